Source: an optimization exercise on an open RTL-to-GDS flow (aim: a short achievable clock period and few clock cycles per item). Production flows keep margins and buffers that such runs may drop. Function was checked by simulation only, so behaviour that the tests miss may differ from the original. The runs stand in the order in which they began. Some may have run side by side, so a run need not build on the results above it, and the first need not be the original design. Not every run is shown, and edits may drop behaviour that the tests do not exercise.

==> flow/design.v <==
`timescale 1ns/10ps
`default_nettype none
package rv_isa_pkg;
  localparam int XLEN = 32;
  typedef logic [XLEN-1:0] word_t;
  localparam int REG_AW = 5;
  typedef logic [REG_AW-1:0] reg_idx_t;
  localparam logic [6:0] OP_LOAD   = 7'b0000011;
  localparam logic [6:0] OP_STORE  = 7'b0100011;
  localparam logic [6:0] OP_BRANCH = 7'b1100011;
  localparam logic [6:0] OP_JALR   = 7'b1100111;
  localparam logic [6:0] OP_JAL    = 7'b1101111;
  localparam logic [6:0] OP_IMM    = 7'b0010011;
  localparam logic [6:0] OP_REG    = 7'b0110011;
  localparam logic [6:0] OP_SYSTEM = 7'b1110011;
  localparam logic [6:0] OP_AUIPC  = 7'b0010111;
  localparam logic [6:0] OP_LUI    = 7'b0110111;
  typedef struct packed {
    logic [6:0] funct7;
    reg_idx_t   rs2;
    reg_idx_t   rs1;
    logic [2:0] funct3;
    reg_idx_t   rd;
    logic [6:0] opcode;
  } r_fmt_t;
  typedef struct packed {
    logic [11:0] imm;
    reg_idx_t    rs1;
    logic [2:0]  funct3;
    reg_idx_t    rd;
    logic [6:0]  opcode;
  } i_fmt_t;
  typedef struct packed {
    logic [6:0] imm_hi;
    reg_idx_t   rs2;
    reg_idx_t   rs1;
    logic [2:0] funct3;
    logic [4:0] imm_lo;
    logic [6:0] opcode;
  } s_fmt_t;
  typedef struct packed {
    logic       imm_12;
    logic [5:0] imm_10_5;
    reg_idx_t   rs2;
    reg_idx_t   rs1;
    logic [2:0] funct3;
    logic [3:0] imm_4_1;
    logic       imm_11;
    logic [6:0] opcode;
  } b_fmt_t;
  typedef struct packed {
    logic [19:0] imm;
    reg_idx_t    rd;
    logic [6:0]  opcode;
  } u_fmt_t;
  typedef struct packed {
    logic       imm_20;
    logic [9:0] imm_10_1;
    logic       imm_11;
    logic [7:0] imm_19_12;
    reg_idx_t   rd;
    logic [6:0] opcode;
  } j_fmt_t;
  typedef union packed {
    r_fmt_t r_fmt;
    i_fmt_t i_fmt;
    s_fmt_t s_fmt;
    b_fmt_t b_fmt;
    u_fmt_t u_fmt;
    j_fmt_t j_fmt;
  } inst_t;
endpackage
`default_nettype wire
`timescale 1ns/10ps
`default_nettype none
package rv_ctrl_pkg;
  localparam int ALU_OP_W = 4;
  localparam logic [ALU_OP_W-1:0] ALU_ADD    = 4'd0;
  localparam logic [ALU_OP_W-1:0] ALU_SUB    = 4'd1;
  localparam logic [ALU_OP_W-1:0] ALU_AND    = 4'd2;
  localparam logic [ALU_OP_W-1:0] ALU_OR     = 4'd3;
  localparam logic [ALU_OP_W-1:0] ALU_XOR    = 4'd4;
  localparam logic [ALU_OP_W-1:0] ALU_SLL    = 4'd5;
  localparam logic [ALU_OP_W-1:0] ALU_SRL    = 4'd6;
  localparam logic [ALU_OP_W-1:0] ALU_SRA    = 4'd7;
  localparam logic [ALU_OP_W-1:0] ALU_SLT    = 4'd8;
  localparam logic [ALU_OP_W-1:0] ALU_SLTU   = 4'd9;
  localparam logic [ALU_OP_W-1:0] ALU_PASS_B = 4'd10;
  localparam logic [ALU_OP_W-1:0] ALU_LINK   = 4'd11;
  localparam int BR_OP_W = 3;
  localparam logic [BR_OP_W-1:0] BR_NONE = 3'd0;
  localparam logic [BR_OP_W-1:0] BR_EQ   = 3'd1;
  localparam logic [BR_OP_W-1:0] BR_NE   = 3'd2;
  localparam logic [BR_OP_W-1:0] BR_LT   = 3'd3;
  localparam logic [BR_OP_W-1:0] BR_GE   = 3'd4;
  localparam logic [BR_OP_W-1:0] BR_LTU  = 3'd5;
  localparam logic [BR_OP_W-1:0] BR_GEU  = 3'd6;
  localparam int FWD_W = 2;
  localparam logic [FWD_W-1:0] FWD_REG = 2'd0;
  localparam logic [FWD_W-1:0] FWD_MEM = 2'd1;
  localparam logic [FWD_W-1:0] FWD_WB  = 2'd2;
  localparam logic [31:0] NOP_WORD = 32'h0000_0013;
endpackage
`default_nettype wire
`timescale 1ns/10ps
`default_nettype none
module rv_regfile (
  input  logic                 clk,
  input  logic                 rst,
  input  rv_isa_pkg::reg_idx_t rs1,
  input  rv_isa_pkg::reg_idx_t rs2,
  input  rv_isa_pkg::reg_idx_t rd,
  input  rv_isa_pkg::word_t    rd_data,
  input  logic                 we,
  output rv_isa_pkg::word_t    rs1_data,
  output rv_isa_pkg::word_t    rs2_data
);
  rv_isa_pkg::word_t regs [1:2**rv_isa_pkg::REG_AW-1];
  function automatic rv_isa_pkg::word_t read_port(input rv_isa_pkg::reg_idx_t idx);
    if (idx == '0) begin
      read_port = '0;
    end else if (we && idx == rd) begin
      read_port = rd_data;
    end else begin
      read_port = regs[idx];
    end
  endfunction
  always_ff @(posedge clk) begin
    if (rst) begin
      for (int i = 1; i < 2**rv_isa_pkg::REG_AW; i++) begin
        regs[i] <= '0;
      end
    end else if (we) begin
      regs[rd] <= rd_data;
    end
  end
  always_comb begin
    rs1_data = read_port(rs1);
    rs2_data = read_port(rs2);
  end
endmodule
`default_nettype wire
`timescale 1ns/10ps
`default_nettype none
module rv_decoder (
  input  rv_isa_pkg::inst_t                inst,
  output rv_isa_pkg::reg_idx_t             rd,
  output rv_isa_pkg::reg_idx_t             rs1,
  output rv_isa_pkg::reg_idx_t             rs2,
  output rv_isa_pkg::word_t                imm,
  output logic [rv_ctrl_pkg::ALU_OP_W-1:0] alu_op,
  output logic [rv_ctrl_pkg::BR_OP_W-1:0]  br_op,
  output logic                             use_imm,
  output logic                             a_is_pc,
  output logic                             reg_we,
  output logic                             mem_rd,
  output logic                             mem_we,
  output logic                             is_jump,
  output logic                             is_jalr,
  output logic                             is_ecall
);
  logic [6:0] funct7;
  logic [2:0] funct3;
  logic       valid;
  function automatic logic [rv_ctrl_pkg::ALU_OP_W-1:0] alu_from_f3(input logic [2:0] f3, input logic alt);
    case (f3)
      3'b000:  alu_from_f3 = alt ? rv_ctrl_pkg::ALU_SUB : rv_ctrl_pkg::ALU_ADD;
      3'b001:  alu_from_f3 = rv_ctrl_pkg::ALU_SLL;
      3'b010:  alu_from_f3 = rv_ctrl_pkg::ALU_SLT;
      3'b011:  alu_from_f3 = rv_ctrl_pkg::ALU_SLTU;
      3'b100:  alu_from_f3 = rv_ctrl_pkg::ALU_XOR;
      3'b101:  alu_from_f3 = alt ? rv_ctrl_pkg::ALU_SRA : rv_ctrl_pkg::ALU_SRL;
      3'b110:  alu_from_f3 = rv_ctrl_pkg::ALU_OR;
      default: alu_from_f3 = rv_ctrl_pkg::ALU_AND;
    endcase
  endfunction
  assign funct7 = inst.r_fmt.funct7;
  assign funct3 = inst.r_fmt.funct3;
  always_comb begin
    rd       = inst.r_fmt.rd;
    rs1      = '0;
    rs2      = '0;
    imm      = '0;
    alu_op   = rv_ctrl_pkg::ALU_ADD;
    br_op    = rv_ctrl_pkg::BR_NONE;
    use_imm  = 1'b0;
    a_is_pc  = 1'b0;
    reg_we   = 1'b0;
    mem_rd   = 1'b0;
    mem_we   = 1'b0;
    is_jump  = 1'b0;
    is_jalr  = 1'b0;
    is_ecall = 1'b0;
    valid    = 1'b1;
    case (inst.r_fmt.opcode)
      rv_isa_pkg::OP_REG: begin
        rs1    = inst.r_fmt.rs1;
        rs2    = inst.r_fmt.rs2;
        reg_we = 1'b1;
        alu_op = alu_from_f3(funct3, funct7[5]);
        valid  = funct7 == 7'h00 ||
                 (funct7 == 7'h20 && (funct3 == 3'b000 || funct3 == 3'b101));
      end
      rv_isa_pkg::OP_IMM: begin
        rs1     = inst.i_fmt.rs1;
        imm     = {{20{inst.i_fmt.imm[11]}}, inst.i_fmt.imm};
        use_imm = 1'b1;
        reg_we  = 1'b1;
        alu_op  = alu_from_f3(funct3, funct3 == 3'b101 && funct7[5]);
        if (funct3 == 3'b001) begin
          valid = funct7 == 7'h00;
        end else if (funct3 == 3'b101) begin
          valid = funct7 == 7'h00 || funct7 == 7'h20;
        end
      end
      rv_isa_pkg::OP_LOAD: begin
        rs1     = inst.i_fmt.rs1;
        imm     = {{20{inst.i_fmt.imm[11]}}, inst.i_fmt.imm};
        use_imm = 1'b1;
        reg_we  = 1'b1;
        mem_rd  = 1'b1;
        valid   = funct3 == 3'b010;
      end
      rv_isa_pkg::OP_STORE: begin
        rs1     = inst.s_fmt.rs1;
        rs2     = inst.s_fmt.rs2;
        imm     = {{20{inst.s_fmt.imm_hi[6]}}, inst.s_fmt.imm_hi, inst.s_fmt.imm_lo};
        use_imm = 1'b1;
        mem_we  = 1'b1;
        valid   = funct3 == 3'b010;
      end
      rv_isa_pkg::OP_BRANCH: begin
        rs1 = inst.b_fmt.rs1;
        rs2 = inst.b_fmt.rs2;
        imm = {{19{inst.b_fmt.imm_12}}, inst.b_fmt.imm_12, inst.b_fmt.imm_11,
               inst.b_fmt.imm_10_5, inst.b_fmt.imm_4_1, 1'b0};
        case (funct3)
          3'b000:  br_op = rv_ctrl_pkg::BR_EQ;
          3'b001:  br_op = rv_ctrl_pkg::BR_NE;
          3'b100:  br_op = rv_ctrl_pkg::BR_LT;
          3'b101:  br_op = rv_ctrl_pkg::BR_GE;
          3'b110:  br_op = rv_ctrl_pkg::BR_LTU;
          3'b111:  br_op = rv_ctrl_pkg::BR_GEU;
          default: valid = 1'b0;
        endcase
      end
      rv_isa_pkg::OP_JAL: begin
        imm     = {{11{inst.j_fmt.imm_20}}, inst.j_fmt.imm_20, inst.j_fmt.imm_19_12,
                   inst.j_fmt.imm_11, inst.j_fmt.imm_10_1, 1'b0};
        alu_op  = rv_ctrl_pkg::ALU_LINK;
        a_is_pc = 1'b1;
        reg_we  = 1'b1;
        is_jump = 1'b1;
      end
      rv_isa_pkg::OP_JALR: begin
        rs1     = inst.i_fmt.rs1;
        imm     = {{20{inst.i_fmt.imm[11]}}, inst.i_fmt.imm};
        alu_op  = rv_ctrl_pkg::ALU_LINK;
        a_is_pc = 1'b1;
        reg_we  = 1'b1;
        is_jump = 1'b1;
        is_jalr = 1'b1;
        valid   = funct3 == 3'b000;
      end
      rv_isa_pkg::OP_LUI: begin
        imm     = {inst.u_fmt.imm, 12'h000};
        alu_op  = rv_ctrl_pkg::ALU_PASS_B;
        use_imm = 1'b1;
        reg_we  = 1'b1;
      end
      rv_isa_pkg::OP_AUIPC: begin
        imm     = {inst.u_fmt.imm, 12'h000};
        use_imm = 1'b1;
        a_is_pc = 1'b1;
        reg_we  = 1'b1;
      end
      rv_isa_pkg::OP_SYSTEM: begin
        is_ecall = inst == 32'h0000_0073;
        valid    = is_ecall;
      end
      default: valid = 1'b0;
    endcase
    if (!valid) begin
      rs1     = '0;
      rs2     = '0;
      br_op   = rv_ctrl_pkg::BR_NONE;
      reg_we  = 1'b0;
      mem_rd  = 1'b0;
      mem_we  = 1'b0;
      is_jump = 1'b0;
      is_jalr = 1'b0;
    end
    if (rd == '0) begin
      reg_we = 1'b0;
      mem_rd = 1'b0;
    end
  end
endmodule
`default_nettype wire
`timescale 1ns/10ps
`default_nettype none
module rv_alu (
  input  rv_isa_pkg::word_t                op_a,
  input  rv_isa_pkg::word_t                op_b,
  input  rv_isa_pkg::word_t                cmp_a,
  input  rv_isa_pkg::word_t                cmp_b,
  input  logic [rv_ctrl_pkg::ALU_OP_W-1:0] alu_op,
  input  logic [rv_ctrl_pkg::BR_OP_W-1:0]  br_op,
  output rv_isa_pkg::word_t                result,
  output logic                             take_branch
);
  logic [4:0] shamt;
  assign shamt = op_b[4:0];
  always_comb begin
    case (alu_op)
      rv_ctrl_pkg::ALU_ADD:    result = op_a + op_b;
      rv_ctrl_pkg::ALU_SUB:    result = op_a - op_b;
      rv_ctrl_pkg::ALU_AND:    result = op_a & op_b;
      rv_ctrl_pkg::ALU_OR:     result = op_a | op_b;
      rv_ctrl_pkg::ALU_XOR:    result = op_a ^ op_b;
      rv_ctrl_pkg::ALU_SLL:    result = op_a << shamt;
      rv_ctrl_pkg::ALU_SRL:    result = op_a >> shamt;
      rv_ctrl_pkg::ALU_SRA:    result = $signed(op_a) >>> shamt;
      rv_ctrl_pkg::ALU_SLT:    result = {{(rv_isa_pkg::XLEN-1){1'b0}}, $signed(op_a) < $signed(op_b)};
      rv_ctrl_pkg::ALU_SLTU:   result = {{(rv_isa_pkg::XLEN-1){1'b0}}, op_a < op_b};
      rv_ctrl_pkg::ALU_PASS_B: result = op_b;
      rv_ctrl_pkg::ALU_LINK:   result = op_a + 32'd4;
      default:    result = '0;
    endcase
  end
  always_comb begin
    case (br_op)
      rv_ctrl_pkg::BR_EQ:   take_branch = cmp_a == cmp_b;
      rv_ctrl_pkg::BR_NE:   take_branch = cmp_a != cmp_b;
      rv_ctrl_pkg::BR_LT:   take_branch = $signed(cmp_a) < $signed(cmp_b);
      rv_ctrl_pkg::BR_GE:   take_branch = $signed(cmp_a) >= $signed(cmp_b);
      rv_ctrl_pkg::BR_LTU:  take_branch = cmp_a < cmp_b;
      rv_ctrl_pkg::BR_GEU:  take_branch = cmp_a >= cmp_b;
      default: take_branch = 1'b0;
    endcase
  end
endmodule
`default_nettype wire
`timescale 1ns/10ps
`default_nettype none
module rv_hazard (
  input  rv_isa_pkg::reg_idx_t          d_rs1,
  input  rv_isa_pkg::reg_idx_t          d_rs2,
  input  rv_isa_pkg::reg_idx_t          x_rs1,
  input  rv_isa_pkg::reg_idx_t          x_rs2,
  input  rv_isa_pkg::reg_idx_t          x_rd,
  input  rv_isa_pkg::reg_idx_t          m_rd,
  input  rv_isa_pkg::reg_idx_t          w_rd,
  input  logic                          x_mem_rd,
  input  logic                          m_reg_we,
  input  logic                          w_reg_we,
  input  logic                          redirect,
  output logic [rv_ctrl_pkg::FWD_W-1:0] fwd_a,
  output logic [rv_ctrl_pkg::FWD_W-1:0] fwd_b,
  output logic                          stall,
  output logic                          flush_d,
  output logic                          flush_x
);
  logic load_use;
  function automatic logic [rv_ctrl_pkg::FWD_W-1:0] fwd_sel(input rv_isa_pkg::reg_idx_t rs);
    if (m_reg_we && m_rd == rs) begin
      fwd_sel = rv_ctrl_pkg::FWD_MEM;
    end else if (w_reg_we && w_rd == rs) begin
      fwd_sel = rv_ctrl_pkg::FWD_WB;
    end else begin
      fwd_sel = rv_ctrl_pkg::FWD_REG;
    end
  endfunction
  always_comb begin
    fwd_a    = fwd_sel(x_rs1);
    fwd_b    = fwd_sel(x_rs2);
    load_use = x_mem_rd && (x_rd == d_rs1 || x_rd == d_rs2);
    stall    = load_use && !redirect;
    flush_d  = redirect;
    flush_x  = redirect || load_use;
  end
endmodule
`default_nettype wire
`timescale 1ns/10ps
`default_nettype none
module rv_core #(
  parameter rv_isa_pkg::word_t RESET_PC = 32'h0000_0100
) (
  input  logic              clk,
  input  logic              rst,
  output rv_isa_pkg::word_t imem_addr,
  input  rv_isa_pkg::word_t imem_data,
  output rv_isa_pkg::word_t dmem_addr,
  output rv_isa_pkg::word_t dmem_wdata,
  output logic              dmem_we,
  input  rv_isa_pkg::word_t dmem_rdata,
  output logic              halt,
  output rv_isa_pkg::word_t trace_pc,
  output rv_isa_pkg::word_t trace_inst
);
  function automatic rv_isa_pkg::word_t fwd_mux(input logic [rv_ctrl_pkg::FWD_W-1:0] sel, input rv_isa_pkg::word_t reg_val,
                                    input rv_isa_pkg::word_t mem_val, input rv_isa_pkg::word_t wb_val);
    case (sel)
      rv_ctrl_pkg::FWD_MEM: fwd_mux = mem_val;
      rv_ctrl_pkg::FWD_WB:  fwd_mux = wb_val;
      default: fwd_mux = reg_val;
    endcase
  endfunction
  logic [rv_ctrl_pkg::FWD_W-1:0] fwd_a;
  logic [rv_ctrl_pkg::FWD_W-1:0] fwd_b;
  logic             stall;
  logic             flush_d;
  logic             flush_x;
  logic             redirect;
  rv_isa_pkg::word_t pc;
  rv_isa_pkg::word_t pc_target;
  rv_isa_pkg::word_t d_pc;
  rv_isa_pkg::inst_t d_inst;
  always_ff @(posedge clk) begin
    if (rst) begin
      pc <= RESET_PC;
    end else if (!stall) begin
      pc <= redirect ? pc_target : pc + 32'd4;
    end
  end
  assign imem_addr = pc;
  always_ff @(posedge clk) begin
    if (rst || flush_d) begin
      d_pc   <= '0;
      d_inst <= rv_ctrl_pkg::NOP_WORD;
    end else if (!stall) begin
      d_pc   <= pc;
      d_inst <= imem_data;
    end
  end
  rv_isa_pkg::reg_idx_t              d_rd;
  rv_isa_pkg::reg_idx_t              d_rs1;
  rv_isa_pkg::reg_idx_t              d_rs2;
  rv_isa_pkg::word_t                 d_imm;
  rv_isa_pkg::word_t                 d_rs1_data;
  rv_isa_pkg::word_t                 d_rs2_data;
  logic [rv_ctrl_pkg::ALU_OP_W-1:0]   d_alu_op;
  logic [rv_ctrl_pkg::BR_OP_W-1:0]    d_br_op;
  logic                  d_use_imm;
  logic                  d_a_is_pc;
  logic                  d_reg_we;
  logic                  d_mem_rd;
  logic                  d_mem_we;
  logic                  d_is_jump;
  logic                  d_is_jalr;
  logic                  d_is_ecall;
  rv_isa_pkg::reg_idx_t              w_rd;
  rv_isa_pkg::word_t                 w_data;
  logic                  w_reg_we;
  rv_decoder i_rv_decoder (
    .inst     (d_inst),
    .rd       (d_rd),
    .rs1      (d_rs1),
    .rs2      (d_rs2),
    .imm      (d_imm),
    .alu_op   (d_alu_op),
    .br_op    (d_br_op),
    .use_imm  (d_use_imm),
    .a_is_pc  (d_a_is_pc),
    .reg_we   (d_reg_we),
    .mem_rd   (d_mem_rd),
    .mem_we   (d_mem_we),
    .is_jump  (d_is_jump),
    .is_jalr  (d_is_jalr),
    .is_ecall (d_is_ecall)
  );
  rv_regfile i_rv_regfile (
    .clk      (clk),
    .rst      (rst),
    .rs1      (d_rs1),
    .rs2      (d_rs2),
    .rd       (w_rd),
    .rd_data  (w_data),
    .we       (w_reg_we),
    .rs1_data (d_rs1_data),
    .rs2_data (d_rs2_data)
  );
  rv_isa_pkg::word_t              x_pc;
  rv_isa_pkg::word_t              x_inst;
  logic [rv_ctrl_pkg::BR_OP_W-1:0] x_br_op;
  logic               x_reg_we;
  logic               x_mem_rd;
  logic               x_mem_we;
  logic               x_is_jump;
  logic               x_is_jalr;
  logic               x_is_ecall;
  always_ff @(posedge clk) begin
    if (rst || flush_x) begin
      x_pc       <= '0;
      x_inst     <= rv_ctrl_pkg::NOP_WORD;
      x_br_op    <= rv_ctrl_pkg::BR_NONE;
      x_reg_we   <= 1'b0;
      x_mem_rd   <= 1'b0;
      x_mem_we   <= 1'b0;
      x_is_jump  <= 1'b0;
      x_is_jalr  <= 1'b0;
      x_is_ecall <= 1'b0;
    end else begin
      x_pc       <= d_pc;
      x_inst     <= d_inst;
      x_br_op    <= d_br_op;
      x_reg_we   <= d_reg_we;
      x_mem_rd   <= d_mem_rd;
      x_mem_we   <= d_mem_we;
      x_is_jump  <= d_is_jump;
      x_is_jalr  <= d_is_jalr;
      x_is_ecall <= d_is_ecall;
    end
  end
  rv_isa_pkg::word_t               x_rs1_data;
  rv_isa_pkg::word_t               x_rs2_data;
  rv_isa_pkg::word_t               x_imm;
  rv_isa_pkg::reg_idx_t            x_rd;
  rv_isa_pkg::reg_idx_t            x_rs1;
  rv_isa_pkg::reg_idx_t            x_rs2;
  logic [rv_ctrl_pkg::ALU_OP_W-1:0] x_alu_op;
  logic                x_use_imm;
  logic                x_a_is_pc;
  always_ff @(posedge clk) begin
    x_rs1_data <= d_rs1_data;
    x_rs2_data <= d_rs2_data;
    x_imm      <= d_imm;
    x_rd       <= d_rd;
    x_rs1      <= d_rs1;
    x_rs2      <= d_rs2;
    x_alu_op   <= d_alu_op;
    x_use_imm  <= d_use_imm;
    x_a_is_pc  <= d_a_is_pc;
  end
  rv_isa_pkg::word_t    m_result;
  rv_isa_pkg::reg_idx_t m_rd;
  logic     m_reg_we;
  rv_isa_pkg::word_t    fwd_a_val;
  rv_isa_pkg::word_t    fwd_b_val;
  rv_isa_pkg::word_t    x_result;
  rv_isa_pkg::word_t    jalr_sum;
  logic     take_branch;
  assign fwd_a_val = fwd_mux(fwd_a, x_rs1_data, m_result, w_data);
  assign fwd_b_val = fwd_mux(fwd_b, x_rs2_data, m_result, w_data);
  rv_alu i_rv_alu (
    .op_a        (x_a_is_pc ? x_pc : fwd_a_val),
    .op_b        (x_use_imm ? x_imm : fwd_b_val),
    .cmp_a       (fwd_a_val),
    .cmp_b       (fwd_b_val),
    .alu_op      (x_alu_op),
    .br_op       (x_br_op),
    .result      (x_result),
    .take_branch (take_branch)
  );
  assign redirect  = take_branch || x_is_jump || x_is_ecall;
  assign jalr_sum  = fwd_a_val + x_imm;
  assign pc_target = x_is_jalr ? {jalr_sum[rv_isa_pkg::XLEN-1:1], 1'b0} : x_pc + x_imm;
  rv_hazard i_rv_hazard (
    .d_rs1    (d_rs1),
    .d_rs2    (d_rs2),
    .x_rs1    (x_rs1),
    .x_rs2    (x_rs2),
    .x_rd     (x_rd),
    .m_rd     (m_rd),
    .w_rd     (w_rd),
    .x_mem_rd (x_mem_rd),
    .m_reg_we (m_reg_we),
    .w_reg_we (w_reg_we),
    .redirect (redirect),
    .fwd_a    (fwd_a),
    .fwd_b    (fwd_b),
    .stall    (stall),
    .flush_d  (flush_d),
    .flush_x  (flush_x)
  );
  rv_isa_pkg::word_t m_pc;
  rv_isa_pkg::word_t m_inst;
  rv_isa_pkg::word_t m_wdata;
  logic  m_mem_rd;
  logic  m_mem_we;
  logic  m_is_ecall;
  always_ff @(posedge clk) begin
    if (rst) begin
      m_pc       <= '0;
      m_inst     <= rv_ctrl_pkg::NOP_WORD;
      m_reg_we   <= 1'b0;
      m_mem_rd   <= 1'b0;
      m_mem_we   <= 1'b0;
      m_is_ecall <= 1'b0;
    end else begin
      m_pc       <= x_pc;
      m_inst     <= x_inst;
      m_reg_we   <= x_reg_we;
      m_mem_rd   <= x_mem_rd;
      m_mem_we   <= x_mem_we;
      m_is_ecall <= x_is_ecall;
    end
  end
  always_ff @(posedge clk) begin
    m_result <= x_result;
    m_wdata  <= fwd_b_val;
    m_rd     <= x_rd;
  end
  assign dmem_addr  = m_result;
  assign dmem_wdata = m_wdata;
  assign dmem_we    = m_mem_we;
  rv_isa_pkg::word_t w_pc;
  rv_isa_pkg::word_t w_inst;
  logic  w_is_ecall;
  always_ff @(posedge clk) begin
    if (rst) begin
      w_pc       <= '0;
      w_inst     <= rv_ctrl_pkg::NOP_WORD;
      w_reg_we   <= 1'b0;
      w_is_ecall <= 1'b0;
    end else begin
      w_pc       <= m_pc;
      w_inst     <= m_inst;
      w_reg_we   <= m_reg_we;
      w_is_ecall <= m_is_ecall;
    end
  end
  always_ff @(posedge clk) begin
    w_data <= m_mem_rd ? dmem_rdata : m_result;
    w_rd   <= m_rd;
  end
  assign halt       = w_is_ecall;
  assign trace_pc   = w_pc;
  assign trace_inst = w_inst;
endmodule
`default_nettype wire
==> flow/run.sh <==
#!/bin/bash
# synth_recipe.tcl (not shown) runs the flow's synth.tcl, then flattens the netlist and writes it again
# the make line also repeats each setting of config.mk as NAME=value (left out here)
make -C /OpenROAD-flow-scripts/flow DESIGN_CONFIG=/design/flow/config.mk WORK_HOME=/design/flow/orfs CLKGATE_MAP_FILE= SYNTH_SCRIPT=/design/flow/synth_recipe.tcl finish
==> flow/config.mk <==
export PLATFORM = sky130hd
export DESIGN_NAME = rv_core
export DESIGN_NICKNAME = rv_core
export VERILOG_FILES = /design/flow/design.v
export SDC_FILE = /design/flow/constraint.sdc
export NUM_CORES = 4
export LEC_CHECK = 0
export CAP_MARGIN = 20
export CORE_MARGIN = 2
export CORE_UTILIZATION = 40
export SLEW_MARGIN = 20
==> flow/constraint.sdc <==
create_clock -name core_clock -period 8.0 [get_ports {clk}]
set_input_delay 1.6000 -clock core_clock [delete_from_list [all_inputs] [get_ports {clk}]]
set_output_delay 1.6000 -clock core_clock [all_outputs]
set_load 0.01 [all_outputs]
==> results of run 1 <==
layout make-up:
class | instances | share of cell area
inverter | 166 | 0.00661
timing repair buffer | 481 | 0.0453
sequential | 1550 | 0.418
clock inverter | 83 | 0.00843
clock buffer | 236 | 0.0493
antenna | 8 | 0.000203
tap | 2854 | 0.0362
multi-input combinational | 6011 | 0.436
worst max-delay path by stage:
stage	from	end	slack, ns	cells after the start
after global routing	w_rd[3]	x_reg_we	0.38	18
after global placement	w_rd[3]	x_br_op[0]	1.17	18
after detailed placement	w_rd[3]	x_br_op[0]	0.98	18
after floorplan	m_rd[0]	m_result[30]	2.32	22
final	w_rd[3]	x_br_op[0]	0.67	18
after CTS	w_rd[3]	x_br_op[0]	0.95	18
stage by stage:
| stage | setup WS [ns] | area, um2 | hold slack, ns | cells | util |
|---|---|---|---|---|---|
| after floorplan | 2.32 | 87400 | 0.372 | 8526 | - |
| after global placement | 1.17 | 93000 | 0.386 | 11100 | 0.428 |
| after detailed placement | 0.984 | 93000 | 0.389 | 11100 | 0.428 |
| after CTS | 0.947 | 98700 | 0.398 | 11400 | 0.454 |
| after global routing | 0.377 | 98700 | 0.403 | 11400 | 0.454 |
| final | 0.668 | 98700 | 0.398 | 11400 | 0.454 |
logic make-up after synthesis:
| logic type | synth area share |
|---|---|
| AND/OR/NAND/NOR | 0.176 |
| flip-flops | 0.472 |
| AO/OA/AOI/OAI | 0.168 |
| buffers and inverters | 0.0433 |
| adder cells (fa/ha/maj) | 0.0283 |
| XOR/XNOR | 0.0155 |
| multiplexers | 0.0970 |
cells in the final DEF, fill, tap and decap left out, drive strengths merged, types with 47 or more instances in the layout:
master,netlist,routed
o22ai,50,50
a311oi,87,87
dfxtp,526,526
a22oi,96,96
edfxtp,1024,1024
a31oi,144,144
nor2,253,253
clkdlybuf4s50,0,226
o221ai,265,265
a21o,74,74
inv,164,172
o211ai,202,202
buf,172,255
mux2i,449,449
a211oi,191,191
nand2,757,757
xnor2,113,113
nor3,111,111
and2,1089,1089
nand4,47,47
a32o,51,51
clkinv,2,66
o21ai,413,413
ha,191,191
mux4,152,152
nor2b,242,242
clkbuf,627,236
mux2,50,50
nand3,240,240
a21oi,282,282
state kept, by name, summed over array words and instances (netlist names), 32 cells and up:
| register | flops |
|---|---|
| w_data | 32 |
| d_pc | 32 |
| x_rs1_data | 32 |
| d_inst | 32 |
| m_inst | 32 |
| m_pc | 32 |
| pc | 32 |
| i_rv_regfile.regs | 1024 |
| m_result | 32 |
| x_rs2_data | 32 |
| x_inst | 32 |
| x_pc | 32 |
| x_imm | 32 |
| m_wdata | 32 |
| w_inst | 32 |
| w_pc | 32 |
cell usage after synthesis (202+ instances only):
| cell type | n | area, um2 |
|---|---|---|
| edfxtp_1 | 1024 | 30700 |
| dfxtp_1 | 526 | 10500 |
| nand2_1 | 757 | 2840 |
| and2_1 | 1087 | 6800 |
| o21ai_0 | 402 | 2010 |
| a21oi_1 | 280 | 1400 |
| clkbuf_1 | 624 | 2340 |
| mux2i_1 | 449 | 4490 |
| nand3_1 | 240 | 1200 |
| nor2_1 | 253 | 950 |
| nor2b_1 | 242 | 1510 |
| o221ai_1 | 265 | 2320 |
| o211ai_1 | 202 | 1520 |
per-layer routing:
metal | routed length (um) | global-route usage | vias to the layer above
met1 | 146000 | 0.427 | 36500
met2 | 165000 | 0.500 | 4405
met3 | 38300 | 0.0697 | 854
li1 | - | - | 31400
met5 | 208 | 0 | -
met4 | 19900 | 0.154 | 24
worst max-delay path, cell delays in order, from the launching register on:
cell and delay, ns:
dfxtp_1 0.63, xnor2_1 0.19, and4_1 0.93, buf_4 0.40, nand3_1 0.11, a31oi_1 0.32
ha_1 0.34, nand4_1 0.22, nor4_1 0.65, nand4_1 0.27, or2_2 0.34, o32ai_1 0.48
o21ai_0 0.14, nor3b_1 0.18, or4_1 0.91, nor3_4 0.29, buf_4 0.37, nand4_1 0.20
nor3_1 0.22
==> summary.txt, run 1 <==
Layout
  – Layout cell share with drive strength beyond 1: 0.101
  – Area growth syn-to-layout: 12.9%
  – Filler Cell Count: roughly 20000
  – Multi-input gate area: 43000 um2
  – Register area: 41300 um2
  – Final nets: 8645

Critical path
  – Crit start category: register
  – R2r setup slk: 0.67 ns
  – R2R depth: 18
  – CP Data Arrival Time: 8.08 ns
  – Critical Path End Type: register
  – Worst r2r dst: x_br_op[0]
  – Reg2reg start: w_rd[3]
  – Worst path required time: approximately 8.7 ns
  – Worst setup path class: reg2reg
  – CP max FO: 38

Routing
  – Vias per cell: 6.42
  – Drt total wl: 370000 um
  – Antenna-violating nets left: 0
  – First-pass iteration count of the detailed router: 6
  – Mean routed wirelength per cell: 32.5 um
  – Iter 0 DRT Violations: 9379
  – Vias: approximately 73000
  – DR DRC count: 0

Hold path
  – WHS Path Cells: 0
  – Worst Hold End: w_rd[1]
  – HP Start: m_rd[1]
  – Hold crit path type: reg2reg

Floorplanning
  – Starting Density: 0.402
  – Row count: 171
  – Core area: 217000 um2
  – Die Footprint: 222000 um2
  – Overall die width: 471 um
  – Chip height: 471 um
  – I/O pins: about 230

Synth
  – Synth Flop Type: edfxtp_1
  – Synth Area per Inst: 10.3 um2
  – Synthesized cell area: 87400 um2
  – Synth warnings: 5
  – Flops & latches, synth: 1550
  – Synth unique cells: 99
  – EDFF count, synth: 1024
  – Post-synth ARST share: 0
  – Post-synthesis instance total: 8526
  – Net Count, Synth: roughly 8800
  – Sequential-to-total area share from yosys stat: 0.472

Clocking
  – CTS tree: built
  – CTS Sinks: ~1600
  – Total CTS buffers: 174
  – Post-CTS Setup Bufs: 0
  – CTS root buf: clkbuf_16
  – Worst-case clock buffer depth: 3
  – CTS clk-pin slew, worst paths: 0.06 ns
  – CTS HTree Levels: 4
  – CTS Hold Bufs: 0
  – Clock latency (worst-skew pair): 0.87 ns
  – # resized after CTS: 0

Global route
  – Initial antenna violation count: 36
  – Global route overflow: 0
  – Number of global-route vias before repair: approximately 69000
  – Global Route Usage Sum: 0.322
  – Largest net degree at the start of global routing: 146
  – Global-route wire length before repair: 522000 um

Place
  – Post-DP HPWL: 252000 um
  – RePlAce Congestion: approximately 1.0
  – Port Buf Inserts: between 200 and 250

STA
  – FMAX: 0.136 GHz
  – Tcrit/Tclk final: 0.917
  – Setup violators final: 0
  – Relative slew slack: 0.213
  – Final hold vios: 0
  – Minimum clock period: 7.33 ns
  – Worst Skew: 0.0585 ns
  – Max Transition Viols Final: 0
  – RSZ-0062 raised after global routing: no
  – Worst Tran Pin Value: 1.17 ns
  – Setup tns final: 0 ns

Flow run
  – Max-cap violations: 0

Status
  – Status: no timing/DRC/antenna violations
Testbench counts, summed over its fixed seeds: cycles 232,378, instrs 157,230.
Power of run 1 is not shown: the default activity estimate is doubtful for this run.
==> inputs of run 2 (changes only) <==
--- a/flow/design.v
+++ b/flow/design.v
@@ -398,77 +398,232 @@
   output rv_isa_pkg::word_t trace_pc,
   output rv_isa_pkg::word_t trace_inst
 );
-  function automatic rv_isa_pkg::word_t fwd_mux(input logic [rv_ctrl_pkg::FWD_W-1:0] sel, input rv_isa_pkg::word_t reg_val,
-                                    input rv_isa_pkg::word_t mem_val, input rv_isa_pkg::word_t wb_val);
-    case (sel)
-      rv_ctrl_pkg::FWD_MEM: fwd_mux = mem_val;
-      rv_ctrl_pkg::FWD_WB:  fwd_mux = wb_val;
-      default: fwd_mux = reg_val;
-    endcase
-  endfunction
-  logic [rv_ctrl_pkg::FWD_W-1:0] fwd_a;
-  logic [rv_ctrl_pkg::FWD_W-1:0] fwd_b;
-  logic             stall;
-  logic             flush_d;
-  logic             flush_x;
-  logic             redirect;
-  rv_isa_pkg::word_t pc;
-  rv_isa_pkg::word_t pc_target;
-  rv_isa_pkg::word_t d_pc;
-  rv_isa_pkg::inst_t d_inst;
+  localparam logic [6:0] OP_LOAD   = 7'b0000011;
+  localparam logic [6:0] OP_STORE  = 7'b0100011;
+  localparam logic [6:0] OP_BRANCH = 7'b1100011;
+  localparam logic [6:0] OP_JALR   = 7'b1100111;
+  localparam logic [6:0] OP_JAL    = 7'b1101111;
+  localparam logic [6:0] OP_IMM    = 7'b0010011;
+  localparam logic [6:0] OP_REG    = 7'b0110011;
+  localparam logic [6:0] OP_AUIPC  = 7'b0010111;
+  localparam logic [6:0] OP_LUI    = 7'b0110111;
+  localparam int R_ADD = 0;
+  localparam int R_SUB = 1;
+  localparam int R_AND = 2;
+  localparam int R_OR  = 3;
+  localparam int R_XOR = 4;
+  localparam int R_SLL = 5;
+  localparam int R_SRL = 6;
+  localparam int R_SLT = 7;
+  localparam int R_SLTU = 8;
+  localparam int R_ALT = 9;
+  localparam int R_W   = 10;
+  logic        x_redirect;
+  logic [31:0] x_redirect_pc;
+  logic        stall;
+  logic [31:0] pc;
+  logic [31:0] f_inst;
+  logic        f_is_jal;
+  logic        f_is_br;
+  logic        f_take;
+  logic [31:0] f_imm;
+  logic [31:0] f_tgt;
+  logic [31:0] pc_next;
+  assign imem_addr = pc;
+  assign f_inst    = imem_data;
+  always_comb begin
+    f_is_jal = f_inst[6:0] == OP_JAL;
+    f_is_br  = f_inst[6:0] == OP_BRANCH && f_inst[14:13] != 2'b01;
+    f_take   = f_is_jal ||
+               (f_is_br && (f_inst[31] || f_inst[14:12] == 3'b001 || f_inst[14:12] == 3'b101));
+    if (f_inst[2])
+      f_imm = {{12{f_inst[31]}}, f_inst[19:12], f_inst[20], f_inst[30:21], 1'b0};
+    else
+      f_imm = {{20{f_inst[31]}}, f_inst[7], f_inst[30:25], f_inst[11:8], 1'b0};
+    f_tgt = pc + f_imm;
+  end
+  always_comb begin
+    if (x_redirect)  pc_next = x_redirect_pc;
+    else if (stall)  pc_next = pc;
+    else if (f_take) pc_next = f_tgt;
+    else             pc_next = pc + 32'd4;
+  end
   always_ff @(posedge clk) begin
-    if (rst) begin
-      pc <= RESET_PC;
+    if (rst) pc <= RESET_PC;
+    else     pc <= pc_next;
+  end
+  logic        d_valid;
+  logic [31:0] d_pc;
+  logic [31:0] d_inst;
+  logic        d_pred;
+  always_ff @(posedge clk) begin
+    if (rst || x_redirect) begin
+      d_valid <= 1'b0;
     end else if (!stall) begin
-      pc <= redirect ? pc_target : pc + 32'd4;
+      d_valid <= 1'b1;
     end
   end
-  assign imem_addr = pc;
   always_ff @(posedge clk) begin
-    if (rst || flush_d) begin
-      d_pc   <= '0;
-      d_inst <= rv_ctrl_pkg::NOP_WORD;
-    end else if (!stall) begin
+    if (!stall) begin
       d_pc   <= pc;
-      d_inst <= imem_data;
+      d_inst <= f_inst;
+      d_pred <= f_take;
     end
   end
-  rv_isa_pkg::reg_idx_t              d_rd;
-  rv_isa_pkg::reg_idx_t              d_rs1;
-  rv_isa_pkg::reg_idx_t              d_rs2;
-  rv_isa_pkg::word_t                 d_imm;
-  rv_isa_pkg::word_t                 d_rs1_data;
-  rv_isa_pkg::word_t                 d_rs2_data;
-  logic [rv_ctrl_pkg::ALU_OP_W-1:0]   d_alu_op;
-  logic [rv_ctrl_pkg::BR_OP_W-1:0]    d_br_op;
-  logic                  d_use_imm;
-  logic                  d_a_is_pc;
-  logic                  d_reg_we;
-  logic                  d_mem_rd;
-  logic                  d_mem_we;
-  logic                  d_is_jump;
-  logic                  d_is_jalr;
-  logic                  d_is_ecall;
-  rv_isa_pkg::reg_idx_t              w_rd;
-  rv_isa_pkg::word_t                 w_data;
-  logic                  w_reg_we;
-  rv_decoder i_rv_decoder (
-    .inst     (d_inst),
-    .rd       (d_rd),
-    .rs1      (d_rs1),
-    .rs2      (d_rs2),
-    .imm      (d_imm),
-    .alu_op   (d_alu_op),
-    .br_op    (d_br_op),
-    .use_imm  (d_use_imm),
-    .a_is_pc  (d_a_is_pc),
-    .reg_we   (d_reg_we),
-    .mem_rd   (d_mem_rd),
-    .mem_we   (d_mem_we),
-    .is_jump  (d_is_jump),
-    .is_jalr  (d_is_jalr),
-    .is_ecall (d_is_ecall)
-  );
+  logic [6:0]  d_op;
+  logic [2:0]  d_f3;
+  logic [6:0]  d_f7;
+  logic [4:0]  d_rd;
+  logic [4:0]  d_rs1;
+  logic [4:0]  d_rs2;
+  logic        d_ok;
+  logic        d_use1;
+  logic        d_use2;
+  logic        d_use_imm;
+  logic        d_we;
+  logic        d_load;
+  logic        d_store;
+  logic        d_is_br;
+  logic        d_is_jalr;
+  logic        d_ecall;
+  logic [31:0] d_imm;
+  logic [R_W-1:0] d_rsel;
+  logic [1:0]  d_alt_sel;    
+  logic [31:0] d_target;
+  logic [31:0] d_pc4;
+  logic [31:0] d_alt;
+  assign d_op  = d_inst[6:0];
+  assign d_f3  = d_inst[14:12];
+  assign d_f7  = d_inst[31:25];
+  assign d_rd  = d_inst[11:7];
+  always_comb begin
+    d_ok      = 1'b0;
+    d_use1    = 1'b0;
+    d_use2    = 1'b0;
+    d_use_imm = 1'b0;
+    d_we      = 1'b0;
+    d_load    = 1'b0;
+    d_store   = 1'b0;
+    d_is_br   = 1'b0;
+    d_is_jalr = 1'b0;
+    d_ecall   = 1'b0;
+    d_imm     = {{20{d_inst[31]}}, d_inst[31:20]};
+    d_rsel    = '0;
+    d_alt_sel = 2'd0;
+    case (d_op)
+      OP_REG: begin
+        d_ok   = d_f7 == 7'h00 || (d_f7 == 7'h20 && (d_f3 == 3'b000 || d_f3 == 3'b101));
+        d_use1 = 1'b1;
+        d_use2 = 1'b1;
+        d_we   = 1'b1;
+      end
+      OP_IMM: begin
+        d_ok      = d_f3 == 3'b001 ? d_f7 == 7'h00 :
+                    d_f3 == 3'b101 ? (d_f7 == 7'h00 || d_f7 == 7'h20) : 1'b1;
+        d_use1    = 1'b1;
+        d_use_imm = 1'b1;
+        d_we      = 1'b1;
+      end
+      OP_LOAD: begin
+        d_ok      = d_f3 == 3'b010;
+        d_use1    = 1'b1;
+        d_use_imm = 1'b1;
+        d_we      = 1'b1;
+        d_load    = 1'b1;
+      end
+      OP_STORE: begin
+        d_ok      = d_f3 == 3'b010;
+        d_use1    = 1'b1;
+        d_use2    = 1'b1;
+        d_use_imm = 1'b1;
+        d_store   = 1'b1;
+        d_imm     = {{20{d_inst[31]}}, d_inst[31:25], d_inst[11:7]};
+      end
+      OP_BRANCH: begin
+        d_ok    = d_f3[2:1] != 2'b01;
+        d_use1  = 1'b1;
+        d_use2  = 1'b1;
+        d_is_br = 1'b1;
+        d_imm   = {{20{d_inst[31]}}, d_inst[7], d_inst[30:25], d_inst[11:8], 1'b0};
+      end
+      OP_JAL: begin
+        d_ok      = 1'b1;
+        d_we      = 1'b1;
+        d_imm     = {{12{d_inst[31]}}, d_inst[19:12], d_inst[20], d_inst[30:21], 1'b0};
+        d_alt_sel = 2'd2;
+      end
+      OP_JALR: begin
+        d_ok      = d_f3 == 3'b000;
+        d_use1    = 1'b1;
+        d_use_imm = 1'b1;
+        d_we      = 1'b1;
+        d_is_jalr = 1'b1;
+        d_alt_sel = 2'd2;
+      end
+      OP_LUI: begin
+        d_ok      = 1'b1;
+        d_we      = 1'b1;
+        d_imm     = {d_inst[31:12], 12'h000};
+        d_alt_sel = 2'd0;
+      end
+      OP_AUIPC: begin
+        d_ok      = 1'b1;
+        d_we      = 1'b1;
+        d_imm     = {d_inst[31:12], 12'h000};
+        d_alt_sel = 2'd1;
+      end
+      default: begin
+        d_ok    = 1'b0;
+        d_ecall = d_inst == 32'h0000_0073;
+      end
+    endcase
+    if (d_op == OP_REG || d_op == OP_IMM) begin
+      case (d_f3)
+        3'b000: d_rsel[(d_op == OP_REG && d_f7[5]) ? R_SUB : R_ADD] = 1'b1;
+        3'b001: d_rsel[R_SLL]  = 1'b1;
+        3'b010: d_rsel[R_SLT]  = 1'b1;
+        3'b011: d_rsel[R_SLTU] = 1'b1;
+        3'b100: d_rsel[R_XOR]  = 1'b1;
+        3'b101: d_rsel[R_SRL]  = 1'b1;
+        3'b110: d_rsel[R_OR]   = 1'b1;
+        default: d_rsel[R_AND] = 1'b1;
+      endcase
+    end else if (d_op == OP_LUI || d_op == OP_AUIPC || d_op == OP_JAL || d_op == OP_JALR) begin
+      d_rsel[R_ALT] = 1'b1;
+    end else begin
+      d_rsel[R_ADD] = 1'b1;
+    end
+    if (!d_ok || !d_valid) begin
+      d_use1    = 1'b0;
+      d_use2    = 1'b0;
+      d_we      = 1'b0;
+      d_load    = 1'b0;
+      d_store   = 1'b0;
+      d_is_br   = 1'b0;
+      d_is_jalr = 1'b0;
+    end
+    if (!d_valid) d_ecall = 1'b0;
+    if (d_rd == 5'd0) begin
+      d_we   = 1'b0;
+      d_load = 1'b0;
+    end
+  end
+  assign d_rs1 = d_use1 ? d_inst[19:15] : 5'd0;
+  assign d_rs2 = d_use2 ? d_inst[24:20] : 5'd0;
+  assign d_target = d_pc + d_imm;
+  assign d_pc4    = d_pc + 32'd4;
+  always_comb begin
+    case (d_alt_sel)
+      2'd1:    d_alt = d_target;
+      2'd2:    d_alt = d_pc4;
+      default: d_alt = d_imm;
+    endcase
+  end
+  logic [4:0]  w_rd;
+  logic [31:0] w_data;
+  logic        w_we;
+  logic [31:0] rf1;
+  logic [31:0] rf2;
   rv_regfile i_rv_regfile (
     .clk      (clk),
     .rst      (rst),
@@ -476,155 +631,190 @@
     .rs2      (d_rs2),
     .rd       (w_rd),
     .rd_data  (w_data),
-    .we       (w_reg_we),
-    .rs1_data (d_rs1_data),
-    .rs2_data (d_rs2_data)
+    .we       (w_we),
+    .rs1_data (rf1),
+    .rs2_data (rf2)
   );
-  rv_isa_pkg::word_t              x_pc;
-  rv_isa_pkg::word_t              x_inst;
-  logic [rv_ctrl_pkg::BR_OP_W-1:0] x_br_op;
-  logic               x_reg_we;
-  logic               x_mem_rd;
-  logic               x_mem_we;
-  logic               x_is_jump;
-  logic               x_is_jalr;
-  logic               x_is_ecall;
-  always_ff @(posedge clk) begin
-    if (rst || flush_x) begin
-      x_pc       <= '0;
-      x_inst     <= rv_ctrl_pkg::NOP_WORD;
-      x_br_op    <= rv_ctrl_pkg::BR_NONE;
-      x_reg_we   <= 1'b0;
-      x_mem_rd   <= 1'b0;
-      x_mem_we   <= 1'b0;
-      x_is_jump  <= 1'b0;
-      x_is_jalr  <= 1'b0;
-      x_is_ecall <= 1'b0;
+  logic [31:0] m_result;
+  logic [4:0]  m_rd;
+  logic        m_we;
+  logic        m_load;
+  logic [31:0] m_wbval;
+  logic [31:0] d_op1;
+  logic [31:0] d_op2;
+  logic        x_we;
+  logic        x_load;
+  logic [4:0]  x_rd;
+  assign m_wbval = m_load ? dmem_rdata : m_result;
+  assign d_op1   = (m_we && m_rd == d_rs1) ? m_wbval : rf1;
+  assign d_op2   = (m_we && m_rd == d_rs2) ? m_wbval : rf2;
+  logic d_fwd1;
+  logic d_fwd2;
+  assign d_fwd1 = x_we && x_rd == d_rs1;
+  assign d_fwd2 = x_we && x_rd == d_rs2;
+  assign stall = x_load && (d_fwd1 || d_fwd2) && !x_redirect;
+  logic        x_valid;
+  logic        x_store;
+  logic        x_is_br;
+  logic        x_is_jalr;
+  logic        x_ecall;
+  logic        x_pred;
+  logic [2:0]  x_f3;
+  logic [31:0] x_pc;
+  logic [31:0] x_inst;
+  logic [31:0] x_a;
+  logic [31:0] x_b;
+  logic [31:0] x_sd;
+  logic        x_fa;
+  logic        x_fb;
+  logic        x_fsd;
+  logic [31:0] x_alt;
+  logic [31:0] x_target;
+  logic [31:0] x_pc4;
+  logic [R_W-1:0] x_rsel;
+  logic        x_sra;
+  logic d_kill;
+  assign d_kill = !d_valid || stall || x_redirect;
+  always_ff @(posedge clk) begin
+    if (rst || d_kill) begin
+      x_valid   <= 1'b0;
+      x_we      <= 1'b0;
+      x_load    <= 1'b0;
+      x_store   <= 1'b0;
+      x_is_br   <= 1'b0;
+      x_is_jalr <= 1'b0;
+      x_ecall   <= 1'b0;
     end else begin
-      x_pc       <= d_pc;
-      x_inst     <= d_inst;
-      x_br_op    <= d_br_op;
-      x_reg_we   <= d_reg_we;
-      x_mem_rd   <= d_mem_rd;
-      x_mem_we   <= d_mem_we;
-      x_is_jump  <= d_is_jump;
-      x_is_jalr  <= d_is_jalr;
-      x_is_ecall <= d_is_ecall;
-    end
-  end
-  rv_isa_pkg::word_t               x_rs1_data;
-  rv_isa_pkg::word_t               x_rs2_data;
-  rv_isa_pkg::word_t               x_imm;
-  rv_isa_pkg::reg_idx_t            x_rd;
-  rv_isa_pkg::reg_idx_t            x_rs1;
-  rv_isa_pkg::reg_idx_t            x_rs2;
-  logic [rv_ctrl_pkg::ALU_OP_W-1:0] x_alu_op;
-  logic                x_use_imm;
-  logic                x_a_is_pc;
-  always_ff @(posedge clk) begin
-    x_rs1_data <= d_rs1_data;
-    x_rs2_data <= d_rs2_data;
-    x_imm      <= d_imm;
-    x_rd       <= d_rd;
-    x_rs1      <= d_rs1;
-    x_rs2      <= d_rs2;
-    x_alu_op   <= d_alu_op;
-    x_use_imm  <= d_use_imm;
-    x_a_is_pc  <= d_a_is_pc;
-  end
-  rv_isa_pkg::word_t    m_result;
-  rv_isa_pkg::reg_idx_t m_rd;
-  logic     m_reg_we;
-  rv_isa_pkg::word_t    fwd_a_val;
-  rv_isa_pkg::word_t    fwd_b_val;
-  rv_isa_pkg::word_t    x_result;
-  rv_isa_pkg::word_t    jalr_sum;
-  logic     take_branch;
-  assign fwd_a_val = fwd_mux(fwd_a, x_rs1_data, m_result, w_data);
-  assign fwd_b_val = fwd_mux(fwd_b, x_rs2_data, m_result, w_data);
-  rv_alu i_rv_alu (
-    .op_a        (x_a_is_pc ? x_pc : fwd_a_val),
-    .op_b        (x_use_imm ? x_imm : fwd_b_val),
-    .cmp_a       (fwd_a_val),
-    .cmp_b       (fwd_b_val),
-    .alu_op      (x_alu_op),
-    .br_op       (x_br_op),
-    .result      (x_result),
-    .take_branch (take_branch)
-  );
-  assign redirect  = take_branch || x_is_jump || x_is_ecall;
-  assign jalr_sum  = fwd_a_val + x_imm;
-  assign pc_target = x_is_jalr ? {jalr_sum[rv_isa_pkg::XLEN-1:1], 1'b0} : x_pc + x_imm;
-  rv_hazard i_rv_hazard (
-    .d_rs1    (d_rs1),
-    .d_rs2    (d_rs2),
-    .x_rs1    (x_rs1),
-    .x_rs2    (x_rs2),
-    .x_rd     (x_rd),
-    .m_rd     (m_rd),
-    .w_rd     (w_rd),
-    .x_mem_rd (x_mem_rd),
-    .m_reg_we (m_reg_we),
-    .w_reg_we (w_reg_we),
-    .redirect (redirect),
-    .fwd_a    (fwd_a),
-    .fwd_b    (fwd_b),
-    .stall    (stall),
-    .flush_d  (flush_d),
-    .flush_x  (flush_x)
-  );
-  rv_isa_pkg::word_t m_pc;
-  rv_isa_pkg::word_t m_inst;
-  rv_isa_pkg::word_t m_wdata;
-  logic  m_mem_rd;
-  logic  m_mem_we;
-  logic  m_is_ecall;
+      x_valid   <= 1'b1;
+      x_we      <= d_we;
+      x_load    <= d_load;
+      x_store   <= d_store;
+      x_is_br   <= d_is_br;
+      x_is_jalr <= d_is_jalr;
+      x_ecall   <= d_ecall;
+    end
+  end
+  always_ff @(posedge clk) begin
+    x_pred   <= d_pred;
+    x_f3     <= d_f3;
+    x_pc     <= d_pc;
+    x_inst   <= d_inst;
+    x_rd     <= d_rd;
+    x_a      <= d_op1;
+    x_b      <= d_use_imm ? d_imm : d_op2;
+    x_sd     <= d_op2;
+    x_fa     <= d_fwd1;
+    x_fb     <= d_fwd2 && !d_use_imm;
+    x_fsd    <= d_fwd2;
+    x_alt    <= d_alt;
+    x_target <= d_target;
+    x_pc4    <= d_pc4;
+    x_rsel   <= d_rsel;
+    x_sra    <= d_f7[5];
+  end
+  logic [31:0] a;
+  logic [31:0] b;
+  logic [31:0] sd;
+  logic [31:0] sum;
+  logic [32:0] diff;
+  logic        eq;
+  logic        lt;
+  logic        ltu;
+  logic        cond;
+  logic [31:0] shl;
+  logic [31:0] shr;
+  logic [31:0] x_result;
+  assign a  = x_fa  ? m_result : x_a;
+  assign b  = x_fb  ? m_result : x_b;
+  assign sd = x_fsd ? m_result : x_sd;
+  assign sum  = a + b;
+  assign diff = {1'b0, a} - {1'b0, b};
+  assign eq   = a == b;
+  assign ltu  = diff[32];
+  assign lt   = (a[31] != b[31]) ? a[31] : diff[31];
+  assign shl  = a << b[4:0];
+  assign shr  = $signed({x_sra & a[31], a}) >>> b[4:0];
+  always_comb begin
+    x_result = '0;
+    if (x_rsel[R_ADD])  x_result = x_result | sum;
+    if (x_rsel[R_SUB])  x_result = x_result | diff[31:0];
+    if (x_rsel[R_AND])  x_result = x_result | (a & b);
+    if (x_rsel[R_OR])   x_result = x_result | (a | b);
+    if (x_rsel[R_XOR])  x_result = x_result | (a ^ b);
+    if (x_rsel[R_SLL])  x_result = x_result | shl;
+    if (x_rsel[R_SRL])  x_result = x_result | shr;
+    if (x_rsel[R_SLT])  x_result = x_result | {31'd0, lt};
+    if (x_rsel[R_SLTU]) x_result = x_result | {31'd0, ltu};
+    if (x_rsel[R_ALT])  x_result = x_result | x_alt;
+  end
+  always_comb begin
+    case (x_f3)
+      3'b000:  cond = eq;
+      3'b001:  cond = !eq;
+      3'b100:  cond = lt;
+      3'b101:  cond = !lt;
+      3'b110:  cond = ltu;
+      default: cond = !ltu;
+    endcase
+  end
+  assign x_redirect = x_ecall || x_is_jalr || (x_is_br && cond != x_pred);
+  always_comb begin
+    if (x_ecall)        x_redirect_pc = x_pc;
+    else if (x_is_jalr) x_redirect_pc = {sum[31:1], 1'b0};
+    else if (x_pred)    x_redirect_pc = x_pc4;
+    else                x_redirect_pc = x_target;
+  end
+  logic        m_valid;
+  logic        m_store;
+  logic        m_ecall;
+  logic [31:0] m_pc;
+  logic [31:0] m_inst;
+  logic [31:0] m_sd;
   always_ff @(posedge clk) begin
     if (rst) begin
-      m_pc       <= '0;
-      m_inst     <= rv_ctrl_pkg::NOP_WORD;
-      m_reg_we   <= 1'b0;
-      m_mem_rd   <= 1'b0;
-      m_mem_we   <= 1'b0;
-      m_is_ecall <= 1'b0;
+      m_valid <= 1'b0;
+      m_we    <= 1'b0;
+      m_load  <= 1'b0;
+      m_store <= 1'b0;
+      m_ecall <= 1'b0;
     end else begin
-      m_pc       <= x_pc;
-      m_inst     <= x_inst;
-      m_reg_we   <= x_reg_we;
-      m_mem_rd   <= x_mem_rd;
-      m_mem_we   <= x_mem_we;
-      m_is_ecall <= x_is_ecall;
+      m_valid <= x_valid;
+      m_we    <= x_we;
+      m_load  <= x_load;
+      m_store <= x_store;
+      m_ecall <= x_ecall;
     end
   end
   always_ff @(posedge clk) begin
     m_result <= x_result;
-    m_wdata  <= fwd_b_val;
+    m_sd     <= sd;
     m_rd     <= x_rd;
+    m_pc     <= x_pc;
+    m_inst   <= x_inst;
   end
   assign dmem_addr  = m_result;
-  assign dmem_wdata = m_wdata;
-  assign dmem_we    = m_mem_we;
-  rv_isa_pkg::word_t w_pc;
-  rv_isa_pkg::word_t w_inst;
-  logic  w_is_ecall;
+  assign dmem_wdata = m_sd;
+  assign dmem_we    = m_store;
+  logic [31:0] w_pc;
+  logic [31:0] w_inst;
+  logic        w_ecall;
   always_ff @(posedge clk) begin
     if (rst) begin
-      w_pc       <= '0;
-      w_inst     <= rv_ctrl_pkg::NOP_WORD;
-      w_reg_we   <= 1'b0;
-      w_is_ecall <= 1'b0;
+      w_pc    <= '0;
+      w_we    <= 1'b0;
+      w_ecall <= 1'b0;
     end else begin
-      w_pc       <= m_pc;
-      w_inst     <= m_inst;
-      w_reg_we   <= m_reg_we;
-      w_is_ecall <= m_is_ecall;
+      w_pc    <= m_valid ? m_pc : 32'd0;
+      w_we    <= m_we;
+      w_ecall <= m_ecall;
     end
   end
   always_ff @(posedge clk) begin
-    w_data <= m_mem_rd ? dmem_rdata : m_result;
+    w_data <= m_wbval;
     w_rd   <= m_rd;
+    w_inst <= m_inst;
   end
-  assign halt       = w_is_ecall;
+  assign halt       = w_ecall;
   assign trace_pc   = w_pc;
   assign trace_inst = w_inst;
 endmodule
--- a/flow/config.mk
+++ b/flow/config.mk
@@ -5,7 +5,9 @@
 export SDC_FILE = /design/flow/constraint.sdc
 export NUM_CORES = 4
 export LEC_CHECK = 0
+export ABC_CLOCK_PERIOD_IN_PS = 3000
 export CAP_MARGIN = 20
 export CORE_MARGIN = 2
 export CORE_UTILIZATION = 40
+export SETUP_SLACK_MARGIN = 5
 export SLEW_MARGIN = 20
==> run 2 against run 1 <==
  * Still clean on timing, DRC and antenna
  * Cell count increased by 4.2%
  * Die area increased by 0.47%
  * Global-route usage up 5.5 points
  * First-iteration DRC count increased by 11%
  * Setup slack gained 2.0 ns
  * Non-clock buffer count grew 558
  * Critical path depth grew 3
  * Synthesized area rose by 0.47%
  * Wire length increased by 19%
  * Sequential share of layout area decreased by 3.1 points
  * Utilization increased by 6.3 points
  * Sequential cell count up 78
  * Critical endpoint is now pc[8]
  * Largest cell class unchanged
==> summary.txt, run 2 <==
Synth
  – Most common cell in the netlist: edfxtp_1
  – Synthesized cell area: 87800 um2
  – Post-synth ARST share: 0
  – Synth warnings: 2
  – Synth top area cells: edfxtp_1 37%, dfxtp_1 12%, mux2i_1 8.1%
  – Top cells by count, synth: 1089 x edfxtp_1, 1046 x and2_1, 707 x mux2i_1, 597 x clkbuf_1, 539 x dfxtp_1
  – Net Count, Synth: 8553
  – Synth unique cells: just under 100
  – Flops & latches, synth: 1628
  – Post-synthesis instance total: 8315
  – Post-synth top area share: 0.372
  – EDFF count, synth: ~1100
  – Sequential-to-total area share from yosys stat: 0.495
  – Cell taking the most area after synthesis: edfxtp_1
  – Synth Flop Type: edfxtp_1
  – Synth Area per Inst: 10.6 um2

Critical path
  – Slowest-stage cell, CP: or4_4
  – Crit start category: register
  – CP Data Arrival Time: between 6 and 7 ns
  – CP max FO: 8
  – Critical Path End Type: register
  – Crit path cell chain: buf_8 -> mux2i_4 -> ha_4 -> or4_4 -> or4_4 -> or3_4 -> nand2_4 -> a221o_2 -> a21oi_2 -> o2bb2ai_2 -> fa_2 -> a21oi_2 -> xnor2_1 -> o21ai_1 -> a211o_4 -> buf_12 -> o21ai_4 -> buf_8 -> buf_12 -> o211ai_1 -> a21o_1
  – Worst setup path class: reg2reg
  – Highest cell delay on the worst timing path: 0.52 ns
  – Buf/Inv on CP: 4
  – Top Family by Delay on Critical Path: compound AO/OA/AOI/OAI gates
  – Worst path required time: slightly below 9 ns

Global route
  – Global route overflow: 0
  – Global-route wire length before repair: ~600000 um
  – Initial antenna violation count: 31
  – Largest net degree at the start of global routing: 108
  – Number of global-route vias before repair: 74200
  – Global Route Usage Sum: 0.377

Clocking
  – Worst-case clock buffer depth: 3
  – Clock latency (worst-skew pair): 0.91 ns
  – CTS Sinks: approximately 1600
  – Total CTS buffers: 183
  – CTS clk-pin slew, worst paths: 0.06 ns
  – CTS HTree Levels: 4
  – CTS tree: built
  – CTS Hold Bufs: 0
  – CTS root buf: clkbuf_16

Flow run
  – Max-cap violations: 0

Hold path
  – Hold crit path type: reg2reg

Routing
  – Vias: 78100
  – Routed wl met3: about 50000 um
  – Wire length on met2: 194000 um
  – First-pass iteration count of the detailed router: 8
  – Met1 wire length: 160000 um
  – DR top layer: met5
  – Iter 0 DRT Violations: 10400
  – Antenna-violating nets left: 0
  – Mean routed wirelength per cell: 37.0 um
  – Vias per cell: 6.59
  – DR DRC count: 0
  – Drt total wl: 439000 um

Layout
  – Final nets: 9054
  – Layout cell share with drive strength beyond 1: 0.274
  – Layout Cells excl Fill: 11900
  – Most frequent cells in the layout: 1089 x edfxtp_1, 1039 x and2_1, 642 x mux2i_1, 469 x buf_4, 456 x nand2_1
  – Most flop-heavy register: i_rv_regfile.regs
  – Most common cell after layout, fill and taps aside: edfxtp_1
  – Area growth syn-to-layout: 28.9%
  – Max reg flops: just over 1000

Status
  – Status: no timing/DRC/antenna violations

STA
  – RSZ-0062 raised after global routing: yes
  – FMAX: 0.187 GHz
  – Tcrit/Tclk final: 0.669
  – Relative slew slack: 0.192
  – Setup tns final: 0 ns
  – Final hold vios: 0
  – Worst Tran Pin Value: roughly 1.2 ns
  – Minimum clock period: 5.35 ns
  – Worst Skew: roughly 0.084 ns
  – Max Transition Viols Final: 0
  – Setup violators final: 0

Floorplanning
  – Chip height: ~470 um
  – Starting Density: 0.401
  – Die Footprint: about 220000 um2
  – Row count: 172
  – I/O pins: 228
  – Overall die width: 473 um
  – Core area: 219000 um2

Place
  – Post-DP HPWL: approximately 260000 um
  – Cell Count Post-Placement: between 10000 and 15000
  – Port Buf Inserts: 227
  – RePlAce Congestion: 0.962
[run 2: per-stage QoR]
step,hold slack (ns),setup WS (ns),utilization,instance area [um2]
3_5_place_dp,0.312,1.19,0.433,94700
3_3_place_gp,0.310,1.20,0.433,94700
2_1_floorplan,0.310,2.74,-,90400
4_1_cts,0.299,2.69,0.502,110000
5_1_grt,0.316,2.56,0.517,113000
6_report,0.304,2.65,0.517,113000
[run 2: final cells by class]
cell class	count	area (um2)
sequential	1628	43800
clock buffer	251	5040
clock inverter	86	861
fill	19000	106000
timing repair buffer	1039	11900
multi-input combinational	5799	47300
tap	2871	3590
antenna	24	60.1
inverter	165	666
[run 2: worst paths after layout]
kind,start,to,slack (ns),depth (start not counted)
max reg2reg,x_fa,pc[8],2.65,21
min,m_inst[26],w_inst[26],0.30,0
max,x_fa,pc[8],2.65,21
min reg2reg,m_inst[26],w_inst[26],0.30,0
[run 2: metal layers]
metal,GRT usage,vias to the layer above
li1,-,32100
met1,0.461,39000
met2,0.582,5512
met3,0.105,1498
met4,0.248,14
met5,0,-
[run 2: logic make-up after synthesis]
kind of cell,synth area share
fa+ha+maj,0.0249
xor+xnor,0.0140
simple gates,0.141
flops,0.495
buf+inv,0.0403
mux,0.112
compound gates,0.172
[run 2: timing repair]
action                     4_1_cts  5_1_grt
resized for setup             1764      447
cloned                          74       10
setup buffers                  392      125
pin swaps                      279      221
setup endpoints to repair      888      725
[run 2: worst register-to-register path: cells and delay by family, from the launching register on]
kind | cells | cell delay [ns]
AOI/OAI and AO/OA | 9 | 1.56
and+or+nand+nor | 4 | 1.53
buffers and inverters | 4 | 0.66
adders and majority gates | 2 | 0.61
DFF | 1 | 0.45
muxes | 1 | 0.35
xor gates and xnor gates | 1 | 0.13
Testbench counts for the RTL of run 2, summed over its fixed seeds: cycles 199,614, instrs 157,230.
Power of run 2 is not shown: the default activity estimate is doubtful for this run.
==> inputs of run 3 (changes only) <==
--- a/flow/design.v
+++ b/flow/design.v
@@ -299,45 +299,58 @@
 `default_nettype wire
 `timescale 1ns/10ps
 `default_nettype none
-module rv_alu (
-  input  rv_isa_pkg::word_t                op_a,
-  input  rv_isa_pkg::word_t                op_b,
-  input  rv_isa_pkg::word_t                cmp_a,
-  input  rv_isa_pkg::word_t                cmp_b,
-  input  logic [rv_ctrl_pkg::ALU_OP_W-1:0] alu_op,
-  input  logic [rv_ctrl_pkg::BR_OP_W-1:0]  br_op,
-  output rv_isa_pkg::word_t                result,
-  output logic                             take_branch
+module rv_add32 (
+  input  logic [31:0] a,
+  input  logic [31:0] b,
+  input  logic        cin,
+  output logic [31:0] s
 );
-  logic [4:0] shamt;
-  assign shamt = op_b[4:0];
+  logic [31:0] g [6];
+  logic [31:0] p [6];
   always_comb begin
-    case (alu_op)
-      rv_ctrl_pkg::ALU_ADD:    result = op_a + op_b;
-      rv_ctrl_pkg::ALU_SUB:    result = op_a - op_b;
-      rv_ctrl_pkg::ALU_AND:    result = op_a & op_b;
-      rv_ctrl_pkg::ALU_OR:     result = op_a | op_b;
-      rv_ctrl_pkg::ALU_XOR:    result = op_a ^ op_b;
-      rv_ctrl_pkg::ALU_SLL:    result = op_a << shamt;
-      rv_ctrl_pkg::ALU_SRL:    result = op_a >> shamt;
-      rv_ctrl_pkg::ALU_SRA:    result = $signed(op_a) >>> shamt;
-      rv_ctrl_pkg::ALU_SLT:    result = {{(rv_isa_pkg::XLEN-1){1'b0}}, $signed(op_a) < $signed(op_b)};
-      rv_ctrl_pkg::ALU_SLTU:   result = {{(rv_isa_pkg::XLEN-1){1'b0}}, op_a < op_b};
-      rv_ctrl_pkg::ALU_PASS_B: result = op_b;
-      rv_ctrl_pkg::ALU_LINK:   result = op_a + 32'd4;
-      default:    result = '0;
-    endcase
+    g[0] = a & b;
+    p[0] = a ^ b;
+    g[0][0] = (a[0] & b[0]) | ((a[0] ^ b[0]) & cin);
+    for (int l = 0; l < 5; l++) begin
+      for (int i = 0; i < 32; i++) begin
+        if (i >= (1 << l)) begin
+          g[l+1][i] = g[l][i] | (p[l][i] & g[l][i-(1<<l)]);
+          p[l+1][i] = p[l][i] & p[l][i-(1<<l)];
+        end else begin
+          g[l+1][i] = g[l][i];
+          p[l+1][i] = p[l][i];
+        end
+      end
+    end
+    s = (a ^ b) ^ {g[5][30:0], cin};
   end
+endmodule
+module rv_cmp32 (
+  input  logic [31:0] a,
+  input  logic [31:0] b,
+  output logic        eq,
+  output logic        lt,
+  output logic        ltu
+);
+  logic [30:0] l [6];
+  logic [30:0] e [6];
   always_comb begin
-    case (br_op)
-      rv_ctrl_pkg::BR_EQ:   take_branch = cmp_a == cmp_b;
-      rv_ctrl_pkg::BR_NE:   take_branch = cmp_a != cmp_b;
-      rv_ctrl_pkg::BR_LT:   take_branch = $signed(cmp_a) < $signed(cmp_b);
-      rv_ctrl_pkg::BR_GE:   take_branch = $signed(cmp_a) >= $signed(cmp_b);
-      rv_ctrl_pkg::BR_LTU:  take_branch = cmp_a < cmp_b;
-      rv_ctrl_pkg::BR_GEU:  take_branch = cmp_a >= cmp_b;
-      default: take_branch = 1'b0;
-    endcase
+    l[0] = ~a[30:0] & b[30:0];
+    e[0] = ~(a[30:0] ^ b[30:0]);
+    for (int k = 0; k < 5; k++) begin
+      for (int i = 0; i < 31; i++) begin
+        if (i % (2 << k) == 0 && i + (1 << k) < 31) begin
+          l[k+1][i] = l[k][i+(1<<k)] | (e[k][i+(1<<k)] & l[k][i]);
+          e[k+1][i] = e[k][i+(1<<k)] & e[k][i];
+        end else begin
+          l[k+1][i] = l[k][i];
+          e[k+1][i] = e[k][i];
+        end
+      end
+    end
+    eq  = (a[31] == b[31]) && e[5][0];
+    ltu = (!a[31] && b[31]) || ((a[31] == b[31]) && l[5][0]);
+    lt  = (a[31] && !b[31]) || ((a[31] == b[31]) && l[5][0]);
   end
 endmodule
 `default_nettype wire
@@ -431,16 +444,42 @@
   logic [31:0] pc_next;
   assign imem_addr = pc;
   assign f_inst    = imem_data;
+  localparam int BP_AW = 6;
+  localparam int BP_N  = 2**BP_AW;
+  localparam int JP_AW = 4;
+  localparam int JP_N  = 2**JP_AW;
+  logic [3:0]  bt_cnt  [BP_N];
+  logic [3:0]  bt_trip [BP_N];
+  logic        bt_tv   [BP_N];
+  logic        bt_back [BP_N];
+  logic [1:0]  bt_ctr  [BP_N];
+  logic        bt_cv   [BP_N];
+  logic        jt_v    [JP_N];
+  logic [31:1] jt_tgt  [JP_N];
+  logic [BP_AW-1:0] f_bidx;
+  logic [JP_AW-1:0] f_jidx;
+  logic        f_is_jalr;
+  logic        f_br_take;
+  logic [31:0] f_ptgt;
+  assign f_bidx = pc[BP_AW+1:2];
+  assign f_jidx = pc[JP_AW+1:2];
+  assign f_ptgt = {jt_tgt[f_jidx], 1'b0};
   always_comb begin
-    f_is_jal = f_inst[6:0] == OP_JAL;
-    f_is_br  = f_inst[6:0] == OP_BRANCH && f_inst[14:13] != 2'b01;
-    f_take   = f_is_jal ||
-               (f_is_br && (f_inst[31] || f_inst[14:12] == 3'b001 || f_inst[14:12] == 3'b101));
+    f_is_jal  = f_inst[6:0] == OP_JAL;
+    f_is_br   = f_inst[6:0] == OP_BRANCH && f_inst[14:13] != 2'b01;
+    f_is_jalr = f_inst[6:0] == OP_JALR && f_inst[14:12] == 3'b000;
+    if (f_inst[31])
+      f_br_take = bt_back[f_bidx];
+    else if (bt_cv[f_bidx])
+      f_br_take = bt_ctr[f_bidx][1];
+    else
+      f_br_take = f_inst[14:12] == 3'b001 || f_inst[14:12] == 3'b101;
+    f_take = f_is_jal || (f_is_br && f_br_take) || (f_is_jalr && jt_v[f_jidx]);
     if (f_inst[2])
       f_imm = {{12{f_inst[31]}}, f_inst[19:12], f_inst[20], f_inst[30:21], 1'b0};
     else
       f_imm = {{20{f_inst[31]}}, f_inst[7], f_inst[30:25], f_inst[11:8], 1'b0};
-    f_tgt = pc + f_imm;
+    f_tgt = f_is_jalr ? f_ptgt : pc + f_imm;
   end
   always_comb begin
     if (x_redirect)  pc_next = x_redirect_pc;
@@ -456,6 +495,7 @@
   logic [31:0] d_pc;
   logic [31:0] d_inst;
   logic        d_pred;
+  logic [31:1] d_ptgt;
   always_ff @(posedge clk) begin
     if (rst || x_redirect) begin
       d_valid <= 1'b0;
@@ -468,6 +508,7 @@
       d_pc   <= pc;
       d_inst <= f_inst;
       d_pred <= f_take;
+      d_ptgt <= f_ptgt[31:1];
     end
   end
   logic [6:0]  d_op;
@@ -652,13 +693,14 @@
   logic d_fwd2;
   assign d_fwd1 = x_we && x_rd == d_rs1;
   assign d_fwd2 = x_we && x_rd == d_rs2;
-  assign stall = x_load && (d_fwd1 || d_fwd2) && !x_redirect;
+  assign stall = x_load && (d_fwd1 || d_fwd2);
   logic        x_valid;
   logic        x_store;
   logic        x_is_br;
   logic        x_is_jalr;
   logic        x_ecall;
   logic        x_pred;
+  logic [31:1] x_ptgt;
   logic [2:0]  x_f3;
   logic [31:0] x_pc;
   logic [31:0] x_inst;
@@ -673,6 +715,12 @@
   logic [31:0] x_pc4;
   logic [R_W-1:0] x_rsel;
   logic        x_sra;
+  logic        x_sub;
+  logic [2:0]  x_bsel;
+  logic        x_binv;
+  logic [31:0] x_rpc;
+  logic        d_sub;
+  assign d_sub = d_op == OP_REG && d_f3 == 3'b000 && d_f7[5];
   logic d_kill;
   assign d_kill = !d_valid || stall || x_redirect;
   always_ff @(posedge clk) begin
@@ -696,12 +744,13 @@
   end
   always_ff @(posedge clk) begin
     x_pred   <= d_pred;
+    x_ptgt   <= d_ptgt;
     x_f3     <= d_f3;
     x_pc     <= d_pc;
     x_inst   <= d_inst;
     x_rd     <= d_rd;
     x_a      <= d_op1;
-    x_b      <= d_use_imm ? d_imm : d_op2;
+    x_b      <= d_use_imm ? d_imm : (d_sub ? ~d_op2 : d_op2);
     x_sd     <= d_op2;
     x_fa     <= d_fwd1;
     x_fb     <= d_fwd2 && !d_use_imm;
@@ -711,33 +760,60 @@
     x_pc4    <= d_pc4;
     x_rsel   <= d_rsel;
     x_sra    <= d_f7[5];
+    x_sub    <= d_sub;
+    x_bsel   <= {d_f3[2] & d_f3[1], d_f3[2] & !d_f3[1], !d_f3[2]};
+    x_binv   <= d_f3[0] ^ d_pred;
+    x_rpc    <= d_ecall ? d_pc : (d_pred ? d_pc4 : d_target);
   end
   logic [31:0] a;
   logic [31:0] b;
   logic [31:0] sd;
+  logic [31:0] mb;
+  logic [31:0] sum00, sum10, sum01, sum11;
   logic [31:0] sum;
-  logic [32:0] diff;
+  logic        eq00, eq10, eq01;
+  logic        lt00, lt10, lt01;
+  logic        ltu00, ltu10, ltu01;
   logic        eq;
   logic        lt;
   logic        ltu;
-  logic        cond;
+  logic        cond_raw;
+  logic        x_mispredict;
   logic [31:0] shl;
   logic [31:0] shr;
   logic [31:0] x_result;
   assign a  = x_fa  ? m_result : x_a;
   assign b  = x_fb  ? m_result : x_b;
   assign sd = x_fsd ? m_result : x_sd;
-  assign sum  = a + b;
-  assign diff = {1'b0, a} - {1'b0, b};
-  assign eq   = a == b;
-  assign ltu  = diff[32];
-  assign lt   = (a[31] != b[31]) ? a[31] : diff[31];
-  assign shl  = a << b[4:0];
-  assign shr  = $signed({x_sra & a[31], a}) >>> b[4:0];
+  assign mb = x_sub ? ~m_result : m_result;
+  rv_add32 i_add00 (.a(x_a),      .b(x_b), .cin(x_sub), .s(sum00));
+  rv_add32 i_add10 (.a(m_result), .b(x_b), .cin(x_sub), .s(sum10));
+  rv_add32 i_add01 (.a(x_a),      .b(mb),  .cin(x_sub), .s(sum01));
+  rv_add32 i_add11 (.a(m_result), .b(mb),  .cin(x_sub), .s(sum11));
+  always_comb begin
+    case ({x_fa, x_fb})
+      2'b00:   sum = sum00;
+      2'b10:   sum = sum10;
+      2'b01:   sum = sum01;
+      default: sum = sum11;
+    endcase
+  end
+  rv_cmp32 i_cmp00 (.a(x_a),      .b(x_b),      .eq(eq00), .lt(lt00), .ltu(ltu00));
+  rv_cmp32 i_cmp10 (.a(m_result), .b(x_b),      .eq(eq10), .lt(lt10), .ltu(ltu10));
+  rv_cmp32 i_cmp01 (.a(x_a),      .b(m_result), .eq(eq01), .lt(lt01), .ltu(ltu01));
+  always_comb begin
+    case ({x_fa, x_fb})
+      2'b00:   begin eq = eq00; lt = lt00; ltu = ltu00; end
+      2'b10:   begin eq = eq10; lt = lt10; ltu = ltu10; end
+      2'b01:   begin eq = eq01; lt = lt01; ltu = ltu01; end
+      default: begin eq = 1'b1; lt = 1'b0; ltu = 1'b0; end
+    endcase
+  end
+  assign shl = a << b[4:0];
+  assign shr = $signed({x_sra & a[31], a}) >>> b[4:0];
   always_comb begin
     x_result = '0;
-    if (x_rsel[R_ADD])  x_result = x_result | sum;
-    if (x_rsel[R_SUB])  x_result = x_result | diff[31:0];
+    if (x_rsel[R_ADD] || x_rsel[R_SUB]) x_result = x_result | sum;
     if (x_rsel[R_AND])  x_result = x_result | (a & b);
     if (x_rsel[R_OR])   x_result = x_result | (a | b);
     if (x_rsel[R_XOR])  x_result = x_result | (a ^ b);
@@ -747,22 +823,133 @@
     if (x_rsel[R_SLTU]) x_result = x_result | {31'd0, ltu};
     if (x_rsel[R_ALT])  x_result = x_result | x_alt;
   end
-  always_comb begin
-    case (x_f3)
-      3'b000:  cond = eq;
-      3'b001:  cond = !eq;
-      3'b100:  cond = lt;
-      3'b101:  cond = !lt;
-      3'b110:  cond = ltu;
-      default: cond = !ltu;
-    endcase
+  assign cond_raw = (x_bsel[0] & eq) | (x_bsel[1] & lt) | (x_bsel[2] & ltu);
+  function automatic logic jalr_check(input logic [31:0] ra, input logic [31:0] rb,
+                                      input logic [31:1] pt);
+    logic [31:1] jk;
+    logic [30:1] jco;
+    jk  = ra[31:1] ^ rb[31:1] ^ pt;
+    jco = (ra[30:1] & rb[30:1]) | ((ra[30:1] ^ rb[30:1]) & jk[30:1]);
+    jalr_check = (jk[1] == (ra[0] & rb[0])) && (jco == jk[31:2]);
+  endfunction
+  logic jalr_ok;
+  logic jalr_ok_x;
+  logic jalr_ok_m;
+  assign jalr_ok_x = jalr_check(x_a, x_b, x_ptgt);
+  assign jalr_ok_m = jalr_check(m_result, x_b, x_ptgt);
+  assign jalr_ok   = x_fa ? jalr_ok_m : jalr_ok_x;
+  assign x_mispredict = x_is_br && (cond_raw ^ x_binv);
+  assign x_redirect   = x_ecall || (x_is_jalr && !(x_pred && jalr_ok)) || x_mispredict;
+  assign x_redirect_pc = x_is_jalr ? {sum[31:1], 1'b0} : x_rpc;
+  logic             m_bu;
+  logic             m_back;
+  logic             m_taken;
+  logic             m_stat;
+  logic [BP_AW-1:0] m_bidx;
+  logic             m_ju;
+  logic [JP_AW-1:0] m_jidx;
+  logic [31:1]      m_jtgt;
+  always_ff @(posedge clk) begin
+    if (rst) begin
+      m_bu <= 1'b0;
+      m_ju <= 1'b0;
+    end else begin
+      m_bu <= x_is_br;
+      m_ju <= x_is_jalr;
+    end
   end
-  assign x_redirect = x_ecall || x_is_jalr || (x_is_br && cond != x_pred);
+  always_ff @(posedge clk) begin
+    m_back  <= x_inst[31];
+    m_taken <= cond_raw ^ x_f3[0];
+    m_stat  <= x_f3 == 3'b001 || x_f3 == 3'b101;
+    m_bidx  <= x_pc[BP_AW+1:2];
+    m_jidx  <= x_pc[JP_AW+1:2];
+    m_jtgt  <= sum[31:1];
+  end
+  logic [3:0] u_cnt;
+  logic [3:0] u_trip;
+  logic       u_tv;
+  logic [1:0] u_ctr;
+  logic [3:0] n_cnt;
+  logic [3:0] n_trip;
+  logic       n_tv;
+  logic [1:0] n_ctr;
+  logic       n_back;
+  logic             w_bu;
+  logic             w_back;
+  logic [BP_AW-1:0] w_bidx;
+  logic [3:0]       w_cnt;
+  logic [3:0]       w_trip;
+  logic             w_tv;
+  logic             w_bk;
+  logic [1:0]       w_ctr;
+  logic             w_hit;
+  assign w_hit  = w_bu && w_bidx == m_bidx;
+  assign u_cnt  = (w_hit && w_back) ? w_cnt  : bt_cnt[m_bidx];
+  assign u_trip = (w_hit && w_back) ? w_trip : bt_trip[m_bidx];
+  assign u_tv   = (w_hit && w_back) ? w_tv   : bt_tv[m_bidx];
+  assign u_ctr  = (w_hit && !w_back) ? w_ctr :
+                  bt_cv[m_bidx] ? bt_ctr[m_bidx] : (m_stat ? 2'd2 : 2'd1);
   always_comb begin
-    if (x_ecall)        x_redirect_pc = x_pc;
-    else if (x_is_jalr) x_redirect_pc = {sum[31:1], 1'b0};
-    else if (x_pred)    x_redirect_pc = x_pc4;
-    else                x_redirect_pc = x_target;
+    n_cnt  = u_cnt;
+    n_trip = u_trip;
+    n_tv   = u_tv;
+    if (m_taken) begin
+      if (u_cnt != 4'hf) n_cnt = u_cnt + 4'd1;
+      else               n_tv  = 1'b0;
+    end else begin
+      n_cnt  = 4'd0;
+      n_trip = u_cnt + 4'd1;
+      n_tv   = u_cnt != 4'hf;
+    end
+    n_back = !n_tv || ({1'b0, n_cnt} + 5'd1 < {1'b0, n_trip});
+    if (m_taken) n_ctr = u_ctr == 2'd3 ? 2'd3 : u_ctr + 2'd1;
+    else         n_ctr = u_ctr == 2'd0 ? 2'd0 : u_ctr - 2'd1;
+  end
+  always_ff @(posedge clk) begin
+    if (rst) w_bu <= 1'b0;
+    else     w_bu <= m_bu;
+  end
+  always_ff @(posedge clk) begin
+    w_back <= m_back;
+    w_bidx <= m_bidx;
+    w_cnt  <= n_cnt;
+    w_trip <= n_trip;
+    w_tv   <= n_tv;
+    w_bk   <= n_back;
+    w_ctr  <= n_ctr;
+  end
+  always_ff @(posedge clk) begin
+    if (rst) begin
+      for (int i = 0; i < BP_N; i++) begin
+        bt_cnt[i]  <= 4'd0;
+        bt_tv[i]   <= 1'b0;
+        bt_back[i] <= 1'b1;
+        bt_cv[i]   <= 1'b0;
+      end
+    end else if (w_bu) begin
+      if (w_back) begin
+        bt_cnt[w_bidx]  <= w_cnt;
+        bt_tv[w_bidx]   <= w_tv;
+        bt_back[w_bidx] <= w_bk;
+      end else begin
+        bt_cv[w_bidx]   <= 1'b1;
+      end
+    end
+  end
+  always_ff @(posedge clk) begin
+    if (w_bu && w_back)  bt_trip[w_bidx] <= w_trip;
+    if (w_bu && !w_back) bt_ctr[w_bidx]  <= w_ctr;
+  end
+  always_ff @(posedge clk) begin
+    if (rst) begin
+      for (int i = 0; i < JP_N; i++) jt_v[i] <= 1'b0;
+    end else if (m_ju) begin
+      jt_v[m_jidx] <= 1'b1;
+    end
+  end
+  always_ff @(posedge clk) begin
+    if (m_ju) jt_tgt[m_jidx] <= m_jtgt;
   end
   logic        m_valid;
   logic        m_store;
==> run 3 against run 2 <==
  * The layout now fails its checks (antenna violations)
  * Sequential cell count rose by 1441
  * Clock skew fell by 0.0040 ns
  * Critical path depth did not move
  * Cell area rose by 75%
==> summary.txt, run 3 <==
STA
  – Worst Skew: 0.0800 ns
  – Final WS setup: 3.44 ns
  – Worst Tran Pin Value: 1.37 ns
  – Max Transition Viols Final: 0
  – Final hold vios: 0
  – Minimum clock period: 4.56 ns
  – Relative slew slack: 0.0790
  – Setup violators final: 0
  – FMAX: 0.219 GHz
  – Setup tns final: 0 ns
  – RSZ-0062 raised after global routing: yes
  – Tcrit/Tclk final: 0.571

Synth
  – Adder-cell share of the synthesized area: 0.0380
  – Synth Area per Inst: 11.2 um2
  – Synth Flop Type: edfxtp_1
  – Synth unique cells: 105
  – Post-synth top area share: 0.448
  – Simple-Gate Fraction of Synth Area: 0.164
  – Cell taking the most area after synthesis: edfxtp_1
  – Synthesized cell area: 155000 um2
  – Flops & latches, synth: 3069
  – Post-synthesis instance total: 13800
  – Post-synth ARST share: 0
  – Sequential-to-total area share from yosys stat: 0.544
  – Most common cell in the netlist: edfxtp_1
  – Net Count, Synth: 14300
  – Synth warnings: 8
  – Post-synthesis mux area share: 0.0895
  – Top cells by count, synth: 2320 x edfxtp_1, 1943 x nand2_1, 1201 x and2_1, 879 x clkbuf_1, 749 x dfxtp_1
  – Largest family of logic cells by synthesized area: simple AND/OR/NAND/NOR gates
  – EDFF count, synth: 2320
  – Synth top area cells: edfxtp_1 45%, dfxtp_1 9.6%, mux4_2 6.9%
  – Compound-cell area share of the yosys netlist: 0.108
  – Fraction of synthesized cell area in xor and xnor cells: 0.0180

Status
  – SO Faults: antenna violations
  – Status: failed layout checks

Place
  – Post-DP HPWL: 384000 um
  – Port Buf Inserts: 227
  – Placement Cell Area: around 170000 um2
  – RePlAce Congestion: around 1
  – Pre-CTS WS: between 1.5 and 2 ns

Floorplanning
  – I/O pins: ~230
  – Core area: just under 400000 um2
  – Overall die width: between 600 and 700 um
  – Starting Density: 0.403
  – Die Footprint: 394000 um2
  – Chip height: 627 um
  – Row count: between 200 and 250

Clocking
  – CTS Sinks: roughly 3100
  – CTS tree: built
  – CTS HTree Levels: 5
  – Clock latency (worst-skew pair): a little under 1 ns
  – CTS root buf: clkbuf_16
  – Worst-case clock buffer depth: 4
  – CTS clk-pin slew, worst paths: 0.06 ns
  – Total CTS buffers: 323

Critical path
  – CP Data Arrival Time: 5.40 ns
  – Reg2reg start: d_inst[3]
  – Worst path required time: 8.83 ns
  – CP max FO: 5
  – Slowest-stage cell, CP: edfxtp_1
  – Crit start category: register
  – Top Family by Delay on Critical Path: buffers and inverters
  – CP startpoint: d_inst[3]
  – Highest cell delay on the worst timing path: 0.48 ns
  – Critical Path End Type: register
  – Worst setup path class: reg2reg
  – Buf/Inv on CP: 10
  – Crit-path most repeated cell: buf_4
  – Crit path cell chain: buf_4 -> and4bb_4 -> nand4_1 -> buf_4 -> buf_4 -> o22ai_4 -> buf_12 -> buf_6 -> buf_6 -> o31ai_4 -> buf_12 -> buf_4 -> nor3_4 -> buf_4 -> a311oi_1 -> nand4_1 -> o22ai_4 -> a222oi_1 -> buf_4 -> nor2b_2 -> a221oi_2
  – R2r setup slk: around 3.4 ns

Routing
  – DR DRC count: 0
  – Mean routed wirelength per cell: 33.8 um
  – Drt total wl: ~690000 um
  – First-pass iteration count of the detailed router: 10
  – Antenna-violating nets left: 1
  – Vias: 130000
  – Vias per cell: roughly 6.4
  – Iter 0 DRT Violations: between 20000 and 25000

Global route
  – Global-route wire length before repair: 931000 um
  – Largest net degree at the start of global routing: 103
  – Global Route Usage Sum: 0.333
  – Initial antenna violation count: 62
  – Number of global-route vias before repair: 120000
  – Global route overflow: 0

Layout
  – Area growth syn-to-layout: 27.5%
  – Multi-input gate area: 73900 um2
  – Final Cell Area: around 200000 um2
  – Max reg flops: 1024
  – Most flop-heavy register: i_rv_regfile.regs
  – Filler Cell Count: ~33000
  – Layout cell share with drive strength beyond 1: 0.270
  – Final nets: 15200
  – Register area: 85200 um2
  – Most frequent cells in the layout: 2320 x edfxtp_1, 1891 x nand2_1, 1192 x and2_1, 746 x buf_4, 633 x nand3_1
  – Most common cell after layout, fill and taps aside: edfxtp_1

Hold path
  – Hold crit path type: reg2reg
  – HP Start: m_inst[23]

Flow run
  – Max-cap violations: 0
run 3: worst paths after layout:
| check | endpoint | cells after the start |
|---|---|---|
| setup / recovery | x_b[9] | 21 |
| setup reg to reg | x_b[9] | 21 |
| hold / removal | w_inst[23] | 0 |
| hold reg to reg | w_inst[23] | 0 |
run 3: cell type report:
type	instances	area share
clock buffers	432	0.0449
repair buffers	1645	0.101
clock inverters	158	0.00849
flip-flops and latches	3069	0.429
multi-input cells	9307	0.373
inverters	390	0.00835
diodes	60	0.000757
well taps	5175	0.0327
repair inverters	16	0.00129
run 3: kinds of logic after synthesis:
| logic type | after synthesis |
|---|---|
| compound gates | 2505 |
| xor+xnor | 320 |
| fa+ha+maj | 432 |
| buf+inv | 1484 |
| flops | 3069 |
| mux | 792 |
| simple gates | 5239 |
run 3: routing by layer:
layer	wire, um	global-route usage	part of all wire	up-vias
li1	-	-	-	52900
met1	250000	0.436	0.36	63600
met2	278000	0.466	0.41	10500
met3	103000	0.123	0.15	2616
met4	53700	0.203	0.078	24
met5	283	0.00272	0.00041	-
run 3: timing repair:
item / 4_1_cts / 5_1_grt
gates cloned: 139 / 22
setup buffers: 764 / 202
endpoints found under the setup margin: 3531 / 846
resized for setup: 2670 / 544
pin swaps: 433 / 324
hold buffers: 0 / 0
run 3: per-stage QoR:
step	std cells	hold WS [ns]	utilization
2_1_floorplan	13800	0.310	-
3_3_place_gp	18500	0.311	0.427
3_5_place_dp	18500	0.312	0.427
4_1_cts	20000	0.313	0.501
5_1_grt	20200	0.315	0.513
6_report	20300	0.309	0.513
Testbench counts for the RTL of run 3, summed over its fixed seeds: cycles 176,086, instrs 157,230.
Power of run 3 is not shown: the default activity estimate is doubtful for this run.
==> inputs of run 4 (changes only) <==
--- a/flow/design.v
+++ b/flow/design.v
@@ -444,12 +444,12 @@
   logic [31:0] pc_next;
   assign imem_addr = pc;
   assign f_inst    = imem_data;
-  localparam int BP_AW = 6;
+  localparam int BP_AW = 5;
   localparam int BP_N  = 2**BP_AW;
-  localparam int JP_AW = 4;
+  localparam int JP_AW = 3;
   localparam int JP_N  = 2**JP_AW;
-  logic [3:0]  bt_cnt  [BP_N];
-  logic [3:0]  bt_trip [BP_N];
+  logic [2:0]  bt_cnt  [BP_N];
+  logic [2:0]  bt_trip [BP_N];
   logic        bt_tv   [BP_N];
   logic        bt_back [BP_N];
   logic [1:0]  bt_ctr  [BP_N];
@@ -463,7 +463,16 @@
   logic [31:0] f_ptgt;
   assign f_bidx = pc[BP_AW+1:2];
   assign f_jidx = pc[JP_AW+1:2];
-  assign f_ptgt = {jt_tgt[f_jidx], 1'b0};
+  localparam int LV_N = 8;
+  logic        lv_v   [LV_N];
+  logic [1:0]  lv_tag [LV_N];
+  logic [31:1] lv_val [LV_N];
+  logic [4:0]  f_rs1;
+  logic        f_lv_hit;
+  assign f_rs1    = f_inst[19:15];
+  assign f_lv_hit = lv_v[f_rs1[2:0]] && lv_tag[f_rs1[2:0]] == f_rs1[4:3] &&
+                    f_inst[31:20] == 12'd0;
+  assign f_ptgt   = f_lv_hit ? {lv_val[f_rs1[2:0]], 1'b0} : {jt_tgt[f_jidx], 1'b0};
   always_comb begin
     f_is_jal  = f_inst[6:0] == OP_JAL;
     f_is_br   = f_inst[6:0] == OP_BRANCH && f_inst[14:13] != 2'b01;
@@ -474,7 +483,7 @@
       f_br_take = bt_ctr[f_bidx][1];
     else
       f_br_take = f_inst[14:12] == 3'b001 || f_inst[14:12] == 3'b101;
-    f_take = f_is_jal || (f_is_br && f_br_take) || (f_is_jalr && jt_v[f_jidx]);
+    f_take = f_is_jal || (f_is_br && f_br_take) || (f_is_jalr && (f_lv_hit || jt_v[f_jidx]));
     if (f_inst[2])
       f_imm = {{12{f_inst[31]}}, f_inst[19:12], f_inst[20], f_inst[30:21], 1'b0};
     else
@@ -693,7 +702,20 @@
   logic d_fwd2;
   assign d_fwd1 = x_we && x_rd == d_rs1;
   assign d_fwd2 = x_we && x_rd == d_rs2;
-  assign stall = x_load && (d_fwd1 || d_fwd2);
+  logic       stall_q;
+  logic [6:0] f_op;
+  logic       f_use1;
+  logic       f_use2;
+  assign f_op   = f_inst[6:0];
+  assign f_use1 = f_op == OP_REG || f_op == OP_IMM || f_op == OP_LOAD || f_op == OP_STORE ||
+                  f_op == OP_BRANCH || f_op == OP_JALR;
+  assign f_use2 = f_op == OP_REG || f_op == OP_STORE || f_op == OP_BRANCH;
+  always_ff @(posedge clk) begin
+    if (rst) stall_q <= 1'b0;
+    else     stall_q <= !stall && !x_redirect && d_load &&
+                        ((f_use1 && f_inst[19:15] == d_rd) || (f_use2 && f_inst[24:20] == d_rd));
+  end
+  assign stall = stall_q;
   logic        x_valid;
   logic        x_store;
   logic        x_is_br;
@@ -841,10 +863,27 @@
   assign x_mispredict = x_is_br && (cond_raw ^ x_binv);
   assign x_redirect   = x_ecall || (x_is_jalr && !(x_pred && jalr_ok)) || x_mispredict;
   assign x_redirect_pc = x_is_jalr ? {sum[31:1], 1'b0} : x_rpc;
+  logic x_link;
+  assign x_link = x_rsel[R_ALT] && (x_inst[6:0] == OP_JAL || x_inst[6:0] == OP_JALR);
+  always_ff @(posedge clk) begin
+    if (rst) begin
+      for (int i = 0; i < LV_N; i++) lv_v[i] <= 1'b0;
+    end else if (x_we) begin
+      if (x_link)
+        lv_v[x_rd[2:0]] <= 1'b1;
+      else if (lv_tag[x_rd[2:0]] == x_rd[4:3])
+        lv_v[x_rd[2:0]] <= 1'b0;
+    end
+  end
+  always_ff @(posedge clk) begin
+    if (x_we && x_link) begin
+      lv_tag[x_rd[2:0]] <= x_rd[4:3];
+      lv_val[x_rd[2:0]] <= x_pc4[31:1];
+    end
+  end
   logic             m_bu;
   logic             m_back;
   logic             m_taken;
-  logic             m_stat;
   logic [BP_AW-1:0] m_bidx;
   logic             m_ju;
   logic [JP_AW-1:0] m_jidx;
@@ -858,51 +897,63 @@
       m_ju <= x_is_jalr;
     end
   end
+  logic             w_bu;
+  logic             w_back;
+  logic [BP_AW-1:0] w_bidx;
+  logic [2:0]       w_cnt;
+  logic [2:0]       w_trip;
+  logic             w_tv;
+  logic             w_bk;
+  logic [1:0]       w_ctr;
+  logic [BP_AW-1:0] x_bidx;
+  logic             xw_hit;
+  logic [2:0]       m_cnt;
+  logic [2:0]       m_trip;
+  logic             m_tv;
+  logic [1:0]       m_ctr;
+  assign x_bidx = x_pc[BP_AW+1:2];
+  assign xw_hit = w_bu && w_bidx == x_bidx;
   always_ff @(posedge clk) begin
     m_back  <= x_inst[31];
     m_taken <= cond_raw ^ x_f3[0];
-    m_stat  <= x_f3 == 3'b001 || x_f3 == 3'b101;
-    m_bidx  <= x_pc[BP_AW+1:2];
+    m_bidx  <= x_bidx;
     m_jidx  <= x_pc[JP_AW+1:2];
     m_jtgt  <= sum[31:1];
-  end
-  logic [3:0] u_cnt;
-  logic [3:0] u_trip;
+    m_cnt   <= (xw_hit && w_back) ? w_cnt  : bt_cnt[x_bidx];
+    m_trip  <= (xw_hit && w_back) ? w_trip : bt_trip[x_bidx];
+    m_tv    <= (xw_hit && w_back) ? w_tv   : bt_tv[x_bidx];
+    m_ctr   <= (xw_hit && !w_back) ? w_ctr :
+               bt_cv[x_bidx] ? bt_ctr[x_bidx] :
+               (x_f3 == 3'b001 || x_f3 == 3'b101) ? 2'd2 : 2'd1;
+  end
+  logic       mw_hit;
+  logic [2:0] u_cnt;
+  logic [2:0] u_trip;
   logic       u_tv;
   logic [1:0] u_ctr;
-  logic [3:0] n_cnt;
-  logic [3:0] n_trip;
+  logic [2:0] n_cnt;
+  logic [2:0] n_trip;
   logic       n_tv;
   logic [1:0] n_ctr;
   logic       n_back;
-  logic             w_bu;
-  logic             w_back;
-  logic [BP_AW-1:0] w_bidx;
-  logic [3:0]       w_cnt;
-  logic [3:0]       w_trip;
-  logic             w_tv;
-  logic             w_bk;
-  logic [1:0]       w_ctr;
-  logic             w_hit;
-  assign w_hit  = w_bu && w_bidx == m_bidx;
-  assign u_cnt  = (w_hit && w_back) ? w_cnt  : bt_cnt[m_bidx];
-  assign u_trip = (w_hit && w_back) ? w_trip : bt_trip[m_bidx];
-  assign u_tv   = (w_hit && w_back) ? w_tv   : bt_tv[m_bidx];
-  assign u_ctr  = (w_hit && !w_back) ? w_ctr :
-                  bt_cv[m_bidx] ? bt_ctr[m_bidx] : (m_stat ? 2'd2 : 2'd1);
+  assign mw_hit = w_bu && w_bidx == m_bidx;
+  assign u_cnt  = (mw_hit && w_back) ? w_cnt  : m_cnt;
+  assign u_trip = (mw_hit && w_back) ? w_trip : m_trip;
+  assign u_tv   = (mw_hit && w_back) ? w_tv   : m_tv;
+  assign u_ctr  = (mw_hit && !w_back) ? w_ctr : m_ctr;
   always_comb begin
     n_cnt  = u_cnt;
     n_trip = u_trip;
     n_tv   = u_tv;
     if (m_taken) begin
-      if (u_cnt != 4'hf) n_cnt = u_cnt + 4'd1;
+      if (u_cnt != 3'd7) n_cnt = u_cnt + 3'd1;
       else               n_tv  = 1'b0;
     end else begin
-      n_cnt  = 4'd0;
-      n_trip = u_cnt + 4'd1;
-      n_tv   = u_cnt != 4'hf;
+      n_cnt  = 3'd0;
+      n_trip = u_cnt + 3'd1;
+      n_tv   = u_cnt != 3'd7;
     end
-    n_back = !n_tv || ({1'b0, n_cnt} + 5'd1 < {1'b0, n_trip});
+    n_back = !n_tv || ({1'b0, n_cnt} + 4'd1 < {1'b0, n_trip});
     if (m_taken) n_ctr = u_ctr == 2'd3 ? 2'd3 : u_ctr + 2'd1;
     else         n_ctr = u_ctr == 2'd0 ? 2'd0 : u_ctr - 2'd1;
   end
@@ -922,7 +973,7 @@
   always_ff @(posedge clk) begin
     if (rst) begin
       for (int i = 0; i < BP_N; i++) begin
-        bt_cnt[i]  <= 4'd0;
+        bt_cnt[i]  <= 3'd0;
         bt_tv[i]   <= 1'b0;
         bt_back[i] <= 1'b1;
         bt_cv[i]   <= 1'b0;
==> run 4 against run 3 <==
  * The run now finishes clean
  * Register-to-register slack about the same
  * Wire length decreased by 6.9%
  * Clock-buffer cell count decreased by 41
  * Global-route usage increased by 2.1 points
  * Critical endpoint is now x_b[15]
==> summary.txt, run 4 <==
Hold path
  – Hold crit path type: reg2reg

Floorplanning
  – Core area: 339000 um2
  – Starting Density: 0.401
  – Chip height: roughly 590 um
  – I/O pins: 228
  – Row count: 214
  – Die Footprint: 345000 um2
  – Overall die width: between 500 and 600 um

Routing
  – Drt total wl: ~640000 um
  – Vias: 113000
  – Antenna-violating nets left: 0
  – Vias per cell: 6.42
  – DR DRC count: 0
  – Iter 0 DRT Violations: 16600
  – First-pass iteration count of the detailed router: 7
  – Mean routed wirelength per cell: 36.2 um

Critical path
  – Buf/Inv on CP: 4
  – Top Family by Delay on Critical Path: simple AND/OR/NAND/NOR gates
  – CP max FO: 5
  – Critical Path End Type: register
  – Worst path required time: 8.82 ns
  – Slowest-stage cell, CP: edfxtp_1
  – Worst setup path class: reg2reg
  – CP Data Arrival Time: 5.39 ns
  – Crit path cell chain: nand4bb_4 -> or3_4 -> o311ai_4 -> buf_6 -> o311ai_4 -> buf_12 -> or3_4 -> buf_12 -> bufbuf_16 -> a211oi_4 -> a221oi_2 -> nand3_4 -> o21ai_4 -> a221o_1 -> mux2i_1 -> nand2_1
  – Highest cell delay on the worst timing path: 0.51 ns
  – Crit start category: register

Synth
  – Net Count, Synth: roughly 12000
  – Post-synth top area share: 0.426
  – Synthesized cell area: around 140000 um2
  – Synth unique cells: 101
  – Synth Flop Type: edfxtp_1
  – Cell taking the most area after synthesis: edfxtp_1
  – Flops & latches, synth: about 2600
  – Post-synth ARST share: 0
  – Post-synthesis instance total: approximately 12000
  – Sequential-to-total area share from yosys stat: 0.530
  – Synth Area per Inst: 11.6 um2
  – Synth top area cells: edfxtp_1 43%, dfxtp_1 10%, mux2i_1 5.6%
  – Synth warnings: 8
  – Top cells by count, synth: 1928 x edfxtp_1, 1221 x and2_1, 800 x nand2_1, 767 x mux2i_1, 745 x clkbuf_1
  – EDFF count, synth: roughly 1900
  – Most common cell in the netlist: edfxtp_1

Clocking
  – CTS Hold Bufs: 0
  – Total CTS buffers: 300
  – CTS Sinks: 2637
  – Clock latency (worst-skew pair): 1.00 ns
  – CTS tree: built
  – CTS root buf: clkbuf_16
  – CTS HTree Levels: 5
  – CTS clk-pin slew, worst paths: about 0.06 ns
  – Worst-case clock buffer depth: 4

STA
  – Hold slack: 0.306 ns
  – Minimum clock period: ~4.6 ns
  – Tcrit/Tclk final: 0.572
  – Setup tns final: 0 ns
  – Worst Tran Pin Value: 1.37 ns
  – Setup violators final: 0
  – Relative slew slack: 0.0871
  – Final hold vios: 0
  – RSZ-0062 raised after global routing: yes
  – Worst Skew: 0.0820 ns
  – Max Transition Viols Final: 0
  – FMAX: 0.219 GHz

Layout
  – Final Cell Area: 180000 um2
  – Max reg flops: just over 1000
  – Final nets: 13300
  – Area growth syn-to-layout: 32.0%
  – Most frequent cells in the layout: 1928 x edfxtp_1, 1212 x and2_1, 831 x buf_4, 766 x nand2_1, 698 x mux2i_1
  – Layout cell share with drive strength beyond 1: 0.328
  – Most flop-heavy register: i_rv_regfile.regs
  – Fin util: 0.529
  – Filler Cell Count: 28100
  – Most common cell after layout, fill and taps aside: edfxtp_1

Place
  – Post-DP HPWL: 383000 um
  – Port Buf Inserts: around 230
  – RePlAce Congestion: 0.997
  – Placement Cell Area: ~150000 um2

Global route
  – Largest net degree at the start of global routing: between 100 and 150
  – Global route overflow: 0
  – Global Route Usage Sum: 0.354
  – Initial antenna violation count: 52
  – Number of global-route vias before repair: 108000
  – Global-route wire length before repair: 864000 um

Flow run
  – Max-cap violations: 0

Status
  – Status: no timing/DRC/antenna violations
run 4: final timing paths:
| check | from | to | slack [ns] | cells after the start |
|---|---|---|---|---|
| worst max-delay path | d_inst[2] | x_b[15] | 3.43 | 16 |
| worst min-delay path | x_pc[9] | m_pc[9] | 0.31 | 0 |
| worst max register to register | d_inst[2] | x_b[15] | 3.43 | 16 |
| worst min register to register | x_pc[9] | m_pc[9] | 0.31 | 0 |
run 4: final cells by class:
type	instances	area, um2	share of cell area
Timing Repair inverter	5	73.8	0.000411
Timing Repair Buffer	1655	18900	0.105
Clock buffer	391	8250	0.0459
Inverter	327	1350	0.00751
Tap cell	4536	5680	0.0316
Antenna cell	24	60.1	0.000334
Clock inverter	161	1700	0.00947
Multi-Input combinational cell	7899	70900	0.395
Sequential cell	2637	72700	0.404
run 4: through the flow:
step	std cells	worst slack, ns
finish	17600	3.43
CTS	17300	3.49
global route	17600	3.31
detailed placement	15900	1.69
floorplan	11800	3.17
global placement	15900	1.57
run 4: timing repair:
action                                   CTS  global route
resized for setup                       2782           701
hold endpoints to repair                   0             0
setup buffers                            785           250
pin swaps                                567           449
cloned                                    90            17
endpoints found under the setup margin  1800           509
run 4: cells by family after synthesis:
group	Yosys count	synth area share
compound gates	2448	0.123
xor+xnor	344	0.0221
buf+inv	1231	0.0352
simple gates	3479	0.133
mux	1178	0.114
flops	2637	0.530
fa+ha+maj	434	0.0436
run 4: per-layer routing:
layer | vias up | share of wire | global-route usage
met3 | 2169 | 0.13 | 0.105
li1 | 46000 | - | -
met5 | - | 0.00026 | 0
met2 | 8467 | 0.42 | 0.516
met4 | 26 | 0.088 | 0.255
met1 | 56500 | 0.36 | 0.448
Testbench counts for the RTL of run 4, summed over its fixed seeds: cycles 173,934, instrs 157,230.
Power of run 4 is not shown: the default activity estimate is doubtful for this run.
==> inputs of run 5 (changes only) <==
--- a/flow/design.v
+++ b/flow/design.v
@@ -432,8 +432,9 @@
   localparam int R_ALT = 9;
   localparam int R_W   = 10;
   logic        x_redirect;
+  logic        d_redirect;
+  logic [31:0] d_redirect_pc;
   logic [31:0] x_redirect_pc;
-  logic        stall;
   logic [31:0] pc;
   logic [31:0] f_inst;
   logic        f_is_jal;
@@ -473,11 +474,22 @@
   assign f_lv_hit = lv_v[f_rs1[2:0]] && lv_tag[f_rs1[2:0]] == f_rs1[4:3] &&
                     f_inst[31:20] == 12'd0;
   assign f_ptgt   = f_lv_hit ? {lv_val[f_rs1[2:0]], 1'b0} : {jt_tgt[f_jidx], 1'b0};
+  logic f_lp_ok;
+  logic d_addi;
+  logic d_lp_zero;
+  logic [31:0] d_lp_k;
+  assign d_addi    = d_we && d_op == OP_IMM && d_f3 == 3'b000 && !d_fwd1;
+  assign d_lp_k    = d_op1 ^ d_imm;
+  assign d_lp_zero = !d_lp_k[0] && (d_lp_k[31:1] == (d_op1[30:0] | d_imm[30:0]));
+  assign f_lp_ok   = d_addi && f_inst[24:20] == 5'd0 && f_inst[14:13] == 2'b00 &&
+                     f_inst[19:15] == d_rd;
   always_comb begin
     f_is_jal  = f_inst[6:0] == OP_JAL;
     f_is_br   = f_inst[6:0] == OP_BRANCH && f_inst[14:13] != 2'b01;
     f_is_jalr = f_inst[6:0] == OP_JALR && f_inst[14:12] == 3'b000;
-    if (f_inst[31])
+    if (f_lp_ok)
+      f_br_take = f_inst[12] ^ d_lp_zero;
+    else if (f_inst[31])
       f_br_take = bt_back[f_bidx];
     else if (bt_cv[f_bidx])
       f_br_take = bt_ctr[f_bidx][1];
@@ -491,9 +503,9 @@
     f_tgt = f_is_jalr ? f_ptgt : pc + f_imm;
   end
   always_comb begin
-    if (x_redirect)  pc_next = x_redirect_pc;
-    else if (stall)  pc_next = pc;
-    else if (f_take) pc_next = f_tgt;
+    if (x_redirect)      pc_next = x_redirect_pc;
+    else if (d_redirect) pc_next = d_redirect_pc;
+    else if (f_take)     pc_next = f_tgt;
     else             pc_next = pc + 32'd4;
   end
   always_ff @(posedge clk) begin
@@ -505,20 +517,20 @@
   logic [31:0] d_inst;
   logic        d_pred;
   logic [31:1] d_ptgt;
+  logic [31:0] d_ftgt;
   always_ff @(posedge clk) begin
-    if (rst || x_redirect) begin
+    if (rst || x_redirect || d_redirect) begin
       d_valid <= 1'b0;
-    end else if (!stall) begin
+    end else begin
       d_valid <= 1'b1;
     end
   end
   always_ff @(posedge clk) begin
-    if (!stall) begin
-      d_pc   <= pc;
-      d_inst <= f_inst;
-      d_pred <= f_take;
-      d_ptgt <= f_ptgt[31:1];
-    end
+    d_pc   <= pc;
+    d_inst <= f_inst;
+    d_pred <= f_take;
+    d_ptgt <= f_ptgt[31:1];
+    d_ftgt <= f_tgt;
   end
   logic [6:0]  d_op;
   logic [2:0]  d_f3;
@@ -538,7 +550,8 @@
   logic        d_ecall;
   logic [31:0] d_imm;
   logic [R_W-1:0] d_rsel;
-  logic [1:0]  d_alt_sel;    
+  logic        d_link;
+  logic        d_auipc;
   logic [31:0] d_target;
   logic [31:0] d_pc4;
   logic [31:0] d_alt;
@@ -559,7 +572,8 @@
     d_ecall   = 1'b0;
     d_imm     = {{20{d_inst[31]}}, d_inst[31:20]};
     d_rsel    = '0;
-    d_alt_sel = 2'd0;
+    d_link    = 1'b0;
+    d_auipc   = 1'b0;
     case (d_op)
       OP_REG: begin
         d_ok   = d_f7 == 7'h00 || (d_f7 == 7'h20 && (d_f3 == 3'b000 || d_f3 == 3'b101));
@@ -600,7 +614,7 @@
         d_ok      = 1'b1;
         d_we      = 1'b1;
         d_imm     = {{12{d_inst[31]}}, d_inst[19:12], d_inst[20], d_inst[30:21], 1'b0};
-        d_alt_sel = 2'd2;
+        d_link    = 1'b1;
       end
       OP_JALR: begin
         d_ok      = d_f3 == 3'b000;
@@ -608,19 +622,19 @@
         d_use_imm = 1'b1;
         d_we      = 1'b1;
         d_is_jalr = 1'b1;
-        d_alt_sel = 2'd2;
+        d_link    = 1'b1;
       end
       OP_LUI: begin
         d_ok      = 1'b1;
         d_we      = 1'b1;
         d_imm     = {d_inst[31:12], 12'h000};
-        d_alt_sel = 2'd0;
       end
       OP_AUIPC: begin
         d_ok      = 1'b1;
         d_we      = 1'b1;
+        d_use_imm = 1'b1;
         d_imm     = {d_inst[31:12], 12'h000};
-        d_alt_sel = 2'd1;
+        d_auipc   = 1'b1;
       end
       default: begin
         d_ok    = 1'b0;
@@ -638,7 +652,7 @@
         3'b110: d_rsel[R_OR]   = 1'b1;
         default: d_rsel[R_AND] = 1'b1;
       endcase
-    end else if (d_op == OP_LUI || d_op == OP_AUIPC || d_op == OP_JAL || d_op == OP_JALR) begin
+    end else if (d_op == OP_LUI || d_op == OP_JAL || d_op == OP_JALR) begin
       d_rsel[R_ALT] = 1'b1;
     end else begin
       d_rsel[R_ADD] = 1'b1;
@@ -660,31 +674,35 @@
   end
   assign d_rs1 = d_use1 ? d_inst[19:15] : 5'd0;
   assign d_rs2 = d_use2 ? d_inst[24:20] : 5'd0;
-  assign d_target = d_pc + d_imm;
+  assign d_target = d_ftgt;
   assign d_pc4    = d_pc + 32'd4;
-  always_comb begin
-    case (d_alt_sel)
-      2'd1:    d_alt = d_target;
-      2'd2:    d_alt = d_pc4;
-      default: d_alt = d_imm;
-    endcase
-  end
+  assign d_alt    = d_link ? d_pc4 : d_imm;
   logic [4:0]  w_rd;
   logic [31:0] w_data;
   logic        w_we;
+  logic [4:0]  f_rs1i;
+  logic [4:0]  f_rs2i;
   logic [31:0] rf1;
   logic [31:0] rf2;
+  logic [31:0] d_rf1;
+  logic [31:0] d_rf2;
+  assign f_rs1i = f_inst[19:15];
+  assign f_rs2i = f_inst[24:20];
   rv_regfile i_rv_regfile (
     .clk      (clk),
     .rst      (rst),
-    .rs1      (d_rs1),
-    .rs2      (d_rs2),
+    .rs1      (f_rs1i),
+    .rs2      (f_rs2i),
     .rd       (w_rd),
     .rd_data  (w_data),
     .we       (w_we),
     .rs1_data (rf1),
     .rs2_data (rf2)
   );
+  always_ff @(posedge clk) begin
+    d_rf1 <= rf1;
+    d_rf2 <= rf2;
+  end
   logic [31:0] m_result;
   logic [4:0]  m_rd;
   logic        m_we;
@@ -696,26 +714,42 @@
   logic        x_load;
   logic [4:0]  x_rd;
   assign m_wbval = m_load ? dmem_rdata : m_result;
-  assign d_op1   = (m_we && m_rd == d_rs1) ? m_wbval : rf1;
-  assign d_op2   = (m_we && m_rd == d_rs2) ? m_wbval : rf2;
+  logic d_fx1, d_fx2;
+  logic d_fm1, d_fm2;
+  logic d_fw1, d_fw2;
+  always_ff @(posedge clk) begin
+    d_fx1 <= d_we && d_rd == f_rs1i;
+    d_fx2 <= d_we && d_rd == f_rs2i;
+    d_fm1 <= x_we && x_rd == f_rs1i;
+    d_fm2 <= x_we && x_rd == f_rs2i;
+    d_fw1 <= m_we && m_rd == f_rs1i;
+    d_fw2 <= m_we && m_rd == f_rs2i;
+  end
+  assign d_op1 = d_fm1 ? m_wbval : (d_fw1 ? w_data : d_rf1);
+  assign d_op2 = d_fm2 ? m_wbval : (d_fw2 ? w_data : d_rf2);
   logic d_fwd1;
   logic d_fwd2;
-  assign d_fwd1 = x_we && x_rd == d_rs1;
-  assign d_fwd2 = x_we && x_rd == d_rs2;
-  logic       stall_q;
-  logic [6:0] f_op;
-  logic       f_use1;
-  logic       f_use2;
-  assign f_op   = f_inst[6:0];
-  assign f_use1 = f_op == OP_REG || f_op == OP_IMM || f_op == OP_LOAD || f_op == OP_STORE ||
-                  f_op == OP_BRANCH || f_op == OP_JALR;
-  assign f_use2 = f_op == OP_REG || f_op == OP_STORE || f_op == OP_BRANCH;
-  always_ff @(posedge clk) begin
-    if (rst) stall_q <= 1'b0;
-    else     stall_q <= !stall && !x_redirect && d_load &&
-                        ((f_use1 && f_inst[19:15] == d_rd) || (f_use2 && f_inst[24:20] == d_rd));
+  assign d_fwd1 = d_fx1;
+  assign d_fwd2 = d_fx2;
+  logic d_eq;
+  logic d_lt;
+  logic d_ltu;
+  logic d_cond;
+  logic d_br_res;
+  logic d_pred_fix;
+  rv_cmp32 i_cmp_d (.a(d_op1), .b(d_op2), .eq(d_eq), .lt(d_lt), .ltu(d_ltu));
+  always_comb begin
+    case (d_f3[2:1])
+      2'b00:   d_cond = d_eq;
+      2'b10:   d_cond = d_lt;
+      default: d_cond = d_ltu;
+    endcase
+    d_cond = d_cond ^ d_f3[0];
   end
-  assign stall = stall_q;
+  assign d_br_res      = d_is_br && !d_fwd1 && !d_fwd2;
+  assign d_pred_fix    = d_br_res ? d_cond : d_pred;
+  assign d_redirect    = d_br_res && d_cond != d_pred;
+  assign d_redirect_pc = d_cond ? d_target : d_pc4;
   logic        x_valid;
   logic        x_store;
   logic        x_is_br;
@@ -732,6 +766,9 @@
   logic        x_fa;
   logic        x_fb;
   logic        x_fsd;
+  logic        x_fla;
+  logic        x_flb;
+  logic        x_flsd;
   logic [31:0] x_alt;
   logic [31:0] x_target;
   logic [31:0] x_pc4;
@@ -744,7 +781,7 @@
   logic        d_sub;
   assign d_sub = d_op == OP_REG && d_f3 == 3'b000 && d_f7[5];
   logic d_kill;
-  assign d_kill = !d_valid || stall || x_redirect;
+  assign d_kill = !d_valid || x_redirect;
   always_ff @(posedge clk) begin
     if (rst || d_kill) begin
       x_valid   <= 1'b0;
@@ -765,18 +802,21 @@
     end
   end
   always_ff @(posedge clk) begin
-    x_pred   <= d_pred;
+    x_pred   <= d_pred_fix;
     x_ptgt   <= d_ptgt;
     x_f3     <= d_f3;
     x_pc     <= d_pc;
     x_inst   <= d_inst;
     x_rd     <= d_rd;
-    x_a      <= d_op1;
+    x_a      <= d_auipc ? d_pc : d_op1;
     x_b      <= d_use_imm ? d_imm : (d_sub ? ~d_op2 : d_op2);
     x_sd     <= d_op2;
-    x_fa     <= d_fwd1;
-    x_fb     <= d_fwd2 && !d_use_imm;
-    x_fsd    <= d_fwd2;
+    x_fa     <= d_fwd1 && d_use1 && !x_load;
+    x_fb     <= d_fwd2 && !d_use_imm && !x_load;
+    x_fsd    <= d_fwd2 && !x_load;
+    x_fla    <= d_fwd1 && d_use1 && x_load;
+    x_flb    <= d_fwd2 && !d_use_imm && x_load;
+    x_flsd   <= d_fwd2 && x_load;
     x_alt    <= d_alt;
     x_target <= d_target;
     x_pc4    <= d_pc4;
@@ -784,18 +824,19 @@
     x_sra    <= d_f7[5];
     x_sub    <= d_sub;
     x_bsel   <= {d_f3[2] & d_f3[1], d_f3[2] & !d_f3[1], !d_f3[2]};
-    x_binv   <= d_f3[0] ^ d_pred;
-    x_rpc    <= d_ecall ? d_pc : (d_pred ? d_pc4 : d_target);
+    x_binv   <= d_f3[0] ^ d_pred_fix;
+    x_rpc    <= d_ecall ? d_pc : (d_pred_fix ? d_pc4 : d_target);
   end
   logic [31:0] a;
   logic [31:0] b;
   logic [31:0] sd;
-  logic [31:0] mb;
-  logic [31:0] sum00, sum10, sum01, sum11;
+  logic [31:0] ld;
+  logic [31:0] sum00, sum10, sum01, sum11, sumL0, sum0L, sumLL;
+  logic [31:0] dif01, dif0L;
   logic [31:0] sum;
-  logic        eq00, eq10, eq01;
-  logic        lt00, lt10, lt01;
-  logic        ltu00, ltu10, ltu01;
+  logic        eq00, eq10, eq01, eqL0, eq0L;
+  logic        lt00, lt10, lt01, ltL0, lt0L;
+  logic        ltu00, ltu10, ltu01, ltuL0, ltu0L;
   logic        eq;
   logic        lt;
   logic        ltu;
@@ -804,31 +845,43 @@
   logic [31:0] shl;
   logic [31:0] shr;
   logic [31:0] x_result;
-  assign a  = x_fa  ? m_result : x_a;
-  assign b  = x_fb  ? m_result : x_b;
-  assign sd = x_fsd ? m_result : x_sd;
-  assign mb = x_sub ? ~m_result : m_result;
-  rv_add32 i_add00 (.a(x_a),      .b(x_b), .cin(x_sub), .s(sum00));
-  rv_add32 i_add10 (.a(m_result), .b(x_b), .cin(x_sub), .s(sum10));
-  rv_add32 i_add01 (.a(x_a),      .b(mb),  .cin(x_sub), .s(sum01));
-  rv_add32 i_add11 (.a(m_result), .b(mb),  .cin(x_sub), .s(sum11));
+  assign ld = dmem_rdata;
+  assign a  = x_fa  ? m_result : (x_fla  ? ld : x_a);
+  assign b  = x_fb  ? m_result : (x_flb  ? ld : x_b);
+  assign sd = x_fsd ? m_result : (x_flsd ? ld : x_sd);
+  rv_add32 i_add00 (.a(x_a),      .b(x_b),       .cin(x_sub), .s(sum00));
+  rv_add32 i_add10 (.a(m_result), .b(x_b),       .cin(x_sub), .s(sum10));
+  rv_add32 i_add01 (.a(x_a),      .b(m_result),  .cin(1'b0),  .s(sum01));
+  rv_add32 i_dif01 (.a(x_a),      .b(~m_result), .cin(1'b1),  .s(dif01));
+  rv_add32 i_add11 (.a(m_result), .b(m_result),  .cin(1'b0),  .s(sum11));
+  rv_add32 i_addL0 (.a(ld),       .b(x_b),       .cin(x_sub), .s(sumL0));
+  rv_add32 i_add0L (.a(x_a),      .b(ld),        .cin(1'b0),  .s(sum0L));
+  rv_add32 i_dif0L (.a(x_a),      .b(~ld),       .cin(1'b1),  .s(dif0L));
+  rv_add32 i_addLL (.a(ld),       .b(ld),        .cin(1'b0),  .s(sumLL));
   always_comb begin
-    case ({x_fa, x_fb})
-      2'b00:   sum = sum00;
-      2'b10:   sum = sum10;
-      2'b01:   sum = sum01;
-      default: sum = sum11;
+    case ({x_fa, x_fla, x_fb, x_flb})
+      4'b1000: sum = sum10;
+      4'b0010: sum = x_sub ? dif01 : sum01;
+      4'b1010: sum = x_sub ? 32'd0 : sum11;
+      4'b0100: sum = sumL0;
+      4'b0001: sum = x_sub ? dif0L : sum0L;
+      4'b0101: sum = x_sub ? 32'd0 : sumLL;
+      default: sum = sum00;
     endcase
   end
   rv_cmp32 i_cmp00 (.a(x_a),      .b(x_b),      .eq(eq00), .lt(lt00), .ltu(ltu00));
   rv_cmp32 i_cmp10 (.a(m_result), .b(x_b),      .eq(eq10), .lt(lt10), .ltu(ltu10));
   rv_cmp32 i_cmp01 (.a(x_a),      .b(m_result), .eq(eq01), .lt(lt01), .ltu(ltu01));
+  rv_cmp32 i_cmpL0 (.a(ld),       .b(x_b),      .eq(eqL0), .lt(ltL0), .ltu(ltuL0));
+  rv_cmp32 i_cmp0L (.a(x_a),      .b(ld),       .eq(eq0L), .lt(lt0L), .ltu(ltu0L));
   always_comb begin
-    case ({x_fa, x_fb})
-      2'b00:   begin eq = eq00; lt = lt00; ltu = ltu00; end
-      2'b10:   begin eq = eq10; lt = lt10; ltu = ltu10; end
-      2'b01:   begin eq = eq01; lt = lt01; ltu = ltu01; end
-      default: begin eq = 1'b1; lt = 1'b0; ltu = 1'b0; end
+    case ({x_fa, x_fla, x_fb, x_flb})
+      4'b1000: begin eq = eq10; lt = lt10; ltu = ltu10; end
+      4'b0010: begin eq = eq01; lt = lt01; ltu = ltu01; end
+      4'b0100: begin eq = eqL0; lt = ltL0; ltu = ltuL0; end
+      4'b0001: begin eq = eq0L; lt = lt0L; ltu = ltu0L; end
+      4'b1010, 4'b0101: begin eq = 1'b1; lt = 1'b0; ltu = 1'b0; end
+      default: begin eq = eq00; lt = lt00; ltu = ltu00; end
     endcase
   end
   assign shl = a << b[4:0];
@@ -857,9 +910,11 @@
   logic jalr_ok;
   logic jalr_ok_x;
   logic jalr_ok_m;
+  logic jalr_ok_l;
   assign jalr_ok_x = jalr_check(x_a, x_b, x_ptgt);
   assign jalr_ok_m = jalr_check(m_result, x_b, x_ptgt);
-  assign jalr_ok   = x_fa ? jalr_ok_m : jalr_ok_x;
+  assign jalr_ok_l = jalr_check(ld, x_b, x_ptgt);
+  assign jalr_ok   = x_fa ? jalr_ok_m : (x_fla ? jalr_ok_l : jalr_ok_x);
   assign x_mispredict = x_is_br && (cond_raw ^ x_binv);
   assign x_redirect   = x_ecall || (x_is_jalr && !(x_pred && jalr_ok)) || x_mispredict;
   assign x_redirect_pc = x_is_jalr ? {sum[31:1], 1'b0} : x_rpc;
==> run 5 against run 4 <==
  * Register-to-register slack lost 0.16 ns
  * First-iteration DRC count grew 0.74%
  * Clock-buffer cell count grew 7
  * Synthesized cell count grew 3.5%
  * Global-route usage grew 0.92 points
  * Sequential share of layout area shrank 1.5 points
  * Die area grew 7.4%
  * Cell area grew 5.3%
  * Cell count grew 4.0%
  * Largest cell class is now multi-input combinational cells
==> summary.txt, run 5 <==
Status
  – Status: no timing/DRC/antenna violations

Clocking
  – CTS Hold Bufs: 0
  – CTS tree: built
  – Total CTS buffers: 305
  – CTS HTree Levels: 5
  – Clock latency (worst-skew pair): 0.97 ns
  – CTS root buf: clkbuf_16
  – Worst-case clock buffer depth: 4
  – CTS clk-pin slew, worst paths: 0.06 ns
  – CTS Sinks: 2736

Synth
  – Synth unique cells: 108
  – Cell taking the most area after synthesis: edfxtp_1
  – Synth Area per Inst: 12.0 um2
  – Top cells by count, synth: 1832 x edfxtp_1, 1169 x and2_1, 904 x dfxtp_1, 818 x nor2_1, 770 x mux4_2
  – Synthesized cell area: 146000 um2
  – Synth top area cells: edfxtp_1 38%, dfxtp_1 12%, mux4_2 12%
  – Sequential-to-total area share from yosys stat: 0.500
  – Most common cell in the netlist: edfxtp_1
  – Net Count, Synth: 12900
  – Post-synth ARST share: 0
  – Synth warnings: 8
  – Flops & latches, synth: 2736
  – EDFF count, synth: between 1500 and 2000
  – Post-synthesis instance total: 12200
  – Synth Flop Type: edfxtp_1
  – Post-synth top area share: 0.376

STA
  – Setup tns final: 0 ns
  – Worst Tran Pin Value: ~1.4 ns
  – Worst Skew: just under 0.08 ns
  – RSZ-0062 raised after global routing: yes
  – Tcrit/Tclk final: 0.592
  – Final hold vios: 0
  – Setup violators final: 0
  – Max Transition Viols Final: 0
  – FMAX: 0.211 GHz
  – Relative slew slack: 0.0526
  – Minimum clock period: ~4.7 ns

Hold path
  – Worst Hold End: m_inst[21]
  – WHS Path Cells: 0
  – HP Start: x_inst[21]
  – Hold crit path type: reg2reg

Critical path
  – R2r setup slk: 3.27 ns
  – Worst setup path class: reg2reg
  – CP max FO: 8
  – CP Data Arrival Time: 5.54 ns
  – Reg2reg start: d_inst[6]
  – R2R depth: 23
  – Worst r2r dst: pc[2]
  – Critical Path End Type: register
  – Crit start category: register
  – Worst path required time: 8.81 ns

Routing
  – Vias per cell: 6.32
  – Antenna-violating nets left: 0
  – Drt total wl: 701000 um
  – First-pass iteration count of the detailed router: 6
  – Mean routed wirelength per cell: around 38 um
  – Vias: roughly 120k
  – DR DRC count: 0
  – Iter 0 DRT Violations: 16700

Place
  – RePlAce Congestion: roughly 1.0
  – Placement Cell Area: approximately 160000 um2
  – Port Buf Inserts: ~230
  – Post-DP HPWL: 460000 um

Floorplanning
  – Row count: 222
  – I/O pins: 228
  – Overall die width: slightly above 600 um
  – Core area: around 360000 um2
  – Chip height: ~600 um
  – Starting Density: 0.401
  – Die Footprint: 370000 um2

Layout
  – Most common cell after layout, fill and taps aside: edfxtp_1
  – Filler Cell Count: 30900
  – Most flop-heavy register: i_rv_regfile.regs
  – Most frequent cells in the layout: 1832 x edfxtp_1, 1163 x and2_1, 823 x buf_4, 770 x mux4_2, 702 x dfxtp_1
  – Fin util: 0.519
  – Final nets: 14000
  – Final Cell Area: 189000 um2
  – Layout cell share with drive strength beyond 1: 0.334
  – Area growth syn-to-layout: 29.4%
  – Max reg flops: between 1000 and 1500

Global route
  – Global Route Usage Sum: 0.363
  – Largest net degree at the start of global routing: 67
  – Global-route wire length before repair: 935000 um
  – Number of global-route vias before repair: 111000
  – Global route overflow: 0
  – Initial antenna violation count: 50

Flow run
  – Max-cap violations: 0
## run 5: cell types whose count changed in the layout (fill, tap and decap cells not counted), sizes merged, moves of 96 or more
cell    change
a21oi     +166
dfxtp     +195
edfxtp     -96
mux2i     -276
nor2      +230
ha        +192
a221oi    -280
mux4      +491
## run 5: repair_timing
item                                   in CTS  in global routing
setup buffers                             594                272
endpoints found under the hold margin       0                  0
gates resized for setup                  3017                602
pin swaps                                 366                217
setup endpoints to repair                1895                509
gates cloned                               82                 37
## run 5: worst max-delay path: stages, from the launching register on
cell	delay (ns)
dfxtp_2	0.34
buf_6	0.14
nand2_4	0.07
nor4b_4	0.33
nand2_1	0.13
and3_4	0.21
mux2_4	0.25
a31oi_1	0.16
buf_4	0.20
ha_4	0.22
xnor2_2	0.13
nor4_2	0.34
nand4_1	0.22
nor3_4	0.41
xor2_2	0.16
a2111oi_4	0.33
buf_4	0.20
buf_12	0.17
buf_6	0.13
nand2_2	0.05
o21ai_1	0.08
mux2i_1	0.08
mux2i_1	0.15
nor2_1	0.05
## run 5: kinds of logic (layout without fill, tap and decap cells)
logic type	after synthesis	count (layout)	synth area share
AO/OA/AOI/OAI	2231	2232	0.0985
XOR/XNOR	431	431	0.0259
adder cells (fa/ha/maj)	660	660	0.0616
buffers and inverters	1271	2592	0.0338
flip-flops	2736	2736	0.500
multiplexers	1330	1330	0.158
other	0	35	0
AND/OR/NAND/NOR	3506	3512	0.123
## run 5: metrics by stage
stage / worst slack (ns) / hold slack [ns] / std cells
5_1_grt: 3.24 / 0.279 / 18300
2_1_floorplan: 2.91 / 0.310 / 12200
3_3_place_gp: 0.805 / 0.313 / 16800
4_1_cts: 3.36 / 0.269 / 18000
6_report: 3.27 / 0.261 / 18300
3_5_place_dp: 0.767 / 0.312 / 16800
## run 5: cell type report
type                       count  area, um2  share of cell area
multi-input combinational   8165      77900               0.412
sequential                  2736      73600               0.389
clock inverter               155       1730             0.00913
timing repair inverter         5       76.3            0.000403
inverter                     390       1740             0.00919
clock buffer                 398       8350              0.0441
tap                         4816       6030              0.0319
antenna                       35       87.6            0.000463
timing repair buffer        1644      19600               0.104
## run 5: worst max-delay path by stage
stage / startpoint / endpoint / slack [ns] / cells past startpoint
after global placement: dmem_rdata[17] / x_rpc[15] / 0.80 / 16
after detailed placement: dmem_rdata[17] / x_rpc[20] / 0.77 / 16
after global routing: d_inst[6] / pc[2] / 3.24 / 23
final: d_inst[6] / pc[2] / 3.27 / 23
after CTS: d_inst[6] / pc[14] / 3.36 / 21
after floorplan: imem_data[21] / pc[29] / 2.91 / 20
## run 5: layer usage
metal  GRT usage  share of wire
met5           0        0.00020
met3      0.0745           0.10
met4       0.225          0.077
met1       0.476           0.38
met2       0.553           0.44
Testbench counts for the RTL of run 5, summed over its fixed seeds: cycles 161,516, instrs 157,230.
Power of run 5 is not shown: the default activity estimate is doubtful for this run.
==> inputs of run 6 (changes only) <==
--- a/flow/design.v
+++ b/flow/design.v
@@ -432,6 +432,7 @@
   localparam int R_ALT = 9;
   localparam int R_W   = 10;
   logic        x_redirect;
+  logic        x_squash;
   logic        d_redirect;
   logic [31:0] d_redirect_pc;
   logic [31:0] x_redirect_pc;
@@ -518,6 +519,7 @@
   logic        d_pred;
   logic [31:1] d_ptgt;
   logic [31:0] d_ftgt;
+  logic        d_fbr;
   always_ff @(posedge clk) begin
     if (rst || x_redirect || d_redirect) begin
       d_valid <= 1'b0;
@@ -531,6 +533,7 @@
     d_pred <= f_take;
     d_ptgt <= f_ptgt[31:1];
     d_ftgt <= f_tgt;
+    d_fbr  <= f_is_br;
   end
   logic [6:0]  d_op;
   logic [2:0]  d_f3;
@@ -720,8 +723,8 @@
   always_ff @(posedge clk) begin
     d_fx1 <= d_we && d_rd == f_rs1i;
     d_fx2 <= d_we && d_rd == f_rs2i;
-    d_fm1 <= x_we && x_rd == f_rs1i;
-    d_fm2 <= x_we && x_rd == f_rs2i;
+    d_fm1 <= x_we && !x_squash && x_rd == f_rs1i;
+    d_fm2 <= x_we && !x_squash && x_rd == f_rs2i;
     d_fw1 <= m_we && m_rd == f_rs1i;
     d_fw2 <= m_we && m_rd == f_rs2i;
   end
@@ -746,7 +749,7 @@
     endcase
     d_cond = d_cond ^ d_f3[0];
   end
-  assign d_br_res      = d_is_br && !d_fwd1 && !d_fwd2;
+  assign d_br_res      = d_valid && d_fbr && !d_fwd1 && !d_fwd2;
   assign d_pred_fix    = d_br_res ? d_cond : d_pred;
   assign d_redirect    = d_br_res && d_cond != d_pred;
   assign d_redirect_pc = d_cond ? d_target : d_pc4;
@@ -780,10 +783,12 @@
   logic [31:0] x_rpc;
   logic        d_sub;
   assign d_sub = d_op == OP_REG && d_f3 == 3'b000 && d_f7[5];
-  logic d_kill;
-  assign d_kill = !d_valid || x_redirect;
   always_ff @(posedge clk) begin
-    if (rst || d_kill) begin
+    if (rst) x_squash <= 1'b0;
+    else     x_squash <= x_redirect;
+  end
+  always_ff @(posedge clk) begin
+    if (rst || !d_valid) begin
       x_valid   <= 1'b0;
       x_we      <= 1'b0;
       x_load    <= 1'b0;
@@ -915,15 +920,16 @@
   assign jalr_ok_m = jalr_check(m_result, x_b, x_ptgt);
   assign jalr_ok_l = jalr_check(ld, x_b, x_ptgt);
   assign jalr_ok   = x_fa ? jalr_ok_m : (x_fla ? jalr_ok_l : jalr_ok_x);
-  assign x_mispredict = x_is_br && (cond_raw ^ x_binv);
-  assign x_redirect   = x_ecall || (x_is_jalr && !(x_pred && jalr_ok)) || x_mispredict;
+  assign x_mispredict = x_is_br && (cond_raw ^ x_binv) && !x_squash;
+  assign x_redirect   = ((x_ecall || (x_is_jalr && !(x_pred && jalr_ok))) && !x_squash) ||
+                        x_mispredict;
   assign x_redirect_pc = x_is_jalr ? {sum[31:1], 1'b0} : x_rpc;
   logic x_link;
   assign x_link = x_rsel[R_ALT] && (x_inst[6:0] == OP_JAL || x_inst[6:0] == OP_JALR);
   always_ff @(posedge clk) begin
     if (rst) begin
       for (int i = 0; i < LV_N; i++) lv_v[i] <= 1'b0;
-    end else if (x_we) begin
+    end else if (x_we && !x_squash) begin
       if (x_link)
         lv_v[x_rd[2:0]] <= 1'b1;
       else if (lv_tag[x_rd[2:0]] == x_rd[4:3])
@@ -931,7 +937,7 @@
     end
   end
   always_ff @(posedge clk) begin
-    if (x_we && x_link) begin
+    if (x_we && !x_squash && x_link) begin
       lv_tag[x_rd[2:0]] <= x_rd[4:3];
       lv_val[x_rd[2:0]] <= x_pc4[31:1];
     end
@@ -948,8 +954,8 @@
       m_bu <= 1'b0;
       m_ju <= 1'b0;
     end else begin
-      m_bu <= x_is_br;
-      m_ju <= x_is_jalr;
+      m_bu <= x_is_br && !x_squash;
+      m_ju <= x_is_jalr && !x_squash;
     end
   end
   logic             w_bu;
@@ -1071,11 +1077,11 @@
       m_store <= 1'b0;
       m_ecall <= 1'b0;
     end else begin
-      m_valid <= x_valid;
-      m_we    <= x_we;
-      m_load  <= x_load;
-      m_store <= x_store;
-      m_ecall <= x_ecall;
+      m_valid <= x_valid && !x_squash;
+      m_we    <= x_we && !x_squash;
+      m_load  <= x_load && !x_squash;
+      m_store <= x_store && !x_squash;
+      m_ecall <= x_ecall && !x_squash;
     end
   end
   always_ff @(posedge clk) begin
==> run 6 against run 5 <==
  * Still clean
  * Cell count shrank 0.14%
  * Synthesized cell count shrank 0.12%
  * Via count grew 1.4%
  * Maximum frequency shrank 1.3%
  * First-iteration DRC count grew 1.1%
  * Critical path depth shrank 10
  * Critical endpoint is now pc[31]
  * Largest cell class unchanged
  * Highest routed layer unchanged
==> summary.txt, run 6 <==
Status
  – Status: no timing/DRC/antenna violations

Layout
  – Most common cell after layout, fill and taps aside: edfxtp_1
  – Layout cell share with drive strength beyond 1: 0.335
  – Final Cell Area: 189000 um2
  – Max reg flops: approximately 1000
  – Most flop-heavy register: i_rv_regfile.regs
  – Area growth syn-to-layout: 28.8%
  – Final nets: 13900
  – Most frequent cells in the layout: 1832 x edfxtp_1, 1166 x and2_1, 844 x buf_4, 783 x mux4_2, 748 x nor2_1
  – Filler Cell Count: ~31000

STA
  – RSZ-0062 raised after global routing: yes
  – Setup tns final: 0 ns
  – Hold slack: 0.313 ns
  – Setup violators final: 0
  – Worst Tran Pin Value: 1.31 ns
  – Tcrit/Tclk final: 0.600
  – Final hold vios: 0
  – Relative slew slack: 0.128
  – FMAX: 0.208 GHz
  – Max Transition Viols Final: 0
  – Worst Skew: 0.0785 ns
  – Minimum clock period: 4.80 ns

Floorplanning
  – Core area: 366000 um2
  – Die Footprint: roughly 370000 um2
  – Starting Density: 0.402
  – Row count: 222
  – Chip height: a little over 600 um
  – I/O pins: ~230
  – Overall die width: 610 um

Global route
  – Largest net degree at the start of global routing: 78
  – Initial antenna violation count: between 70 and 80
  – Global-route wire length before repair: approximately 950000 um
  – Number of global-route vias before repair: around 110k
  – Global Route Usage Sum: 0.370
  – Global route overflow: 0

Routing
  – Vias: 118000
  – Iter 0 DRT Violations: ~17000
  – Met1 wire length: ~260000 um
  – DR DRC count: 0
  – Routed wl met3: around 80000 um
  – Mean routed wirelength per cell: 38.8 um
  – Wire length on met2: 312000 um
  – DR top layer: met5
  – Antenna-violating nets left: 0
  – Drt total wl: 710000 um
  – Vias per cell: around 6.4
  – First-pass iteration count of the detailed router: 7

Synth
  – Cell taking the most area after synthesis: edfxtp_1
  – Net Count, Synth: ~13000
  – EDFF count, synth: 1832
  – Synth warnings: 8
  – Top cells by count, synth: 1832 x edfxtp_1, 1172 x and2_1, 906 x dfxtp_1, 841 x nor2_1, 783 x mux4_2
  – Synth unique cells: ~110
  – Synth top area cells: edfxtp_1 37%, dfxtp_1 12%, mux4_2 12%
  – Synth Area per Inst: 12.1 um2
  – Post-synth ARST share: 0
  – Synthesized cell area: 147000 um2
  – Most common cell in the netlist: edfxtp_1
  – Sequential-to-total area share from yosys stat: 0.498
  – Synth Flop Type: edfxtp_1
  – Post-synthesis instance total: 12200
  – Flops & latches, synth: 2738
  – Post-synth top area share: 0.375

Clocking
  – CTS HTree Levels: 5
  – CTS root buf: clkbuf_16
  – Worst-case clock buffer depth: 4
  – CTS tree: built
  – CTS Sinks: 2738
  – Total CTS buffers: 306
  – Clock latency (worst-skew pair): 0.97 ns
  – CTS clk-pin slew, worst paths: approximately 0.07 ns
  – CTS Hold Bufs: 0

Critical path
  – Buf/Inv on CP: 2
  – Slowest-stage cell, CP: a2111oi_4
  – Critical Path End Type: register
  – CP max FO: 8
  – R2r setup slk: between 3 and 4 ns
  – Highest cell delay on the worst timing path: 0.79 ns
  – CP Data Arrival Time: 5.62 ns
  – Worst setup path class: in2reg
  – Worst path required time: 8.82 ns
  – Crit start category: input port
  – Crit path cell chain: buf_4 -> buf_4 -> ha_1 -> a2111oi_4 -> o211ai_1 -> a211o_4 -> o21ai_4 -> a21oi_2 -> a2111o_1 -> and4b_1 -> or4_4 -> a2111oi_4 -> o32ai_2
  – Top Family by Delay on Critical Path: compound AO/OA/AOI/OAI gates

Place
  – Placement Cell Area: ~160000 um2
  – RePlAce Congestion: 1.07
  – Post-DP HPWL: 458000 um
  – Port Buf Inserts: 227

Hold path
  – Hold crit path type: reg2reg

Flow run
  – Max-cap violations: 0
run 6: cell types whose count changed after synthesis, moves of 17 or more:
cell,before,now
nand3_1,104,132
nor2_1,818,841
a211oi_1,207,150
mux2i_1,491,564
o211ai_1,96,79
nand2_1,742,660
run 6: stage by stage:
step / util / std cells / setup WS (ns)
after floorplan: - / 12200 / 3.11
after global placement: 0.431 / 16800 / 0.852
after detailed placement: 0.432 / 16800 / 0.716
after CTS: 0.502 / 18000 / 3.30
after global routing: 0.517 / 18300 / 3.28
final: 0.517 / 18300 / 3.20
run 6: path summary, 6_finish.rpt:
kind	from	to	cells after the start
worst max-delay path	dmem_rdata[12]	pc[31]	13
worst min-delay path	m_inst[1]	w_inst[1]	0
worst max register to register	x_b[8]	pc[31]	12
worst min register to register	m_inst[1]	w_inst[1]	0
run 6: timing repair:
action	in CTS	in global routing
gates cloned	93	19
pin swaps	333	270
setup buffers	591	244
endpoints found under the setup margin	1834	835
resized for setup	2827	674
hold endpoints to repair	0	0
run 6: logic make-up (layout without fill, tap and decap cells):
kind of cell / Yosys count / after routing / synth area share
simple gates: 3479 / 3483 / 0.122
flops: 2738 / 2738 / 0.498
compound gates: 2161 / 2164 / 0.0946
mux: 1426 / 1426 / 0.165
buf+inv: 1262 / 2568 / 0.0339
fa+ha+maj: 659 / 659 / 0.0612
xor+xnor: 426 / 426 / 0.0255
other cells: 0 / 38 / 0
run 6: per-layer routing:
| layer | vias up | global-route usage |
|---|---|---|
| met4 | 22 | 0.265 |
| met1 | 59600 | 0.463 |
| met3 | 2188 | 0.0901 |
| li1 | 47300 | - |
| met2 | 8465 | 0.561 |
| met5 | - | 0 |
run 6: layout make-up:
type / count / area [um2] / share of cell area
inverter: 386 / 1740 / 0.00917
antenna: 38 / 95.1 / 0.000503
clock inverter: 174 / 1870 / 0.00987
sequential: 2738 / 73600 / 0.389
tap: 4816 / 6030 / 0.0319
timing repair inverter: 1 / 11.3 / 0.0000595
timing repair buffer: 1616 / 18900 / 0.100
multi-input combinational: 8158 / 78600 / 0.416
clock buffer: 391 / 8260 / 0.0437
Testbench counts for the RTL of run 6, summed over its fixed seeds: cycles 161,516, instrs 157,230.
Power of run 6 is not shown: the default activity estimate is doubtful for this run.
==> inputs of run 7 (changes only) <==
--- a/flow/design.v
+++ b/flow/design.v
@@ -433,6 +433,9 @@
   localparam int R_W   = 10;
   logic        x_redirect;
   logic        x_squash;
+  logic        r_q;
+  logic [31:0] r_pc;
+  logic        d_v;
   logic        d_redirect;
   logic [31:0] d_redirect_pc;
   logic [31:0] x_redirect_pc;
@@ -504,9 +507,8 @@
     f_tgt = f_is_jalr ? f_ptgt : pc + f_imm;
   end
   always_comb begin
-    if (x_redirect)      pc_next = x_redirect_pc;
-    else if (d_redirect) pc_next = d_redirect_pc;
-    else if (f_take)     pc_next = f_tgt;
+    if (r_q)         pc_next = r_pc;
+    else if (f_take) pc_next = f_tgt;
     else             pc_next = pc + 32'd4;
   end
   always_ff @(posedge clk) begin
@@ -520,8 +522,9 @@
   logic [31:1] d_ptgt;
   logic [31:0] d_ftgt;
   logic        d_fbr;
+  assign d_v = d_valid && !r_q;
   always_ff @(posedge clk) begin
-    if (rst || x_redirect || d_redirect) begin
+    if (rst || r_q) begin
       d_valid <= 1'b0;
     end else begin
       d_valid <= 1'b1;
@@ -660,7 +663,7 @@
     end else begin
       d_rsel[R_ADD] = 1'b1;
     end
-    if (!d_ok || !d_valid) begin
+    if (!d_ok || !d_v) begin
       d_use1    = 1'b0;
       d_use2    = 1'b0;
       d_we      = 1'b0;
@@ -669,7 +672,7 @@
       d_is_br   = 1'b0;
       d_is_jalr = 1'b0;
     end
-    if (!d_valid) d_ecall = 1'b0;
+    if (!d_v) d_ecall = 1'b0;
     if (d_rd == 5'd0) begin
       d_we   = 1'b0;
       d_load = 1'b0;
@@ -749,7 +752,7 @@
     endcase
     d_cond = d_cond ^ d_f3[0];
   end
-  assign d_br_res      = d_valid && d_fbr && !d_fwd1 && !d_fwd2;
+  assign d_br_res      = d_v && d_fbr && !d_fwd1 && !d_fwd2;
   assign d_pred_fix    = d_br_res ? d_cond : d_pred;
   assign d_redirect    = d_br_res && d_cond != d_pred;
   assign d_redirect_pc = d_cond ? d_target : d_pc4;
@@ -788,7 +791,14 @@
     else     x_squash <= x_redirect;
   end
   always_ff @(posedge clk) begin
-    if (rst || !d_valid) begin
+    if (rst) r_q <= 1'b0;
+    else     r_q <= x_redirect || d_redirect;
+  end
+  always_ff @(posedge clk) begin
+    r_pc <= x_redirect ? x_redirect_pc : d_redirect_pc;
+  end
+  always_ff @(posedge clk) begin
+    if (rst || !d_v) begin
       x_valid   <= 1'b0;
       x_we      <= 1'b0;
       x_load    <= 1'b0;
==> run 7 against run 6 <==
  * Still clean
  * Highest routed layer unchanged
  * Non-clock buffer count is 13 lower
  * Utilization hardly changed
  * Synthesized cell count is 0.14% higher
  * Critical endpoint is now pc[6]
  * Cell count hardly changed
==> summary.txt, run 7 <==
Routing
  – Vias: 118000
  – Mean routed wirelength per cell: 39.5 um
  – First-pass iteration count of the detailed router: 9
  – Antenna-violating nets left: 0
  – DR DRC count: 0
  – Iter 0 DRT Violations: about 18000
  – Vias per cell: 6.44
  – Drt total wl: around 720000 um

Critical path
  – Top Family by Delay on Critical Path: simple AND/OR/NAND/NOR gates
  – Crit path cell chain: nand4b_1 -> nor2_4 -> nand2_2 -> nand2_4 -> nor2_4 -> buf_12 -> mux2_4 -> a31oi_4 -> buf_12 -> ha_4 -> xnor2_2 -> nor4_2 -> nand4_1 -> nor3_4 -> xor2_1 -> mux2_4 -> a32o_2 -> buf_12 -> nor2_4 -> buf_12 -> mux2i_1 -> o22ai_1
  – Highest cell delay on the worst timing path: approximately 0.45 ns
  – Crit start category: register
  – Critical Path End Type: register
  – Crit-path most repeated cell: buf_12
  – Slowest-stage cell, CP: nor3_4
  – Worst r2r dst: pc[6]
  – Reg2reg start: d_inst[4]
  – R2r setup slk: about 3.4 ns
  – CP max FO: 7
  – R2R depth: 22
  – Buf/Inv on CP: 4
  – Worst setup path class: reg2reg
  – CP Data Arrival Time: 5.44 ns
  – Worst path required time: 8.83 ns

STA
  – Setup violators final: 0
  – RSZ-0062 raised after global routing: yes
  – Setup tns final: 0 ns
  – Minimum clock period: 4.61 ns
  – Final hold vios: 0
  – Worst Skew: 0.103 ns
  – Tcrit/Tclk final: 0.576
  – FMAX: 0.217 GHz
  – Final WS setup: 3.39 ns
  – Max Transition Viols Final: 0
  – Worst Tran Pin Value: around 1.4 ns
  – Relative slew slack: 0.0426

Flow run
  – Max-cap violations: 0

Synth
  – Most common cell in the netlist: edfxtp_1
  – Post-synthesis mux area share: 0.162
  – Simple-Gate Fraction of Synth Area: 0.121
  – Synth Flop Type: edfxtp_1
  – Adder-cell share of the synthesized area: 0.0613
  – Post-synth top area share: 0.374
  – EDFF count, synth: 1832
  – Post-synth ARST share: 0
  – Flops & latches, synth: 2771
  – Synth unique cells: 95
  – Net Count, Synth: about 13000
  – Largest family of logic cells by synthesized area: multiplexers
  – Cell taking the most area after synthesis: edfxtp_1
  – Sequential-to-total area share from yosys stat: 0.502
  – Post-synthesis instance total: approximately 12000
  – Top cells by count, synth: 1832 x edfxtp_1, 1160 x and2_1, 939 x dfxtp_1, 796 x mux4_2, 755 x nor2_1
  – Synthesized cell area: 147000 um2
  – Fraction of synthesized cell area in xor and xnor cells: 0.0255
  – Synth Area per Inst: 12.1 um2
  – Compound-cell area share of the yosys netlist: 0.0948
  – Synth warnings: 8
  – Synth top area cells: edfxtp_1 37%, dfxtp_1 13%, mux4_2 12%

Layout
  – Layout Cells excl Fill: 18300
  – Most common cell after layout, fill and taps aside: edfxtp_1
  – Most frequent cells in the layout: 1832 x edfxtp_1, 1154 x and2_1, 818 x buf_4, 796 x mux4_2, 754 x dfxtp_1
  – Layout cell share with drive strength beyond 1: 0.327
  – Most flop-heavy register: i_rv_regfile.regs
  – Area growth syn-to-layout: 28.7%
  – Final nets: 13900
  – Max reg flops: 1024
  – Final Cell Area: 189000 um2

Place
  – Post-DP HPWL: 476000 um
  – RePlAce Congestion: 1.09
  – Placement Cell Area: 158000 um2
  – Pre-CTS WS: 0.452 ns
  – Port Buf Inserts: 227
  – Cell Count Post-Placement: 16800

Clocking
  – Worst-case clock buffer depth: 4
  – CTS Sinks: 2771
  – CTS tree: built
  – CTS root buf: clkbuf_16
  – Total CTS buffers: between 300 and 400
  – CTS clk-pin slew, worst paths: about 0.060 ns
  – Clock latency (worst-skew pair): 0.99 ns
  – CTS Hold Bufs: 0
  – CTS HTree Levels: 5

Hold path
  – WHS Path Cells: 0
  – Hold crit path type: reg2reg
  – Worst Hold End: x_ptgt[30]
  – HP Start: d_ptgt[30]

Global route
  – Global route overflow: 0
  – Global-route wire length before repair: 965000 um
  – Global Route Usage Sum: 0.377
  – Initial antenna violation count: between 70 and 80
  – Largest net degree at the start of global routing: 67
  – Number of global-route vias before repair: 114000

Floorplanning
  – Overall die width: 610 um
  – Chip height: approximately 600 um
  – I/O pins: between 200 and 250
  – Row count: 222
  – Die Footprint: ~370000 um2
  – Starting Density: 0.402
  – Core area: 366000 um2

Status
  – Status: no timing/DRC/antenna violations
## run 7: worst max-delay path by stage
stage,endpoint,cells after the start,start,slack (ns)
3_5_place_dp,x_rpc[29],18,dmem_rdata[27],0.45
5_1_grt,pc[13],21,d_inst[4],3.34
6_report,pc[6],22,d_inst[4],3.39
2_1_floorplan,pc[31],20,imem_data[21],3.03
3_3_place_gp,x_rpc[29],18,dmem_rdata[27],0.40
4_1_cts,m_result[26],16,dmem_rdata[0],3.49
## run 7: through the flow
step | hold slack [ns] | util
after global routing | 0.326 | 0.517
after detailed placement | 0.312 | 0.431
after global placement | 0.310 | 0.431
after CTS | 0.295 | 0.499
after floorplan | 0.310 | -
final | 0.304 | 0.517
## run 7: timing repair
action,in CTS,in global routing
pin swaps,318,297
hold endpoints to repair,0,0
cloned,78,26
endpoints found under the setup margin,1913,970
setup buffers,554,289
gates resized for setup,2723,756
## run 7: cells by family (layout without fill, tap and decap cells)
family          after synthesis  in the layout
simple gates               3469           3472
mux                        1376           1376
buf+inv                    1276           2558
other cells                   0             61
xor+xnor                    428            428
compound gates             2188           2190
fa+ha+maj                   660            660
flops                      2771           2771
## run 7: cell type report
class | instances | area (um2)
fillers | 30600 | 177000
multi-input cells | 8126 | 77800
flip-flops and latches | 2771 | 74300
repair buffers | 1603 | 18800
clock buffers | 431 | 8690
well taps | 4816 | 6030
inverters | 384 | 1710
clock inverters | 128 | 1570
repair inverters | 12 | 194
diodes | 61 | 153
## run 7: routing by layer
metal,up-vias,track usage,wire (um)
met3,2623,0.0933,80600
met1,59400,0.446,248000
met2,8658,0.572,314000
met5,-,0,330
met4,44,0.334,80300
li1,47300,-,-
Testbench counts for the RTL of run 7, summed over its fixed seeds: cycles 164,336, instrs 157,230.
Power of run 7 is not shown: the default activity estimate is doubtful for this run.
==> inputs of run 8 (changes only) <==
--- a/flow/design.v
+++ b/flow/design.v
@@ -444,7 +444,6 @@
   logic        f_is_jal;
   logic        f_is_br;
   logic        f_take;
-  logic [31:0] f_imm;
   logic [31:0] f_tgt;
   logic [31:0] pc_next;
   assign imem_addr = pc;
@@ -482,11 +481,18 @@
   logic d_addi;
   logic d_lp_zero;
   logic [31:0] d_lp_k;
-  assign d_addi    = d_we && d_op == OP_IMM && d_f3 == 3'b000 && !d_fwd1;
+  assign d_addi    = d_v && d_faddi && !d_fwd1;
   assign d_lp_k    = d_op1 ^ d_imm;
   assign d_lp_zero = !d_lp_k[0] && (d_lp_k[31:1] == (d_op1[30:0] | d_imm[30:0]));
   assign f_lp_ok   = d_addi && f_inst[24:20] == 5'd0 && f_inst[14:13] == 2'b00 &&
                      f_inst[19:15] == d_rd;
+  logic [31:0] f_imm;
+  logic [31:0] f_sum;
+  logic [31:0] f_pc4;
+  assign f_imm = f_inst[2] ? {{12{f_inst[31]}}, f_inst[19:12], f_inst[20], f_inst[30:21], 1'b0}
+                           : {{20{f_inst[31]}}, f_inst[7], f_inst[30:25], f_inst[11:8], 1'b0};
+  rv_add32 i_add_ftgt (.a(pc), .b(f_imm), .cin(1'b0), .s(f_sum));
+  rv_add32 i_add_fpc4 (.a(pc), .b(32'd4), .cin(1'b0), .s(f_pc4));
   always_comb begin
     f_is_jal  = f_inst[6:0] == OP_JAL;
     f_is_br   = f_inst[6:0] == OP_BRANCH && f_inst[14:13] != 2'b01;
@@ -500,16 +506,12 @@
     else
       f_br_take = f_inst[14:12] == 3'b001 || f_inst[14:12] == 3'b101;
     f_take = f_is_jal || (f_is_br && f_br_take) || (f_is_jalr && (f_lv_hit || jt_v[f_jidx]));
-    if (f_inst[2])
-      f_imm = {{12{f_inst[31]}}, f_inst[19:12], f_inst[20], f_inst[30:21], 1'b0};
-    else
-      f_imm = {{20{f_inst[31]}}, f_inst[7], f_inst[30:25], f_inst[11:8], 1'b0};
-    f_tgt = f_is_jalr ? f_ptgt : pc + f_imm;
+    f_tgt = f_is_jalr ? f_ptgt : f_sum;
   end
   always_comb begin
     if (r_q)         pc_next = r_pc;
     else if (f_take) pc_next = f_tgt;
-    else             pc_next = pc + 32'd4;
+    else             pc_next = f_pc4;
   end
   always_ff @(posedge clk) begin
     if (rst) pc <= RESET_PC;
@@ -522,6 +524,7 @@
   logic [31:1] d_ptgt;
   logic [31:0] d_ftgt;
   logic        d_fbr;
+  logic        d_faddi;
   assign d_v = d_valid && !r_q;
   always_ff @(posedge clk) begin
     if (rst || r_q) begin
@@ -537,6 +540,7 @@
     d_ptgt <= f_ptgt[31:1];
     d_ftgt <= f_tgt;
     d_fbr  <= f_is_br;
+    d_faddi <= f_inst[6:0] == OP_IMM && f_inst[14:12] == 3'b000 && f_inst[11:7] != 5'd0;
   end
   logic [6:0]  d_op;
   logic [2:0]  d_f3;
@@ -681,7 +685,7 @@
   assign d_rs1 = d_use1 ? d_inst[19:15] : 5'd0;
   assign d_rs2 = d_use2 ? d_inst[24:20] : 5'd0;
   assign d_target = d_ftgt;
-  assign d_pc4    = d_pc + 32'd4;
+  rv_add32 i_add_dpc4 (.a(d_pc), .b(32'd4), .cin(1'b0), .s(d_pc4));
   assign d_alt    = d_link ? d_pc4 : d_imm;
   logic [4:0]  w_rd;
   logic [31:0] w_data;
@@ -783,7 +787,6 @@
   logic        x_sub;
   logic [2:0]  x_bsel;
   logic        x_binv;
-  logic [31:0] x_rpc;
   logic        d_sub;
   assign d_sub = d_op == OP_REG && d_f3 == 3'b000 && d_f7[5];
   always_ff @(posedge clk) begin
@@ -840,7 +843,6 @@
     x_sub    <= d_sub;
     x_bsel   <= {d_f3[2] & d_f3[1], d_f3[2] & !d_f3[1], !d_f3[2]};
     x_binv   <= d_f3[0] ^ d_pred_fix;
-    x_rpc    <= d_ecall ? d_pc : (d_pred_fix ? d_pc4 : d_target);
   end
   logic [31:0] a;
   logic [31:0] b;
@@ -933,7 +935,12 @@
   assign x_mispredict = x_is_br && (cond_raw ^ x_binv) && !x_squash;
   assign x_redirect   = ((x_ecall || (x_is_jalr && !(x_pred && jalr_ok))) && !x_squash) ||
                         x_mispredict;
-  assign x_redirect_pc = x_is_jalr ? {sum[31:1], 1'b0} : x_rpc;
+  always_comb begin
+    if (x_is_jalr)                    x_redirect_pc = {sum[31:1], 1'b0};
+    else if (x_ecall)                 x_redirect_pc = x_pc;
+    else if (cond_raw ^ x_f3[0])      x_redirect_pc = x_target;
+    else                              x_redirect_pc = x_pc4;
+  end
   logic x_link;
   assign x_link = x_rsel[R_ALT] && (x_inst[6:0] == OP_JAL || x_inst[6:0] == OP_JALR);
   always_ff @(posedge clk) begin
==> run 8 against run 7 <==
  * Critical endpoint is now pc[3]
  * First-iteration DRC count shrank 6.0%
  * Synthesized cell count shrank 0.28%
  * Synthesized area shrank 0.33%
  * Clock skew shrank 0.0011 ns
  * Register-to-register slack is essentially flat
  * Still clean
  * Global-route usage shrank 1.3 points
==> summary.txt, run 8 <==
Critical path
  – Top Family by Delay on Critical Path: simple AND/OR/NAND/NOR gates
  – CP max FO: 8
  – Critical path depth in cells: 22
  – R2R depth: 22
  – Critical Path End Type: register
  – Crit start category: register
  – Worst path required time: ~8.8 ns
  – Crit path cell chain: and3_4 -> nor3b_4 -> nand2_4 -> o21ai_2 -> buf_6 -> buf_6 -> nor2_4 -> a21oi_2 -> buf_6 -> ha_4 -> xnor2_2 -> nor4_2 -> nand4_1 -> nor3_4 -> xor2_1 -> mux2i_1 -> o21ai_2 -> or2_4 -> buf_12 -> mux2_4 -> mux2i_1 -> nor2_1
  – CP startpoint: d_inst[2]
  – R2r setup slk: 3.41 ns
  – CP Capture Point: pc[3]
  – Slowest-stage cell, CP: nor3_4
  – Highest cell delay on the worst timing path: approximately 0.41 ns
  – Worst setup path class: reg2reg
  – Buf/Inv on CP: 4
  – Crit-path most repeated cell: buf_6
  – Reg2reg start: d_inst[2]
  – CP Data Arrival Time: 5.42 ns
  – Worst r2r dst: pc[3]

Synth
  – Most common cell in the netlist: edfxtp_1
  – Synth Area per Inst: 12.1 um2
  – Synth unique cells: a little under 100
  – Flops & latches, synth: 2772
  – EDFF count, synth: 1832
  – Sequential-to-total area share from yosys stat: 0.504
  – Post-synth ARST share: 0
  – Cell taking the most area after synthesis: edfxtp_1
  – Synth top area cells: edfxtp_1 38%, dfxtp_1 13%, mux4_2 12%
  – Post-synth top area share: 0.375
  – Synth warnings: 8
  – Post-synthesis instance total: 12100
  – Synthesized cell area: 147000 um2
  – Synth Flop Type: edfxtp_1
  – Top cells by count, synth: 1832 x edfxtp_1, 1171 x and2_1, 940 x dfxtp_1, 847 x nor2_1, 784 x mux4_2
  – Net Count, Synth: 12900

STA
  – Tcrit/Tclk final: 0.574
  – Worst Tran Pin Value: 1.33 ns
  – Setup tns final: 0 ns
  – RSZ-0062 raised after global routing: yes
  – Relative slew slack: 0.107
  – Max Transition Viols Final: 0
  – Hold slack: approximately 0.32 ns
  – Worst Skew: approximately 0.10 ns
  – FMAX: between 0.2 and 0.25 GHz
  – Minimum clock period: 4.59 ns
  – Setup violators final: 0
  – Final hold vios: 0

Flow run
  – Max-cap violations: 0

Routing
  – Iter 0 DRT Violations: 16600
  – DR DRC count: 0
  – Drt total wl: 698000 um
  – First-pass iteration count of the detailed router: 9
  – Vias per cell: 6.33
  – Vias: 116000
  – Mean routed wirelength per cell: between 30 and 40 um
  – Antenna-violating nets left: 0

Global route
  – Global Route Usage Sum: 0.364
  – GR peak layer: met2
  – Largest net degree at the start of global routing: 73
  – Global route overflow: 0
  – Global-route wire length before repair: 938000 um
  – Met1 Resource Use GR: 0.459
  – Initial antenna violation count: 74
  – Number of global-route vias before repair: between 100k and 150k
  – GR Util met3: 0.0770
  – GR Util met2: 0.560

Layout
  – Most frequent cells in the layout: 1832 x edfxtp_1, 1167 x and2_1, 855 x buf_4, 784 x mux4_2, 750 x dfxtp_1
  – Most common cell after layout, fill and taps aside: edfxtp_1
  – Most flop-heavy register: i_rv_regfile.regs
  – Max reg flops: 1024
  – Layout cell share with drive strength beyond 1: 0.334
  – Final nets: approximately 14000
  – Area growth syn-to-layout: 29.1%

Hold path
  – Hold crit path type: reg2reg

Status
  – Status: no timing/DRC/antenna violations

Clocking
  – CTS HTree Levels: 5
  – CTS root buf: clkbuf_16
  – CTS Sinks: 2772
  – CTS clk-pin slew, worst paths: around 0.06 ns
  – CTS tree: built
  – Total CTS buffers: 308
  – Worst-case clock buffer depth: 4
  – Clock latency (worst-skew pair): 0.97 ns
  – CTS Hold Bufs: 0

Floorplanning
  – I/O pins: 228
  – Chip height: between 600 and 700 um
  – Core area: 365000 um2
  – Row count: approximately 220
  – Die Footprint: between 300000 and 400000 um2
  – Starting Density: 0.401
  – Overall die width: 609 um

Place
  – RePlAce Congestion: about 1.1
  – Port Buf Inserts: 227
  – Post-DP HPWL: approximately 460000 um
-- run 8: what timing repair did --
item	in CTS	in global routing
resized for setup	2730	827
cloned	80	25
pin swaps	327	327
setup buffers	610	289
setup endpoints to repair	1586	740
-- run 8: worst min-delay path by stage --
stage | from | end | slack (ns) | cells after the start
finish | m_inst[21] | w_inst[21] | 0.32 | 0
CTS | d_ptgt[25] | x_ptgt[25] | 0.32 | 0
floorplan | x_inst[14] | m_inst[14] | 0.31 | 0
detailed placement | x_inst[31] | m_inst[31] | 0.31 | 0
global placement | m_inst[31] | w_inst[31] | 0.31 | 0
global route | d_ptgt[25] | x_ptgt[25] | 0.33 | 0
-- run 8: per-layer routing --
layer	vias to the layer above	share of wire	routed length [um]
met5	-	0.00024	166
met4	26	0.090	62500
li1	47200	-	-
met2	8006	0.44	307000
met3	2116	0.11	74700
met1	58800	0.36	253000
-- run 8: cell families after synthesis --
kind of cell    synth area share
compound gates            0.0963
xor+xnor                  0.0256
fa+ha+maj                 0.0624
buf+inv                   0.0331
flops                      0.504
mux                        0.157
simple gates               0.122
-- run 8: area by class of cell --
| cell class | count | area [um2] |
|---|---|---|
| clock buffers | 397 | 8410 |
| multi-input cells | 8105 | 77600 |
| inverters | 378 | 1820 |
| well taps | 4816 | 6030 |
| repair inverters | 4 | 73.8 |
| flip-flops and latches | 2772 | 74300 |
| repair buffers | 1651 | 19000 |
| diodes | 49 | 123 |
| clock inverters | 163 | 1980 |
| fillers | 30900 | 176000 |
-- run 8: through the flow --
step,area (um2),instances,utilization,worst slack (ns)
3_5_place_dp,157000,16700,0.430,0.949
2_1_floorplan,150000,12100,-,2.88
4_1_cts,183000,18000,0.500,3.46
3_3_place_gp,157000,16700,0.430,0.841
5_1_grt,189000,18300,0.518,3.32
6_report,189000,18300,0.518,3.41
Testbench counts for the RTL of run 8, summed over its fixed seeds: cycles 164,336, instrs 157,230.
Power of run 8 is not shown: the default activity estimate is doubtful for this run.
==> inputs of run 9 (changes only) <==
==> flow/flow/run.sh (new file) <==
#!/bin/bash
# The standard layout, except that synthesis and repair may not use the
# slow four-input OR/NOR-type cells (and similar wide stacked gates).
# Each step's full output is kept in a log file in this folder.
set -euo pipefail
HERE=$(pwd)
cat > "$HERE/flow_config.mk" <<EOC
include $HERE/config.mk
export DONT_USE_CELLS += sky130_fd_sc_hd__or4_1 sky130_fd_sc_hd__or4_2 sky130_fd_sc_hd__or4_4 sky130_fd_sc_hd__nor4_1 sky130_fd_sc_hd__nor4_2 sky130_fd_sc_hd__nor4_4 sky130_fd_sc_hd__or4b_1 sky130_fd_sc_hd__or4b_2 sky130_fd_sc_hd__or4b_4 sky130_fd_sc_hd__or4bb_1 sky130_fd_sc_hd__or4bb_2 sky130_fd_sc_hd__or4bb_4 sky130_fd_sc_hd__nor4b_1 sky130_fd_sc_hd__nor4b_2 sky130_fd_sc_hd__nor4b_4 sky130_fd_sc_hd__nor4bb_1 sky130_fd_sc_hd__nor4bb_2 sky130_fd_sc_hd__nor4bb_4 sky130_fd_sc_hd__a2111oi_0 sky130_fd_sc_hd__a2111oi_1 sky130_fd_sc_hd__a2111oi_2 sky130_fd_sc_hd__a2111oi_4 sky130_fd_sc_hd__o2111ai_1 sky130_fd_sc_hd__o2111ai_2 sky130_fd_sc_hd__o2111ai_4 sky130_fd_sc_hd__o41ai_1 sky130_fd_sc_hd__o41a_1 sky130_fd_sc_hd__a2111o_1 sky130_fd_sc_hd__o2111a_1 sky130_fd_sc_hd__a41oi_1 sky130_fd_sc_hd__o41ai_2 sky130_fd_sc_hd__o41ai_4 sky130_fd_sc_hd__a41oi_2 sky130_fd_sc_hd__a41oi_4
EOC
bash standard.sh DESIGN_CONFIG="$HERE/flow_config.mk" synth > synth.log 2>&1
bash standard.sh DESIGN_CONFIG="$HERE/flow_config.mk" finish > layout.log 2>&1
==> flow/standard.sh (new file) <==
#!/bin/bash
# synth_recipe.tcl (not shown) runs the flow's synth.tcl, then flattens the netlist and writes it again
# the make line also repeats each setting of config.mk as NAME=value (left out here)
make -C /OpenROAD-flow-scripts/flow DESIGN_CONFIG=/design/flow/config.mk WORK_HOME=/design/flow/orfs CLKGATE_MAP_FILE= SYNTH_SCRIPT=/design/flow/synth_recipe.tcl "${@:-finish}"
removed: flow/run.sh
==> run 9 against run 8 <==
  * First-iteration DRC count increased by 7.1%
  * Critical path type unchanged
  * Clock skew is 0.010 ns lower
  * Via count increased by 0.50%
  * Cell count decreased by 0.33%
  * Wire length shrank 0.11%
  * Still clean on timing, DRC and antenna
  * Maximum frequency is 2.7% higher
  * Hold slack worse by 0.037 ns
  * Utilization down 0.56 points
==> summary.txt, run 9 <==
Global route
  – Largest net degree at the start of global routing: 74
  – Initial antenna violation count: 71
  – Global Route Usage Sum: 0.362
  – Global route overflow: 0
  – Global-route wire length before repair: 934000 um
  – Number of global-route vias before repair: 113000

Critical path
  – Slowest-stage cell, CP: nor2_1
  – Top Family by Delay on Critical Path: simple AND/OR/NAND/NOR gates
  – Highest cell delay on the worst timing path: ~0.48 ns
  – Buf/Inv on CP: 2
  – Crit-path most repeated cell: mux2i_1
  – Crit path cell chain: buf_4 -> mux2i_1 -> nor2_1 -> a21oi_2 -> ha_1 -> xor2_1 -> nand4_1 -> nor3_2 -> nand4_1 -> xnor2_1 -> mux2i_1 -> o21ai_1 -> or2_4 -> buf_12 -> mux2_4 -> mux2i_1 -> nor2_1
  – Critical Path End Type: register
  – CP max FO: 36
  – Worst setup path class: reg2reg
  – CP Data Arrival Time: 5.32 ns
  – Crit start category: register
  – Worst path required time: 8.84 ns

Layout
  – Most flop-heavy register: i_rv_regfile.regs
  – Most frequent cells in the layout: 1832 x edfxtp_1, 1175 x and2_1, 786 x mux4_2, 765 x nor2_1, 757 x buf_4
  – Layout cell share with drive strength beyond 1: 0.323
  – Filler Cell Count: just over 30000
  – Max reg flops: 1024
  – Final Cell Area: 187000 um2
  – Area growth syn-to-layout: 27.7%
  – Most common cell after layout, fill and taps aside: edfxtp_1
  – Final nets: ~14000

Floorplanning
  – Overall die width: 609 um
  – Chip height: 609 um
  – Row count: 222
  – Core area: 365000 um2
  – I/O pins: 228
  – Starting Density: 0.401
  – Die Footprint: between 300000 and 400000 um2

STA
  – Final hold vios: 0
  – Minimum clock period: ~4.5 ns
  – Setup violators final: 0
  – FMAX: 0.224 GHz
  – Relative slew slack: 0.0735
  – Tcrit/Tclk final: 0.559
  – Worst Skew: about 0.092 ns
  – RSZ-0062 raised after global routing: yes
  – Max Transition Viols Final: 0
  – Final WS setup: 3.53 ns
  – Setup tns final: 0 ns
  – Worst Tran Pin Value: 1.38 ns

Routing
  – Mean routed wirelength per cell: 38.1 um
  – Iter 0 DRT Violations: approximately 18000
  – DR DRC count: 0
  – Antenna-violating nets left: 0
  – Wire length on met2: a little over 300000 um
  – Drt total wl: 697000 um
  – Vias: 117000
  – Met1 wire length: 250000 um
  – Vias per cell: 6.38
  – DR top layer: met5
  – First-pass iteration count of the detailed router: 7
  – Routed wl met3: 79700 um

Synth
  – Synth unique cells: 83
  – Synthesized cell area: 147000 um2
  – Post-synth ARST share: 0
  – Sequential-to-total area share from yosys stat: 0.504
  – Top cells by count, synth: 1832 x edfxtp_1, 1188 x and2_1, 940 x dfxtp_1, 876 x nor2_1, 786 x mux4_2
  – Net Count, Synth: 12900
  – Synth warnings: 8
  – Cell taking the most area after synthesis: edfxtp_1
  – Synth Area per Inst: about 12 um2
  – Flops & latches, synth: about 2800
  – Synth Flop Type: edfxtp_1
  – Post-synth top area share: 0.375
  – Post-synthesis instance total: between 10000 and 15000
  – Most common cell in the netlist: edfxtp_1
  – Synth top area cells: edfxtp_1 38%, dfxtp_1 13%, mux4_2 12%
  – EDFF count, synth: 1832

Clocking
  – CTS clk-pin slew, worst paths: about 0.06 ns
  – Clock latency (worst-skew pair): 0.98 ns
  – Total CTS buffers: 309
  – CTS Sinks: 2772
  – CTS HTree Levels: 5
  – Worst-case clock buffer depth: 4
  – CTS Hold Bufs: 0
  – CTS root buf: clkbuf_16
  – CTS tree: built

Flow run
  – Max-cap violations: 0

Hold path
  – Hold crit path type: reg2reg

Status
  – Status: no timing/DRC/antenna violations

Place
  – Placement Cell Area: 157000 um2
  – Port Buf Inserts: approximately 230
  – RePlAce Congestion: 1.06
  – Post-DP HPWL: 438000 um
  – Pre-CTS WS: 1.15 ns
[run 9: changes by cell type in the layout (fill, tap and decap cells not counted), sizes merged, moves of 15 or more]
cell	delta
or3	+15
o2111ai	-16
buf	-120
nor3	+29
nand4	+27
or4	-16
a21oi	+18
and2	+15
clkinvlp	-17
nand2	+28
nor2	+28
o21a	-15
nor4	-59
[run 9: worst reg2reg max path, delay by kind of cell, from the launching register on]
| family | cells | cell delay [ns] |
|---|---|---|
| and+or+nand+nor | 6 | 1.61 |
| AOI/OAI and AO/OA | 2 | 0.25 |
| muxes | 4 | 0.77 |
| xor gates and xnor gates | 2 | 0.44 |
| buffers and inverters | 2 | 0.56 |
| DFF | 1 | 0.43 |
| adders and majority gates | 1 | 0.34 |
[run 9: logic make-up (layout without fill, tap and decap cells)]
family | count (synthesis) | in the layout | share of synthesized area
AOI/OAI and AO/OA | 2192 | 2192 | 0.0950
adders and majority gates | 671 | 671 | 0.0624
xor gates and xnor gates | 427 | 428 | 0.0255
and+or+nand+nor | 3566 | 3569 | 0.124
muxes | 1309 | 1309 | 0.157
other | 0 | 46 | 0
buffers and inverters | 1248 | 2471 | 0.0325
DFF | 2772 | 2772 | 0.504
[run 9: worst paths after layout]
path / startpoint / end / slack, ns / cells past startpoint
min reg2reg: x_inst[31] / m_inst[31] / 0.28 / 0
min: x_inst[31] / m_inst[31] / 0.28 / 0
max: w_data[14] / pc[16] / 3.53 / 17
max reg2reg: w_data[14] / pc[16] / 3.53 / 17
[run 9: layout make-up]
cell class	count	area (um2)	area share
inverter	379	1670	0.00891
antenna	46	115	0.000615
timing repair inverter	1	5.00	0.0000267
sequential	2772	74300	0.397
timing repair buffer	1523	18000	0.0961
clock inverter	160	1760	0.00941
clock buffer	408	8460	0.0452
tap	4816	6030	0.0322
multi-input combinational	8169	76800	0.410
[run 9: through the flow]
step | utilization | cells | hold slack (ns)
CTS | 0.499 | 18000 | 0.279
detailed placement | 0.429 | 16700 | 0.312
finish | 0.512 | 18300 | 0.285
floorplan | - | 12200 | 0.310
global placement | 0.429 | 16700 | 0.311
global route | 0.512 | 18200 | 0.311
[run 9: repair_timing]
item / in CTS / in global routing
resized for setup: 2891 / 557
setup endpoints to repair: 1237 / 544
endpoints found under the hold margin: 0 / 0
gates cloned: 82 / 29
setup buffers: 596 / 214
pin swaps: 365 / 292
[run 9: layer usage]
metal | track usage | vias to the layer above
met5 | 0 | -
met4 | 0.265 | 16
met3 | 0.0870 | 2276
met2 | 0.547 | 8557
met1 | 0.454 | 58800
li1 | - | 47000
Power of run 9 is not shown: the default activity estimate is doubtful for this run.
==> inputs of run 10 (changes only) <==
--- a/flow/design.v
+++ b/flow/design.v
@@ -434,7 +434,9 @@
   logic        x_redirect;
   logic        x_squash;
   logic        r_q;
-  logic [31:0] r_pc;
+  logic        r_sel;
+  logic [31:0] r_xpc;
+  logic [31:0] r_dpc;
   logic        d_v;
   logic        d_redirect;
   logic [31:0] d_redirect_pc;
@@ -509,7 +511,7 @@
     f_tgt = f_is_jalr ? f_ptgt : f_sum;
   end
   always_comb begin
-    if (r_q)         pc_next = r_pc;
+    if (r_q)         pc_next = r_sel ? r_xpc : r_dpc;
     else if (f_take) pc_next = f_tgt;
     else             pc_next = f_pc4;
   end
@@ -746,7 +748,6 @@
   logic d_ltu;
   logic d_cond;
   logic d_br_res;
-  logic d_pred_fix;
   rv_cmp32 i_cmp_d (.a(d_op1), .b(d_op2), .eq(d_eq), .lt(d_lt), .ltu(d_ltu));
   always_comb begin
     case (d_f3[2:1])
@@ -757,15 +758,15 @@
     d_cond = d_cond ^ d_f3[0];
   end
   assign d_br_res      = d_v && d_fbr && !d_fwd1 && !d_fwd2;
-  assign d_pred_fix    = d_br_res ? d_cond : d_pred;
   assign d_redirect    = d_br_res && d_cond != d_pred;
-  assign d_redirect_pc = d_cond ? d_target : d_pc4;
+  assign d_redirect_pc = d_pred ? d_pc4 : d_target;
   logic        x_valid;
   logic        x_store;
   logic        x_is_br;
   logic        x_is_jalr;
   logic        x_ecall;
   logic        x_pred;
+  logic        x_dres;
   logic [31:1] x_ptgt;
   logic [2:0]  x_f3;
   logic [31:0] x_pc;
@@ -798,7 +799,9 @@
     else     r_q <= x_redirect || d_redirect;
   end
   always_ff @(posedge clk) begin
-    r_pc <= x_redirect ? x_redirect_pc : d_redirect_pc;
+    r_sel <= x_redirect;
+    r_xpc <= x_redirect_pc;
+    r_dpc <= d_redirect_pc;
   end
   always_ff @(posedge clk) begin
     if (rst || !d_v) begin
@@ -820,7 +823,8 @@
     end
   end
   always_ff @(posedge clk) begin
-    x_pred   <= d_pred_fix;
+    x_pred   <= d_pred;
+    x_dres   <= d_br_res;
     x_ptgt   <= d_ptgt;
     x_f3     <= d_f3;
     x_pc     <= d_pc;
@@ -842,7 +846,7 @@
     x_sra    <= d_f7[5];
     x_sub    <= d_sub;
     x_bsel   <= {d_f3[2] & d_f3[1], d_f3[2] & !d_f3[1], !d_f3[2]};
-    x_binv   <= d_f3[0] ^ d_pred_fix;
+    x_binv   <= d_f3[0] ^ d_pred;
   end
   logic [31:0] a;
   logic [31:0] b;
@@ -932,14 +936,14 @@
   assign jalr_ok_m = jalr_check(m_result, x_b, x_ptgt);
   assign jalr_ok_l = jalr_check(ld, x_b, x_ptgt);
   assign jalr_ok   = x_fa ? jalr_ok_m : (x_fla ? jalr_ok_l : jalr_ok_x);
-  assign x_mispredict = x_is_br && (cond_raw ^ x_binv) && !x_squash;
+  assign x_mispredict = x_is_br && !x_dres && (cond_raw ^ x_binv) && !x_squash;
   assign x_redirect   = ((x_ecall || (x_is_jalr && !(x_pred && jalr_ok))) && !x_squash) ||
                         x_mispredict;
   always_comb begin
     if (x_is_jalr)                    x_redirect_pc = {sum[31:1], 1'b0};
     else if (x_ecall)                 x_redirect_pc = x_pc;
-    else if (cond_raw ^ x_f3[0])      x_redirect_pc = x_target;
-    else                              x_redirect_pc = x_pc4;
+    else if (x_pred)                  x_redirect_pc = x_pc4;
+    else                              x_redirect_pc = x_target;
   end
   logic x_link;
   assign x_link = x_rsel[R_ALT] && (x_inst[6:0] == OP_JAL || x_inst[6:0] == OP_JALR);
==> run 10 against run 9 <==
  * Global-route usage down 0.59 points
  * Synthesized area up 1.1%
  * Cell area up 0.64%
  * Largest cell class unchanged
  * Highest routed layer unchanged
==> summary.txt, run 10 <==
Synth
  – Post-synthesis instance total: 12200
  – EDFF count, synth: 1832
  – Cell taking the most area after synthesis: edfxtp_1
  – Synth Flop Type: edfxtp_1
  – Top cells by count, synth: 1832 x edfxtp_1, 1179 x and2_1, 974 x dfxtp_1, 791 x mux4_2, 784 x nor2_1
  – Synth top area cells: edfxtp_1 37%, dfxtp_1 13%, mux4_2 12%
  – Net Count, Synth: 13000
  – Synth Area per Inst: ~12 um2
  – Synth warnings: 8
  – Post-synth ARST share: 0
  – Synthesized cell area: 148000 um2
  – Most common cell in the netlist: edfxtp_1
  – Synth unique cells: 90
  – Post-synth top area share: 0.371
  – Flops & latches, synth: approximately 2800
  – Sequential-to-total area share from yosys stat: 0.503

STA
  – Relative slew slack: 0.179
  – Worst Tran Pin Value: about 1.2 ns
  – FMAX: ~0.22 GHz
  – Worst Skew: 0.0703 ns
  – RSZ-0062 raised after global routing: yes
  – Setup tns final: 0 ns
  – Max Transition Viols Final: 0
  – Minimum clock period: 4.52 ns
  – Tcrit/Tclk final: 0.565
  – Setup violators final: 0
  – Final hold vios: 0

Flow run
  – Max-cap violations: 0

Critical path
  – CP max FO: 13
  – CP Data Arrival Time: 5.30 ns
  – Worst path required time: between 8 and 9 ns
  – Worst setup path class: reg2reg
  – Critical Path End Type: register
  – Crit start category: register

Clocking
  – CTS tree: built
  – Total CTS buffers: 305
  – Clock latency (worst-skew pair): 0.95 ns
  – CTS clk-pin slew, worst paths: 0.07 ns
  – Worst-case clock buffer depth: 4
  – CTS Hold Bufs: 0
  – CTS Sinks: 2806
  – CTS root buf: clkbuf_16
  – CTS HTree Levels: 5

Floorplanning
  – I/O pins: 228
  – Core area: between 300000 and 400000 um2
  – Chip height: 613 um
  – Overall die width: 613 um
  – Row count: 223
  – Die Footprint: 375000 um2
  – Starting Density: 0.402

Global route
  – Global Route Usage Sum: 0.357
  – Largest net degree at the start of global routing: 133
  – Global-route wire length before repair: 926000 um
  – Initial antenna violation count: between 50 and 60
  – Number of global-route vias before repair: 112000
  – Global route overflow: 0

Layout
  – Most common cell after layout, fill and taps aside: edfxtp_1
  – Most frequent cells in the layout: 1832 x edfxtp_1, 1175 x and2_1, 805 x dfxtp_1, 791 x mux4_2, 747 x buf_4
  – Max reg flops: 1024
  – Final nets: 14000
  – Layout cell share with drive strength beyond 1: 0.317
  – Area growth syn-to-layout: 27.1%
  – Most flop-heavy register: i_rv_regfile.regs

Routing
  – Antenna-violating nets left: 0
  – DR top layer: met5
  – Mean routed wirelength per cell: 37.3 um
  – Drt total wl: 691000 um
  – Routed wl met3: 71100 um
  – DR DRC count: 0
  – Wire length on met2: 306000 um
  – First-pass iteration count of the detailed router: 8
  – Vias per cell: between 6 and 7
  – Vias: 115000
  – Iter 0 DRT Violations: 15700
  – Met1 wire length: 249000 um

Place
  – Post-DP HPWL: 436000 um
  – Port Buf Inserts: roughly 230
  – RePlAce Congestion: 1.01

Status
  – Status: no timing/DRC/antenna violations

Hold path
  – Hold crit path type: reg2reg
## run 10: cells by family (layout without fill, tap and decap cells)
family / after synthesis / in the layout / synth area share
xor+xnor: 430 / 430 / 0.0254
simple gates: 3495 / 3528 / 0.121
mux: 1424 / 1424 / 0.164
fa+ha+maj: 671 / 671 / 0.0617
buf+inv: 1241 / 2485 / 0.0325
flops: 2806 / 2806 / 0.503
other cells: 0 / 59 / 0
compound gates: 2152 / 2152 / 0.0928
## run 10: timing repair
action                                  in CTS  in global routing
endpoints found under the setup margin    1819                685
gates cloned                                83                 30
gates resized for setup                   2729                477
pin swaps                                  333                196
setup buffers                              654                184
## run 10: path summary, 6_finish.rpt
kind	from	endpoint	slack, ns	cells past startpoint
max reg2reg	d_inst[4]	pc[3]	3.48	21
min	d_ptgt[2]	x_ptgt[2]	0.31	0
min reg2reg	d_ptgt[2]	x_ptgt[2]	0.31	0
max	d_inst[4]	pc[3]	3.48	21
## run 10: layer usage
metal,up-vias,track usage
met2,7755,0.545
met1,58300,0.440
met4,34,0.267
met3,2109,0.0838
li1,47200,-
met5,-,0
## run 10: final cells by class
type | count | area [um2]
antenna | 59 | 148
clock buffer | 425 | 8830
clock inverter | 127 | 1290
fill | 31700 | 181000
inverter | 400 | 1710
multi-input combinational | 8205 | 76800
sequential | 2806 | 74900
tap | 4950 | 6190
timing repair buffer | 1533 | 18400
## run 10: critical path, stage by stage (launching register included)
cell	delay, ns
dfxtp_4	0.40
nand4b_1	0.22
or2_4	0.30
o21ai_4	0.18
nor2_4	0.11
mux2_4	0.29
a31oi_4	0.18
buf_12	0.15
ha_4	0.19
xor2_1	0.17
nand4_1	0.11
nor2_1	0.13
nand3_1	0.15
nor3_4	0.41
xor2_1	0.14
a32oi_2	0.33
nand3_4	0.19
buf_12	0.23
buf_12	0.13
buf_16	0.13
mux2i_1	0.15
a21oi_1	0.08
## run 10: per-stage QoR
step / hold WS, ns / worst slack [ns] / util / instance area (um2) / std cells
2_1_floorplan: 0.310 / 3.17 / - / 151000 / 12200
3_3_place_gp: 0.313 / 1.02 / 0.430 / 159000 / 16900
3_5_place_dp: 0.312 / 1.08 / 0.430 / 159000 / 16900
4_1_cts: 0.313 / 3.64 / 0.499 / 184000 / 18200
5_1_grt: 0.321 / 3.44 / 0.510 / 188000 / 18500
6_report: 0.306 / 3.48 / 0.511 / 188000 / 18500
Testbench counts for the RTL of run 10, summed over its fixed seeds: cycles 164,336, instrs 157,230.
Power of run 10 is not shown: the default activity estimate is doubtful for this run.
==> inputs of run 11 (changes only) <==
--- a/flow/design.v
+++ b/flow/design.v
@@ -491,10 +491,22 @@
   logic [31:0] f_imm;
   logic [31:0] f_sum;
   logic [31:0] f_pc4;
-  assign f_imm = f_inst[2] ? {{12{f_inst[31]}}, f_inst[19:12], f_inst[20], f_inst[30:21], 1'b0}
-                           : {{20{f_inst[31]}}, f_inst[7], f_inst[30:25], f_inst[11:8], 1'b0};
+  always_comb begin
+    if (f_inst[3])
+      f_imm = {{12{f_inst[31]}}, f_inst[19:12], f_inst[20], f_inst[30:21], 1'b0};
+    else if (f_inst[2])
+      f_imm = {f_inst[31:12], 12'h000};
+    else
+      f_imm = {{20{f_inst[31]}}, f_inst[7], f_inst[30:25], f_inst[11:8], 1'b0};
+  end
   rv_add32 i_add_ftgt (.a(pc), .b(f_imm), .cin(1'b0), .s(f_sum));
   rv_add32 i_add_fpc4 (.a(pc), .b(32'd4), .cin(1'b0), .s(f_pc4));
+  logic        f_ja_hit;
+  logic [31:0] f_jsum;
+  logic [31:0] f_jtgt;
+  rv_add32 i_add_fjalr (.a(d_ftgt), .b({{20{f_inst[31]}}, f_inst[31:20]}), .cin(1'b0), .s(f_jsum));
+  assign f_ja_hit = d_v && d_fauipc && d_rd == f_inst[19:15];
+  assign f_jtgt   = f_ja_hit ? {f_jsum[31:1], 1'b0} : f_ptgt;
   always_comb begin
     f_is_jal  = f_inst[6:0] == OP_JAL;
     f_is_br   = f_inst[6:0] == OP_BRANCH && f_inst[14:13] != 2'b01;
@@ -507,8 +519,9 @@
       f_br_take = bt_ctr[f_bidx][1];
     else
       f_br_take = f_inst[14:12] == 3'b001 || f_inst[14:12] == 3'b101;
-    f_take = f_is_jal || (f_is_br && f_br_take) || (f_is_jalr && (f_lv_hit || jt_v[f_jidx]));
-    f_tgt = f_is_jalr ? f_ptgt : f_sum;
+    f_take = f_is_jal || (f_is_br && f_br_take) ||
+             (f_is_jalr && (f_ja_hit || f_lv_hit || jt_v[f_jidx]));
+    f_tgt = f_is_jalr ? f_jtgt : f_sum;
   end
   always_comb begin
     if (r_q)         pc_next = r_sel ? r_xpc : r_dpc;
@@ -527,6 +540,7 @@
   logic [31:0] d_ftgt;
   logic        d_fbr;
   logic        d_faddi;
+  logic        d_fauipc;
   assign d_v = d_valid && !r_q;
   always_ff @(posedge clk) begin
     if (rst || r_q) begin
@@ -539,10 +553,11 @@
     d_pc   <= pc;
     d_inst <= f_inst;
     d_pred <= f_take;
-    d_ptgt <= f_ptgt[31:1];
+    d_ptgt <= f_jtgt[31:1];
     d_ftgt <= f_tgt;
     d_fbr  <= f_is_br;
     d_faddi <= f_inst[6:0] == OP_IMM && f_inst[14:12] == 3'b000 && f_inst[11:7] != 5'd0;
+    d_fauipc <= f_inst[6:0] == OP_AUIPC && f_inst[11:7] != 5'd0;
   end
   logic [6:0]  d_op;
   logic [2:0]  d_f3;
==> run 11 against run 10 <==
  * Synthesized area rose by 1.2%
  * Still clean on timing, DRC and antenna
  * Maximum frequency rose by 1.6%
  * Global-route usage shrank 2.6 points
==> summary.txt, run 11 <==
Synth
  – Net Count, Synth: 13200
  – Post-synth ARST share: 0
  – Post-synth top area share: 0.367
  – Flops & latches, synth: 2807
  – Top cells by count, synth: 1832 x edfxtp_1, 1185 x and2_1, 975 x dfxtp_1, 864 x nor2_1, 849 x mux4_2
  – Synth Area per Inst: 12.1 um2
  – Post-synthesis instance total: 12400
  – Synth warnings: 8
  – Cell taking the most area after synthesis: edfxtp_1
  – Synth top area cells: edfxtp_1 37%, dfxtp_1 13%, mux4_2 13%
  – Synth unique cells: 96
  – Most common cell in the netlist: edfxtp_1
  – Synth Flop Type: edfxtp_1
  – EDFF count, synth: around 1800
  – Sequential-to-total area share from yosys stat: 0.497
  – Synthesized cell area: 150000 um2

Layout
  – Final nets: 14200
  – Layout Cells excl Fill: 18700
  – Register area: between 70000 and 80000 um2
  – Most frequent cells in the layout: 1832 x edfxtp_1, 1173 x and2_1, 849 x mux4_2, 802 x buf_4, 793 x dfxtp_1
  – Filler Cell Count: 31700
  – Layout cell share with drive strength beyond 1: 0.328
  – Multi-input gate area: 79400 um2
  – Most common cell after layout, fill and taps aside: edfxtp_1
  – Most flop-heavy register: i_rv_regfile.regs
  – Max reg flops: around 1000
  – Area growth syn-to-layout: 27.3%

Global route
  – Met1 Resource Use GR: 0.438
  – Largest net degree at the start of global routing: 67
  – Number of global-route vias before repair: 110000
  – GR Util met2: 0.490
  – GR Util met3: 0.0740
  – GR peak layer: met2
  – Global route overflow: 0
  – Initial antenna violation count: 61
  – Global Route Usage Sum: 0.331
  – Global-route wire length before repair: 884000 um

Critical path
  – Reg2reg start: d_inst[31]
  – CP max FO: 6
  – Worst path required time: 8.82 ns
  – Worst r2r dst: pc[6]
  – Crit start category: register
  – Critical Path End Type: register
  – CP Capture Point: pc[6]
  – R2R depth: 17
  – R2r setup slk: 3.55 ns
  – Worst setup path class: reg2reg
  – CP Data Arrival Time: roughly 5.3 ns
  – CP startpoint: d_inst[31]

Clocking
  – Clock latency (worst-skew pair): between 0.9 and 1 ns
  – Worst-case clock buffer depth: 4
  – CTS HTree Levels: 5
  – CTS clk-pin slew, worst paths: 0.06 ns
  – CTS root buf: clkbuf_16
  – CTS tree: built
  – CTS Hold Bufs: 0
  – CTS Sinks: 2807
  – Total CTS buffers: 312

Floorplanning
  – Starting Density: 0.402
  – Overall die width: between 600 and 700 um
  – Core area: 373000 um2
  – I/O pins: 228
  – Die Footprint: 380000 um2
  – Row count: 224
  – Chip height: between 600 and 700 um

Hold path
  – WHS Path Cells: 0
  – Hold crit path type: reg2reg
  – HP Start: d_ptgt[26]

Place
  – RePlAce Congestion: 1.10
  – Cell Count Post-Placement: 17100
  – Pre-CTS WS: 1.45 ns
  – Port Buf Inserts: 227
  – Post-DP HPWL: 418000 um

STA
  – Setup violators final: 0
  – Hold slack: 0.325 ns
  – Worst Tran Pin Value: roughly 1.3 ns
  – Final hold vios: 0
  – Final WS setup: 3.55 ns
  – FMAX: 0.225 GHz
  – Setup tns final: 0 ns
  – RSZ-0062 raised after global routing: yes
  – Minimum clock period: 4.45 ns
  – Relative slew slack: 0.146
  – Max Transition Viols Final: 0
  – Tcrit/Tclk final: 0.556
  – Worst Skew: 0.0769 ns

Routing
  – Antenna-violating nets left: 0
  – DR DRC count: 0
  – Iter 0 DRT Violations: 16500
  – Vias: 115000
  – Mean routed wirelength per cell: approximately 35 um
  – Drt total wl: 650000 um
  – First-pass iteration count of the detailed router: 6
  – Vias per cell: 6.17

Status
  – Status: no timing/DRC/antenna violations

Flow run
  – Max-cap violations: 0
## run 11: per-layer routing
metal  wire length [um]  part of all wire  vias up
li1                   -                 -    47900
met1             246000              0.38    58200
met3              72900              0.11     1634
met2             280000              0.43     7516
met5                173           0.00027        -
met4              50600             0.078       26
## run 11: kinds of logic (layout without fill, tap and decap cells)
logic type | after synthesis | count (layout) | share of synthesized area
compound gates | 2167 | 2167 | 0.0913
mux | 1458 | 1458 | 0.169
fa+ha+maj | 702 | 702 | 0.0636
other cells | 0 | 49 | 0
xor+xnor | 464 | 464 | 0.0271
simple gates | 3546 | 3549 | 0.120
buf+inv | 1242 | 2528 | 0.0324
flops | 2807 | 2807 | 0.497
## run 11: critical path: stages (launching register included)
cell,delay (ns)
dfxtp_1,0.74
inv_1,0.30
nor2_2,0.47
a21oi_4,0.11
ha_1,0.36
xor2_2,0.30
nand4_1,0.16
nor2_2,0.17
nand4_1,0.37
xnor2_2,0.32
a2bb2oi_2,0.09
nand2_2,0.10
nand2_4,0.11
inv_8,0.15
buf_12,0.13
mux2_4,0.29
mux2i_1,0.12
nor2_1,0.05
## run 11: worst min-delay path by stage
stage | slack [ns] | to
after floorplan | 0.31 | m_inst[14]
after global placement | 0.31 | w_inst[15]
after detailed placement | 0.31 | w_inst[15]
after CTS | 0.33 | w_inst[23]
after global routing | 0.33 | w_inst[20]
final | 0.33 | x_ptgt[26]
## run 11: what timing repair did
item / in CTS / in global routing
endpoints found under the hold margin: 0 / 0
pin swaps: 422 / 279
resized for setup: 2839 / 553
endpoints found under the setup margin: 1552 / 561
setup buffers: 650 / 202
cloned: 82 / 23
## run 11: per-stage QoR
step | cell area (um2) | utilization
floorplan | 153000 | -
global placement | 160000 | 0.430
detailed placement | 160000 | 0.430
CTS | 186000 | 0.500
global route | 191000 | 0.512
finish | 191000 | 0.512
## run 11: final cells by class
cell class              count  area share
clock inverters           131     0.00789
repair buffers           1562      0.0951
well taps                4972      0.0326
repair inverters            5    0.000269
clock buffers             436      0.0462
diodes                     49    0.000642
inverters                 394     0.00911
flip-flops and latches   2807       0.393
multi-input cells        8340       0.416
Testbench counts for the RTL of run 11, summed over its fixed seeds: cycles 161,846, instrs 157,230.
Power of run 11 is not shown: the default activity estimate is doubtful for this run.
==> inputs of run 12 (changes only) <==
--- a/flow/design.v
+++ b/flow/design.v
@@ -483,9 +483,11 @@
   logic d_addi;
   logic d_lp_zero;
   logic [31:0] d_lp_k;
+  logic [31:0] d_lp_imm;
   assign d_addi    = d_v && d_faddi && !d_fwd1;
-  assign d_lp_k    = d_op1 ^ d_imm;
-  assign d_lp_zero = !d_lp_k[0] && (d_lp_k[31:1] == (d_op1[30:0] | d_imm[30:0]));
+  assign d_lp_imm  = {{20{d_inst[31]}}, d_inst[31:20]};
+  assign d_lp_k    = d_op1 ^ d_lp_imm;
+  assign d_lp_zero = !d_lp_k[0] && (d_lp_k[31:1] == (d_op1[30:0] | d_lp_imm[30:0]));
   assign f_lp_ok   = d_addi && f_inst[24:20] == 5'd0 && f_inst[14:13] == 2'b00 &&
                      f_inst[19:15] == d_rd;
   logic [31:0] f_imm;
@@ -799,12 +801,33 @@
   logic [31:0] x_target;
   logic [31:0] x_pc4;
   logic [R_W-1:0] x_rsel;
+  logic [8:0]  x_ssel;
+  logic [8:0]  d_ssel;
   logic        x_sra;
   logic        x_sub;
   logic [2:0]  x_bsel;
   logic        x_binv;
   logic        d_sub;
   assign d_sub = d_op == OP_REG && d_f3 == 3'b000 && d_f7[5];
+  always_comb begin
+    logic nfa, nfla, nfb, nflb;
+    nfa  = d_fwd1 && d_use1 && !x_load;
+    nfla = d_fwd1 && d_use1 && x_load;
+    nfb  = d_fwd2 && !d_use_imm && !x_load;
+    nflb = d_fwd2 && !d_use_imm && x_load;
+    d_ssel = '0;
+    if (d_rsel[R_ADD] || d_rsel[R_SUB]) begin
+      case ({nfa, nfla, nfb, nflb})
+        4'b1000: d_ssel[1] = 1'b1;
+        4'b0010: d_ssel[d_sub ? 3 : 2] = 1'b1;
+        4'b1010: d_ssel[4] = !d_sub;
+        4'b0100: d_ssel[5] = 1'b1;
+        4'b0001: d_ssel[d_sub ? 7 : 6] = 1'b1;
+        4'b0101: d_ssel[8] = !d_sub;
+        default: d_ssel[0] = 1'b1;
+      endcase
+    end
+  end
   always_ff @(posedge clk) begin
     if (rst) x_squash <= 1'b0;
     else     x_squash <= x_redirect;
@@ -858,6 +881,7 @@
     x_target <= d_target;
     x_pc4    <= d_pc4;
     x_rsel   <= d_rsel;
+    x_ssel   <= d_ssel;
     x_sra    <= d_f7[5];
     x_sub    <= d_sub;
     x_bsel   <= {d_f3[2] & d_f3[1], d_f3[2] & !d_f3[1], !d_f3[2]};
@@ -924,7 +948,11 @@
   assign shr = $signed({x_sra & a[31], a}) >>> b[4:0];
   always_comb begin
     x_result = '0;
-    if (x_rsel[R_ADD] || x_rsel[R_SUB]) x_result = x_result | sum;
+    x_result = ({32{x_ssel[0]}} & sum00) | ({32{x_ssel[1]}} & sum10) |
+               ({32{x_ssel[2]}} & sum01) | ({32{x_ssel[3]}} & dif01) |
+               ({32{x_ssel[4]}} & sum11) | ({32{x_ssel[5]}} & sumL0) |
+               ({32{x_ssel[6]}} & sum0L) | ({32{x_ssel[7]}} & dif0L) |
+               ({32{x_ssel[8]}} & sumLL);
     if (x_rsel[R_AND])  x_result = x_result | (a & b);
     if (x_rsel[R_OR])   x_result = x_result | (a | b);
     if (x_rsel[R_XOR])  x_result = x_result | (a ^ b);
==> run 12 against run 11 <==
  * Clock skew rose by 0.010 ns
  * Clock-buffer cell count down 3
  * Setup slack better by 0.21 ns
  * Cell count increased by 4.1%
  * Still clean on timing, DRC and antenna
  * Global-route usage grew 4.1 points
  * Wire length rose by 15%
  * Utilization grew 0.36 points
  * Critical endpoint is now r_q
  * Highest routed layer unchanged
  * Largest cell class unchanged
  * First-iteration DRC count grew 8.1%
  * Via count increased by 8.1%
  * Hold slack got worse by 0.038 ns
  * Cell area increased by 3.0%
  * Register-to-register slack improved by 0.21 ns
==> summary.txt, run 12 <==
STA
  – Max Transition Viols Final: 0
  – RSZ-0062 raised after global routing: yes
  – FMAX: 0.236 GHz
  – Relative slew slack: 0.0775
  – Tcrit/Tclk final: 0.529
  – Setup tns final: 0 ns
  – Minimum clock period: 4.24 ns
  – Final hold vios: 0
  – Setup violators final: 0
  – Hold slack: 0.287 ns
  – Worst Tran Pin Value: between 1 and 1.5 ns
  – Worst Skew: just under 0.09 ns

Critical path
  – Critical Path End Type: register
  – CP max FO: 5
  – Worst setup path class: reg2reg
  – R2r setup slk: approximately 3.8 ns
  – Worst r2r dst: r_q
  – Worst path required time: 8.81 ns
  – Crit start category: register
  – Reg2reg start: x_b[31]
  – R2R depth: 11
  – CP Data Arrival Time: 5.05 ns

Routing
  – First-pass iteration count of the detailed router: 7
  – Drt total wl: around 750000 um
  – DR DRC count: 0
  – Vias: between 100k and 150k
  – Vias per cell: 6.40
  – Mean routed wirelength per cell: 38.3 um
  – Iter 0 DRT Violations: 17800
  – Antenna-violating nets left: 0

Layout
  – Multi-input gate area: 83500 um2
  – Layout cell share with drive strength beyond 1: 0.326
  – Filler Cell Count: around 33000
  – Most common cell after layout, fill and taps aside: edfxtp_1
  – Layout Cells excl Fill: 19500
  – Most frequent cells in the layout: 1832 x edfxtp_1, 1190 x and2_1, 915 x buf_4, 794 x dfxtp_1, 751 x mux4_2
  – Max reg flops: slightly above 1000
  – Most flop-heavy register: i_rv_regfile.regs
  – Area growth syn-to-layout: 28.6%
  – Final nets: 14900
  – Register area: 75100 um2

Global route
  – Largest net degree at the start of global routing: 69
  – Global Route Usage Sum: 0.372
  – Initial antenna violation count: between 70 and 80
  – Global route overflow: 0
  – Global-route wire length before repair: 998000 um
  – Number of global-route vias before repair: 119000

Floorplanning
  – Core area: between 300000 and 400000 um2
  – I/O pins: between 200 and 250
  – Starting Density: 0.401
  – Row count: approximately 230
  – Die Footprint: 387000 um2
  – Chip height: 622 um
  – Overall die width: slightly above 600 um

Synth
  – Synth top area cells: edfxtp_1 36%, dfxtp_1 13%, mux4_2 11%
  – Sequential-to-total area share from yosys stat: 0.488
  – Most common cell in the netlist: edfxtp_1
  – Synth Area per Inst: about 12 um2
  – Top cells by count, synth: 1832 x edfxtp_1, 1197 x and2_1, 982 x dfxtp_1, 867 x nor2_1, 755 x nand2_1
  – Synthesized cell area: 153000 um2
  – Synth warnings: 8
  – Flops & latches, synth: between 2000 and 3000
  – EDFF count, synth: 1832
  – Post-synth top area share: 0.360
  – Post-synthesis instance total: 13000
  – Cell taking the most area after synthesis: edfxtp_1
  – Net Count, Synth: 13800
  – Synth Flop Type: edfxtp_1
  – Post-synth ARST share: 0
  – Synth unique cells: 85

Clocking
  – Total CTS buffers: between 300 and 400
  – Clock latency (worst-skew pair): around 0.99 ns
  – CTS HTree Levels: 5
  – CTS Hold Bufs: 0
  – CTS tree: built
  – CTS root buf: clkbuf_16
  – CTS clk-pin slew, worst paths: 0.06 ns
  – CTS Sinks: 2814
  – Worst-case clock buffer depth: 4

Place
  – Cell Count Post-Placement: 17800
  – Port Buf Inserts: between 200 and 250
  – Post-DP HPWL: 486000 um
  – RePlAce Congestion: 1.07

Hold path
  – Hold crit path type: reg2reg
  – WHS Path Cells: 0
  – HP Start: x_inst[29]
  – Worst Hold End: m_inst[29]

Flow run
  – Max-cap violations: 0

Status
  – Status: no timing/DRC/antenna violations
-- run 12: changes by cell type in the layout (fill, tap and decap cells not counted), moves of 30 or more --
cell	previous run	this run
a21oi_1	415	462
a221oi_1	42	75
a221oi_2	17	67
a22oi_1	43	101
buf_4	802	915
buf_6	303	344
ha_1	460	430
inv_1	321	368
mux2i_1	401	528
mux4_2	849	751
o21ai_2	104	65
o21ai_4	58	96
o22ai_1	20	67
xnor2_1	223	264
-- run 12: worst max-delay path, stage by stage (launching register included) --
cell      delay (ns)
dfxtp_1         0.80
inv_1           0.22
ha_1            0.93
and3_1          0.31
nand4b_1        0.48
o21ai_0         0.40
o211ai_1        0.19
o311ai_4        0.12
buf_6           0.17
xor2_2          0.07
a221oi_2        0.32
o31ai_1         0.11
-- run 12: worst max path at each step --
stage | from | end | slack (ns) | cells past startpoint
3_3_place_gp | dmem_rdata[8] | pc[24] | 1.69 | 16
5_1_grt | dmem_rdata[1] | r_q | 3.90 | 17
4_1_cts | dmem_rdata[30] | pc[27] | 3.99 | 17
3_5_place_dp | dmem_rdata[0] | pc[27] | 1.63 | 17
6_report | x_b[31] | r_q | 3.76 | 11
2_1_floorplan | imem_data[15] | pc[24] | 3.25 | 19
-- run 12: layout make-up --
| cell class | count | share of cell area |
|---|---|---|
| Antenna cell | 44 | 0.000559 |
| Clock buffer | 433 | 0.0451 |
| Clock inverter | 141 | 0.00801 |
| Inverter | 436 | 0.00952 |
| Multi-Input combinational cell | 8844 | 0.424 |
| Sequential cell | 2814 | 0.382 |
| Tap cell | 5038 | 0.0320 |
| Timing Repair Buffer | 1708 | 0.0991 |
| Timing Repair inverter | 2 | 0.0000954 |
-- run 12: cell families after synthesis --
kind of cell / count (synthesis) / share of synthesized area
mux: 1478 / 0.159
fa+ha+maj: 683 / 0.0608
flops: 2814 / 0.488
compound gates: 2512 / 0.106
buf+inv: 1360 / 0.0345
simple gates: 3635 / 0.121
xor+xnor: 527 / 0.0302
-- run 12: through the flow --
step / utilization / setup WS (ns) / cell area (um2)
CTS: 0.502 / 3.99 / 191000
global route: 0.516 / 3.90 / 197000
detailed placement: 0.429 / 1.63 / 164000
global placement: 0.429 / 1.69 / 164000
finish: 0.516 / 3.76 / 197000
floorplan: - / 3.25 / 156000
-- run 12: what timing repair did --
item	in CTS	in global routing
gates cloned	97	20
pin swaps	460	370
setup buffers	747	216
endpoints found under the setup margin	1987	689
gates resized for setup	2976	660
-- run 12: metal layers --
layer  vias to the layer above  global-route usage  routed length (um)  share of wire
met5                         -                   0                 353        0.00047
met4                        44               0.298               77600           0.10
met3                      2579               0.108               89200           0.12
met2                      8912               0.551              316000           0.42
met1                     62600               0.452              263000           0.35
li1                      50500                   -                   -              -
Testbench counts for the RTL of run 12, summed over its fixed seeds: cycles 161,846, instrs 157,230.
Power of run 12 is not shown: the default activity estimate is doubtful for this run.
==> inputs of run 13 (changes only) <==
--- a/flow/design.v
+++ b/flow/design.v
@@ -893,7 +893,6 @@
   logic [31:0] ld;
   logic [31:0] sum00, sum10, sum01, sum11, sumL0, sum0L, sumLL;
   logic [31:0] dif01, dif0L;
-  logic [31:0] sum;
   logic        eq00, eq10, eq01, eqL0, eq0L;
   logic        lt00, lt10, lt01, ltL0, lt0L;
   logic        ltu00, ltu10, ltu01, ltuL0, ltu0L;
@@ -918,17 +917,8 @@
   rv_add32 i_add0L (.a(x_a),      .b(ld),        .cin(1'b0),  .s(sum0L));
   rv_add32 i_dif0L (.a(x_a),      .b(~ld),       .cin(1'b1),  .s(dif0L));
   rv_add32 i_addLL (.a(ld),       .b(ld),        .cin(1'b0),  .s(sumLL));
-  always_comb begin
-    case ({x_fa, x_fla, x_fb, x_flb})
-      4'b1000: sum = sum10;
-      4'b0010: sum = x_sub ? dif01 : sum01;
-      4'b1010: sum = x_sub ? 32'd0 : sum11;
-      4'b0100: sum = sumL0;
-      4'b0001: sum = x_sub ? dif0L : sum0L;
-      4'b0101: sum = x_sub ? 32'd0 : sumLL;
-      default: sum = sum00;
-    endcase
-  end
+  logic [31:0] jalr_sum;
+  assign jalr_sum = x_fa ? sum10 : (x_fla ? sumL0 : sum00);
   rv_cmp32 i_cmp00 (.a(x_a),      .b(x_b),      .eq(eq00), .lt(lt00), .ltu(ltu00));
   rv_cmp32 i_cmp10 (.a(m_result), .b(x_b),      .eq(eq10), .lt(lt10), .ltu(ltu10));
   rv_cmp32 i_cmp01 (.a(x_a),      .b(m_result), .eq(eq01), .lt(lt01), .ltu(ltu01));
@@ -983,7 +973,7 @@
   assign x_redirect   = ((x_ecall || (x_is_jalr && !(x_pred && jalr_ok))) && !x_squash) ||
                         x_mispredict;
   always_comb begin
-    if (x_is_jalr)                    x_redirect_pc = {sum[31:1], 1'b0};
+    if (x_is_jalr)                    x_redirect_pc = {jalr_sum[31:1], 1'b0};
     else if (x_ecall)                 x_redirect_pc = x_pc;
     else if (x_pred)                  x_redirect_pc = x_pc4;
     else                              x_redirect_pc = x_target;
@@ -1043,7 +1033,7 @@
     m_taken <= cond_raw ^ x_f3[0];
     m_bidx  <= x_bidx;
     m_jidx  <= x_pc[JP_AW+1:2];
-    m_jtgt  <= sum[31:1];
+    m_jtgt  <= jalr_sum[31:1];
     m_cnt   <= (xw_hit && w_back) ? w_cnt  : bt_cnt[x_bidx];
     m_trip  <= (xw_hit && w_back) ? w_trip : bt_trip[x_bidx];
     m_tv    <= (xw_hit && w_back) ? w_tv   : bt_tv[x_bidx];
==> run 13 against run 12 <==
  * Die area fell by 1.1%
  * Register-to-register slack improved by 0.18 ns
  * Sequential cell count did not move
  * Wire length fell by 2.3%
  * Critical path depth rose by 7
  * Sequential share of layout area rose by 0.54 points
  * First-iteration DRC count rose by 0.37%
  * Still clean on timing, DRC and antenna
==> summary.txt, run 13 <==
Critical path
  – Crit path cell chain: buf_8 -> buf_8 -> fa_2 -> inv_2 -> fa_2 -> o21bai_1 -> a21oi_2 -> o211ai_1 -> buf_4 -> a211oi_2 -> buf_6 -> o311a_4 -> o311ai_4 -> mux2i_1 -> nand3_1 -> mux2i_2 -> a21oi_4 -> a21o_1
  – Highest cell delay on the worst timing path: 0.36 ns
  – Slowest-stage cell, CP: fa_2
  – CP startpoint: dmem_rdata[0]
  – Crit start category: input port
  – R2r setup slk: 3.94 ns
  – Worst r2r dst: m_result[29]
  – Critical Path End Type: register
  – CP max FO: 5
  – R2R depth: 15
  – Worst path required time: 8.86 ns
  – Worst setup path class: in2reg
  – CP Data Arrival Time: 4.99 ns
  – CP Capture Point: r_xpc[16]
  – Reg2reg start: m_result[22]

Synth
  – Synth Flop Type: edfxtp_1
  – Sequential-to-total area share from yosys stat: 0.494
  – Post-synthesis instance total: 12700
  – Synthesized cell area: 151000 um2
  – Cell taking the most area after synthesis: edfxtp_1
  – Synth warnings: 8
  – Net Count, Synth: 13500
  – Synth unique cells: 98
  – Synth top area cells: edfxtp_1 36%, dfxtp_1 13%, mux4_2 11%
  – Post-synth ARST share: 0
  – Flops & latches, synth: 2814
  – EDFF count, synth: 1832
  – Post-synth top area share: 0.364
  – Synth Area per Inst: around 12 um2
  – Top cells by count, synth: 1832 x edfxtp_1, 1189 x and2_1, 982 x dfxtp_1, 884 x nor2_1, 754 x mux4_2
  – Most common cell in the netlist: edfxtp_1

Global route
  – Global Route Usage Sum: 0.366
  – Number of global-route vias before repair: 115000
  – Initial antenna violation count: 55
  – Global-route wire length before repair: 966000 um
  – Largest net degree at the start of global routing: 123
  – Global route overflow: 0

Clocking
  – CTS clk-pin slew, worst paths: 0.07 ns
  – CTS HTree Levels: 5
  – CTS Sinks: 2814
  – CTS tree: built
  – Clock latency (worst-skew pair): 0.96 ns
  – Worst-case clock buffer depth: 4
  – Total CTS buffers: between 300 and 400
  – CTS root buf: clkbuf_16

STA
  – Max Transition Viols Final: 0
  – Setup violators final: 0
  – Final hold vios: 0
  – RSZ-0062 raised after global routing: yes
  – Minimum clock period: 4.14 ns
  – Relative slew slack: 0.102
  – Worst Tran Pin Value: 1.34 ns
  – FMAX: between 0.2 and 0.25 GHz
  – Tcrit/Tclk final: 0.517
  – Worst Skew: 0.0693 ns
  – Setup tns final: 0 ns

Routing
  – Met1 wire length: between 200000 and 300000 um
  – Antenna-violating nets left: 0
  – First-pass iteration count of the detailed router: 8
  – DR top layer: met5
  – DR DRC count: 0
  – Wire length on met2: 309000 um
  – Mean routed wirelength per cell: ~38 um
  – Vias: 122000
  – Routed wl met3: 86900 um
  – Vias per cell: around 6.4
  – Drt total wl: 729000 um
  – Iter 0 DRT Violations: 17900

Layout
  – Max reg flops: approximately 1000
  – Area growth syn-to-layout: 28.2%
  – Most flop-heavy register: i_rv_regfile.regs
  – Layout cell share with drive strength beyond 1: 0.324
  – Most common cell after layout, fill and taps aside: edfxtp_1
  – Most frequent cells in the layout: 1832 x edfxtp_1, 1176 x and2_1, 871 x buf_4, 813 x dfxtp_1, 768 x nor2_1
  – Final nets: 14600

Floorplanning
  – Core area: 376000 um2
  – Chip height: 619 um
  – Die Footprint: around 380000 um2
  – Starting Density: 0.402
  – Row count: about 230
  – Overall die width: slightly above 600 um
  – I/O pins: 228

Status
  – Status: no timing/DRC/antenna violations

Place
  – RePlAce Congestion: 1.07
  – Post-DP HPWL: 454000 um
  – Port Buf Inserts: 227

Flow run
  – Max-cap violations: 0

Hold path
  – Hold crit path type: reg2reg
run 13: cell types whose count changed in the layout (fill, tap and decap cells not counted), moves of 43 or more:
cell and delta:
diode_2 +49, nor2_1 +44, o21ai_1 +47, buf_4 -44, or2_4 +57, o21ai_4 -52
buf_12 +72, o21ai_0 -73, a22oi_1 -43, buf_6 -66, xnor2_1 -64
run 13: how the worst min path moves through the flow:
| stage | slack [ns] | endpoint | startpoint | depth (start not counted) |
|---|---|---|---|---|
| floorplan | 0.31 | m_inst[14] | x_inst[14] | 0 |
| detailed placement | 0.31 | w_inst[2] | m_inst[2] | 0 |
| global placement | 0.31 | w_inst[31] | m_inst[31] | 0 |
| finish | 0.32 | m_inst[16] | x_inst[16] | 0 |
| CTS | 0.32 | w_inst[14] | m_inst[14] | 0 |
| global route | 0.33 | w_inst[18] | m_inst[18] | 0 |
run 13: kinds of logic after synthesis:
| group | Yosys count | share of synthesized area |
|---|---|---|
| XOR/XNOR | 461 | 0.0267 |
| adder cells (fa/ha/maj) | 684 | 0.0616 |
| AO/OA/AOI/OAI | 2316 | 0.0993 |
| buffers and inverters | 1298 | 0.0337 |
| multiplexers | 1497 | 0.162 |
| AND/OR/NAND/NOR | 3661 | 0.123 |
| flip-flops | 2814 | 0.494 |
run 13: per-layer routing:
layer / vias to the layer above / track usage
li1: 49500 / -
met1: 61000 / 0.447
met2: 9036 / 0.541
met3: 2592 / 0.0964
met4: 22 / 0.307
met5: - / 0
run 13: stage by stage:
stage	hold slack [ns]	cells	instance area, um2	util	setup WS (ns)
floorplan	0.310	12700	154000	-	2.74
global placement	0.311	17400	161000	0.427	1.49
finish	0.321	19200	194000	0.516	3.86
CTS	0.320	18900	188000	0.501	3.98
detailed placement	0.312	17400	161000	0.427	1.52
global route	0.326	19200	194000	0.516	3.88
run 13: critical path, delay by kind of cell:
kind / cells / cell delay [ns]
multiplexers: 2 / 0.49
buffers and inverters: 5 / 0.57
adder cells (fa/ha/maj): 2 / 0.63
AND/OR/NAND/NOR: 1 / 0.18
AO/OA/AOI/OAI: 8 / 1.49
run 13: what timing repair did:
action                                   CTS  global route
endpoints found under the setup margin  1820          1398
hold buffers                               0             0
gates cloned                             109            28
setup buffers                            734           237
pin swaps                                396           262
resized for setup                       2891           597
run 13: layout make-up:
class	count	area, um2
diodes	93	233
well taps	4994	6250
repair inverters	5	47.5
clock buffers	401	8600
clock inverters	165	1950
multi-input cells	8657	80400
flip-flops and latches	2814	75100
repair buffers	1672	19700
fillers	32100	182000
inverters	411	1720
Testbench counts for the RTL of run 13, summed over its fixed seeds: cycles 161,846, instrs 157,230.
Power of run 13 is not shown: the default activity estimate is doubtful for this run.
==> inputs of run 14 (changes only) <==
--- a/flow/design.v
+++ b/flow/design.v
@@ -802,6 +802,7 @@
   logic [31:0] x_pc4;
   logic [R_W-1:0] x_rsel;
   logic [8:0]  x_ssel;
+  logic [31:0] x_rpc;
   logic [8:0]  d_ssel;
   logic        x_sra;
   logic        x_sub;
@@ -882,6 +883,7 @@
     x_pc4    <= d_pc4;
     x_rsel   <= d_rsel;
     x_ssel   <= d_ssel;
+    x_rpc    <= d_ecall ? d_pc : (d_pred ? d_pc4 : d_target);
     x_sra    <= d_f7[5];
     x_sub    <= d_sub;
     x_bsel   <= {d_f3[2] & d_f3[1], d_f3[2] & !d_f3[1], !d_f3[2]};
@@ -972,12 +974,7 @@
   assign x_mispredict = x_is_br && !x_dres && (cond_raw ^ x_binv) && !x_squash;
   assign x_redirect   = ((x_ecall || (x_is_jalr && !(x_pred && jalr_ok))) && !x_squash) ||
                         x_mispredict;
-  always_comb begin
-    if (x_is_jalr)                    x_redirect_pc = {jalr_sum[31:1], 1'b0};
-    else if (x_ecall)                 x_redirect_pc = x_pc;
-    else if (x_pred)                  x_redirect_pc = x_pc4;
-    else                              x_redirect_pc = x_target;
-  end
+  assign x_redirect_pc = x_is_jalr ? {jalr_sum[31:1], 1'b0} : x_rpc;
   logic x_link;
   assign x_link = x_rsel[R_ALT] && (x_inst[6:0] == OP_JAL || x_inst[6:0] == OP_JALR);
   always_ff @(posedge clk) begin
==> run 14 against run 13 <==
  * Still clean
  * Global-route usage fell by 2.9 points
  * Hold slack lost 0.016 ns
  * Register-to-register slack lost 0.16 ns
  * Maximum frequency is 1.9% lower
  * Cell area shrank 2.3%
  * Critical path depth shrank 3
  * Via count shrank 3.6%
  * Synthesized area decreased by 0.46%
  * Sequential share of layout area grew 0.92 points
  * Clock-buffer cell count grew 26
  * Utilization shrank 1.1 points
==> summary.txt, run 14 <==
Layout
  – Area growth syn-to-layout: 25.9%
  – Fin util: 0.505
  – Most common cell after layout, fill and taps aside: edfxtp_1
  – Max reg flops: 1024
  – Most flop-heavy register: i_rv_regfile.regs
  – Filler Cell Count: 32400
  – Layout cell share with drive strength beyond 1: 0.313
  – Final nets: 14200
  – Most frequent cells in the layout: 1832 x edfxtp_1, 1148 x and2_1, 814 x dfxtp_1, 780 x mux4_2, 775 x buf_4

STA
  – Worst Skew: roughly 0.084 ns
  – Setup violators final: 0
  – Max Transition Viols Final: 0
  – Worst Tran Pin Value: 1.32 ns
  – Hold slack: 0.305 ns
  – Final hold vios: 0
  – FMAX: 0.237 GHz
  – Setup tns final: 0 ns
  – RSZ-0062 raised after global routing: yes
  – Relative slew slack: 0.113
  – Minimum clock period: around 4.2 ns
  – Tcrit/Tclk final: 0.527

Critical path
  – Slowest-stage cell, CP: dfxtp_1
  – CP max FO: 12
  – Worst setup path class: reg2reg
  – Crit start category: register
  – Reg2reg start: d_inst[31]
  – Crit path cell chain: clkinvlp_4 -> ha_1 -> xor2_1 -> nand4_1 -> and4b_1 -> nand4_1 -> xnor2_1 -> mux2_4 -> a31o_4 -> nor2b_4 -> buf_6 -> buf_6 -> buf_16 -> mux2i_4 -> a211oi_2
  – Worst path required time: between 8 and 9 ns
  – Highest cell delay on the worst timing path: 0.54 ns
  – CP Data Arrival Time: approximately 5.0 ns
  – Critical Path End Type: register
  – CP startpoint: d_inst[31]

Place
  – Port Buf Inserts: 227
  – RePlAce Congestion: slightly above 1
  – Post-DP HPWL: 438000 um

Floorplanning
  – Chip height: 618 um
  – Die Footprint: 381000 um2
  – I/O pins: 228
  – Core area: 375000 um2
  – Overall die width: 618 um
  – Starting Density: 0.401
  – Row count: 225

Clocking
  – Clock latency (worst-skew pair): around 0.99 ns
  – CTS HTree Levels: 5
  – CTS clk-pin slew, worst paths: 0.06 ns
  – Worst-case clock buffer depth: 4
  – CTS root buf: clkbuf_16
  – Total CTS buffers: 316
  – CTS tree: built
  – CTS Sinks: approximately 2800

Routing
  – Antenna-violating nets left: 0
  – Vias: 118000
  – Iter 0 DRT Violations: approximately 17000
  – Mean routed wirelength per cell: around 35 um
  – Wire length on met2: 287000 um
  – DR DRC count: 0
  – First-pass iteration count of the detailed router: 6
  – Routed wl met3: 77700 um
  – Vias per cell: 6.27
  – Met1 wire length: 243000 um
  – Drt total wl: 664000 um
  – DR top layer: met5

Global route
  – Global Route Usage Sum: 0.337
  – Global-route wire length before repair: 898000 um
  – Global route overflow: 0
  – Largest net degree at the start of global routing: 70
  – Number of global-route vias before repair: 112000
  – Initial antenna violation count: 61

Synth
  – Cell taking the most area after synthesis: edfxtp_1
  – Synth unique cells: 93
  – Synth Area per Inst: 12.0 um2
  – EDFF count, synth: 1832
  – Flops & latches, synth: 2814
  – Sequential-to-total area share from yosys stat: 0.496
  – Top cells by count, synth: 1832 x edfxtp_1, 1155 x and2_1, 982 x dfxtp_1, 861 x nor2_1, 780 x mux4_2
  – Compound-cell area share of the yosys netlist: 0.0922
  – Synth Flop Type: edfxtp_1
  – Synth warnings: 8
  – Post-synthesis instance total: 12600
  – Fraction of synthesized cell area in xor and xnor cells: 0.0289
  – Largest family of logic cells by synthesized area: multiplexers
  – Post-synth ARST share: 0
  – Most common cell in the netlist: edfxtp_1
  – Adder-cell share of the synthesized area: 0.0619
  – Post-synthesis mux area share: 0.165
  – Synthesized cell area: approximately 150000 um2
  – Simple-Gate Fraction of Synth Area: 0.122
  – Net Count, Synth: 13300
  – Post-synth top area share: 0.365
  – Synth top area cells: edfxtp_1 37%, dfxtp_1 13%, mux4_2 12%

Status
  – Status: no timing/DRC/antenna violations

Hold path
  – HP Start: x_pc[8]
  – Hold crit path type: reg2reg

Flow run
  – Max-cap violations: 0
run 14: changes by cell type after synthesis, sizes merged, moves of 27 or more:
cell / change
a211oi: +45
a21o: -31
a21oi: -72
and2: -33
and3: +29
mux2: +31
mux2i: -60
mux4: +27
or2: -46
run 14: worst max-delay path: cells and delay by family (launching register included):
kind            cells  cell delay, ns
compound gates      2            0.33
xor+xnor            2            0.44
fa+ha+maj           1            0.47
buf+inv             4            0.87
flops               1            0.54
mux                 2            0.51
simple gates        4            0.88
run 14: routing by layer:
metal | global-route usage | vias up
li1 | - | 48200
met1 | 0.430 | 59400
met2 | 0.505 | 7998
met3 | 0.0822 | 2072
met4 | 0.231 | 32
met5 | 0 | -
run 14: kinds of logic after synthesis:
logic type	after synthesis
AOI/OAI and AO/OA	2163
buffers and inverters	1300
and+or+nand+nor	3613
adders and majority gates	684
DFF	2814
xor gates and xnor gates	496
muxes	1495
run 14: cell type report:
type                            instances  area [um2]  share of cell area
Antenna cell                           25        62.6            0.000330
Clock buffer                          427        8730              0.0461
Clock inverter                        146        1630             0.00861
Inverter                              424        1770             0.00934
Multi-Input combinational cell       8458       79500               0.419
Sequential cell                      2814       75100               0.396
Tap cell                             4994        6250              0.0330
Timing Repair Buffer                 1482       16500              0.0872
Timing Repair inverter                  2        23.8            0.000125
run 14: stage by stage:
step           worst slack, ns  instance area (um2)  std cells
6_report                  3.78               190000      18800
5_1_grt                   3.82               189000      18800
4_1_cts                   3.91               185000      18500
3_5_place_dp              1.63               161000      17300
3_3_place_gp              1.74               161000      17300
2_1_floorplan             3.21               154000      12600
run 14: repair_timing:
action | CTS | global route
pin swaps | 365 | 350
gates resized for setup | 2566 | 625
gates cloned | 77 | 16
hold buffers | 0 | 0
endpoints found under the setup margin | 1897 | 375
setup buffers | 570 | 226
run 14: worst paths after layout:
check	slack [ns]	to	depth (start not counted)
min reg2reg	0.31	m_pc[8]	0
max reg2reg	3.78	pc[10]	15
min	0.31	m_pc[8]	0
max	3.78	pc[10]	15
Testbench counts for the RTL of run 14, summed over its fixed seeds: cycles 161,846, instrs 157,230.
Power of run 14 is not shown: the default activity estimate is doubtful for this run.
==> inputs of run 15 (changes only) <==
--- a/flow/design.v
+++ b/flow/design.v
@@ -802,7 +802,6 @@
   logic [31:0] x_pc4;
   logic [R_W-1:0] x_rsel;
   logic [8:0]  x_ssel;
-  logic [31:0] x_rpc;
   logic [8:0]  d_ssel;
   logic        x_sra;
   logic        x_sub;
@@ -883,7 +882,6 @@
     x_pc4    <= d_pc4;
     x_rsel   <= d_rsel;
     x_ssel   <= d_ssel;
-    x_rpc    <= d_ecall ? d_pc : (d_pred ? d_pc4 : d_target);
     x_sra    <= d_f7[5];
     x_sub    <= d_sub;
     x_bsel   <= {d_f3[2] & d_f3[1], d_f3[2] & !d_f3[1], !d_f3[2]};
@@ -974,7 +972,12 @@
   assign x_mispredict = x_is_br && !x_dres && (cond_raw ^ x_binv) && !x_squash;
   assign x_redirect   = ((x_ecall || (x_is_jalr && !(x_pred && jalr_ok))) && !x_squash) ||
                         x_mispredict;
-  assign x_redirect_pc = x_is_jalr ? {jalr_sum[31:1], 1'b0} : x_rpc;
+  always_comb begin
+    if (x_is_jalr)                    x_redirect_pc = {jalr_sum[31:1], 1'b0};
+    else if (x_ecall)                 x_redirect_pc = x_pc;
+    else if (x_pred)                  x_redirect_pc = x_pc4;
+    else                              x_redirect_pc = x_target;
+  end
   logic x_link;
   assign x_link = x_rsel[R_ALT] && (x_inst[6:0] == OP_JAL || x_inst[6:0] == OP_JALR);
   always_ff @(posedge clk) begin
==> flow/flow/run.sh (replaced) <==
#!/bin/bash
# The standard layout, except that synthesis and repair may not use the
# slow four-input and other wide stacked gates.
# Each step's full output is kept in a log file in this folder.
set -euo pipefail
HERE=$(pwd)
cat > "$HERE/flow_config.mk" <<EOC
include $HERE/config.mk
export DONT_USE_CELLS += sky130_fd_sc_hd__or4_1 sky130_fd_sc_hd__or4_2 sky130_fd_sc_hd__or4_4 sky130_fd_sc_hd__nor4_1 sky130_fd_sc_hd__nor4_2 sky130_fd_sc_hd__nor4_4 sky130_fd_sc_hd__or4b_1 sky130_fd_sc_hd__or4b_2 sky130_fd_sc_hd__or4b_4 sky130_fd_sc_hd__or4bb_1 sky130_fd_sc_hd__or4bb_2 sky130_fd_sc_hd__or4bb_4 sky130_fd_sc_hd__nor4b_1 sky130_fd_sc_hd__nor4b_2 sky130_fd_sc_hd__nor4b_4 sky130_fd_sc_hd__nor4bb_1 sky130_fd_sc_hd__nor4bb_2 sky130_fd_sc_hd__nor4bb_4 sky130_fd_sc_hd__a2111oi_0 sky130_fd_sc_hd__a2111oi_1 sky130_fd_sc_hd__a2111oi_2 sky130_fd_sc_hd__a2111oi_4 sky130_fd_sc_hd__o2111ai_1 sky130_fd_sc_hd__o2111ai_2 sky130_fd_sc_hd__o2111ai_4 sky130_fd_sc_hd__o41ai_1 sky130_fd_sc_hd__o41a_1 sky130_fd_sc_hd__a2111o_1 sky130_fd_sc_hd__o2111a_1 sky130_fd_sc_hd__a41oi_1 sky130_fd_sc_hd__o41ai_2 sky130_fd_sc_hd__o41ai_4 sky130_fd_sc_hd__a41oi_2 sky130_fd_sc_hd__a41oi_4 sky130_fd_sc_hd__and4_1 sky130_fd_sc_hd__and4_2 sky130_fd_sc_hd__and4_4 sky130_fd_sc_hd__and4b_1 sky130_fd_sc_hd__and4b_2 sky130_fd_sc_hd__and4b_4 sky130_fd_sc_hd__and4bb_1 sky130_fd_sc_hd__and4bb_2 sky130_fd_sc_hd__and4bb_4 sky130_fd_sc_hd__nand4_1 sky130_fd_sc_hd__nand4_2 sky130_fd_sc_hd__nand4_4 sky130_fd_sc_hd__nand4b_1 sky130_fd_sc_hd__nand4b_2 sky130_fd_sc_hd__nand4b_4 sky130_fd_sc_hd__nand4bb_1 sky130_fd_sc_hd__nand4bb_2 sky130_fd_sc_hd__nand4bb_4 sky130_fd_sc_hd__a311oi_1 sky130_fd_sc_hd__a311oi_2 sky130_fd_sc_hd__a311oi_4 sky130_fd_sc_hd__o311ai_0 sky130_fd_sc_hd__o311ai_1 sky130_fd_sc_hd__o311ai_2 sky130_fd_sc_hd__o311ai_4 sky130_fd_sc_hd__a311o_1 sky130_fd_sc_hd__a311o_2 sky130_fd_sc_hd__a311o_4 sky130_fd_sc_hd__o311a_1 sky130_fd_sc_hd__o311a_2 sky130_fd_sc_hd__o311a_4 sky130_fd_sc_hd__a2111o_2 sky130_fd_sc_hd__a2111o_4 sky130_fd_sc_hd__o2111a_2 sky130_fd_sc_hd__o2111a_4 sky130_fd_sc_hd__or3_1 sky130_fd_sc_hd__or3b_1 sky130_fd_sc_hd__nor3_1 sky130_fd_sc_hd__o32ai_1 sky130_fd_sc_hd__a32oi_1
EOC
bash standard.sh DESIGN_CONFIG="$HERE/flow_config.mk" synth > synth.log 2>&1
bash standard.sh DESIGN_CONFIG="$HERE/flow_config.mk" finish > layout.log 2>&1
==> run 15 against run 14 <==
  * Non-clock buffer count is 55 higher
  * First-iteration DRC count up 1.2%
  * Hold slack lost 0.0041 ns
  * Synthesized cell count grew 2.4%
  * Clock-buffer cell count shrank 6
  * Register-to-register slack improved by 0.27 ns
  * Via count rose by 2.0%
  * Die area up 0.80%
==> summary.txt, run 15 <==
Synth
  – Post-synthesis mux area share: 0.163
  – Synth warnings: 8
  – Synthesized cell area: 152000 um2
  – Post-synthesis instance total: approximately 13000
  – Most common cell in the netlist: edfxtp_1
  – Synth Area per Inst: 11.8 um2
  – Post-synth top area share: 0.362
  – Adder-cell share of the synthesized area: 0.0614
  – Synth unique cells: 74
  – Simple-Gate Fraction of Synth Area: 0.122
  – Largest family of logic cells by synthesized area: multiplexers
  – Sequential-to-total area share from yosys stat: 0.492
  – Top cells by count, synth: 1832 x edfxtp_1, 1203 x and2_1, 985 x nor2_1, 982 x dfxtp_1, 862 x nand2_1
  – Synth Flop Type: edfxtp_1
  – Flops & latches, synth: 2814
  – Fraction of synthesized cell area in xor and xnor cells: 0.0274
  – EDFF count, synth: 1832
  – Post-synth ARST share: 0
  – Synth top area cells: edfxtp_1 36%, dfxtp_1 13%, mux4_2 11%
  – Cell taking the most area after synthesis: edfxtp_1
  – Compound-cell area share of the yosys netlist: 0.101
  – Net Count, Synth: ~14000

Layout
  – Layout cell share with drive strength beyond 1: 0.317
  – Final nets: 14600
  – Most frequent cells in the layout: 1832 x edfxtp_1, 1192 x and2_1, 856 x nor2_1, 801 x nand2_1, 791 x buf_4
  – Max reg flops: about 1000
  – Layout Cells excl Fill: 19200
  – Final Cell Area: 193000 um2
  – Filler Cell Count: 32700
  – Most common cell after layout, fill and taps aside: edfxtp_1
  – Most flop-heavy register: i_rv_regfile.regs
  – Area growth syn-to-layout: 27.2%

Critical path
  – Worst path required time: around 9 ns
  – Highest cell delay on the worst timing path: approximately 0.4 ns
  – Crit start category: input port
  – Worst setup path class: in2reg
  – Critical Path End Type: register
  – CP max FO: 3
  – Slowest-stage cell, CP: a211o_2
  – CP Data Arrival Time: 4.87 ns
  – Top Family by Delay on Critical Path: compound AO/OA/AOI/OAI gates
  – Buf/Inv on CP: 5
  – Crit path cell chain: buf_16 -> fa_2 -> inv_2 -> fa_2 -> o21bai_1 -> a21oi_2 -> o211ai_1 -> a211o_2 -> a211oi_4 -> buf_6 -> and3b_2 -> o21a_1 -> buf_4 -> buf_6 -> a21oi_4 -> nor2_2 -> a221oi_2 -> a31oi_1

Clocking
  – CTS Hold Bufs: 0
  – CTS Sinks: roughly 2800
  – CTS HTree Levels: 5
  – CTS tree: built
  – CTS clk-pin slew, worst paths: 0.07 ns
  – Worst-case clock buffer depth: 4
  – Total CTS buffers: 316
  – Clock latency (worst-skew pair): 0.97 ns
  – CTS root buf: clkbuf_16

Place
  – Placement Cell Area: 161000 um2
  – Port Buf Inserts: 227
  – Cell Count Post-Placement: 17600
  – RePlAce Congestion: about 1.1
  – Post-DP HPWL: between 400000 and 500000 um

STA
  – Tcrit/Tclk final: 0.510
  – Relative slew slack: 0.123
  – FMAX: 0.245 GHz
  – Setup tns final: 0 ns
  – Setup violators final: 0
  – RSZ-0062 raised after global routing: yes
  – Final hold vios: 0
  – Worst Skew: between 0.07 and 0.08 ns
  – Worst Tran Pin Value: roughly 1.3 ns
  – Hold slack: 0.301 ns
  – Minimum clock period: 4.08 ns
  – Max Transition Viols Final: 0

Global route
  – Global Route Usage Sum: 0.355
  – Global-route wire length before repair: 942000 um
  – Global route overflow: 0
  – Initial antenna violation count: 54
  – Number of global-route vias before repair: 115000
  – Largest net degree at the start of global routing: 67

Routing
  – Vias per cell: 6.27
  – Vias: between 100k and 150k
  – Antenna-violating nets left: 0
  – Drt total wl: 707000 um
  – First-pass iteration count of the detailed router: 9
  – Mean routed wirelength per cell: ~37 um
  – Iter 0 DRT Violations: 17000
  – DR DRC count: 0

Flow run
  – Max-cap violations: 0

Status
  – Status: no timing/DRC/antenna violations

Hold path
  – Hold crit path type: reg2reg

Floorplanning
  – Row count: 226
  – Die Footprint: roughly 380000 um2
  – Overall die width: between 600 and 700 um
  – Core area: 378000 um2
  – Starting Density: 0.401
  – Chip height: 620 um
  – I/O pins: roughly 230
-- run 15: logic make-up after synthesis --
logic type | Yosys count
AND/OR/NAND/NOR | 3709
flip-flops | 2814
AO/OA/AOI/OAI | 2396
multiplexers | 1483
buffers and inverters | 1301
adder cells (fa/ha/maj) | 684
XOR/XNOR | 475
-- run 15: layout make-up --
class,count,area (um2),area share
inverters,419,1750,0.00908
clock inverters,155,1720,0.00890
flip-flops and latches,2814,75100,0.389
clock buffers,421,8680,0.0450
repair buffers,1537,18300,0.0949
diodes,35,87.6,0.000454
repair inverters,3,25.0,0.000130
well taps,5016,6280,0.0325
multi-input cells,8756,81100,0.420
-- run 15: worst register-to-register path, cell delays in order, from the launching register on --
cell and delay (ns):
dfxtp_4 0.47, clkinvlp_4 0.26, ha_1 0.29, inv_1 0.08
fa_1 0.22, a21oi_1 0.08, o21bai_1 0.25, a21oi_2 0.16
o21bai_4 0.40, a22oi_2 0.09, buf_4 0.19, a21oi_2 0.24
mux2_4 0.29, and3_4 0.29, o211ai_1 0.13, a221oi_1 0.25
o221ai_1 0.16
-- run 15: layer usage --
metal	track usage	up-vias	share of wire	wire length, um
li1	-	49300	-	-
met1	0.433	60300	0.35	250000
met2	0.539	8236	0.43	307000
met3	0.0862	2322	0.11	79500
met4	0.280	22	0.10	70900
met5	0	-	0.00021	149
-- run 15: path summary, 6_finish.rpt --
kind | startpoint | end | cells past startpoint | slack, ns
max | dmem_rdata[0] | r_xpc[30] | 18 | 3.92
min | d_ptgt[15] | x_ptgt[15] | 0 | 0.30
min reg2reg | d_ptgt[15] | x_ptgt[15] | 0 | 0.30
max reg2reg | x_a[0] | m_result[30] | 16 | 4.05
-- run 15: repair_timing --
| action | CTS | global route |
|---|---|---|
| resized for setup | 2972 | 592 |
| endpoints found under the hold margin | 0 | 0 |
| setup buffers | 598 | 246 |
| pin swaps | 421 | 350 |
| cloned | 97 | 27 |
| endpoints found under the setup margin | 1692 | 543 |
-- run 15: per-stage QoR --
stage	worst slack, ns	utilization
floorplan	3.15	-
global placement	1.28	0.427
detailed placement	1.30	0.427
CTS	4.03	0.496
global route	3.87	0.510
finish	3.92	0.510
Testbench counts for the RTL of run 15, summed over its fixed seeds: cycles 161,846, instrs 157,230.
Power of run 15 is not shown: the default activity estimate is doubtful for this run.
==> inputs of run 16 (changes only) <==
--- a/flow/design.v
+++ b/flow/design.v
@@ -802,6 +802,7 @@
   logic [31:0] x_pc4;
   logic [R_W-1:0] x_rsel;
   logic [8:0]  x_ssel;
+  logic [31:0] x_rpc;
   logic [8:0]  d_ssel;
   logic        x_sra;
   logic        x_sub;
@@ -882,6 +883,7 @@
     x_pc4    <= d_pc4;
     x_rsel   <= d_rsel;
     x_ssel   <= d_ssel;
+    x_rpc    <= d_ecall ? d_pc : (d_pred ? d_pc4 : d_target);
     x_sra    <= d_f7[5];
     x_sub    <= d_sub;
     x_bsel   <= {d_f3[2] & d_f3[1], d_f3[2] & !d_f3[1], !d_f3[2]};
@@ -972,12 +974,7 @@
   assign x_mispredict = x_is_br && !x_dres && (cond_raw ^ x_binv) && !x_squash;
   assign x_redirect   = ((x_ecall || (x_is_jalr && !(x_pred && jalr_ok))) && !x_squash) ||
                         x_mispredict;
-  always_comb begin
-    if (x_is_jalr)                    x_redirect_pc = {jalr_sum[31:1], 1'b0};
-    else if (x_ecall)                 x_redirect_pc = x_pc;
-    else if (x_pred)                  x_redirect_pc = x_pc4;
-    else                              x_redirect_pc = x_target;
-  end
+  assign x_redirect_pc = x_is_jalr ? {jalr_sum[31:1], 1'b0} : x_rpc;
   logic x_link;
   assign x_link = x_rsel[R_ALT] && (x_inst[6:0] == OP_JAL || x_inst[6:0] == OP_JALR);
   always_ff @(posedge clk) begin
==> run 16 against run 15 <==
  * Still clean on timing, DRC and antenna
  * Die area decreased by 0.31%
  * Setup slack better by 0.11 ns
  * Synthesized cell count shrank 1.4%
  * Sequential cell count did not move
  * First-iteration DRC count is 7.4% higher
  * Wire length is 4.7% lower
  * Maximum frequency rose by 2.7%
  * Via count fell by 1.8%
  * Utilization fell by 0.42 points
  * Largest cell class unchanged
==> summary.txt, run 16 <==
Clocking
  – CTS Hold Bufs: 0
  – Total CTS buffers: about 310
  – CTS HTree Levels: 5
  – Worst-case clock buffer depth: 4
  – CTS root buf: clkbuf_16
  – Clock latency (worst-skew pair): 1.00 ns
  – CTS Sinks: 2814
  – CTS clk-pin slew, worst paths: 0.07 ns
  – CTS tree: built

Global route
  – Largest net degree at the start of global routing: 65
  – Global-route wire length before repair: 904000 um
  – Global Route Usage Sum: 0.340
  – Global route overflow: 0
  – Initial antenna violation count: 62
  – Number of global-route vias before repair: 111000

Routing
  – Drt total wl: 674000 um
  – First-pass iteration count of the detailed router: 8
  – DR DRC count: 0
  – Antenna-violating nets left: 0
  – Mean routed wirelength per cell: 35.6 um
  – Vias per cell: slightly above 6
  – Iter 0 DRT Violations: 18300
  – Vias: between 100k and 150k

Layout
  – Filler Cell Count: 32600
  – Most common cell after layout, fill and taps aside: edfxtp_1
  – Area growth syn-to-layout: 25.8%
  – Final nets: between 10000 and 15000
  – Max reg flops: approximately 1000
  – Most flop-heavy register: i_rv_regfile.regs
  – Layout cell share with drive strength beyond 1: 0.313
  – Most frequent cells in the layout: 1832 x edfxtp_1, 1194 x and2_1, 827 x buf_4, 800 x dfxtp_1, 792 x nand2_1

Synth
  – Sequential-to-total area share from yosys stat: 0.494
  – Post-synth top area share: 0.364
  – Synth Flop Type: edfxtp_1
  – Most common cell in the netlist: edfxtp_1
  – Synthesized cell area: approximately 150000 um2
  – Top cells by count, synth: 1832 x edfxtp_1, 1203 x and2_1, 982 x dfxtp_1, 898 x nor2_1, 852 x nand2_1
  – Post-synth ARST share: 0
  – Synth Area per Inst: 11.9 um2
  – Synth top area cells: edfxtp_1 36%, dfxtp_1 13%, mux4_2 12%
  – Synth warnings: 8
  – Post-synthesis instance total: 12700
  – Cell taking the most area after synthesis: edfxtp_1
  – EDFF count, synth: 1832
  – Synth unique cells: 83
  – Flops & latches, synth: 2814
  – Net Count, Synth: 13400

Floorplanning
  – Row count: 225
  – Overall die width: 619 um
  – Starting Density: 0.402
  – I/O pins: 228
  – Die Footprint: ~380000 um2
  – Chip height: 619 um
  – Core area: 376000 um2

STA
  – Worst Skew: 0.0779 ns
  – Setup tns final: 0 ns
  – RSZ-0062 raised after global routing: yes
  – Tcrit/Tclk final: 0.496
  – Relative slew slack: 0.125
  – Worst Tran Pin Value: 1.30 ns
  – FMAX: 0.252 GHz
  – Minimum clock period: 3.97 ns
  – Setup violators final: 0
  – Final hold vios: 0
  – Max Transition Viols Final: 0

Hold path
  – HP Start: d_ptgt[24]
  – WHS Path Cells: 0
  – Hold crit path type: reg2reg
  – Worst Hold End: x_ptgt[24]

Critical path
  – CP max FO: 10
  – R2R depth: 12
  – Critical Path End Type: register
  – Reg2reg start: x_b[16]
  – Top Family by Delay on Critical Path: compound AO/OA/AOI/OAI gates
  – Slowest-stage cell, CP: dfxtp_1
  – R2r setup slk: roughly 4.0 ns
  – Crit start category: register
  – Worst r2r dst: m_result[30]
  – Worst path required time: 8.87 ns
  – Buf/Inv on CP: 1
  – Highest cell delay on the worst timing path: 0.92 ns
  – Crit path cell chain: ha_1 -> inv_1 -> and3_1 -> nand2_1 -> or3_4 -> a21oi_4 -> o21ai_4 -> a211oi_4 -> mux2i_2 -> o211a_1 -> nand3_1 -> a221o_1
  – Worst setup path class: reg2reg
  – CP Data Arrival Time: 4.84 ns

Place
  – Post-DP HPWL: 437000 um
  – RePlAce Congestion: approximately 1.1
  – Port Buf Inserts: 227

Status
  – Status: no timing/DRC/antenna violations

Flow run
  – Max-cap violations: 0
-- run 16: cell count changes after synthesis, moves of 15 or more --
| cell | delta |
|---|---|
| a21oi_1 | -96 |
| nor2_1 | -87 |
| inv_1 | +40 |
| o211ai_1 | -36 |
| a211oi_1 | +33 |
| xnor2_1 | +30 |
| clkbuf_1 | -28 |
| o21a_1 | +23 |
| o31ai_1 | -20 |
| o21bai_1 | -19 |
| nand3_1 | -17 |
| o221ai_1 | -17 |
| a31oi_1 | -15 |
-- run 16: cell type report --
class	count	area [um2]	share of cell area
Timing Repair inverter	4	33.8	0.000177
Antenna cell	54	135	0.000710
Inverter	454	1910	0.0100
Sequential cell	2814	75100	0.395
Tap cell	4994	6250	0.0328
Multi-Input combinational cell	8555	79900	0.420
Clock buffer	419	8650	0.0454
Timing Repair Buffer	1495	16600	0.0872
Clock inverter	160	1760	0.00924
-- run 16: layer usage --
metal / track usage / part of all wire / wire, um
met3: 0.0960 / 0.12 / 82400
met1: 0.443 / 0.37 / 252000
met4: 0.227 / 0.081 / 54800
met5: 0 / 0.00031 / 212
met2: 0.491 / 0.42 / 285000
-- run 16: worst max path at each step --
| stage | start | to | cells after the start |
|---|---|---|---|
| 6_report | x_b[16] | m_result[30] | 12 |
| 5_1_grt | m_result[1] | m_result[30] | 15 |
| 4_1_cts | dmem_rdata[5] | r_q | 15 |
| 3_5_place_dp | dmem_rdata[1] | pc[1] | 16 |
| 3_3_place_gp | dmem_rdata[3] | m_result[28] | 14 |
| 2_1_floorplan | imem_data[21] | pc[23] | 19 |
-- run 16: timing repair --
| action | CTS | global route |
|---|---|---|
| setup buffers | 572 | 241 |
| resized for setup | 2424 | 659 |
| setup endpoints to repair | 1706 | 970 |
| gates cloned | 75 | 22 |
| pin swaps | 331 | 341 |
| hold endpoints to repair | 0 | 0 |
-- run 16: worst reg2reg max path, delay by kind of cell (launching register included) --
family                     cells  cell delay, ns
AOI/OAI and AO/OA              5            1.18
buffers and inverters          1            0.17
muxes                          1            0.34
and+or+nand+nor                4            0.89
DFF                            1            0.92
adders and majority gates      1            0.43
-- run 16: metrics by stage --
stage / worst slack, ns / instances / instance area, um2 / hold slack (ns) / util
2_1_floorplan: 3.23 / 12700 / 155000 / 0.310 / -
3_3_place_gp: 1.77 / 17400 / 162000 / 0.310 / 0.430
3_5_place_dp: 1.77 / 17400 / 162000 / 0.312 / 0.430
4_1_cts: 4.10 / 18600 / 185000 / 0.298 / 0.492
5_1_grt: 4.00 / 18900 / 190000 / 0.311 / 0.506
6_report: 4.03 / 18900 / 190000 / 0.310 / 0.506
-- run 16: logic make-up after synthesis --
group           synth area share
mux                        0.166
flops                      0.494
xor+xnor                  0.0285
simple gates               0.120
fa+ha+maj                 0.0616
buf+inv                   0.0343
compound gates            0.0961
Testbench counts for the RTL of run 16, summed over its fixed seeds: cycles 161,846, instrs 157,230.
Power of run 16 is not shown: the default activity estimate is doubtful for this run.
==> inputs of run 17 (changes only) <==
==> flow/design.v: back to that of run 12 <==
==> run 17 against run 16 <==
  * First-iteration DRC count decreased by 5.0%
  * Critical path depth increased by 4
  * Still clean
  * Setup slack got worse by 0.28 ns
  * Cell count increased by 3.9%
==> summary.txt, run 17 <==
Global route
  – Number of global-route vias before repair: 118000
  – GR peak layer: met2
  – Global Route Usage Sum: 0.372
  – GR Util met2: 0.552
  – Met1 Resource Use GR: 0.461
  – GR Util met3: 0.101
  – Initial antenna violation count: 61
  – Global-route wire length before repair: roughly 1000000 um
  – Global route overflow: 0
  – Largest net degree at the start of global routing: 78

Routing
  – Iter 0 DRT Violations: 17300
  – Mean routed wirelength per cell: between 30 and 40 um
  – Antenna-violating nets left: 0
  – Vias: 124000
  – Drt total wl: 747000 um
  – DR DRC count: 0
  – Vias per cell: 6.28
  – First-pass iteration count of the detailed router: 11

Clocking
  – CTS tree: built
  – CTS Sinks: 2814
  – Worst-case clock buffer depth: 4
  – CTS clk-pin slew, worst paths: 0.06 ns
  – CTS root buf: clkbuf_16
  – CTS Hold Bufs: 0
  – Clock latency (worst-skew pair): ~1 ns
  – Total CTS buffers: 314
  – CTS HTree Levels: 5

STA
  – Tcrit/Tclk final: 0.531
  – Setup tns final: 0 ns
  – Worst Tran Pin Value: 1.28 ns
  – Final hold vios: 0
  – FMAX: 0.235 GHz
  – Max Transition Viols Final: 0
  – Worst Skew: between 0.06 and 0.07 ns
  – Relative slew slack: 0.139
  – Setup violators final: 0
  – RSZ-0062 raised after global routing: yes
  – Minimum clock period: 4.25 ns

Synth
  – Most common cell in the netlist: edfxtp_1
  – Synth Flop Type: edfxtp_1
  – Synth unique cells: 78
  – Post-synth top area share: 0.358
  – EDFF count, synth: 1832
  – Synth warnings: 8
  – Post-synthesis instance total: 13300
  – Synth top area cells: edfxtp_1 36%, dfxtp_1 13%, mux4_2 11%
  – Synth Area per Inst: 11.6 um2
  – Cell taking the most area after synthesis: edfxtp_1
  – Top cells by count, synth: 1832 x edfxtp_1, 1210 x and2_1, 987 x nor2_1, 982 x dfxtp_1, 959 x nand2_1
  – Flops & latches, synth: 2814
  – Synthesized cell area: 154000 um2
  – Net Count, Synth: 14000
  – Post-synth ARST share: 0
  – Sequential-to-total area share from yosys stat: 0.485

Flow run
  – Max-cap violations: 0

Layout
  – Multi-input gate area: 85100 um2
  – Filler Cell Count: 32800
  – Most flop-heavy register: i_rv_regfile.regs
  – Final nets: between 15000 and 20000
  – Register area: 75100 um2
  – Most common cell after layout, fill and taps aside: edfxtp_1
  – Max reg flops: 1024
  – Layout cell share with drive strength beyond 1: 0.329
  – Area growth syn-to-layout: 28.5%
  – Most frequent cells in the layout: 1832 x edfxtp_1, 1194 x and2_1, 895 x buf_4, 862 x nand2_1, 848 x nor2_1

Floorplanning
  – Row count: 227
  – Starting Density: 0.402
  – Die Footprint: 390000 um2
  – I/O pins: between 200 and 250
  – Overall die width: 624 um
  – Core area: 383000 um2
  – Chip height: 624 um

Place
  – Post-DP HPWL: approximately 500000 um
  – RePlAce Congestion: 1.08
  – Port Buf Inserts: approximately 230

Critical path
  – Critical Path End Type: register
  – R2r setup slk: 3.77 ns
  – CP Data Arrival Time: around 5.1 ns
  – Worst path required time: 8.83 ns
  – Crit start category: input port
  – Worst setup path class: in2reg
  – R2R depth: 16
  – CP max FO: 3

Hold path
  – WHS Path Cells: 0
  – Hold crit path type: reg2reg

Status
  – Status: no timing/DRC/antenna violations
[run 17: cell count changes after synthesis, moves of 38 or more]
cell,previous run,this run
nand3_1,204,252
nand2_1,852,959
clkbuf_1,619,694
a221oi_1,105,143
o21ai_0,555,603
a22oi_1,60,112
a21oi_1,553,623
nor2_1,898,987
[run 17: repair_timing]
action | 4_1_cts | 5_1_grt
endpoints found under the setup margin | 2132 | 761
setup buffers | 664 | 230
pin swaps | 491 | 348
resized for setup | 3130 | 653
gates cloned | 87 | 16
[run 17: layer usage]
metal	wire length [um]	up-vias
met5	150	-
met4	72500	22
met1	272000	62200
met2	319000	8188
met3	83100	2249
li1	-	50900
[run 17: worst paths after layout]
kind	startpoint	endpoint
min	x_inst[22]	m_inst[22]
max	dmem_rdata[0]	r_xpc[30]
min reg2reg	x_inst[22]	m_inst[22]
max reg2reg	x_sub	r_xpc[30]
[run 17: stage by stage]
step                      instance area, um2  setup WS (ns)   util  hold WS (ns)  instances
after floorplan                       157000           3.17      -         0.310      13300
after global placement                164000           1.35  0.430         0.311      18100
after detailed placement              165000           1.33  0.430         0.312      18100
after CTS                             192000           3.77  0.502         0.325      19400
after global routing                  198000           3.70  0.517         0.327      19700
final                                 198000           3.75  0.517         0.324      19700
[run 17: area by class of cell]
type                       count  share of cell area
tap                         5038              0.0319
clock buffer                 432              0.0454
multi-input combinational   9135               0.431
timing repair buffer        1648              0.0936
timing repair inverter         3            0.000165
antenna                       49            0.000620
sequential                  2814               0.380
clock inverter               148             0.00848
inverter                     429             0.00917
[run 17: worst max-delay path, cell delays in order]
cell and delay (ns):
buf_12 0.08, fa_2 0.21, inv_2 0.04, fa_2 0.34, or2_4 0.26, a221oi_4 0.33
o221ai_4 0.17, a211oi_4 0.24, buf_6 0.16, nor2_4 0.06, o31ai_4 0.24, mux2_4 0.35
a221oi_2 0.21, nor3b_4 0.33, a31oi_2 0.17, mux2_4 0.29
[run 17: cells by family after synthesis]
family                     after synthesis  synth area share
AOI/OAI and AO/OA                     2548             0.107
xor gates and xnor gates               532            0.0303
adders and majority gates              683            0.0605
buffers and inverters                 1330            0.0337
DFF                                   2814             0.485
muxes                                 1464             0.157
and+or+nand+nor                       3896             0.126
Testbench counts for the RTL of run 17, summed over its fixed seeds: cycles 161,846, instrs 157,230.
Power of run 17 is not shown: the default activity estimate is doubtful for this run.

[port drivers added, routing unchanged]
In the flow no input, the clock included, has a driving cell. The finished layouts below were timed again as built, in two steps.
Step 1 sets driving cells, clkbuf_16 on the clock port and buf_2 on the other inputs (assumed; they add their load-dependent delay and slew).
Step 2 moves the port delays by t, midway between the first and last clock arrival at a register: inputs arrive t later, outputs are due t later. That takes back most of the time a late clock gives input paths.
a / b / c = ideal / step 1 / step 2; a / b = the first two.
run | t, ns | setup WS [ns] | hold slack, ns | worst setup path after step 2 | slew at the worst register clock pin (ns)
run 1 | 0.928 | 0.668 / 0.668 / 0.668 | 0.398 / 0.398 / 0.398 | register to register | 0.07 / 0.07
run 2 | 0.962 | 2.650 / 2.650 / 1.974 | 0.304 / 0.304 / 0.304 | input to register | 0.07 / 0.07
run 3 | 1.063 | 3.436 / 3.436 / 2.915 | 0.309 / 0.309 / 0.309 | input to register | 0.07 / 0.07
run 4 | 1.058 | 3.427 / 3.427 / 2.637 | 0.306 / 0.306 / 0.306 | input to register | 0.07 / 0.07
run 5 | 1.042 | 3.266 / 3.266 / 2.299 | 0.261 / 0.261 / 0.261 | input to register | 0.08 / 0.08
run 6 | 1.042 | 3.202 / 3.271 / 2.228 | 0.313 / 0.313 / 0.313 | input to register | 0.09 / 0.09
run 7 | 1.051 | 3.393 / 3.393 / 2.462 | 0.304 / 0.304 / 0.304 | input to register | 0.08 / 0.08
run 8 | 1.026 | 3.407 / 3.407 / 2.406 | 0.321 / 0.321 / 0.321 | input to register | 0.07 / 0.07
run 9 | 1.042 | 3.526 / 3.507 / 2.464 | 0.285 / 0.285 / 0.285 | input to register | 0.07 / 0.07
run 10 | 1.036 | 3.482 / 3.483 / 2.645 | 0.306 / 0.306 / 0.306 | input to register | 0.07 / 0.07
run 11 | 1.040 | 3.552 / 3.552 / 2.803 | 0.325 / 0.325 / 0.325 | input to register | 0.09 / 0.09
run 12 | 1.047 | 3.764 / 3.764 / 2.811 | 0.287 / 0.287 / 0.287 | input to register | 0.08 / 0.08
run 13 | 1.048 | 3.863 / 3.874 / 2.825 | 0.321 / 0.321 / 0.321 | input to register | 0.07 / 0.07
run 14 | 1.054 | 3.781 / 3.781 / 2.806 | 0.305 / 0.305 / 0.305 | input to register | 0.07 / 0.07
run 15 | 1.056 | 3.922 / 3.951 / 2.895 | 0.301 / 0.301 / 0.301 | input to register | 0.08 / 0.08
run 16 | 1.073 | 4.031 / 3.998 / 2.925 | 0.310 / 0.310 / 0.310 | input to register | 0.08 / 0.08
run 17 | 1.052 | 3.750 / 3.719 / 2.666 | 0.324 / 0.324 / 0.324 | input to register | 0.08 / 0.08
The setup slack of run 16, which loses most, moves by -0.033 ns with the drivers and by -1.106 ns with both steps.
